This design comes from an exercise in tuning for small area, a short achievable clock period and few clock cycles per item on the open sky130 flow, not from production work.
Only simulation tests tie the RTL to the original design; equivalence was not proved.
The runs stand in the order in which they began. Some may have run side by side, so a run need not build on the results above it, and the first need not be the original design.
The series may have gaps, and a smaller design here may also do less where the tests do not look.
No activity file was given, so power comes from the tool's default toggle rates.

`config.mk`:
```
export PLATFORM = sky130hd
export DESIGN_NAME = combinatorial_sequence_generator
export DESIGN_NICKNAME = combinatorial_sequence_generator
export VERILOG_FILES = /design/flow/design.v
export SDC_FILE = /design/flow/constraint.sdc
export NUM_CORES = 4
export LEC_CHECK = 0
export CAP_MARGIN = 20
export CORE_MARGIN = 2
export CORE_UTILIZATION = 40
export SLEW_MARGIN = 20
```
`run.sh`:
```
#!/bin/bash
# synth_recipe.tcl (not shown) runs the flow's synth.tcl, then flattens the netlist and writes it again
# the make line also repeats each setting of config.mk as NAME=value (left out here)
make -C /OpenROAD-flow-scripts/flow DESIGN_CONFIG=/design/flow/config.mk WORK_HOME=/design/flow/orfs CLKGATE_MAP_FILE= SYNTH_SCRIPT=/design/flow/synth_recipe.tcl finish
```
`constraint.sdc`:
```
create_clock -name core_clock -period 9.0 [get_ports {aclk}]
set_input_delay 1.8000 -clock core_clock [delete_from_list [all_inputs] [get_ports {aclk}]]
set_output_delay 1.8000 -clock core_clock [all_outputs]
set_load 0.01 [all_outputs]
```
`design.v`:
```
package csg_pkg;
    localparam int MAX_ITEMS_DEF = 16;
    localparam int MAX_PICKS_DEF = 8;
    localparam logic [1:0] MODE_WORDS = 2'd0;
    localparam logic [1:0] MODE_PERM  = 2'd1;
    localparam logic [1:0] MODE_COMB  = 2'd2;
    localparam logic [1:0] MODE_MULTI = 2'd3;
    localparam logic [1:0] REQ_ADVANCE = 2'd0;
    localparam logic [1:0] REQ_RESTART = 2'd1;
    localparam logic [1:0] REQ_WRITE   = 2'd2;
    localparam logic [1:0] REQ_NONE    = 2'd3;
    localparam logic [1:0] CFG_MODE  = 2'd0;
    localparam logic [1:0] CFG_ITEMS = 2'd1;
    localparam logic [1:0] CFG_PICKS = 2'd2;
    typedef struct packed {
        logic [3:0]  position_index;
        logic [31:0] item_value;
        logic        last;
        logic        wrapped;
        logic        error;
    } result_t;
endpackage
import csg_pkg::*;
module csg_engine
#(
    parameter int MAX_ITEMS = csg_pkg::MAX_ITEMS_DEF,
    parameter int MAX_PICKS = csg_pkg::MAX_PICKS_DEF
) (
    input  logic        aclk,
    input  logic        aresetn,
    input  logic        cfg_wr,
    input  logic [1:0]  mode,
    input  logic [4:0]  item_count,
    input  logic [3:0]  pick_count,
    input  logic        start,
    input  logic        restart,
    output logic        busy,
    output logic        done,
    output logic        wrapped,
    input  logic [3:0]  rd_sel,
    output logic [3:0]  rd_pos
);
    localparam int PW = $clog2(MAX_PICKS) + 1;
    localparam int IW = 4;
    localparam logic [3:0] ST_IDLE  = 4'd0;
    localparam logic [3:0] ST_INIT  = 4'd1;
    localparam logic [3:0] ST_SCAN  = 4'd2;
    localparam logic [3:0] ST_FILL  = 4'd3;
    localparam logic [3:0] ST_PMOB  = 4'd4;
    localparam logic [3:0] ST_PFLIP = 4'd5;
    localparam logic [3:0] ST_PSRT  = 4'd6;
    localparam logic [3:0] ST_DONE  = 4'd7;
    localparam logic [3:0] ST_PSWP  = 4'd8;
    logic [3:0]    state_reg, state_next;
    logic [IW-1:0] pos_reg [MAX_PICKS];
    logic          dir_reg [MAX_PICKS];
    logic [PW-1:0] mob_reg;
    logic [PW-1:0] i_reg;
    logic [PW-1:0] j_reg;
    logic          wrap_reg;
    logic          pcomb_reg;
    logic [IW-1:0] moved_reg, grt_reg;
    logic          sw_reg;
    logic [PW-1:0] best_reg;
    logic [PW-1:0] k;
    logic [5:0]    n;
    assign k = PW'(pick_count);
    assign n = 6'(item_count);
    logic [PW-1:0] im1;
    assign im1 = i_reg - PW'(1);
    assign busy    = state_reg != ST_IDLE;
    assign done    = state_reg == ST_DONE;
    assign wrapped = wrap_reg;
    assign rd_pos  = 4'(pos_reg[rd_sel[PW-2:0]]);
    always_comb begin
        state_next = state_reg;
        unique case (state_reg)
            ST_IDLE: if (start) state_next = restart ? ST_INIT : ST_SCAN;
            ST_DONE: state_next = ST_IDLE;
            default: state_next = state_reg;
        endcase
    end
    always_ff @(posedge aclk) begin
        if (!aresetn || cfg_wr) begin
            state_reg <= ST_IDLE;
            wrap_reg  <= 1'b0;
            for (int p = 0; p < MAX_PICKS; p++) begin
                pos_reg[p] <= (cfg_wr && (mode == MODE_PERM || mode == MODE_COMB)
                               && p < int'(k) && item_count != 0 && k != 0
                               && int'(item_count) <= MAX_ITEMS && int'(k) <= MAX_PICKS
                               && 5'(k) <= item_count) ? IW'(p) : '0;
                dir_reg[p] <= 1'b0;
            end
            mob_reg <= (cfg_wr && item_count != 0 && k != 0) ? k - PW'(1) : '0;
        end else begin
            unique case (state_reg)
                ST_IDLE: begin
                    if (start) begin
                        wrap_reg  <= 1'b0;
                        pcomb_reg <= 1'b0;
                        if (!restart) begin
                            if (mode == MODE_PERM) begin
                                if (k < PW'(2) || mob_reg >= k ||
                                    (dir_reg[mob_reg[PW-2:0]] && mob_reg + PW'(1) >= k) ||
                                    (!dir_reg[mob_reg[PW-2:0]] && mob_reg == '0)) begin
                                    state_reg <= ST_PSRT;
                                    i_reg     <= PW'(1);
                                    j_reg     <= PW'(1);
                                end else begin
                                    state_reg <= ST_PSWP;
                                end
                            end else begin
                                state_reg <= ST_SCAN;
                                i_reg     <= k;
                            end
                        end else begin
                            state_reg <= ST_INIT;
                        end
                    end
                end
                ST_INIT: begin
                    for (int p = 0; p < MAX_PICKS; p++) begin
                        pos_reg[p] <= (mode == MODE_PERM || mode == MODE_COMB) &&
                                      p < int'(k) ? IW'(p) : '0;
                        dir_reg[p] <= 1'b0;
                    end
                    mob_reg   <= k - PW'(1);
                    state_reg <= ST_DONE;
                end
                ST_SCAN: begin
                    if (i_reg == '0) begin
                        wrap_reg <= 1'b1;
                        for (int p = 0; p < MAX_PICKS; p++)
                            pos_reg[p] <= (mode == MODE_WORDS || mode == MODE_MULTI ||
                                           p >= int'(k)) ? '0 : IW'(p);
                        state_reg <= pcomb_reg ? ST_PFLIP : ST_DONE;
                    end else if (mode == MODE_WORDS) begin
                        if (6'(pos_reg[im1[PW-2:0]]) + 6'd1 < n) begin
                            pos_reg[im1[PW-2:0]] <= pos_reg[im1[PW-2:0]] + IW'(1);
                            state_reg <= ST_DONE;
                        end else begin
                            pos_reg[im1[PW-2:0]] <= '0;
                            i_reg <= im1;
                        end
                    end else if (mode == MODE_MULTI) begin
                        if (6'(pos_reg[im1[PW-2:0]]) + 6'd1 < n) begin
                            pos_reg[im1[PW-2:0]] <= pos_reg[im1[PW-2:0]] + IW'(1);
                            j_reg <= i_reg;
                            state_reg <= ST_FILL;
                        end else begin
                            i_reg <= im1;
                        end
                    end else begin
                        if (6'(pos_reg[im1[PW-2:0]]) < n - 6'(k) + 6'(im1)) begin
                            pos_reg[im1[PW-2:0]] <= pos_reg[im1[PW-2:0]] + IW'(1);
                            j_reg <= i_reg;
                            state_reg <= ST_FILL;
                        end else begin
                            i_reg <= im1;
                        end
                    end
                end
                ST_FILL: begin
                    if (j_reg >= k) begin
                        state_reg <= pcomb_reg ? ST_PFLIP : ST_DONE;
                    end else begin
                        pos_reg[j_reg[PW-2:0]] <= (mode == MODE_MULTI) ?
                            pos_reg[im1[PW-2:0]] :
                            pos_reg[j_reg[PW-2:0] - (PW-1)'(1)] + IW'(1);
                        j_reg <= j_reg + PW'(1);
                    end
                end
                ST_PSWP: begin
                    for (int p = 0; p < MAX_PICKS; p++) begin
                        if (PW'(p) == mob_reg) begin
                            if (dir_reg[p]) begin
                                pos_reg[p] <= pos_reg[(p + 1) % MAX_PICKS];
                                pos_reg[(p + 1) % MAX_PICKS] <= pos_reg[p];
                                dir_reg[p] <= dir_reg[(p + 1) % MAX_PICKS];
                                dir_reg[(p + 1) % MAX_PICKS] <= dir_reg[p];
                            end else begin
                                pos_reg[p] <= pos_reg[(p + MAX_PICKS - 1) % MAX_PICKS];
                                pos_reg[(p + MAX_PICKS - 1) % MAX_PICKS] <= pos_reg[p];
                                dir_reg[p] <= dir_reg[(p + MAX_PICKS - 1) % MAX_PICKS];
                                dir_reg[(p + MAX_PICKS - 1) % MAX_PICKS] <= dir_reg[p];
                            end
                        end
                    end
                    moved_reg <= pos_reg[mob_reg[PW-2:0]];
                    grt_reg   <= '0;
                    sw_reg    <= 1'b0;
                    best_reg  <= PW'(0);
                    i_reg     <= '0;
                    state_reg <= ST_PFLIP;
                end
                ST_PFLIP: begin
                    if (pcomb_reg) begin
                        for (int p = 0; p < MAX_PICKS; p++) dir_reg[p] <= 1'b0;
                        mob_reg   <= k - PW'(1);
                        state_reg <= ST_DONE;
                    end else if (i_reg >= k) begin
                        mob_reg   <= sw_reg ? best_reg : k;
                        state_reg <= ST_DONE;
                    end else begin
                        state_reg <= ST_PMOB;
                    end
                end
                ST_PMOB: begin
                    logic d;
                    logic inr;
                    logic [PW-1:0] nb;
                    logic [IW-1:0] pv;
                    d   = dir_reg[i_reg[PW-2:0]];
                    pv  = pos_reg[i_reg[PW-2:0]];
                    if (pv > moved_reg) d = ~d;
                    dir_reg[i_reg[PW-2:0]] <= d;
                    if (d) begin
                        nb = i_reg + PW'(1);
                        inr = nb < k;
                    end else begin
                        nb = im1;
                        inr = i_reg != '0;
                    end
                    if (inr && pv >= grt_reg && pv > pos_reg[nb[PW-2:0]]) begin
                        grt_reg  <= pv;
                        best_reg <= i_reg;
                        sw_reg   <= 1'b1;
                    end
                    i_reg     <= i_reg + PW'(1);
                    state_reg <= ST_PFLIP;
                end
                ST_PSRT: begin
                    if (i_reg >= k) begin
                        pcomb_reg <= 1'b1;
                        i_reg     <= k;
                        state_reg <= ST_SCAN;
                    end else if (j_reg != '0 &&
                                 pos_reg[j_reg[PW-2:0] - (PW-1)'(1)] >
                                 pos_reg[j_reg[PW-2:0]]) begin
                        pos_reg[j_reg[PW-2:0]] <= pos_reg[j_reg[PW-2:0] - (PW-1)'(1)];
                        pos_reg[j_reg[PW-2:0] - (PW-1)'(1)] <= pos_reg[j_reg[PW-2:0]];
                        j_reg <= j_reg - PW'(1);
                    end else begin
                        i_reg <= i_reg + PW'(1);
                        j_reg <= i_reg + PW'(1);
                    end
                end
                ST_DONE: state_reg <= state_next;
                default: state_reg <= ST_IDLE;
            endcase
        end
    end
endmodule
import csg_pkg::*;
module combinatorial_sequence_generator
#(
    parameter int MAX_ITEMS = csg_pkg::MAX_ITEMS_DEF,
    parameter int MAX_PICKS = csg_pkg::MAX_PICKS_DEF
) (
    input  logic        aclk,
    input  logic        aresetn,
    input  logic        cfg_we,
    input  logic [1:0]  cfg_index,
    input  logic [4:0]  cfg_data,
    input  logic        s_tvalid,
    output logic        s_tready,
    input  logic [39:0] s_tdata,    
    output logic        m_tvalid,
    input  logic        m_tready,
    output logic [39:0] m_tdata,    
    output logic        m_tlast,
    output logic [1:0]  m_tuser     
);
    logic [1:0]  mode_reg;
    logic [4:0]  items_reg;
    logic [3:0]  picks_reg;
    logic [31:0] vtab [MAX_ITEMS];
    logic [1:0]  req_type;
    logic [3:0]  table_index;
    logic [31:0] table_value;
    assign req_type    = s_tdata[1:0];
    assign table_index = s_tdata[5:2];
    assign table_value = s_tdata[37:6];
    logic cfg_ok;
    assign cfg_ok = items_reg != 0 && picks_reg != 0 &&
                    int'(items_reg) <= MAX_ITEMS && int'(picks_reg) <= MAX_PICKS &&
                    !((mode_reg == MODE_PERM || mode_reg == MODE_COMB) &&
                      5'(picks_reg) > items_reg);
    logic        emit_reg;
    logic [3:0]  cnt_reg;
    logic        ebusy, edone, ewrap, start;
    logic [3:0]  rd_pos;
    logic        ov_reg;
    csg_pkg::result_t res_reg;
    assign s_tready = !ebusy && !emit_reg && !ov_reg;
    assign start = s_tvalid && s_tready && cfg_ok &&
                   (req_type == REQ_ADVANCE || req_type == REQ_RESTART);
    csg_engine #(.MAX_ITEMS(MAX_ITEMS), .MAX_PICKS(MAX_PICKS)) u_engine (
        .aclk(aclk), .aresetn(aresetn),
        .cfg_wr(cfg_we && (cfg_index == CFG_MODE || cfg_index == CFG_ITEMS ||
                           cfg_index == CFG_PICKS)),
        .mode(cfg_index == CFG_MODE && cfg_we ? cfg_data[1:0] : mode_reg),
        .item_count(cfg_index == CFG_ITEMS && cfg_we ? cfg_data : items_reg),
        .pick_count(cfg_index == CFG_PICKS && cfg_we ? cfg_data[3:0] : picks_reg),
        .start(start), .restart(req_type == REQ_RESTART),
        .busy(ebusy), .done(edone), .wrapped(ewrap),
        .rd_sel(cnt_reg), .rd_pos(rd_pos)
    );
    always_ff @(posedge aclk) begin
        if (s_tvalid && s_tready && req_type == REQ_WRITE &&
            int'(table_index) < MAX_ITEMS)
            vtab[table_index] <= table_value;
    end
    always_ff @(posedge aclk) begin
        if (!aresetn) begin
            mode_reg  <= MODE_WORDS;
            items_reg <= 5'd2;
            picks_reg <= 4'd1;
            emit_reg  <= 1'b0;
            ov_reg    <= 1'b0;
            m_tvalid  <= 1'b0;
            cnt_reg   <= '0;
        end else begin
            if (cfg_we) begin
                unique case (cfg_index)
                    CFG_MODE:  mode_reg  <= cfg_data[1:0];
                    CFG_ITEMS: items_reg <= cfg_data;
                    CFG_PICKS: picks_reg <= cfg_data[3:0];
                    default: ;
                endcase
            end
            if (s_tvalid && s_tready && !cfg_ok &&
                (req_type == REQ_ADVANCE || req_type == REQ_RESTART)) begin
                ov_reg <= 1'b1;
            end
            if (edone) begin
                emit_reg <= 1'b1;
                cnt_reg  <= '0;
            end
            if (!m_tvalid || m_tready) begin
                if (ov_reg) begin
                    res_reg.position_index <= '0;
                    res_reg.item_value     <= '0;
                    res_reg.last           <= 1'b1;
                    res_reg.wrapped        <= 1'b0;
                    res_reg.error          <= 1'b1;
                    m_tvalid <= 1'b1;
                    ov_reg   <= 1'b0;
                end else if (emit_reg) begin
                    res_reg.position_index <= rd_pos;
                    res_reg.item_value     <= vtab[rd_pos];
                    res_reg.last           <= (5'(cnt_reg) + 5'd1 == 5'(picks_reg));
                    res_reg.wrapped        <= ewrap;
                    res_reg.error          <= 1'b0;
                    m_tvalid <= 1'b1;
                    cnt_reg  <= cnt_reg + 4'd1;
                    if (5'(cnt_reg) + 5'd1 == 5'(picks_reg)) emit_reg <= 1'b0;
                end else begin
                    m_tvalid <= 1'b0;
                end
            end
        end
    end
    assign m_tdata = {4'd0, res_reg.item_value, res_reg.position_index};
    assign m_tlast = res_reg.last;
    assign m_tuser = {res_reg.error, res_reg.wrapped};
endmodule
```
==> results of run 1 <==
## cell type report
| class | instances | area, sq um | area share |
|---|---|---|---|
| timing repair buffer | 131 | 1234 | 0.03402 |
| tap | 1050 | 1314 | 0.03622 |
| clock buffer | 94 | 1947 | 0.05368 |
| clock inverter | 36 | 401.6 | 0.01107 |
| antenna | 1 | 2.502 | 0.00006900 |
| sequential | 649 | 19160 | 0.5283 |
| multi-input combinational | 1840 | 11940 | 0.3292 |
| inverter | 71 | 269.0 | 0.007417 |
## layer usage
metal,vias to the layer above,routed length [um],global-route usage
met5,-,10,0
met1,11508,39400,0.3107
met2,1005,45930,0.3817
met4,2,3898,0.09620
met3,225,7495,0.03426
li1,10361,-,-
## final timing paths
path / startpoint / cells after the start / to / slack, ns
setup / recovery: cfg_index[1] / 17 / u_engine.pos_reg[0][2] / 1.85
hold reg to reg: u_engine.wrap_reg / 1 / u_engine.wrap_reg / 0.51
setup reg to reg: u_engine.j_reg[0] / 15 / u_engine.pos_reg[0][2] / 2.33
hold / removal: u_engine.wrap_reg / 1 / u_engine.wrap_reg / 0.51
## kinds of logic after synthesis
family / share of synthesized area
AND/OR/NAND/NOR: 0.1615
flip-flops: 0.6013
AO/OA/AOI/OAI: 0.1078
buffers and inverters: 0.03071
multiplexers: 0.05985
adder cells (fa/ha/maj): 0.02930
XOR/XNOR: 0.009386
other: 0.0001177
## power by group
| group | internal [mW] | leakage, nW | switching (mW) |
|---|---|---|---|
| clock network | 1.69 | 1.14 | 1.21 |
| logic | 0.274 | 5.59 | 0.480 |
| registers | 3.34 | 5.90 | 0.0674 |
## critical path: stages
cell             delay (ns)
clkdlybuf4s50_1        0.62
nand3b_1               0.32
mux2i_1                0.63
fa_1                   0.52
inv_1                  0.07
ha_1                   0.25
nor2_1                 0.13
nor2_1                 0.08
xnor2_1                0.14
ha_1                   0.29
a2111oi_0              0.51
a22oi_2                0.25
a221o_1                0.38
o211ai_1               0.22
a22o_1                 0.73
nand2_1                0.23
nand4_1                0.28
## cells in the final DEF, fill, tap and decap left out, types with 10 or more instances in the layout
cell / netlist / layout
nor2b_1: 26 / 26
a311oi_1: 103 / 103
clkinv_2: 0 / 11
a21boi_0: 11 / 11
a21oi_1: 51 / 51
xnor2_1: 19 / 19
a31oi_1: 57 / 57
inv_1: 65 / 65
clkbuf_16: 0 / 74
and2_1: 15 / 15
a22oi_1: 22 / 22
nand3_1: 183 / 183
and3_1: 74 / 74
dfxtp_1: 33 / 32
o211ai_1: 19 / 19
mux2i_1: 51 / 47
nor3_1: 19 / 15
nor2_1: 118 / 105
xor2_1: 12 / 11
ha_1: 69 / 69
mux4_2: 50 / 50
clkbuf_1: 125 / 18
a211oi_1: 39 / 39
clkdlybuf4s50_1: 0 / 90
o21ai_0: 49 / 49
nand2b_1: 21 / 21
o21a_1: 11 / 11
nand2_1: 625 / 625
nor2_4: 0 / 13
edfxtp_1: 616 / 616
clkinv_1: 3 / 15
mux2_2: 24 / 22
buf_4: 9 / 39
o22ai_1: 10 / 10
nand4_1: 15 / 15
## per-stage QoR
stage / setup WS, ns / power (mW) / instances / hold slack, ns
final: 1.849 / 7.068 / 3872 / 0.5076
after detailed placement: 1.342 / 4.216 / 3741 / 0.4885
after global placement: 1.497 / 4.197 / 3741 / 0.4879
after CTS: 1.993 / 7.113 / 3871 / 0.5092
after global routing: 1.486 / 7.308 / 3871 / 0.5473
after floorplan: 2.947 / 3.927 / 2730 / 0.4064
==> out/results.tsv, run 1 <==
metric	value	unit
drt_wl_total	96.74	mm
synth_commonest_cells	nand2_1 (625), edfxtp_1 (616), nand3_1 (183), clkbuf_1 (125), nor2_1 (118)	
nFillCells	7152	
critPathKind	input pin to flop	
synthTopCellsByArea	edfxtp_1 (58%), nand2_1 (7.4%), mux4_2 (3.5%), nand3_1 (2.9%), a311oi_1 (2.8%)	
power_density	194.9	nW/um^2
synth.ff_latch_count	649	
path_max_fanout	18	
synth.most_common_cell	nand2_1	
worst_pin_slew	1.207	ns
synth_flop_cell	edfxtp_1	
vias_per_cell	5.966	
clockBufferDepth	3	
synth.avg_cell_area	11.68	sq um
wl_per_cell	24.98	um
post-cts-setup-buffer-count	0	
power.leakage	12.63	nW
grt_max_degree	214	
tritoncts	done	
finalCritPeriodShare	0.7945	
finalNetCount	2889	
clkLatencyLatePin	0.63	ns
ys_seq_area_frac	0.6013	
die_area	81920	sq um
place_area	33900	sq um
fmax	139.8	MHz
grt_pass1_wl	143.9	mm
fin_tns_setup	0	ns
syn_to_final_growth	13.84	%
ant_nets	0	
antenna_found_initial	3	
post_cts_resized	0	
cts-root-buf	clkbuf_16	
final_core_util	0.4598	
hold_buffers	0	
cts.sink_count	649	
final_layout_size_suffix_gt1_frac	0.09607	
synth_edf_count	616	
drcViolationCount	0	
drtIter0Drc	2668	
overflow	0	
min_path_type	flop to flop	
start_util	0.4039	
critPathRequiredTime	9.31	ns
final_hold_viol_count	0	
core_area	78870	sq um
gp_congestion	0.9761	
row_count	103	
ioPinCount	97	
vias	23101	
grt_pass1_vias	22585	
syn_inst	2727	
yosys_warnings	2	
skew	0.03029	ns
status	complete, no violations	
largest_reg_flops	512	
die_y	286.2	um
ys_types	87	
start_kind	input pin	
first_pass_iters	6	
io_buffers	90	
grt_setup_unrepaired	no	
period_needed	7.151	ns
htreeDepth	3	
numCtsBuffers	72	
clkTransAtPathRegs	0.06	ns
drv_cap	0	
crit_arrival	7.46	ns
finalSetupViolations	0	
netlist_area	31860	sq um
cp-end-kind	flop	
synth_area_leader_cell	edfxtp_1	
vdd_drop_max	0.1371	mV
async_reset_ff_frac	0	
grt_usage	0.2329	
final_cell_area	36270	sq um
die_width	286.2	um
yosys.area.top_type_share	0.5806	
slew_headroom	0.1891	
slew_viol_final	0	
hpwl	56.61	mm
Testbench counts, summed over its fixed seeds: cycles 42,147, results 17,712.
==> run 2, diff against run 1 <==
==> design.v (replaced) <==
package csg_pkg;
    localparam int MAX_ITEMS_DEF = 16;
    localparam int MAX_PICKS_DEF = 8;
    localparam logic [1:0] MODE_WORDS = 2'd0;
    localparam logic [1:0] MODE_PERM  = 2'd1;
    localparam logic [1:0] MODE_COMB  = 2'd2;
    localparam logic [1:0] MODE_MULTI = 2'd3;
    localparam logic [1:0] REQ_ADVANCE = 2'd0;
    localparam logic [1:0] REQ_RESTART = 2'd1;
    localparam logic [1:0] REQ_WRITE   = 2'd2;
    localparam logic [1:0] REQ_NONE    = 2'd3;
    localparam logic [1:0] CFG_MODE  = 2'd0;
    localparam logic [1:0] CFG_ITEMS = 2'd1;
    localparam logic [1:0] CFG_PICKS = 2'd2;
    typedef struct packed {
        logic [3:0]  position_index;
        logic [31:0] item_value;
        logic        last;
        logic        wrapped;
        logic        error;
    } result_t;
endpackage
import csg_pkg::*;
module csg_engine
#(
    parameter int MAX_ITEMS = csg_pkg::MAX_ITEMS_DEF,
    parameter int MAX_PICKS = csg_pkg::MAX_PICKS_DEF
) (
    input  logic        aclk,
    input  logic        aresetn,
    input  logic        init,        
    input  logic        adv,         
    input  logic [1:0]  mode,
    input  logic [3:0]  k,
    input  logic [3:0]  lim,         
    output logic        wrap,        
    input  logic [2:0]  rd_sel,
    output logic [3:0]  rd_pos
);
    logic [3:0] pos [8];
    logic [7:0] dir;
    logic [2:0] mob;
    logic       mob_none;
    logic       srch;
    logic [7:0] kmask;
    logic       comblike, perm, words;
    always_comb begin
        for (int i = 0; i < 8; i++) kmask[i] = 4'(i) < k;
    end
    assign comblike = mode == MODE_PERM || mode == MODE_COMB;
    assign perm     = mode == MODE_PERM;
    assign words    = mode == MODE_WORDS;
    assign rd_pos = pos[rd_sel];
    logic       pfin;
    logic [7:0] mob_oh;
    logic       dm;
    logic [3:0] moved;
    logic [3:0] ppos [8];
    logic [7:0] pdir;
    assign pfin = (k < 4'd2) || mob_none;
    always_comb begin
        mob_oh = 8'd1 << mob;
        dm     = dir[mob];
        moved  = pos[mob];
        for (int i = 0; i < 8; i++) begin
            logic is_m, is_t;
            is_m = mob_oh[i];
            is_t = dm ? mob_oh[(i + 7) % 8] : mob_oh[(i + 1) % 8];
            if (is_m) begin
                ppos[i] = dm ? pos[(i + 1) % 8] : pos[(i + 7) % 8];
                pdir[i] = dm ? dir[(i + 1) % 8] : dir[(i + 7) % 8];
            end else if (is_t) begin
                ppos[i] = moved;
                pdir[i] = dm;
            end else begin
                ppos[i] = pos[i];
                pdir[i] = dir[i] ^ (pos[i] > moved);
            end
        end
    end
    logic [3:0] src [8];
    logic [3:0] q [8];
    logic [7:0] atmax, allhi, sel, ge;
    logic       wrapc;
    logic [3:0] base, inc;
    logic [3:0] npos [8];
    always_comb begin
        for (int i = 0; i < 8; i++) src[i] = pos[i];
        if (perm && k >= 4'd2) begin
            src[0] = pos[1];
            src[1] = pos[0];
        end
        for (int i = 0; i < 8; i++) begin
            q[i] = comblike ? src[i] - 4'(i) : src[i];
            atmax[i] = !kmask[i] || q[i] == lim;
        end
        allhi[7] = 1'b1;
        for (int i = 6; i >= 0; i--) allhi[i] = allhi[i+1] & atmax[i+1];
        for (int i = 0; i < 8; i++) sel[i] = !atmax[i] && allhi[i];
        wrapc = atmax[0] && allhi[0];
        base = '0;
        for (int i = 0; i < 8; i++) base = base | (sel[i] ? q[i] : 4'd0);
        inc = base + 4'd1;
        ge[0] = sel[0];
        for (int i = 1; i < 8; i++) ge[i] = ge[i-1] | sel[i];
        for (int j = 0; j < 8; j++) begin
            if (wrapc)
                npos[j] = (comblike && kmask[j]) ? 4'(j) : 4'd0;
            else if (!ge[j])
                npos[j] = src[j];
            else if (words && !sel[j])
                npos[j] = 4'd0;
            else
                npos[j] = comblike ? inc + 4'(j) : inc;
        end
    end
    assign wrap = !(perm && !pfin) && wrapc;
    logic [7:0] mobile, win;
    logic [2:0] smob;
    always_comb begin
        for (int i = 0; i < 8; i++) begin
            logic inr;
            logic [3:0] nbv;
            if (dir[i]) begin
                inr = (i < 7) ? kmask[(i + 1) % 8] : 1'b0;
                nbv = pos[(i + 1) % 8];
            end else begin
                inr = i > 0;
                nbv = pos[(i + 7) % 8];
            end
            mobile[i] = kmask[i] && inr && pos[i] > nbv;
        end
        for (int i = 0; i < 8; i++) begin
            win[i] = mobile[i];
            for (int j = 0; j < 8; j++) begin
                if (j > i && mobile[j] && pos[j] >= pos[i]) win[i] = 1'b0;
                if (j < i && mobile[j] && pos[j] > pos[i]) win[i] = 1'b0;
            end
        end
        smob = '0;
        for (int i = 0; i < 8; i++) if (win[i]) smob = smob | 3'(i);
    end
    always_ff @(posedge aclk) begin
        if (!aresetn) begin
            for (int i = 0; i < 8; i++) pos[i] <= '0;
            dir      <= '0;
            mob      <= '0;
            mob_none <= 1'b0;
            srch     <= 1'b0;
        end else if (init) begin
            for (int i = 0; i < 8; i++) pos[i] <= (comblike && kmask[i]) ? 4'(i) : 4'd0;
            dir      <= '0;
            mob      <= 3'(k - 4'd1);
            mob_none <= 1'b0;
            srch     <= 1'b0;
        end else if (adv) begin
            if (perm && !pfin) begin
                for (int i = 0; i < 8; i++) pos[i] <= ppos[i];
                dir  <= pdir;
                srch <= 1'b1;
            end else begin
                for (int i = 0; i < 8; i++) pos[i] <= npos[i];
                dir      <= '0;
                mob      <= 3'(k - 4'd1);
                mob_none <= 1'b0;
                srch     <= 1'b0;
            end
        end else if (srch) begin
            mob      <= smob;
            mob_none <= ~|mobile;
            srch     <= 1'b0;
        end
    end
endmodule
import csg_pkg::*;
module combinatorial_sequence_generator
#(
    parameter int MAX_ITEMS = csg_pkg::MAX_ITEMS_DEF,
    parameter int MAX_PICKS = csg_pkg::MAX_PICKS_DEF
) (
    input  logic        aclk,
    input  logic        aresetn,
    input  logic        cfg_we,
    input  logic [1:0]  cfg_index,
    input  logic [4:0]  cfg_data,
    input  logic        s_tvalid,
    output logic        s_tready,
    input  logic [39:0] s_tdata,    
    output logic        m_tvalid,
    input  logic        m_tready,
    output logic [39:0] m_tdata,    
    output logic        m_tlast,
    output logic [1:0]  m_tuser     
);
    logic [1:0]  mode_reg;
    logic [4:0]  items_reg;
    logic [3:0]  picks_reg;
    logic        cfg_dirty;     
    logic        cfg_ok;        
    logic [3:0]  lim_reg;       
    logic [2:0]  km1;
    assign km1 = 3'(picks_reg - 4'd1);
    always_ff @(posedge aclk) begin
        if (!aresetn) begin
            mode_reg  <= MODE_WORDS;
            items_reg <= 5'd2;
            picks_reg <= 4'd1;
            cfg_dirty <= 1'b0;
            cfg_ok    <= 1'b1;
            lim_reg   <= 4'd1;
        end else begin
            if (cfg_we) begin
                unique case (cfg_index)
                    CFG_MODE:  mode_reg  <= cfg_data[1:0];
                    CFG_ITEMS: items_reg <= cfg_data;
                    CFG_PICKS: picks_reg <= cfg_data[3:0];
                    default: ;
                endcase
            end
            cfg_dirty <= cfg_we && cfg_index != 2'd3;
            if (cfg_dirty) begin
                cfg_ok <= items_reg != 0 && picks_reg != 0 &&
                          int'(items_reg) <= MAX_ITEMS && int'(picks_reg) <= MAX_PICKS &&
                          !((mode_reg == MODE_PERM || mode_reg == MODE_COMB) &&
                            5'(picks_reg) > items_reg);
                lim_reg <= (mode_reg == MODE_PERM || mode_reg == MODE_COMB) ?
                           4'(items_reg - 5'(picks_reg)) : 4'(items_reg - 5'd1);
            end
        end
    end
    logic        in_v;
    logic [1:0]  in_type;
    logic [3:0]  in_idx;
    logic [31:0] in_data;
    assign s_tready = !in_v;
    logic        emitting;      
    logic        err_pend;      
    logic [2:0]  cnt;
    logic        cur_wrap;
    logic [3:0]  res_pos;
    logic [31:0] res_val;
    logic        res_last, res_wrap, res_err;
    logic [31:0] vtab [MAX_ITEMS];
    logic out_free, last_ld, slot_free, fire;
    logic step_fire, err_fire, wr_fire, is_rst;
    assign out_free  = !m_tvalid || m_tready;
    assign last_ld   = out_free && (err_pend || (emitting && cnt == km1));
    assign slot_free = !(emitting || err_pend) || last_ld;
    assign fire      = in_v && slot_free;
    assign is_rst    = in_type == REQ_RESTART;
    assign wr_fire   = fire && in_type == REQ_WRITE;
    assign step_fire = fire && in_type != REQ_WRITE && cfg_ok;
    assign err_fire  = fire && in_type != REQ_WRITE && !cfg_ok;
    logic       eng_wrap;
    logic [3:0] rd_pos;
    csg_engine #(.MAX_ITEMS(MAX_ITEMS), .MAX_PICKS(MAX_PICKS)) u_engine (
        .aclk(aclk), .aresetn(aresetn),
        .init(cfg_dirty || (step_fire && is_rst)),
        .adv(step_fire && !is_rst),
        .mode(mode_reg), .k(picks_reg), .lim(lim_reg),
        .wrap(eng_wrap),
        .rd_sel(cnt), .rd_pos(rd_pos)
    );
    always_ff @(posedge aclk) begin
        if (!in_v) begin
            in_type <= s_tdata[1:0];
            in_idx  <= s_tdata[5:2];
            in_data <= s_tdata[37:6];
        end
    end
    always_ff @(posedge aclk) begin
        if (wr_fire || (!aresetn && in_v && in_type == REQ_WRITE)) vtab[in_idx] <= in_data;
    end
    always_ff @(posedge aclk) begin
        if (!aresetn) begin
            in_v     <= 1'b0;
            m_tvalid <= 1'b0;
            emitting <= 1'b0;
            err_pend <= 1'b0;
            cnt      <= '0;
            cur_wrap <= 1'b0;
        end else begin
            if (!in_v) in_v <= s_tvalid && s_tdata[1:0] != REQ_NONE;
            else if (fire) in_v <= 1'b0;
            if (out_free) begin
                if (err_pend) begin
                    res_pos  <= '0;
                    res_val  <= '0;
                    res_last <= 1'b1;
                    res_wrap <= 1'b0;
                    res_err  <= 1'b1;
                    m_tvalid <= 1'b1;
                    err_pend <= 1'b0;
                end else if (emitting) begin
                    res_pos  <= rd_pos;
                    res_val  <= vtab[rd_pos];
                    res_last <= cnt == km1;
                    res_wrap <= cur_wrap;
                    res_err  <= 1'b0;
                    m_tvalid <= 1'b1;
                    cnt      <= cnt + 3'd1;
                    if (cnt == km1) emitting <= 1'b0;
                end else begin
                    m_tvalid <= 1'b0;
                end
            end
            if (step_fire) begin
                emitting <= 1'b1;
                cnt      <= '0;
                cur_wrap <= !is_rst && eng_wrap;
            end
            if (err_fire) err_pend <= 1'b1;
        end
    end
    assign m_tdata = {4'd0, res_val, res_pos};
    assign m_tlast = res_last;
    assign m_tuser = {res_err, res_wrap};
endmodule
==> out/results.tsv, run 2 <==
metric	value	unit	change
status	complete, no violations		unchanged
vdd_drop_max	0.1215	mV	was 0.1371 mV
hold_buffers	0		unchanged
finalNetCount	3511		was 2889
r2r_start	mode_reg[0]		was u_engine.j_reg[0]
dp_worst_setup_slack	3.200	ns	was 1.342 ns
synthMuxAreaShare	0.02124		was 0.05985
period_needed	5.924	ns	was 7.151 ns
drt_wl_total	106.6	mm	was 96.74 mm
synth_xor_area_frac	0.02186		was 0.009386
synth_comb_area_leader	simple AND/OR/NAND/NOR gates		unchanged
skew	0.03327	ns	was 0.03029 ns
tritoncts	done		unchanged
ys_types	92		was 87
power_density	192.6	nW/um^2	was 194.9 nW/um^2
synth-simple-area-share	0.1610		was 0.1615
finalCritPeriodShare	0.6582		was 0.7945
final_cell_mix	nand2_1 (656), edfxtp_1 (589), ha_1 (205)		was nand2_1 (625), edfxtp_1 (616), nand3_1 (183)
grt_setup_unrepaired	no		unchanged
io_buffers	90		unchanged
layout_commonest_cell	nand2_1		unchanged
core_area	86350	sq um	was 78870 sq um
syn_inst	3222		was 2727
path_max_fanout	34		was 18
worst_pin_slew	1.159	ns	was 1.207 ns
power.leakage	13.89	nW	was 12.63 nW
clkTransAtPathRegs	0.06	ns	about the same
critPathKind	flop to flop		was input pin to flop
die_y	298.5	um	was 286.2 um
synth_flop_cell	edfxtp_1		unchanged
grt_use_met1	0.3111		was 0.3107
drcViolationCount	0		unchanged
synth_edf_count	589		was 616
overflow	0		unchanged
crit_arrival	6.48	ns	was 7.46 ns
fin_tns_setup	0	ns	unchanged
slew_headroom	0.2259		was 0.1891
grt_pass1_wl	158.8	mm	was 143.9 mm
row_count	108		was 103
first_pass_iters	6		unchanged
synth_area_leader_cell	edfxtp_1		unchanged
gp_congestion	0.9818		was 0.9761
yosys_warnings	7		was 2
start_util	0.4018		was 0.4039
netlist_area	34690	sq um	was 31860 sq um
slowest_delay	0.79	ns	was 0.73 ns
r2r_slack	3.08	ns	was 2.33 ns
finalSetupViolations	0		unchanged
slew_viol_final	0		unchanged
yosys.area.top_type_share	0.5098		was 0.5806
worstRegToRegCells	20		was 15
drv_cap	0		unchanged
clockBufferDepth	3		unchanged
final_layout_size_suffix_gt1_frac	0.07411		was 0.09607
synthAdderAreaFrac	0.07487		was 0.02930
use_met2	0.3775		was 0.3817
synth.most_common_cell	nand2_1		unchanged
crit_chain	inv_1, ha_2, buf_4, mux2i_1, xnor2_1, o211ai_1, and2_1, nor4_1, buf_4, nand2_1, o211ai_4, ha_1, xnor2_2, inv_1, ha_1, and2_1, mux2i_1, xor2_1, o2111ai_1, a21oi_1		was clkdlybuf4s50_1, nand3b_1, mux2i_1, fa_1, inv_1, ha_1, nor2_1, nor2_1, xnor2_1, ha_1, a2111oi_0, a22oi_2, a221o_1, o211ai_1, a22o_1, nand2_1, nand4_1
grt_pass1_vias	24986		was 22585
numCtsBuffers	72		unchanged
final_core_util	0.4561		was 0.4598
cp-end-kind	flop		unchanged
n_antenna_cell	0		was 1
hpwl	62.55	mm	was 56.61 mm
syn_to_final_growth	13.53	%	was 13.84%
p_total	7.584	mW	was 7.068 mW
cts-root-buf	clkbuf_16		unchanged
async_reset_ff_frac	0		unchanged
vias	26136		was 23101
min_to	in_v		was u_engine.wrap_reg
wl_per_cell	23.89	um	was 24.98 um
vias_per_cell	5.859		was 5.966
synth.avg_cell_area	10.77	sq um	was 11.68 sq um
grt-busiest-layer	met2		unchanged
max_flop_register	vtab		
die_width	298.5	um	was 286.2 um
min_delay_path_depth	2		was 1
synthTopCellsByArea	edfxtp_1 (51%), ha_1 (7.4%), nand2_1 (7.1%), dfxtp_1 (4.0%), a311oi_1 (2.5%)		was edfxtp_1 (58%), nand2_1 (7.4%), mux4_2 (3.5%), nand3_1 (2.9%), a311oi_1 (2.8%)
met3_usage	0.03933		was 0.03426
min_path_type	flop to flop		unchanged
grt_usage	0.2346		was 0.2329
synth_commonest_cells	nand2_1 (656), edfxtp_1 (589), ha_1 (206), clkbuf_1 (180), nand3_1 (152)		was nand2_1 (625), edfxtp_1 (616), nand3_1 (183), clkbuf_1 (125), nor2_1 (118)
grt_max_degree	201		was 214
die_area	89110	sq um	was 81920 sq um
post-cts-setup-buffer-count	0		unchanged
cts.sink_count	659		was 649
synth_compound_area_frac	0.1378		was 0.1078
ioPinCount	97		unchanged
htreeDepth	3		unchanged
ant_nets	0		unchanged
start_kind	flop		was input pin
worstHoldStart	in_v		was u_engine.wrap_reg
clkLatencyLatePin	0.64	ns	was 0.63 ns
slowest_stage	ha_2		was a22o_1
largest_reg_flops	512		unchanged
final_hold_viol_count	0		unchanged
whs	0.4995	ns	was 0.5076 ns
post_cts_resized	0		unchanged
synth.ff_latch_count	659		was 649
fmax	168.8	MHz	was 139.8 MHz
ys_seq_area_frac	0.5502		was 0.6013
drtIter0Drc	2553		was 2668
antenna_found_initial	0		was 3
critPathRequiredTime	9.56	ns	was 9.31 ns
finalWorstSetupSlack	3.076	ns	was 1.849 ns
r2r_end	u_engine.pos[1][3]		was u_engine.pos_reg[0][2]
run 2: cell count changes after synthesis, sizes merged, moves of 21 or more:
cell / change
mux4: -44
nor2: +28
clkbuf: +55
a21oi: +87
ha: +137
edfxtp: -27
dfxtp: +37
nand2b: +28
o21ai: +77
nand3: -32
mux2: -21
xnor2: +22
nor2b: +36
nand2: +32
run 2: kinds of logic after synthesis:
kind of cell	Yosys count
buffers and inverters	292
xor gates and xnor gates	74
other	1
muxes	65
adders and majority gates	207
DFF	659
AOI/OAI and AO/OA	682
and+or+nand+nor	1242
run 2: per-stage QoR:
step           std cells  cell area [sq um]
6_report            4461              39390
3_5_place_dp        4333              37000
4_1_cts             4461              39380
2_1_floorplan       3225              34700
5_1_grt             4461              39390
3_3_place_gp        4332              36990
run 2: how the worst max path moves through the flow:
stage / cells after the start / startpoint / endpoint
4_1_cts: 20 / mode_reg[0] / u_engine.pos[1][3]
3_5_place_dp: 20 / mode_reg[0] / u_engine.pos[1][3]
3_3_place_gp: 20 / mode_reg[0] / u_engine.pos[1][3]
2_1_floorplan: 4 / aresetn / res_err
6_report: 20 / mode_reg[0] / u_engine.pos[1][3]
5_1_grt: 20 / mode_reg[0] / u_engine.pos[1][3]
run 2: report_power, final:
group | total [mW] | switching (mW) | internal (mW) | leakage [nW]
registers | 3.46 | 0.0677 | 3.39 | 5.92
logic | 1.14 | 0.732 | 0.412 | 6.83
clock network | 2.98 | 1.26 | 1.72 | 1.14
total | 7.58 | 2.06 | 5.52 | 13.9
run 2: worst max-delay path, delay by kind of cell (launching register included):
kind | cells | cell delay (ns)
fa+ha+maj | 3 | 1.36
simple gates | 4 | 1.12
compound gates | 4 | 0.97
buf+inv | 4 | 0.85
xor+xnor | 3 | 0.65
mux | 2 | 0.53
flops | 1 | 0.34
run 2: metal layers:
| layer | vias to the layer above | wire, um |
|---|---|---|
| met5 | - | 0 |
| met4 | 0 | 4718 |
| met3 | 249 | 8072 |
| li1 | 12062 | - |
| met1 | 12688 | 44550 |
| met2 | 1137 | 49240 |
run 2: layout make-up:
| cell class | instances | area [sq um] |
|---|---|---|
| Fill cell | 7954 | 46960 |
| Sequential cell | 659 | 19090 |
| Multi-Input combinational cell | 2274 | 14670 |
| Clock buffer | 90 | 1901 |
| Timing Repair Buffer | 167 | 1516 |
| Tap cell | 1155 | 1445 |
| Clock inverter | 38 | 475.5 |
| Inverter | 78 | 292.8 |
Testbench counts for the RTL of run 2, summed over its fixed seeds: cycles 19,890, results 17,712.
==> run 3, diff against run 2 <==
==> design.v (replaced) <==
package csg_pkg;
    localparam int MAX_ITEMS_DEF = 16;
    localparam int MAX_PICKS_DEF = 8;
    localparam logic [1:0] MODE_WORDS = 2'd0;
    localparam logic [1:0] MODE_PERM  = 2'd1;
    localparam logic [1:0] MODE_COMB  = 2'd2;
    localparam logic [1:0] MODE_MULTI = 2'd3;
    localparam logic [1:0] REQ_ADVANCE = 2'd0;
    localparam logic [1:0] REQ_RESTART = 2'd1;
    localparam logic [1:0] REQ_WRITE   = 2'd2;
    localparam logic [1:0] REQ_NONE    = 2'd3;
    localparam logic [1:0] CFG_MODE  = 2'd0;
    localparam logic [1:0] CFG_ITEMS = 2'd1;
    localparam logic [1:0] CFG_PICKS = 2'd2;
    typedef struct packed {
        logic [3:0]  position_index;
        logic [31:0] item_value;
        logic        last;
        logic        wrapped;
        logic        error;
    } result_t;
endpackage
import csg_pkg::*;
module csg_engine
#(
    parameter int MAX_ITEMS = csg_pkg::MAX_ITEMS_DEF,
    parameter int MAX_PICKS = csg_pkg::MAX_PICKS_DEF
) (
    input  logic        aclk,
    input  logic        aresetn,
    input  logic        init,        
    input  logic        adv,         
    input  logic [1:0]  mode,
    input  logic [3:0]  k,
    input  logic [3:0]  nm1,         
    output logic        wrap,        
    output logic        busy,        
    input  logic [2:0]  rd_sel,
    output logic [3:0]  rd_pos,
    input  logic        chk_en,      
    input  logic [3:0]  chk_idx,
    output logic        chk_hit      
);
    logic [3:0] pos [8];
    logic [7:0] dir;
    logic [2:0] mob;
    logic       mob_none;
    logic [2:0] maxs;        
    logic [7:0] fp;          
    logic       srch1, srch2;
    logic       cpend;       
    logic       wrap_q;
    logic [7:0] cand;
    logic [7:0] kmask, lastk;
    logic       comblike, perm, words;
    always_comb begin
        for (int i = 0; i < 8; i++) begin
            kmask[i] = 4'(i) < k;
            lastk[i] = 4'(i + 1) == k;
        end
    end
    assign comblike = mode == MODE_PERM || mode == MODE_COMB;
    assign perm     = mode == MODE_PERM;
    assign words    = mode == MODE_WORDS;
    assign rd_pos = pos[rd_sel];
    always_comb begin
        chk_hit = chk_en && cpend;
        for (int j = 0; j < 8; j++)
            if (chk_en && kmask[j] && 3'(j) >= rd_sel && (fp[j] || pos[j] == chk_idx))
                chk_hit = 1'b1;
    end
    logic [3:0] pinc [8];
    always_comb begin
        for (int i = 0; i < 8; i++) pinc[i] = pos[i] + 4'd1;
    end
    logic       pfin;
    logic [7:0] mob_oh;
    logic       dm;
    logic [3:0] moved;
    logic [2:0] tgtb;
    logic       atend;
    logic [3:0] ppos [8];
    logic [7:0] pdir;
    assign pfin = (k < 4'd2) || mob_none;
    always_comb begin
        mob_oh = 8'd1 << mob;
        dm     = dir[mob];
        moved  = pos[mob];
        tgtb   = dm ? mob + 3'd1 : mob - 3'd1;
        atend  = dm ? (4'(tgtb) + 4'd1 == k) : (tgtb == 3'd0);
        for (int i = 0; i < 8; i++) begin
            logic is_m, is_t;
            is_m = mob_oh[i];
            is_t = dm ? mob_oh[(i + 7) % 8] : mob_oh[(i + 1) % 8];
            if (is_m) begin
                ppos[i] = dm ? pos[(i + 1) % 8] : pos[(i + 7) % 8];
                pdir[i] = dm ? dir[(i + 1) % 8] : dir[(i + 7) % 8];
            end else if (is_t) begin
                ppos[i] = moved;
                pdir[i] = dm;
            end else begin
                ppos[i] = pos[i];
                pdir[i] = dir[i] ^ (pos[i] > moved);
            end
        end
    end
    logic [3:0] src [8];
    logic [3:0] sinc [8];
    logic [7:0] cmax, allhi, sel, ge;
    logic       wrapc;
    logic [3:0] npos [8];
    logic [7:0] nfp;
    always_comb begin
        for (int i = 0; i < 8; i++) begin
            src[i]  = pos[i];
            sinc[i] = pinc[i];
        end
        for (int i = 0; i < 8; i++) begin
            if (!kmask[i])
                cmax[i] = 1'b1;
            else if (comblike && !lastk[i])
                cmax[i] = src[(i + 1) % 8] == sinc[i];
            else
                cmax[i] = src[i] == nm1;
        end
        allhi[7] = 1'b1;
        for (int i = 6; i >= 0; i--) allhi[i] = allhi[i+1] & cmax[i+1];
        for (int i = 0; i < 8; i++) sel[i] = !cmax[i] && allhi[i];
        wrapc = cmax[0] && allhi[0];
        ge[0] = 1'b0;
        for (int i = 1; i < 8; i++) ge[i] = ge[i-1] | sel[i-1];
        for (int j = 0; j < 8; j++) begin
            if (wrapc)
                npos[j] = (comblike && kmask[j]) ? 4'(j) : 4'd0;
            else if (sel[j])
                npos[j] = sinc[j];
            else if (ge[j] && words)
                npos[j] = 4'd0;
            else
                npos[j] = src[j];
        end
        nfp = (wrapc || words) ? 8'd0 : (ge & kmask);
    end
    assign wrap = wrap_q;
    assign busy = cpend;
    logic [6:0] gtn;
    logic [7:0] mobile, c1a, c1b, c2a, c2b;
    logic [2:0] smob;
    always_comb begin
        for (int i = 0; i < 7; i++) gtn[i] = pos[i] > pos[i + 1];
        for (int i = 0; i < 8; i++) begin
            logic gtl, gtr;
            gtr = (i < 7) ? (kmask[(i + 1) % 8] && gtn[i % 7]) : 1'b0;
            gtl = (i > 0) ? !gtn[(i + 6) % 7] : 1'b0;
            mobile[i] = kmask[i] && (dir[i] ? gtr : gtl);
        end
        for (int i = 0; i < 8; i++) c1a[i] = mobile[i] && (pos[i][3] || !(|(mobile & {pos[7][3], pos[6][3], pos[5][3], pos[4][3], pos[3][3], pos[2][3], pos[1][3], pos[0][3]})));
        for (int i = 0; i < 8; i++) c1b[i] = c1a[i] && (pos[i][2] || !(|(c1a & {pos[7][2], pos[6][2], pos[5][2], pos[4][2], pos[3][2], pos[2][2], pos[1][2], pos[0][2]})));
        for (int i = 0; i < 8; i++) c2a[i] = cand[i] && (pos[i][1] || !(|(cand & {pos[7][1], pos[6][1], pos[5][1], pos[4][1], pos[3][1], pos[2][1], pos[1][1], pos[0][1]})));
        for (int i = 0; i < 8; i++) c2b[i] = c2a[i] && (pos[i][0] || !(|(c2a & {pos[7][0], pos[6][0], pos[5][0], pos[4][0], pos[3][0], pos[2][0], pos[1][0], pos[0][0]})));
        smob = '0;
        for (int i = 0; i < 8; i++) if (c2b[i]) smob = smob | 3'(i);
    end
    always_ff @(posedge aclk) begin
        if (!aresetn) begin
            for (int i = 0; i < 8; i++) pos[i] <= '0;
            dir      <= '0;
            mob      <= '0;
            mob_none <= 1'b0;
            maxs     <= '0;
            fp       <= '0;
            srch1    <= 1'b0;
            srch2    <= 1'b0;
            cpend    <= 1'b0;
            wrap_q   <= 1'b0;
        end else if (init) begin
            for (int i = 0; i < 8; i++) pos[i] <= (comblike && kmask[i]) ? 4'(i) : 4'd0;
            dir      <= '0;
            mob      <= 3'(k - 4'd1);
            mob_none <= 1'b0;
            maxs     <= 3'(k - 4'd1);
            fp       <= '0;
            srch1    <= 1'b0;
            srch2    <= 1'b0;
            cpend    <= 1'b0;
            wrap_q   <= 1'b0;
        end else if (adv && perm && !pfin) begin
            for (int i = 0; i < 8; i++) pos[i] <= ppos[i];
            dir    <= pdir;
            fp     <= '0;
            srch1  <= 1'b0;
            srch2  <= 1'b0;
            wrap_q <= 1'b0;
            if (mob == maxs) begin
                maxs <= tgtb;
                if (!atend) mob <= tgtb;
                else if (k == 4'd2) mob_none <= 1'b1;
                else srch1 <= 1'b1;
            end else begin
                mob <= maxs;
            end
        end else if (adv && perm && k >= 4'd2) begin
            pos[0] <= pos[1];
            pos[1] <= pos[0];
            fp     <= '0;
            srch1  <= 1'b0;
            srch2  <= 1'b0;
            cpend  <= 1'b1;
        end else if (adv || cpend) begin
            for (int i = 0; i < 8; i++) pos[i] <= npos[i];
            fp       <= nfp;
            dir      <= '0;
            mob      <= 3'(k - 4'd1);
            mob_none <= 1'b0;
            maxs     <= 3'(k - 4'd1);
            srch1    <= 1'b0;
            srch2    <= 1'b0;
            cpend    <= 1'b0;
            wrap_q   <= wrapc;
        end else begin
            for (int j = 1; j < 8; j++)
                if (fp[j] && !fp[j-1]) pos[j] <= comblike ? pinc[j-1] : pos[j-1];
            for (int j = 1; j < 8; j++) fp[j] <= fp[j] && fp[j-1];
            fp[0] <= 1'b0;
            srch1 <= 1'b0;
            srch2 <= srch1;
            if (srch1) cand <= c1b;
            if (srch2) begin
                mob      <= smob;
                mob_none <= ~|cand;
            end
        end
    end
endmodule
import csg_pkg::*;
module combinatorial_sequence_generator
#(
    parameter int MAX_ITEMS = csg_pkg::MAX_ITEMS_DEF,
    parameter int MAX_PICKS = csg_pkg::MAX_PICKS_DEF
) (
    input  logic        aclk,
    input  logic        aresetn,
    input  logic        cfg_we,
    input  logic [1:0]  cfg_index,
    input  logic [4:0]  cfg_data,
    input  logic        s_tvalid,
    output logic        s_tready,
    input  logic [39:0] s_tdata,    
    output logic        m_tvalid,
    input  logic        m_tready,
    output logic [39:0] m_tdata,    
    output logic        m_tlast,
    output logic [1:0]  m_tuser     
);
    logic [1:0]  mode_reg;
    logic [4:0]  items_reg;
    logic [3:0]  picks_reg;
    logic        cfg_dirty;     
    logic        cfg_ok;        
    logic [3:0]  nm1_reg;       
    logic [2:0]  km1;
    assign km1 = 3'(picks_reg - 4'd1);
    always_ff @(posedge aclk) begin
        if (!aresetn) begin
            mode_reg  <= MODE_WORDS;
            items_reg <= 5'd2;
            picks_reg <= 4'd1;
            cfg_dirty <= 1'b0;
            cfg_ok    <= 1'b1;
            nm1_reg   <= 4'd1;
        end else begin
            if (cfg_we) begin
                unique case (cfg_index)
                    CFG_MODE:  mode_reg  <= cfg_data[1:0];
                    CFG_ITEMS: items_reg <= cfg_data;
                    CFG_PICKS: picks_reg <= cfg_data[3:0];
                    default: ;
                endcase
            end
            cfg_dirty <= cfg_we && cfg_index != 2'd3;
            if (cfg_dirty) begin
                cfg_ok <= items_reg != 0 && picks_reg != 0 &&
                          int'(items_reg) <= MAX_ITEMS && int'(picks_reg) <= MAX_PICKS &&
                          !((mode_reg == MODE_PERM || mode_reg == MODE_COMB) &&
                            5'(picks_reg) > items_reg);
                nm1_reg <= 4'(items_reg - 5'd1);
            end
        end
    end
    logic        rdy_q;         
    logic        in_v;          
    logic [1:0]  in_type;
    logic [3:0]  in_idx;
    logic        q2_v;          
    logic [1:0]  q2_type;
    logic [3:0]  q2_idx;
    logic [31:0] in_data;       
    logic        wr_ok;         
    logic        emitting;      
    logic        err_pend;      
    logic [2:0]  cnt;
    logic        p0v, p1v;      
    logic [3:0]  p0idx, p1idx;
    logic        p0last, p1last, p0wrap, p1wrap, p0err, p1err;
    logic [3:0]  res_pos;
    logic [31:0] res_val;
    logic        res_last, res_wrap, res_err;
    logic [31:0] vtab [MAX_ITEMS];
    assign s_tready = rdy_q;
    logic       eng_wrap, eng_busy, chk_hit;
    logic [3:0] rd_pos;
    logic go, pop, push, src_free, is_wr, is_rst, wr_conf, idle;
    logic fire, step_fire, err_fire, wr_fire, take;
    logic emitting_n, err_pend_n, p0v_n, p1v_n, in_v_n, in_wr_n, q2_v_n, q2_wr_n, t_v, t_wr;
    logic n_idx_last, n_err;
    logic [3:0] n_idx;
    always_comb begin
        go        = !m_tvalid || m_tready;
        pop       = go && p0v;
        push      = (err_pend || (emitting && !eng_busy)) && !p1v;
        src_free  = !(emitting || err_pend) || (push && (err_pend || cnt == km1));
        is_wr     = in_type == REQ_WRITE;
        is_rst    = in_type == REQ_RESTART;
        idle      = !(emitting || err_pend || p0v || p1v);
        wr_conf   = chk_hit || (p0v && p0idx == in_idx) || (p1v && p1idx == in_idx);
        step_fire = in_v && !is_wr && cfg_ok && src_free;
        err_fire  = in_v && !is_wr && !cfg_ok && src_free;
        wr_fire   = in_v && is_wr && (idle || wr_ok);
        fire      = step_fire || err_fire || wr_fire;
        take      = s_tvalid && rdy_q;
        n_idx      = err_pend ? 4'd0 : rd_pos;
        n_idx_last = err_pend || cnt == km1;
        n_err      = err_pend;
        emitting_n = emitting;
        err_pend_n = err_pend;
        if (push) begin
            if (err_pend) err_pend_n = 1'b0;
            else if (cnt == km1) emitting_n = 1'b0;
        end
        if (step_fire) emitting_n = 1'b1;
        if (err_fire) err_pend_n = 1'b1;
        if (pop) begin
            p0v_n = p1v || push;
            p1v_n = p1v && push;
        end else begin
            p0v_n = p0v || push;
            p1v_n = p1v || (p0v && push);
        end
        t_v  = take && s_tdata[1:0] != REQ_NONE;
        t_wr = s_tdata[1:0] == REQ_WRITE;
        if (in_v && !fire) begin
            in_v_n  = 1'b1;
            in_wr_n = is_wr;
            q2_v_n  = q2_v || t_v;
            q2_wr_n = q2_v ? q2_type == REQ_WRITE : t_wr;
        end else if (q2_v) begin
            in_v_n  = 1'b1;
            in_wr_n = q2_type == REQ_WRITE;
            q2_v_n  = t_v;
            q2_wr_n = t_wr;
        end else begin
            in_v_n  = t_v;
            in_wr_n = t_wr;
            q2_v_n  = 1'b0;
            q2_wr_n = t_wr;
        end
    end
    csg_engine #(.MAX_ITEMS(MAX_ITEMS), .MAX_PICKS(MAX_PICKS)) u_engine (
        .aclk(aclk), .aresetn(aresetn),
        .init(cfg_dirty || (step_fire && is_rst)),
        .adv(step_fire && !is_rst),
        .mode(mode_reg), .k(picks_reg), .nm1(nm1_reg),
        .wrap(eng_wrap), .busy(eng_busy),
        .rd_sel(cnt), .rd_pos(rd_pos),
        .chk_en(emitting), .chk_idx(in_idx), .chk_hit(chk_hit)
    );
    always_ff @(posedge aclk) begin
        if (rdy_q) in_data <= s_tdata[37:6];
        if (in_v && !fire) begin
            if (!q2_v) begin
                q2_type <= s_tdata[1:0];
                q2_idx  <= s_tdata[5:2];
            end
        end else if (q2_v) begin
            in_type <= q2_type;
            in_idx  <= q2_idx;
            q2_type <= s_tdata[1:0];
            q2_idx  <= s_tdata[5:2];
        end else begin
            in_type <= s_tdata[1:0];
            in_idx  <= s_tdata[5:2];
        end
    end
    always_ff @(posedge aclk) begin
        if (wr_fire || (!aresetn && in_v && is_wr)) vtab[in_idx] <= in_data;
        else if (!aresetn && q2_v && q2_type == REQ_WRITE) vtab[q2_idx] <= in_data;
    end
    always_ff @(posedge aclk) begin
        if (pop) begin
            res_pos  <= p0idx;
            res_val  <= p0err ? 32'd0 : vtab[p0idx];
            res_last <= p0last;
            res_wrap <= p0wrap;
            res_err  <= p0err;
        end
        if (pop && p1v) begin
            p0idx  <= p1idx;
            p0last <= p1last;
            p0wrap <= p1wrap;
            p0err  <= p1err;
        end else if (pop || !p0v) begin
            p0idx  <= n_idx;
            p0last <= n_idx_last;
            p0wrap <= eng_wrap;
            p0err  <= n_err;
        end
        if (pop || !p1v) begin
            p1idx  <= n_idx;
            p1last <= n_idx_last;
            p1wrap <= eng_wrap;
            p1err  <= n_err;
        end
    end
    always_ff @(posedge aclk) begin
        if (!aresetn) begin
            rdy_q    <= 1'b1;
            in_v     <= 1'b0;
            q2_v     <= 1'b0;
            wr_ok    <= 1'b0;
            m_tvalid <= 1'b0;
            emitting <= 1'b0;
            err_pend <= 1'b0;
            p0v      <= 1'b0;
            p1v      <= 1'b0;
            cnt      <= '0;
        end else begin
            in_v     <= in_v_n;
            q2_v     <= q2_v_n;
            rdy_q    <= !in_v_n || (!q2_v_n && !in_wr_n) ||
                        (!q2_v_n && !emitting_n && !err_pend_n && !p0v_n && !p1v_n);
            wr_ok    <= in_v && is_wr && !wr_fire && !wr_conf;
            emitting <= emitting_n;
            err_pend <= err_pend_n;
            p0v      <= p0v_n;
            p1v      <= p1v_n;
            if (go) m_tvalid <= p0v;
            if (push && !err_pend) cnt <= cnt + 3'd1;
            if (step_fire) cnt <= '0;
        end
    end
    assign m_tdata = {4'd0, res_val, res_pos};
    assign m_tlast = res_last;
    assign m_tuser = {res_err, res_wrap};
endmodule
==> out/results.tsv, run 3 <==
metric	value	unit	change
status	complete, no violations		unchanged
overflow	0		unchanged
power.share.clock	0.399		was 0.393
critPathKind	flop to flop		unchanged
tritoncts	done		unchanged
finalNetCount	2726		was 3511
async_reset_ff_frac	0		unchanged
critPathRequiredTime	9.53	ns	was 9.56 ns
max_flop_register	vtab		unchanged
p_int	5.873	mW	was 5.525 mW
place_area	37120	sq um	was 37000 sq um
start_util	0.4018		about the same
synth_commonest_cells	edfxtp_1 (617), mux4_2 (164), nand2_1 (159), nor2_1 (126), a21oi_1 (107)		was nand2_1 (656), edfxtp_1 (589), ha_1 (206), clkbuf_1 (180), nand3_1 (152)
io_buffers	90		unchanged
yosys.area.top_type_share	0.5332		was 0.5098
ys_seq_area_frac	0.5833		was 0.5502
final_hold_viol_count	0		unchanged
nFillCells	7562		was 7954
numCtsBuffers	79		was 72
drt_wl_total	108.0	mm	was 106.6 mm
cts.sink_count	704		was 659
dp_cells	3657		was 4333
core_area	86480	sq um	was 86350 sq um
final_layout_size_suffix_gt1_frac	0.1619		was 0.07411
drv_cap	0		unchanged
path_max_fanout	22		was 34
hpwl	66.29	mm	was 62.55 mm
syn_to_final_growth	14.28	%	was 13.53%
p_switching	2.103	mW	was 2.060 mW
grt_max_degree	110		was 201
clkLatencyLatePin	0.66	ns	was 0.64 ns
slew_headroom	0.2263		was 0.2259
cts-root-buf	clkbuf_16		unchanged
pwr-share-comb	0.137		was 0.151
finalCritPeriodShare	0.6546		was 0.6582
skew	0.07726	ns	was 0.03327 ns
fmax	169.7	MHz	was 168.8 MHz
ant_nets	0		unchanged
fin_tns_setup	0	ns	unchanged
vias_per_cell	6.177		was 5.859
vias	23478		was 26136
die_width	298.7	um	was 298.5 um
largest_reg_flops	512		unchanged
synthTopCellsByArea	edfxtp_1 (53%), mux4_2 (11%), dfxtp_1 (5.0%), ha_1 (3.3%), xnor2_1 (2.4%)		was edfxtp_1 (51%), ha_1 (7.4%), nand2_1 (7.1%), dfxtp_1 (4.0%), a311oi_1 (2.5%)
syn_inst	2503		was 3222
first_pass_iters	8		was 6
row_count	108		unchanged
drcViolationCount	0		unchanged
min_path_type	flop to flop		unchanged
clkTransAtPathRegs	0.06	ns	about the same
die_area	89240	sq um	was 89110 sq um
synth.ff_latch_count	704		was 659
period_needed	5.892	ns	was 5.924 ns
swShare	0.2637		was 0.2716
crit_arrival	6.43	ns	was 6.48 ns
antenna_found_initial	3		was 0
synth_area_leader_cell	edfxtp_1		unchanged
yosys_warnings	8		was 7
netlist_area	34750	sq um	was 34690 sq um
grt_pass1_vias	23290		was 24986
synth.most_common_cell	edfxtp_1		was nand2_1
post-cts-setup-buffer-count	0		unchanged
power_density	200.9	nW/um^2	was 192.6 nW/um^2
cp-end-kind	flop		unchanged
drtIter0Drc	2881		was 2553
sequentialPowerShare	0.464		was 0.456
htreeDepth	3		unchanged
gp_congestion	0.9776		was 0.9818
slew_viol_final	0		unchanged
wl_per_cell	28.42	um	was 23.89 um
grt_pass1_wl	157.2	mm	was 158.8 mm
layout_commonest_cell	edfxtp_1		was nand2_1
power.leakage	12.78	nW	was 13.89 nW
synth_edf_count	617		was 589
finalSetupViolations	0		unchanged
grt_setup_unrepaired	no		unchanged
final_cell_area	39710	sq um	was 39390 sq um
synth.avg_cell_area	13.88	sq um	was 10.77 sq um
ys_types	97		was 92
hold_buffers	0		unchanged
vdd_drop_max	0.1408	mV	was 0.1215 mV
instances_no_fill	3801		was 4461
post_cts_resized	0		unchanged
synth_flop_cell	edfxtp_1		unchanged
worst_pin_slew	1.151	ns	was 1.159 ns
ioPinCount	97		unchanged
die_y	298.7	um	was 298.5 um
clockBufferDepth	3		unchanged
final_cell_mix	edfxtp_1 (617), mux4_2 (164), nand2_1 (159)		was nand2_1 (656), edfxtp_1 (589), ha_1 (205)
start_kind	flop		unchanged
grt_usage	0.2390		was 0.2346
-- run 3: cells by family after synthesis --
| kind of cell | after synthesis | share of synthesized area |
|---|---|---|
| mux | 235 | 0.1276 |
| other cells | 1 | 0.0001079 |
| simple gates | 559 | 0.07962 |
| compound gates | 522 | 0.1062 |
| flops | 704 | 0.5833 |
| buf+inv | 236 | 0.02762 |
| fa+ha+maj | 92 | 0.03306 |
| xor+xnor | 154 | 0.04245 |
-- run 3: area by class of cell --
cell class | count | area, sq um | area share
inverters | 65 | 244.0 | 0.006144
flip-flops and latches | 704 | 20270 | 0.5105
multi-input cells | 1566 | 13670 | 0.3442
clock buffers | 97 | 2054 | 0.05174
diodes | 2 | 5.005 | 0.0001260
clock inverters | 45 | 529.3 | 0.01333
repair buffers | 167 | 1491 | 0.03756
well taps | 1155 | 1445 | 0.03639
-- run 3: final timing paths --
path,slack [ns],cells after the start,end,startpoint
setup / recovery,3.11,14,u_engine.dir[2],u_engine.mob[2]
hold / removal,0.41,0,res_last,p0last
hold reg to reg,0.41,0,res_last,p0last
setup reg to reg,3.11,14,u_engine.dir[2],u_engine.mob[2]
-- run 3: metrics by stage --
step / utilization / power [mW] / hold WS [ns] / setup WS, ns
2_1_floorplan: - / 4.462 / 0.4003 / 4.213
6_report: 0.4591 / 7.976 / 0.4147 / 3.108
4_1_cts: 0.4591 / 8.006 / 0.3988 / 3.216
3_3_place_gp: 0.4292 / 4.810 / 0.4098 / 3.239
3_5_place_dp: 0.4292 / 4.834 / 0.4120 / 3.259
5_1_grt: 0.4591 / 8.249 / 0.4088 / 2.702
-- run 3: power by group through the flow --
stage | combinational, mW | sequential (mW) | clock, mW
2_1_floorplan | 0.749 | 3.71 | 0
3_3_place_gp | 1.05 | 3.76 | 0
3_5_place_dp | 1.07 | 3.76 | 0
4_1_cts | 1.08 | 3.70 | 3.23
5_1_grt | 1.18 | 3.70 | 3.37
6_report | 1.10 | 3.70 | 3.18
-- run 3: metal layers --
metal	up-vias	share of wire	track usage
li1	10012	-	-
met1	12056	0.42	0.3393
met2	1161	0.45	0.3648
met3	247	0.087	0.04507
met4	2	0.038	0.09286
met5	-	0.000074	0
-- run 3: worst max-delay path: stages (launching register included) --
cell      delay [ns]
dfxtp_1         0.88
clkinv_1        0.48
ha_1            0.59
or4_1           0.68
nand2b_1        0.23
a31oi_1         0.70
inv_1           0.46
ha_1            0.44
o21a_1          0.11
o21a_1          0.16
o21ai_0         0.29
xor2_1          0.21
a221o_1         0.16
o21ai_0         0.13
a32o_1          0.24
Testbench counts for the RTL of run 3, summed over its fixed seeds: cycles 19,096, results 17,712.
==> run 4, diff against run 3 <==
--- a/design.v
+++ b/design.v
@@ -31,7 +31,7 @@
     input  logic        init,        
     input  logic        adv,         
     input  logic [1:0]  mode,
-    input  logic [3:0]  k,
+    input  logic [7:0]  kmask,       
     input  logic [3:0]  nm1,         
     output logic        wrap,        
     output logic        busy,        
@@ -43,22 +43,20 @@
 );
     logic [3:0] pos [8];
     logic [7:0] dir;
-    logic [2:0] mob;
+    logic [7:0] mob;         
     logic       mob_none;
-    logic [2:0] maxs;        
+    logic [7:0] maxs;        
     logic [7:0] fp;          
     logic       srch1, srch2;
     logic       cpend;       
     logic       wrap_q;
     logic [7:0] cand;
-    logic [7:0] kmask, lastk;
+    logic [7:0] lastk;       
+    logic       k_lt2, k_eq2;
     logic       comblike, perm, words;
-    always_comb begin
-        for (int i = 0; i < 8; i++) begin
-            kmask[i] = 4'(i) < k;
-            lastk[i] = 4'(i + 1) == k;
-        end
-    end
+    assign lastk = kmask & ~{1'b0, kmask[7:1]};
+    assign k_lt2 = !kmask[1];
+    assign k_eq2 = kmask[1] && !kmask[2];
     assign comblike = mode == MODE_PERM || mode == MODE_COMB;
     assign perm     = mode == MODE_PERM;
     assign words    = mode == MODE_WORDS;
@@ -74,24 +72,23 @@
         for (int i = 0; i < 8; i++) pinc[i] = pos[i] + 4'd1;
     end
     logic       pfin;
-    logic [7:0] mob_oh;
     logic       dm;
     logic [3:0] moved;
-    logic [2:0] tgtb;
+    logic [7:0] tgt;
     logic       atend;
     logic [3:0] ppos [8];
     logic [7:0] pdir;
-    assign pfin = (k < 4'd2) || mob_none;
+    assign pfin = k_lt2 || mob_none;
     always_comb begin
-        mob_oh = 8'd1 << mob;
-        dm     = dir[mob];
-        moved  = pos[mob];
-        tgtb   = dm ? mob + 3'd1 : mob - 3'd1;
-        atend  = dm ? (4'(tgtb) + 4'd1 == k) : (tgtb == 3'd0);
+        dm     = |(mob & dir);
+        moved  = '0;
+        for (int i = 0; i < 8; i++) moved = moved | (mob[i] ? pos[i] : 4'd0);
+        tgt    = dm ? {mob[6:0], 1'b0} : {1'b0, mob[7:1]};
+        atend  = dm ? |(tgt & lastk) : tgt[0];
         for (int i = 0; i < 8; i++) begin
             logic is_m, is_t;
-            is_m = mob_oh[i];
-            is_t = dm ? mob_oh[(i + 7) % 8] : mob_oh[(i + 1) % 8];
+            is_m = mob[i];
+            is_t = tgt[i];
             if (is_m) begin
                 ppos[i] = dm ? pos[(i + 1) % 8] : pos[(i + 7) % 8];
                 pdir[i] = dm ? dir[(i + 1) % 8] : dir[(i + 7) % 8];
@@ -145,7 +142,6 @@
     assign busy = cpend;
     logic [6:0] gtn;
     logic [7:0] mobile, c1a, c1b, c2a, c2b;
-    logic [2:0] smob;
     always_comb begin
         for (int i = 0; i < 7; i++) gtn[i] = pos[i] > pos[i + 1];
         for (int i = 0; i < 8; i++) begin
@@ -158,16 +154,14 @@
         for (int i = 0; i < 8; i++) c1b[i] = c1a[i] && (pos[i][2] || !(|(c1a & {pos[7][2], pos[6][2], pos[5][2], pos[4][2], pos[3][2], pos[2][2], pos[1][2], pos[0][2]})));
         for (int i = 0; i < 8; i++) c2a[i] = cand[i] && (pos[i][1] || !(|(cand & {pos[7][1], pos[6][1], pos[5][1], pos[4][1], pos[3][1], pos[2][1], pos[1][1], pos[0][1]})));
         for (int i = 0; i < 8; i++) c2b[i] = c2a[i] && (pos[i][0] || !(|(c2a & {pos[7][0], pos[6][0], pos[5][0], pos[4][0], pos[3][0], pos[2][0], pos[1][0], pos[0][0]})));
-        smob = '0;
-        for (int i = 0; i < 8; i++) if (c2b[i]) smob = smob | 3'(i);
     end
     always_ff @(posedge aclk) begin
         if (!aresetn) begin
             for (int i = 0; i < 8; i++) pos[i] <= '0;
             dir      <= '0;
-            mob      <= '0;
+            mob      <= 8'd1;
             mob_none <= 1'b0;
-            maxs     <= '0;
+            maxs     <= 8'd1;
             fp       <= '0;
             srch1    <= 1'b0;
             srch2    <= 1'b0;
@@ -176,9 +170,9 @@
         end else if (init) begin
             for (int i = 0; i < 8; i++) pos[i] <= (comblike && kmask[i]) ? 4'(i) : 4'd0;
             dir      <= '0;
-            mob      <= 3'(k - 4'd1);
+            mob      <= lastk;
             mob_none <= 1'b0;
-            maxs     <= 3'(k - 4'd1);
+            maxs     <= lastk;
             fp       <= '0;
             srch1    <= 1'b0;
             srch2    <= 1'b0;
@@ -191,15 +185,15 @@
             srch1  <= 1'b0;
             srch2  <= 1'b0;
             wrap_q <= 1'b0;
-            if (mob == maxs) begin
-                maxs <= tgtb;
-                if (!atend) mob <= tgtb;
-                else if (k == 4'd2) mob_none <= 1'b1;
+            if (|(mob & maxs)) begin
+                maxs <= tgt;
+                if (!atend) mob <= tgt;
+                else if (k_eq2) mob_none <= 1'b1;
                 else srch1 <= 1'b1;
             end else begin
                 mob <= maxs;
             end
-        end else if (adv && perm && k >= 4'd2) begin
+        end else if (adv && perm && !k_lt2) begin
             pos[0] <= pos[1];
             pos[1] <= pos[0];
             fp     <= '0;
@@ -210,9 +204,9 @@
             for (int i = 0; i < 8; i++) pos[i] <= npos[i];
             fp       <= nfp;
             dir      <= '0;
-            mob      <= 3'(k - 4'd1);
+            mob      <= lastk;
             mob_none <= 1'b0;
-            maxs     <= 3'(k - 4'd1);
+            maxs     <= lastk;
             srch1    <= 1'b0;
             srch2    <= 1'b0;
             cpend    <= 1'b0;
@@ -226,7 +220,7 @@
             srch2 <= srch1;
             if (srch1) cand <= c1b;
             if (srch2) begin
-                mob      <= smob;
+                mob      <= c2b;
                 mob_none <= ~|cand;
             end
         end
@@ -259,6 +253,7 @@
     logic        cfg_ok;        
     logic [3:0]  nm1_reg;       
     logic [2:0]  km1;
+    logic [7:0]  kmask_reg;     
     assign km1 = 3'(picks_reg - 4'd1);
     always_ff @(posedge aclk) begin
         if (!aresetn) begin
@@ -268,12 +263,16 @@
             cfg_dirty <= 1'b0;
             cfg_ok    <= 1'b1;
             nm1_reg   <= 4'd1;
+            kmask_reg <= 8'd1;
         end else begin
             if (cfg_we) begin
                 unique case (cfg_index)
                     CFG_MODE:  mode_reg  <= cfg_data[1:0];
                     CFG_ITEMS: items_reg <= cfg_data;
-                    CFG_PICKS: picks_reg <= cfg_data[3:0];
+                    CFG_PICKS: begin
+                        picks_reg <= cfg_data[3:0];
+                        for (int i = 0; i < 8; i++) kmask_reg[i] <= 4'(i) < cfg_data[3:0];
+                    end
                     default: ;
                 endcase
             end
@@ -369,14 +368,19 @@
         .aclk(aclk), .aresetn(aresetn),
         .init(cfg_dirty || (step_fire && is_rst)),
         .adv(step_fire && !is_rst),
-        .mode(mode_reg), .k(picks_reg), .nm1(nm1_reg),
+        .mode(mode_reg), .kmask(kmask_reg), .nm1(nm1_reg),
         .wrap(eng_wrap), .busy(eng_busy),
         .rd_sel(cnt), .rd_pos(rd_pos),
         .chk_en(emitting), .chk_idx(in_idx), .chk_hit(chk_hit)
     );
     always_ff @(posedge aclk) begin
         if (rdy_q) in_data <= s_tdata[37:6];
-        if (in_v && !fire) begin
+        if (!aresetn) begin
+            if (!(in_v && is_wr && !wr_fire)) begin
+                in_type <= q2_type;
+                in_idx  <= q2_idx;
+            end
+        end else if (in_v && !fire) begin
             if (!q2_v) begin
                 q2_type <= s_tdata[1:0];
                 q2_idx  <= s_tdata[5:2];
@@ -392,8 +396,7 @@
         end
     end
     always_ff @(posedge aclk) begin
-        if (wr_fire || (!aresetn && in_v && is_wr)) vtab[in_idx] <= in_data;
-        else if (!aresetn && q2_v && q2_type == REQ_WRITE) vtab[q2_idx] <= in_data;
+        if (wr_fire) vtab[in_idx] <= in_data;
     end
     always_ff @(posedge aclk) begin
         if (pop) begin
@@ -423,8 +426,8 @@
     end
     always_ff @(posedge aclk) begin
         if (!aresetn) begin
-            rdy_q    <= 1'b1;
-            in_v     <= 1'b0;
+            rdy_q    <= 1'b0;
+            in_v     <= (in_v && is_wr && !wr_fire) || (q2_v && q2_type == REQ_WRITE);
             q2_v     <= 1'b0;
             wr_ok    <= 1'b0;
             m_tvalid <= 1'b0;
--- a/config.mk
+++ b/config.mk
@@ -8,4 +8,5 @@
 export CAP_MARGIN = 20
 export CORE_MARGIN = 2
 export CORE_UTILIZATION = 40
+export SETUP_SLACK_MARGIN = 5
 export SLEW_MARGIN = 20
==> out/results.tsv, run 4 <==
metric	value	unit	change
cts.sink_count	721		was 704
yosys_warnings	8		unchanged
r2r_slack	4.96	ns	was 3.11 ns
syn_inst	2504		was 2503
grt_pass1_wl	151.7	mm	was 157.2 mm
antenna_found_initial	2		was 3
finalCritPeriodShare	0.4488		was 0.6546
layout_commonest_cell	edfxtp_1		unchanged
clkTransAtPathRegs	0.06	ns	about the same
core_area	85280	sq um	was 86480 sq um
crit_arrival	4.60	ns	was 6.43 ns
yosys.area.top_type_share	0.5382		was 0.5332
critPathRequiredTime	9.56	ns	was 9.53 ns
synth.most_common_cell	edfxtp_1		unchanged
worstRegToRegCells	11		was 14
synth_xor_area_frac	0.04016		was 0.04245
largest_reg_flops	512		unchanged
finalNetCount	2704		was 2726
row_count	107		was 108
ant_nets	0		unchanged
grt_setup_unrepaired	yes		was no
grt_usage	0.2287		was 0.2390
tritoncts	done		unchanged
cp-end-kind	flop		unchanged
min_path_type	flop to flop		unchanged
ys_seq_area_frac	0.5987		was 0.5833
drtIter0Drc	2700		was 2881
r2r_start	u_engine.pos[0][0]		was u_engine.mob[2]
skew	0.04377	ns	was 0.07726 ns
first_pass_iters	6		was 8
synth_commonest_cells	edfxtp_1 (617), nand2_1 (173), mux4_2 (160), nor2_1 (145), a21oi_1 (119)		was edfxtp_1 (617), mux4_2 (164), nand2_1 (159), nor2_1 (126), a21oi_1 (107)
wl_per_cell	27.11	um	was 28.42 um
htreeDepth	3		unchanged
drcViolationCount	0		unchanged
die_y	297.4	um	was 298.7 um
drt_wl_total	102.5	mm	was 108.0 mm
vias	23094		was 23478
synth_compound_area_frac	0.1016		was 0.1062
synth_comb_area_leader	multiplexers		unchanged
final_cell_mix	edfxtp_1 (617), nand2_1 (170), mux4_2 (160)		was edfxtp_1 (617), mux4_2 (164), nand2_1 (159)
netlist_area	34430	sq um	was 34750 sq um
slew_viol_final	0		unchanged
synth.avg_cell_area	13.75	sq um	was 13.88 sq um
ioPinCount	97		unchanged
status	complete, no violations		unchanged
synthTopCellsByArea	edfxtp_1 (54%), mux4_2 (10%), dfxtp_1 (6.0%), ha_1 (2.9%), xnor2_1 (2.0%)		was edfxtp_1 (53%), mux4_2 (11%), dfxtp_1 (5.0%), ha_1 (3.3%), xnor2_1 (2.4%)
final_hold_viol_count	0		unchanged
p_total	8.404	mW	was 7.976 mW
synthAdderAreaFrac	0.02944		was 0.03306
die_area	88430	sq um	was 89240 sq um
critPathKind	flop to flop		unchanged
clkLatencyLatePin	0.65	ns	was 0.66 ns
async_reset_ff_frac	0		unchanged
cts-root-buf	clkbuf_16		unchanged
ys_types	86		was 97
hpwl	62.98	mm	was 66.29 mm
min_delay_path_depth	0		unchanged
synthMuxAreaShare	0.1170		was 0.1276
period_needed	4.039	ns	was 5.892 ns
slew_headroom	0.2744		was 0.2263
fin_tns_setup	0	ns	unchanged
finalSetupViolations	0		unchanged
syn_to_final_growth	14.81	%	was 14.28%
final_layout_size_suffix_gt1_frac	0.1764		was 0.1619
synth-simple-area-share	0.08297		was 0.07962
hold_buffers	0		unchanged
numCtsBuffers	77		was 79
fmax	247.6	MHz	was 169.7 MHz
clockBufferDepth	3		unchanged
grt_max_degree	114		was 110
r2r_end	u_engine.pos[1][0]		was u_engine.dir[2]
synth_flop_cell	edfxtp_1		unchanged
min_to	res_last		unchanged
start_util	0.4037		was 0.4018
overflow	0		unchanged
worst_pin_slew	1.084	ns	was 1.151 ns
synth_area_leader_cell	edfxtp_1		unchanged
vias_per_cell	6.106		was 6.177
io_buffers	90		unchanged
worstHoldStart	p0last		unchanged
die_width	297.4	um	was 298.7 um
vdd_drop_max	0.1410	mV	was 0.1408 mV
power_density	212.6	nW/um^2	was 200.9 nW/um^2
path_max_fanout	13		was 22
synth.ff_latch_count	721		was 704
gp_congestion	0.9675		was 0.9776
max_flop_register	vtab		unchanged
power.leakage	12.64	nW	was 12.78 nW
synth_edf_count	617		unchanged
grt_pass1_vias	22671		was 23290
start_kind	flop		unchanged
drv_cap	0		unchanged
[run 4: how the worst max path moves through the flow]
stage,cells past startpoint,end,from
floorplan,4,vtab[0][0],in_idx[1]
global placement,11,u_engine.pos[2][1],cnt[2]
detailed placement,11,u_engine.pos[2][1],cnt[2]
CTS,13,u_engine.pos[1][0],mode_reg[0]
global route,11,u_engine.pos[1][0],u_engine.pos[0][0]
finish,11,u_engine.pos[1][0],u_engine.pos[0][0]
[run 4: area by class of cell]
cell class	instances	area [sq um]
well taps	1144	1431
inverters	65	254.0
multi-input cells	1529	13040
diodes	2	5.005
clock buffers	97	2032
flip-flops and latches	721	20640
repair buffers	177	1609
fillers	7488	45760
clock inverters	47	515.5
[run 4: metrics by stage]
step	hold WS (ns)	utilization	setup WS, ns	instances	cell area (sq um)
after global placement	0.4121	0.4301	4.207	3622	36680
after floorplan	0.4003	-	5.092	2507	34450
after CTS	0.4224	0.4613	4.899	3771	39340
after detailed placement	0.4189	0.4304	4.220	3624	36710
final	0.4214	0.4635	4.961	3782	39530
after global routing	0.4257	0.4634	4.952	3780	39520
[run 4: timing repair]
action | 4_1_cts | 5_1_grt
pin swaps | 0 | 5
gates cloned | 0 | 0
setup buffers | 3 | 8
resized for setup | 26 | 26
setup endpoints to repair | 60 | 40
[run 4: cells by family after synthesis]
family / Yosys count
buf+inv: 257
mux: 200
fa+ha+maj: 81
other cells: 1
flops: 721
xor+xnor: 140
simple gates: 587
compound gates: 517
[run 4: per-layer routing]
metal | GRT usage | wire [um]
met1 | 0.3187 | 43270
met2 | 0.3536 | 46530
met3 | 0.04601 | 8542
met4 | 0.08814 | 4201
met5 | 0 | 0
[run 4: critical path: stages, from the launching register on]
cell      delay, ns
dfxtp_2        0.60
inv_1          0.29
ha_1           0.35
nand2b_1       0.16
or4_1          0.55
o221ai_2       0.23
nand2_2        0.19
nor3_4         0.38
nand3_4        0.27
o2111a_1       0.35
or4_1          0.47
o311ai_1       0.09
[run 4: report_power, final]
group / internal (mW) / switching [mW] / total, mW
Clock: 1.80 / 1.36 / 3.16
Sequential: 3.73 / 0.171 / 3.90
Combinational: 0.542 / 0.806 / 1.35
Testbench counts for the RTL of run 4, summed over its fixed seeds: cycles 19,104, results 17,712.
==> run 5, diff against run 4 <==
--- a/config.mk
+++ b/config.mk
@@ -7,6 +7,7 @@
 export LEC_CHECK = 0
 export CAP_MARGIN = 20
 export CORE_MARGIN = 2
-export CORE_UTILIZATION = 40
+export CORE_UTILIZATION = 65
+export CTS_BUF_LIST = sky130_fd_sc_hd__clkbuf_4 sky130_fd_sc_hd__clkbuf_8
 export SETUP_SLACK_MARGIN = 5
 export SLEW_MARGIN = 20
==> out/results.tsv, run 5 <==
metric	value	unit	change
cts.sink_count	721		unchanged
cp_top_family	simple AND/OR/NAND/NOR gates		unchanged
worst_pin_slew	1.131	ns	was 1.084 ns
slowest_delay	0.75	ns	was 0.60 ns
async_reset_ff_frac	0		unchanged
wl_per_cell	29.66	um	was 27.11 um
core_area	52450	sq um	was 85280 sq um
path_max_fanout	30		was 13
status	complete, no violations		unchanged
slew_headroom	0.2403		was 0.2744
syn_inst	2504		unchanged
p_total	7.893	mW	was 8.404 mW
synth.ff_latch_count	721		unchanged
yosys_warnings	8		unchanged
start_kind	input pin		was flop
clockBufferDepth	3		unchanged
hold_buffers	0		unchanged
power_density	205.4	nW/um^2	was 212.6 nW/um^2
crit_chain	clkdlybuf4s50_1, buf_4, inv_2, nor2_1, nand2_1, nor4_1		was inv_1, ha_1, nand2b_1, or4_1, o221ai_2, nand2_2, nor3_4, nand3_4, o2111a_1, or4_1, o311ai_1
critPathKind	input pin to flop		was flop to flop
synth_area_leader_cell	edfxtp_1		unchanged
period_needed	3.922	ns	was 4.039 ns
antenna_found_initial	0		was 2
gp_congestion	1.023		was 0.9675
vdd_drop_max	0.1860	mV	was 0.1410 mV
syn_to_final_growth	11.64	%	was 14.81%
htreeDepth	3		unchanged
tritoncts	done		unchanged
die_width	234.1	um	was 297.4 um
swShare	0.2845		was 0.2776
synth.avg_cell_area	13.75	sq um	unchanged
min_path_type	flop to flop		unchanged
finalCritPeriodShare	0.4358		was 0.4488
critPathRequiredTime	9.62	ns	was 9.56 ns
grt_setup_unrepaired	no		was yes
drt_wl_total	99.94	mm	was 102.5 mm
fmax	254.9	MHz	was 247.6 MHz
synth_commonest_cells	edfxtp_1 (617), nand2_1 (173), mux4_2 (160), nor2_1 (145), a21oi_1 (119)		unchanged
drv_cap	0		unchanged
synth_flop_cell	edfxtp_1		unchanged
sequentialPowerShare	0.496		was 0.464
synth.most_common_cell	edfxtp_1		unchanged
first_pass_iters	8		was 6
final_core_util	0.7328		was 0.4635
pwr-share-comb	0.166		was 0.160
vias	23585		was 23094
vias_per_cell	7.001		was 6.106
overflow	0		unchanged
grt_pass1_vias	22790		was 22671
start_util	0.6564		was 0.4037
drtIter0Drc	3371		was 2700
power.share.clock	0.338		was 0.376
finalWorstSetupSlack	5.078	ns	was 4.961 ns
ioPinCount	97		unchanged
synth_edf_count	617		unchanged
grt_pass1_wl	145.3	mm	was 151.7 mm
drcViolationCount	0		unchanged
dp_cells	3151		was 3624
cp-end-kind	flop		unchanged
ys_seq_area_frac	0.5987		unchanged
row_count	84		was 107
crit_arrival	4.54	ns	was 4.60 ns
final_cell_mix	edfxtp_1 (617), nand2_1 (171), mux4_2 (160)		was edfxtp_1 (617), nand2_1 (170), mux4_2 (160)
io_buffers	90		unchanged
yosys.area.top_type_share	0.5382		unchanged
instances_no_fill	3369		was 3782
clkTransAtPathRegs	0.07	ns	was 0.06 ns
die_y	234.1	um	was 297.4 um
cts-root-buf	clkbuf_8		was clkbuf_16
p_switching	2.246	mW	was 2.333 mW
dp_worst_setup_slack	4.066	ns	was 4.220 ns
hpwl	59.76	mm	was 62.98 mm
slew_viol_final	0		unchanged
final_hold_viol_count	0		unchanged
grt_max_degree	110		was 114
max_flop_register	vtab		unchanged
power.leakage	12.46	nW	was 12.64 nW
clkLatencyLatePin	0.75	ns	was 0.65 ns
slowest_stage	nor2_1		was dfxtp_2
finalNetCount	2724		was 2704
numCtsBuffers	110		was 77
finalSetupViolations	0		unchanged
die_area	54820	sq um	was 88430 sq um
p_int	5.647	mW	was 6.071 mW
layout_commonest_cell	edfxtp_1		unchanged
fin_tns_setup	0	ns	unchanged
ys_types	86		unchanged
skew	0.05410	ns	was 0.04377 ns
ant_nets	0		unchanged
critPathBufInv	3		was 1
largest_reg_flops	512		unchanged
final_layout_size_suffix_gt1_frac	0.1925		was 0.1764
grt_usage	0.3677		was 0.2287
synthTopCellsByArea	edfxtp_1 (54%), mux4_2 (10%), dfxtp_1 (6.0%), ha_1 (2.9%), xnor2_1 (2.0%)		unchanged
netlist_area	34430	sq um	unchanged
run 5: cell counts after synthesis:
Identical to the previous run, type by type.
run 5: cells by family (layout without fill, tap and decap cells):
| group | Yosys count | after routing | synth area share |
|---|---|---|---|
| DFF | 721 | 721 | 0.5987 |
| adders and majority gates | 81 | 81 | 0.02944 |
| muxes | 200 | 200 | 0.1170 |
| AOI/OAI and AO/OA | 517 | 517 | 0.1016 |
| other | 1 | 5 | 0.0001089 |
| buffers and inverters | 257 | 429 | 0.03006 |
| xor gates and xnor gates | 140 | 140 | 0.04016 |
| and+or+nand+nor | 587 | 588 | 0.08297 |
run 5: final cells by class:
class	instances	area [sq um]
Clock buffer	143	1774
Multi-Input combinational cell	1530	13040
Tap cell	688	860.8
Sequential cell	721	20640
Timing Repair Buffer	163	1469
Clock inverter	58	390.4
Fill cell	3323	14010
Antenna cell	1	2.502
Inverter	65	256.5
run 5: timing repair:
action,in CTS,in global routing
setup endpoints to repair,67,46
setup buffers,5,10
pin swaps,3,5
gates resized for setup,33,19
cloned,1,0
run 5: final timing paths:
check	from	to	slack (ns)	depth (start not counted)
min reg2reg	u_engine.fp[4]	u_engine.fp[5]	0.44	2
min	u_engine.fp[4]	u_engine.fp[5]	0.44	2
max reg2reg	cnt[2]	u_engine.pos[4][0]	5.12	9
max	aresetn	u_engine.fp[1]	5.08	6
run 5: worst min-delay path, cell delays in order (launching register included):
cell and delay [ns]:
dfxtp_1 0.32, nand3_1 0.06, a21oi_1 0.05
run 5: metal layers:
metal	part of all wire	track usage	up-vias
li1	-	-	9927
met1	0.38	0.5054	11766
met2	0.46	0.5699	1559
met3	0.11	0.08560	333
met4	0.047	0.1570	0
met5	0	0	-
run 5: through the flow:
step / hold WS (ns) / area (sq um)
4_1_cts: 0.4455 / 38290
6_report: 0.4424 / 38430
2_1_floorplan: 0.4003 / 34450
3_5_place_dp: 0.4610 / 36000
5_1_grt: 0.4737 / 38430
3_3_place_gp: 0.4523 / 36000
run 5: power by group through the flow:
stage          clock, mW  sequential, mW  combinational [mW]
5_1_grt             2.84            3.92                1.40
3_3_place_gp           0            3.96                1.22
2_1_floorplan          0            3.86               0.921
4_1_cts             2.70            3.91                1.26
3_5_place_dp           0            3.97                1.25
6_report            2.66            3.92                1.31
==> run 6, diff against run 5 <==
==> flow/run.sh (new file) <==
#!/bin/bash
set -e
cd "$(dirname "$0")/.."
echo 'export SETUP_SLACK_MARGIN = 6' >> config.mk
bash standard.sh finish > standard_flow.log 2>&1
==> standard.sh (new file) <==
#!/bin/bash
# synth_recipe.tcl (not shown) runs the flow's synth.tcl, then flattens the netlist and writes it again
# the make line also repeats each setting of config.mk as NAME=value (left out here)
make -C /OpenROAD-flow-scripts/flow DESIGN_CONFIG=/design/flow/config.mk WORK_HOME=/design/flow/orfs CLKGATE_MAP_FILE= SYNTH_SCRIPT=/design/flow/synth_recipe.tcl "${@:-finish}"
--- a/config.mk
+++ b/config.mk
@@ -9,5 +9,5 @@
 export CORE_MARGIN = 2
 export CORE_UTILIZATION = 65
 export CTS_BUF_LIST = sky130_fd_sc_hd__clkbuf_4 sky130_fd_sc_hd__clkbuf_8
-export SETUP_SLACK_MARGIN = 5
 export SLEW_MARGIN = 20
+export SETUP_SLACK_MARGIN = 6
removed: run.sh
==> out/results.tsv, run 6 <==
metric	value	unit	change
grt_usage	0.4097		was 0.3677
status	complete, no violations		unchanged
ant_nets	0		unchanged
slowest_stage	dfxtp_4		was nor2_1
die_area	54820	sq um	unchanged
ys_seq_area_frac	0.5987		unchanged
largest_reg_flops	512		unchanged
fin_tns_setup	0	ns	unchanged
finalWorstSetupSlack	5.736	ns	was 5.078 ns
path_max_fanout	6		was 30
worstHoldStart	p0wrap		was u_engine.fp[4]
synth_edf_count	617		unchanged
async_reset_ff_frac	0		unchanged
drt_wl_total	114.1	mm	was 99.94 mm
worst_pin_slew	0.9190	ns	was 1.131 ns
drcViolationCount	0		unchanged
critPathKind	flop to flop		was input pin to flop
worstRegToRegCells	12		was 9
first_pass_iters	9		was 8
drv_cap	0		unchanged
min_delay_path_depth	0		was 2
synthAdderAreaFrac	0.02944		unchanged
finalNetCount	2949		was 2724
synth_xor_area_frac	0.04016		unchanged
crit_arrival	3.73	ns	was 4.54 ns
vias_per_cell	7.175		was 7.001
antenna_found_initial	1		was 0
numCtsBuffers	111		was 110
finalSetupViolations	0		unchanged
period_needed	3.264	ns	was 3.922 ns
htreeDepth	3		unchanged
gp_congestion	1.009		was 1.023
synthMuxAreaShare	0.1170		unchanged
synthTopCellsByArea	edfxtp_1 (54%), mux4_2 (10%), dfxtp_1 (6.0%), ha_1 (2.9%), xnor2_1 (2.0%)		unchanged
ioPinCount	97		unchanged
vdd_drop_max	0.1434	mV	was 0.1860 mV
whs	0.4338	ns	was 0.4424 ns
grt_pass1_vias	24817		was 22790
start_util	0.6564		unchanged
min_to	res_wrap		was u_engine.fp[5]
row_count	84		unchanged
drtIter0Drc	3748		was 3371
hpwl	59.53	mm	was 59.76 mm
synth_flop_cell	edfxtp_1		unchanged
synth_compound_area_frac	0.1016		unchanged
final_layout_size_suffix_gt1_frac	0.3558		was 0.1925
nFillCells	2774		was 3323
die_y	234.1	um	unchanged
crit_chain	inv_1, ha_1, and2_4, a32o_2, a32o_2, a22oi_2, buf_4, and3_4, o211ai_1, o311a_1, and2_4, o221a_4		was clkdlybuf4s50_1, buf_4, inv_2, nor2_1, nand2_1, nor4_1
met3_usage	0.1082		was 0.08560
clkLatencyLatePin	0.74	ns	was 0.75 ns
power_density	201.2	nW/um^2	was 205.4 nW/um^2
synth_commonest_cells	edfxtp_1 (617), nand2_1 (173), mux4_2 (160), nor2_1 (145), a21oi_1 (119)		unchanged
slew_headroom	0.3874		was 0.2403
cts-root-buf	clkbuf_8		unchanged
fmax	306.4	MHz	was 254.9 MHz
p_total	8.557	mW	was 7.893 mW
synth.avg_cell_area	13.75	sq um	unchanged
tritoncts	done		unchanged
synth_comb_area_leader	multiplexers		unchanged
grt_setup_unrepaired	yes		was no
vias	25824		was 23585
final_cell_mix	edfxtp_1 (617), buf_4 (215), mux4_2 (160)		was edfxtp_1 (617), nand2_1 (171), mux4_2 (160)
layout_commonest_cell	edfxtp_1		unchanged
max_flop_register	vtab		unchanged
clockBufferDepth	3		unchanged
io_buffers	90		unchanged
finalCritPeriodShare	0.3626		was 0.4358
synth_area_leader_cell	edfxtp_1		unchanged
yosys.area.top_type_share	0.5382		unchanged
synth.ff_latch_count	721		unchanged
wl_per_cell	31.71	um	was 29.66 um
final_hold_viol_count	0		unchanged
yosys_warnings	8		unchanged
grt-busiest-layer	met2		unchanged
dp_worst_setup_slack	4.353	ns	was 4.066 ns
synth.most_common_cell	edfxtp_1		unchanged
start_kind	flop		was input pin
grt_max_degree	130		was 110
cp-end-kind	flop		unchanged
slowest_delay	0.35	ns	was 0.75 ns
critPathRequiredTime	9.46	ns	was 9.62 ns
grt_pass1_wl	160.5	mm	was 145.3 mm
netlist_area	34430	sq um	unchanged
skew	0.03380	ns	was 0.05410 ns
core_area	52450	sq um	unchanged
r2r_slack	5.74	ns	was 5.12 ns
synth-simple-area-share	0.08297		unchanged
clkTransAtPathRegs	0.06	ns	was 0.07 ns
power.leakage	14.21	nW	was 12.46 nW
min_path_type	flop to flop		unchanged
slew_viol_final	0		unchanged
r2r_start	u_engine.pos[3][2]		was cnt[2]
ys_types	86		unchanged
grt_use_met1	0.5126		was 0.5054
die_width	234.1	um	unchanged
syn_to_final_growth	23.52	%	was 11.64%
use_met2	0.6373		was 0.5699
cts.sink_count	721		unchanged
r2r_end	u_engine.cand[2]		was u_engine.pos[4][0]
overflow	0		unchanged
syn_inst	2504		unchanged
## run 6: cell count changes in the layout (fill, tap and decap cells not counted), moves of 27 or more
cell             previous run  this run
a21oi_1                   117        90
buf_2                       0        39
buf_4                      71       215
buf_6                       0        42
clkdlybuf4s50_1            90        49
dfxtp_1                    81        54
dfxtp_4                     2        31
ha_1                       81        54
## run 6: routing by layer
metal | wire [um] | part of all wire | vias up
met3 | 14110 | 0.12 | 648
li1 | - | - | 10394
met1 | 38770 | 0.34 | 12601
met4 | 8582 | 0.075 | 0
met5 | 0 | 0 | -
met2 | 52650 | 0.46 | 2181
## run 6: how the worst max path moves through the flow
stage | start | endpoint | slack [ns]
6_report | u_engine.pos[3][2] | u_engine.cand[2] | 5.74
5_1_grt | u_engine.pos[2][1] | u_engine.cand[2] | 5.68
4_1_cts | res_val[30] | m_tdata[34] | 5.85
3_5_place_dp | cnt[2] | u_engine.mob[0] | 4.35
3_3_place_gp | cnt[2] | u_engine.mob[0] | 4.37
2_1_floorplan | m_tready | p0idx[0] | 5.74
## run 6: area by class of cell
type / count / area [sq um] / area share
antenna: 2 / 5.005 / 0.0001177
clock inverter: 70 / 524.3 / 0.01233
clock buffer: 136 / 1734 / 0.04078
inverter: 65 / 306.5 / 0.007209
tap: 688 / 860.8 / 0.02024
sequential: 721 / 20750 / 0.4880
multi-input combinational: 1531 / 14710 / 0.3459
timing repair buffer: 386 / 3635 / 0.08547
## run 6: critical path: cells and delay by family (launching register included)
family	cells	cell delay [ns]
AND/OR/NAND/NOR	3	0.56
buffers and inverters	2	0.39
flip-flops	1	0.35
AO/OA/AOI/OAI	6	1.39
adder cells (fa/ha/maj)	1	0.30
## run 6: where the power goes
part | internal, mW | leakage, nW | total (mW) | switching, mW
sequential | 3.73 | 6.50 | 3.88 | 0.149
combinational | 0.807 | 6.52 | 1.88 | 1.07
clock | 1.48 | 1.18 | 2.80 | 1.32
## run 6: kinds of logic (layout without fill, tap and decap cells)
| group | after synthesis | count (layout) |
|---|---|---|
| flops | 721 | 721 |
| fa+ha+maj | 81 | 81 |
| compound gates | 517 | 517 |
| other cells | 1 | 6 |
| mux | 200 | 200 |
| buf+inv | 257 | 657 |
| xor+xnor | 140 | 140 |
| simple gates | 587 | 589 |
## run 6: through the flow
stage	utilization	std cells	instance area, sq um
floorplan	-	2507	34660
global placement	0.6889	3153	36130
detailed placement	0.6889	3153	36130
CTS	0.7841	3544	41120
global route	0.8108	3598	42520
finish	0.8108	3599	42520
## run 6: what timing repair did
item | in CTS | in global routing
endpoints found under the setup margin | 199 | 315
hold buffers | 0 | 0
pin swaps | 87 | 104
setup buffers | 175 | 52
resized for setup | 487 | 197
endpoints found under the hold margin | 0 | 0
cloned | 10 | 1
==> run 7, diff against run 6 <==
--- a/design.v
+++ b/design.v
@@ -156,18 +156,7 @@
         for (int i = 0; i < 8; i++) c2b[i] = c2a[i] && (pos[i][0] || !(|(c2a & {pos[7][0], pos[6][0], pos[5][0], pos[4][0], pos[3][0], pos[2][0], pos[1][0], pos[0][0]})));
     end
     always_ff @(posedge aclk) begin
-        if (!aresetn) begin
-            for (int i = 0; i < 8; i++) pos[i] <= '0;
-            dir      <= '0;
-            mob      <= 8'd1;
-            mob_none <= 1'b0;
-            maxs     <= 8'd1;
-            fp       <= '0;
-            srch1    <= 1'b0;
-            srch2    <= 1'b0;
-            cpend    <= 1'b0;
-            wrap_q   <= 1'b0;
-        end else if (init) begin
+        if (init) begin
             for (int i = 0; i < 8; i++) pos[i] <= (comblike && kmask[i]) ? 4'(i) : 4'd0;
             dir      <= '0;
             mob      <= lastk;
@@ -260,7 +249,7 @@
             mode_reg  <= MODE_WORDS;
             items_reg <= 5'd2;
             picks_reg <= 4'd1;
-            cfg_dirty <= 1'b0;
+            cfg_dirty <= 1'b1;     
             cfg_ok    <= 1'b1;
             nm1_reg   <= 4'd1;
             kmask_reg <= 8'd1;
@@ -298,9 +287,10 @@
     logic        emitting;      
     logic        err_pend;      
     logic [2:0]  cnt;
-    logic        p0v, p1v;      
-    logic [3:0]  p0idx, p1idx;
-    logic        p0last, p1last, p0wrap, p1wrap, p0err, p1err;
+    logic        pav, pbv;      
+    logic [3:0]  paidx, pbidx;
+    logic        palast, pblast, pawrap, pbwrap, paerr, pberr;
+    logic        prp, pwp;      
     logic [3:0]  res_pos;
     logic [31:0] res_val;
     logic        res_last, res_wrap, res_err;
@@ -310,18 +300,27 @@
     logic [3:0] rd_pos;
     logic go, pop, push, src_free, is_wr, is_rst, wr_conf, idle;
     logic fire, step_fire, err_fire, wr_fire, take;
-    logic emitting_n, err_pend_n, p0v_n, p1v_n, in_v_n, in_wr_n, q2_v_n, q2_wr_n, t_v, t_wr;
+    logic nonempty, full;
+    logic [3:0] h_idx;
+    logic h_last, h_wrap, h_err;
+    logic emitting_n, err_pend_n, pav_n, pbv_n, in_v_n, in_wr_n, q2_v_n, q2_wr_n, t_v, t_wr;
     logic n_idx_last, n_err;
     logic [3:0] n_idx;
     always_comb begin
         go        = !m_tvalid || m_tready;
-        pop       = go && p0v;
-        push      = (err_pend || (emitting && !eng_busy)) && !p1v;
+        nonempty  = pav || pbv;
+        full      = pav && pbv;
+        h_idx     = prp ? pbidx : paidx;
+        h_last    = prp ? pblast : palast;
+        h_wrap    = prp ? pbwrap : pawrap;
+        h_err     = prp ? pberr : paerr;
+        pop       = go && nonempty;
+        push      = (err_pend || (emitting && !eng_busy)) && !full;
         src_free  = !(emitting || err_pend) || (push && (err_pend || cnt == km1));
         is_wr     = in_type == REQ_WRITE;
         is_rst    = in_type == REQ_RESTART;
-        idle      = !(emitting || err_pend || p0v || p1v);
-        wr_conf   = chk_hit || (p0v && p0idx == in_idx) || (p1v && p1idx == in_idx);
+        idle      = !(emitting || err_pend || nonempty);
+        wr_conf   = chk_hit || (pav && paidx == in_idx) || (pbv && pbidx == in_idx);
         step_fire = in_v && !is_wr && cfg_ok && src_free;
         err_fire  = in_v && !is_wr && !cfg_ok && src_free;
         wr_fire   = in_v && is_wr && (idle || wr_ok);
@@ -338,13 +337,8 @@
         end
         if (step_fire) emitting_n = 1'b1;
         if (err_fire) err_pend_n = 1'b1;
-        if (pop) begin
-            p0v_n = p1v || push;
-            p1v_n = p1v && push;
-        end else begin
-            p0v_n = p0v || push;
-            p1v_n = p1v || (p0v && push);
-        end
+        pav_n = (pav && !(pop && !prp)) || (push && !pwp);
+        pbv_n = (pbv && !(pop && prp)) || (push && pwp);
         t_v  = take && s_tdata[1:0] != REQ_NONE;
         t_wr = s_tdata[1:0] == REQ_WRITE;
         if (in_v && !fire) begin
@@ -400,28 +394,23 @@
     end
     always_ff @(posedge aclk) begin
         if (pop) begin
-            res_pos  <= p0idx;
-            res_val  <= p0err ? 32'd0 : vtab[p0idx];
-            res_last <= p0last;
-            res_wrap <= p0wrap;
-            res_err  <= p0err;
+            res_pos  <= h_idx;
+            res_val  <= h_err ? 32'd0 : vtab[h_idx];
+            res_last <= h_last;
+            res_wrap <= h_wrap;
+            res_err  <= h_err;
         end
-        if (pop && p1v) begin
-            p0idx  <= p1idx;
-            p0last <= p1last;
-            p0wrap <= p1wrap;
-            p0err  <= p1err;
-        end else if (pop || !p0v) begin
-            p0idx  <= n_idx;
-            p0last <= n_idx_last;
-            p0wrap <= eng_wrap;
-            p0err  <= n_err;
+        if (push && !pwp) begin
+            paidx  <= n_idx;
+            palast <= n_idx_last;
+            pawrap <= eng_wrap;
+            paerr  <= n_err;
         end
-        if (pop || !p1v) begin
-            p1idx  <= n_idx;
-            p1last <= n_idx_last;
-            p1wrap <= eng_wrap;
-            p1err  <= n_err;
+        if (push && pwp) begin
+            pbidx  <= n_idx;
+            pblast <= n_idx_last;
+            pbwrap <= eng_wrap;
+            pberr  <= n_err;
         end
     end
     always_ff @(posedge aclk) begin
@@ -433,20 +422,24 @@
             m_tvalid <= 1'b0;
             emitting <= 1'b0;
             err_pend <= 1'b0;
-            p0v      <= 1'b0;
-            p1v      <= 1'b0;
+            pav      <= 1'b0;
+            pbv      <= 1'b0;
+            prp      <= 1'b0;
+            pwp      <= 1'b0;
             cnt      <= '0;
         end else begin
             in_v     <= in_v_n;
             q2_v     <= q2_v_n;
             rdy_q    <= !in_v_n || (!q2_v_n && !in_wr_n) ||
-                        (!q2_v_n && !emitting_n && !err_pend_n && !p0v_n && !p1v_n);
+                        (!q2_v_n && !emitting_n && !err_pend_n && !pav_n && !pbv_n);
             wr_ok    <= in_v && is_wr && !wr_fire && !wr_conf;
             emitting <= emitting_n;
             err_pend <= err_pend_n;
-            p0v      <= p0v_n;
-            p1v      <= p1v_n;
-            if (go) m_tvalid <= p0v;
+            pav      <= pav_n;
+            pbv      <= pbv_n;
+            if (pop) prp <= !prp;
+            if (push) pwp <= !pwp;
+            if (go) m_tvalid <= nonempty;
             if (push && !err_pend) cnt <= cnt + 3'd1;
             if (step_fire) cnt <= '0;
         end
--- a/config.mk
+++ b/config.mk
@@ -8,6 +8,8 @@
 export CAP_MARGIN = 20
 export CORE_MARGIN = 2
 export CORE_UTILIZATION = 65
-export CTS_BUF_LIST = sky130_fd_sc_hd__clkbuf_4 sky130_fd_sc_hd__clkbuf_8
+export CTS_BUF_LIST = sky130_fd_sc_hd__clkbuf_8 sky130_fd_sc_hd__clkbuf_16
+export CTS_CLUSTER_DIAMETER = 80
+export CTS_CLUSTER_SIZE = 20
 export SLEW_MARGIN = 20
 export SETUP_SLACK_MARGIN = 6
==> out/results.tsv, run 7 <==
metric	value	unit	change
async_reset_ff_frac	0		unchanged
ys_seq_area_frac	0.5990		was 0.5987
ys_types	98		was 86
die_width	236.7	um	was 234.1 um
layout_commonest_cell	nand2_1		was edfxtp_1
slew_viol_final	0		unchanged
core_area	53710	sq um	was 52450 sq um
n_antenna_cell	0		was 2
start_kind	flop		unchanged
clkLatencyLatePin	0.63	ns	was 0.74 ns
drv_cap	0		unchanged
dp_cells	3767		was 3153
grt_setup_unrepaired	yes		unchanged
yosys_warnings	8		unchanged
htreeDepth	2		was 3
antenna_found_initial	2		was 1
synth.avg_cell_area	11.15	sq um	was 13.75 sq um
vdd_drop_max	0.1747	mV	was 0.1434 mV
synth_edf_count	661		was 617
grt_pass1_wl	161.3	mm	was 160.5 mm
gp_congestion	0.9771		was 1.009
hpwl	58.31	mm	was 59.53 mm
syn_to_final_growth	19.12	%	was 23.52%
worst_pin_slew	0.9913	ns	was 0.9190 ns
min_path_type	flop to flop		unchanged
yosys.area.top_type_share	0.5638		was 0.5382
ant_nets	0		unchanged
fmax	292.2	MHz	was 306.4 MHz
die_area	56040	sq um	was 54820 sq um
ioPinCount	97		unchanged
finalCritPeriodShare	0.3803		was 0.3626
final_layout_size_suffix_gt1_frac	0.2031		was 0.3558
drt_wl_total	113.8	mm	was 114.1 mm
instances_no_fill	4093		was 3599
synth.most_common_cell	nand2_1		was edfxtp_1
power.leakage	14.87	nW	was 14.21 nW
p_total	8.621	mW	was 8.557 mW
wl_per_cell	27.81	um	was 31.71 um
die_y	236.7	um	was 234.1 um
tritoncts	done		unchanged
largest_reg_flops	512		unchanged
slew_headroom	0.3221		was 0.3874
synth_flop_cell	edfxtp_1		unchanged
numCtsBuffers	45		was 111
clockBufferDepth	3		unchanged
cts-root-buf	clkbuf_16		was clkbuf_8
cts.sink_count	723		was 721
dp_worst_setup_slack	4.551	ns	was 4.353 ns
finalWorstSetupSlack	5.578	ns	was 5.736 ns
critPathRequiredTime	9.38	ns	was 9.46 ns
skew	0.03811	ns	was 0.03380 ns
syn_inst	3158		was 2504
vias_per_cell	6.993		was 7.175
final_cell_mix	nand2_1 (671), edfxtp_1 (661), buf_4 (210)		was edfxtp_1 (617), buf_4 (215), mux4_2 (160)
max_flop_register	vtab		unchanged
synth.ff_latch_count	723		was 721
netlist_area	35210	sq um	was 34430 sq um
grt_pass1_vias	26655		was 24817
whs	0.4823	ns	was 0.4338 ns
row_count	85		was 84
crit_arrival	3.81	ns	was 3.73 ns
synth_area_leader_cell	edfxtp_1		unchanged
critPathKind	flop to flop		unchanged
drtIter0Drc	4680		was 3748
finalNetCount	3514		was 2949
path_max_fanout	14		was 6
power_density	205.6	nW/um^2	was 201.2 nW/um^2
grt_usage	0.3850		was 0.4097
clkTransAtPathRegs	0.09	ns	was 0.06 ns
period_needed	3.422	ns	was 3.264 ns
overflow	0		unchanged
synthTopCellsByArea	edfxtp_1 (56%), nand2_1 (7.3%), dfxtp_1 (3.5%), ha_1 (2.9%), a311oi_1 (2.5%)		was edfxtp_1 (54%), mux4_2 (10%), dfxtp_1 (6.0%), ha_1 (2.9%), xnor2_1 (2.0%)
grt_max_degree	101		was 130
finalSetupViolations	0		unchanged
hold_buffers	0		unchanged
final_hold_viol_count	0		unchanged
io_buffers	90		unchanged
fin_tns_setup	0	ns	unchanged
drcViolationCount	0		unchanged
status	complete, no violations		unchanged
start_util	0.6555		was 0.6564
first_pass_iters	12		was 9
synth_commonest_cells	nand2_1 (683), edfxtp_1 (661), nand3_1 (167), clkbuf_1 (163), nor2_1 (108)		was edfxtp_1 (617), nand2_1 (173), mux4_2 (160), nor2_1 (145), a21oi_1 (119)
vias	28623		was 25824
cp-end-kind	flop		unchanged
-- run 7: critical path: stages (launching register included) --
cell      delay [ns]
edfxtp_1        0.45
buf_6           0.21
ha_1            0.30
and4_1          0.26
a21oi_1         0.14
nand3_1         0.10
or4_4           0.54
nor3_4          0.36
nor2b_4         0.22
o22a_1          0.14
and4bb_4        0.22
o221a_4         0.22
-- run 7: report_power, final --
part | internal, mW | leakage [nW] | switching [mW]
Combinational | 1.01 | 7.61 | 1.57
Clock | 0.967 | 0.675 | 1.12
Sequential | 3.81 | 6.59 | 0.140
-- run 7: cell families after synthesis --
kind of cell / share of synthesized area
other: 0.0001065
AOI/OAI and AO/OA: 0.1294
adders and majority gates: 0.02879
muxes: 0.009915
and+or+nand+nor: 0.1585
xor gates and xnor gates: 0.03774
buffers and inverters: 0.03646
DFF: 0.5990
-- run 7: area by class of cell --
cell class                      count  area [sq um]
Inverter                           62         295.3
Sequential cell                   723         21120
Clock inverter                     16         161.4
Timing Repair Buffer              413          3951
Multi-Input combinational cell   2136         14380
Tap cell                          696         870.8
Clock buffer                       47          1165
Fill cell                        3280         11770
-- run 7: timing repair --
| action | CTS | global route |
|---|---|---|
| pin swaps | 44 | 116 |
| cloned | 9 | 6 |
| setup buffers | 148 | 100 |
| gates resized for setup | 374 | 210 |
| setup endpoints to repair | 252 | 411 |
| hold endpoints to repair | 0 | 0 |
-- run 7: path summary, 6_finish.rpt --
kind                           end  depth (start not counted)  slack (ns)                from
setup reg to reg  u_engine.cand[0]                         11        5.58  u_engine.pos[2][1]
setup / recovery  u_engine.cand[0]                         11        5.58  u_engine.pos[2][1]
hold reg to reg     u_engine.srch2                          1        0.48      u_engine.srch1
hold / removal      u_engine.srch2                          1        0.48      u_engine.srch1
-- run 7: metal layers --
| layer | global-route usage | routed length, um |
|---|---|---|
| met1 | 0.5049 | 40500 |
| met2 | 0.6052 | 51270 |
| met3 | 0.08464 | 14020 |
| met4 | 0.2066 | 8037 |
| met5 | 0 | 12 |
-- run 7: through the flow --
step,area (sq um),utilization
final,41940,0.7809
after global routing,41940,0.7809
after CTS,40150,0.7476
after detailed placement,36730,0.6839
after global placement,36730,0.6839
after floorplan,35380,-
Testbench counts for the RTL of run 7, summed over its fixed seeds: cycles 19,104, results 17,712.
==> run 8, diff against run 7 <==
--- a/design.v
+++ b/design.v
@@ -141,7 +141,7 @@
     assign wrap = wrap_q;
     assign busy = cpend;
     logic [6:0] gtn;
-    logic [7:0] mobile, c1a, c1b, c2a, c2b;
+    logic [7:0] mobile, c1a, c2a, c2b, c2c;
     always_comb begin
         for (int i = 0; i < 7; i++) gtn[i] = pos[i] > pos[i + 1];
         for (int i = 0; i < 8; i++) begin
@@ -151,9 +151,9 @@
             mobile[i] = kmask[i] && (dir[i] ? gtr : gtl);
         end
         for (int i = 0; i < 8; i++) c1a[i] = mobile[i] && (pos[i][3] || !(|(mobile & {pos[7][3], pos[6][3], pos[5][3], pos[4][3], pos[3][3], pos[2][3], pos[1][3], pos[0][3]})));
-        for (int i = 0; i < 8; i++) c1b[i] = c1a[i] && (pos[i][2] || !(|(c1a & {pos[7][2], pos[6][2], pos[5][2], pos[4][2], pos[3][2], pos[2][2], pos[1][2], pos[0][2]})));
-        for (int i = 0; i < 8; i++) c2a[i] = cand[i] && (pos[i][1] || !(|(cand & {pos[7][1], pos[6][1], pos[5][1], pos[4][1], pos[3][1], pos[2][1], pos[1][1], pos[0][1]})));
-        for (int i = 0; i < 8; i++) c2b[i] = c2a[i] && (pos[i][0] || !(|(c2a & {pos[7][0], pos[6][0], pos[5][0], pos[4][0], pos[3][0], pos[2][0], pos[1][0], pos[0][0]})));
+        for (int i = 0; i < 8; i++) c2a[i] = cand[i] && (pos[i][2] || !(|(cand & {pos[7][2], pos[6][2], pos[5][2], pos[4][2], pos[3][2], pos[2][2], pos[1][2], pos[0][2]})));
+        for (int i = 0; i < 8; i++) c2b[i] = c2a[i] && (pos[i][1] || !(|(c2a & {pos[7][1], pos[6][1], pos[5][1], pos[4][1], pos[3][1], pos[2][1], pos[1][1], pos[0][1]})));
+        for (int i = 0; i < 8; i++) c2c[i] = c2b[i] && (pos[i][0] || !(|(c2b & {pos[7][0], pos[6][0], pos[5][0], pos[4][0], pos[3][0], pos[2][0], pos[1][0], pos[0][0]})));
     end
     always_ff @(posedge aclk) begin
         if (init) begin
@@ -207,9 +207,9 @@
             fp[0] <= 1'b0;
             srch1 <= 1'b0;
             srch2 <= srch1;
-            if (srch1) cand <= c1b;
+            if (srch1) cand <= c1a;
             if (srch2) begin
-                mob      <= c2b;
+                mob      <= c2c;
                 mob_none <= ~|cand;
             end
         end
--- a/config.mk
+++ b/config.mk
@@ -7,7 +7,7 @@
 export LEC_CHECK = 0
 export CAP_MARGIN = 20
 export CORE_MARGIN = 2
-export CORE_UTILIZATION = 65
+export CORE_UTILIZATION = 58
 export CTS_BUF_LIST = sky130_fd_sc_hd__clkbuf_8 sky130_fd_sc_hd__clkbuf_16
 export CTS_CLUSTER_DIAMETER = 80
 export CTS_CLUSTER_SIZE = 20
==> out/results.tsv, run 8 <==
metric	value	unit	change
hold_buffers	0		unchanged
vdd_drop_max	0.1524	mV	was 0.1747 mV
wl_per_cell	26.69	um	was 27.81 um
slew_viol_final	0		unchanged
grt_pass1_vias	25890		was 26655
synth_commonest_cells	edfxtp_1 (661), nand2_1 (653), nand3_1 (173), clkbuf_1 (162), nor2_1 (131)		was nand2_1 (683), edfxtp_1 (661), nand3_1 (167), clkbuf_1 (163), nor2_1 (108)
ys_seq_area_frac	0.5999		was 0.5990
layout_commonest_cell	edfxtp_1		was nand2_1
grt_usage	0.3357		was 0.3850
overflow	0		unchanged
drtIter0Drc	3237		was 4680
slew_headroom	0.2861		was 0.3221
status	complete, no violations		unchanged
critPathKind	flop to flop		unchanged
cts-root-buf	clkbuf_16		unchanged
syn_to_final_growth	15.07	%	was 19.12%
drv_cap	0		unchanged
die_y	250.2	um	was 236.7 um
async_reset_ff_frac	0		unchanged
p_total	8.379	mW	was 8.621 mW
synth.avg_cell_area	11.17	sq um	was 11.15 sq um
finalNetCount	3414		was 3514
min_to	u_engine.srch2		unchanged
die_width	250.2	um	was 236.7 um
antenna_found_initial	0		was 2
nFillCells	4544		was 3280
n_antenna_cell	0		unchanged
cp-end-kind	flop		unchanged
yosys_warnings	8		unchanged
io_buffers	90		unchanged
worst_pin_slew	1.071	ns	was 0.9913 ns
path_max_fanout	10		was 14
cts.sink_count	723		unchanged
clkTransAtPathRegs	0.09	ns	about the same
crit_arrival	3.43	ns	was 3.81 ns
drcViolationCount	0		unchanged
largest_reg_flops	512		unchanged
numCtsBuffers	45		unchanged
power.share.clock	0.248		was 0.242
fin_tns_setup	0	ns	unchanged
ant_nets	0		unchanged
sequentialPowerShare	0.469		was 0.458
max_flop_register	vtab		unchanged
min_delay_path_depth	1		unchanged
min_path_type	flop to flop		unchanged
p_switching	2.692	mW	was 2.835 mW
power.leakage	14.07	nW	was 14.87 nW
swShare	0.3213		was 0.3289
yosys.area.top_type_share	0.5646		was 0.5638
synthTopCellsByArea	edfxtp_1 (56%), nand2_1 (7.0%), dfxtp_1 (3.5%), ha_1 (2.9%), xnor2_1 (2.5%)		was edfxtp_1 (56%), nand2_1 (7.3%), dfxtp_1 (3.5%), ha_1 (2.9%), a311oi_1 (2.5%)
final_hold_viol_count	0		unchanged
finalCritPeriodShare	0.3453		was 0.3803
finalSetupViolations	0		unchanged
first_pass_iters	6		was 12
synth.ff_latch_count	723		unchanged
final_layout_size_suffix_gt1_frac	0.1659		was 0.2031
netlist_area	35160	sq um	was 35210 sq um
start_kind	flop		unchanged
worstHoldStart	u_engine.srch1		unchanged
gp_congestion	0.9399		was 0.9771
pwr-share-comb	0.283		was 0.299
drt_wl_total	108.9	mm	was 113.8 mm
clkLatencyLatePin	0.62	ns	was 0.63 ns
skew	0.02743	ns	was 0.03811 ns
power_density	207.1	nW/um^2	was 205.6 nW/um^2
hpwl	58.47	mm	was 58.31 mm
grt_pass1_wl	158.4	mm	was 161.3 mm
r2r_start	u_engine.pos[3][1]		was u_engine.pos[2][1]
period_needed	3.108	ns	was 3.422 ns
worstRegToRegCells	12		was 11
htreeDepth	2		unchanged
final_core_util	0.6728		was 0.7809
core_area	60130	sq um	was 53710 sq um
synth.most_common_cell	edfxtp_1		was nand2_1
synth_area_leader_cell	edfxtp_1		unchanged
die_area	62610	sq um	was 56040 sq um
final_cell_mix	edfxtp_1 (661), nand2_1 (647), buf_4 (172)		was nand2_1 (671), edfxtp_1 (661), buf_4 (210)
ys_types	92		was 98
tritoncts	done		unchanged
fmax	321.8	MHz	was 292.2 MHz
p_int	5.686	mW	was 5.786 mW
grt_setup_unrepaired	yes		unchanged
synth_edf_count	661		unchanged
start_util	0.5847		was 0.6555
syn_inst	3149		was 3158
grt_max_degree	107		was 101
synth_flop_cell	edfxtp_1		unchanged
clockBufferDepth	3		unchanged
critPathRequiredTime	9.33	ns	was 9.38 ns
r2r_end	u_engine.pos[2][0]		was u_engine.cand[0]
vias_per_cell	6.642		was 6.993
row_count	90		was 85
vias	27094		was 28623
r2r_slack	5.89	ns	was 5.58 ns
ioPinCount	97		unchanged
==> run 8: cell count changes after synthesis, sizes merged, moves of 9 or more <==
| cell | delta |
|---|---|
| xnor2 | +22 |
| o211ai | -10 |
| nor2b | +11 |
| xor2 | -24 |
| a21oi | +11 |
| nor2 | +19 |
| o21a | +28 |
| o31ai | +9 |
| a31oi | -9 |
| o22ai | -9 |
| nand2 | -35 |
==> run 8: cell families after synthesis <==
| kind of cell | count (synthesis) | share of synthesized area |
|---|---|---|
| xor+xnor | 151 | 0.03961 |
| other cells | 1 | 0.0001067 |
| buf+inv | 303 | 0.03726 |
| mux | 36 | 0.01078 |
| compound gates | 633 | 0.1254 |
| fa+ha+maj | 82 | 0.02911 |
| flops | 723 | 0.5999 |
| simple gates | 1220 | 0.1579 |
==> run 8: stage by stage <==
step                std cells  hold slack (ns)  cell area [sq um]  setup slack [ns]
CTS                      4020           0.4843              39320             5.928
detailed placement       3851           0.4628              36760             4.851
global placement         3851           0.4611              36760             4.938
finish                   4079           0.4846              40460             5.892
global route             4079           0.5085              40460             5.851
floorplan                3152           0.4254              35210             5.651
==> run 8: power by group through the flow <==
stage	clock, mW	sequential, mW	combinational, mW
global route	2.21	3.94	2.53
floorplan	0	3.96	1.34
detailed placement	0	4.08	1.84
finish	2.07	3.93	2.37
CTS	2.10	3.93	2.14
global placement	0	4.07	1.79
==> run 8: routing by layer <==
layer / track usage / part of all wire / up-vias
li1: - / - / 11849
met1: 0.4355 / 0.37 / 13166
met2: 0.5502 / 0.47 / 1632
met3: 0.05549 / 0.096 / 447
met4: 0.1682 / 0.060 / 0
met5: 0 / 0 / -
==> run 8: how the worst max path moves through the flow <==
stage	endpoint	cells after the start	slack, ns	startpoint
floorplan	res_err	2	5.65	m_tready
global placement	q2_idx[2]	3	4.94	aresetn
detailed placement	q2_idx[0]	3	4.85	aresetn
CTS	m_tdata[18]	1	5.93	res_val[14]
global route	u_engine.dir[6]	15	5.85	u_engine.mob[0]
finish	u_engine.pos[2][0]	12	5.89	u_engine.pos[3][1]
==> run 8: timing repair <==
item / CTS / global route
pin swaps: 28 / 60
endpoints found under the hold margin: 0 / 0
setup buffers: 102 / 55
endpoints found under the setup margin: 240 / 154
gates cloned: 4 / 4
gates resized for setup: 284 / 151
==> run 8: cell type report <==
class                      count  area [sq um]  area share
clock inverter                16         153.9    0.003804
timing repair buffer         326          3030     0.07491
clock buffer                  47          1165     0.02879
tap                          782         978.4     0.02419
sequential                   723         21120      0.5220
inverter                      58         265.3    0.006557
multi-input combinational   2127         13740      0.3397
==> run 8: worst max-delay path: stages (launching register included) <==
cell      delay (ns)
edfxtp_1        0.43
buf_6           0.19
ha_4            0.24
xor2_1          0.17
nor4b_2         0.34
nand3_1         0.17
and3_4          0.24
nor3_4          0.25
nand3b_1        0.17
nor2_2          0.19
o21ai_2         0.11
a31oi_4         0.18
buf_6           0.15
Testbench counts for the RTL of run 8, summed over its fixed seeds: cycles 19,104, results 17,712.
==> run 9, diff against run 8 <==
--- a/config.mk
+++ b/config.mk
@@ -7,7 +7,7 @@
 export LEC_CHECK = 0
 export CAP_MARGIN = 20
 export CORE_MARGIN = 2
-export CORE_UTILIZATION = 58
+export CORE_UTILIZATION = 50
 export CTS_BUF_LIST = sky130_fd_sc_hd__clkbuf_8 sky130_fd_sc_hd__clkbuf_16
 export CTS_CLUSTER_DIAMETER = 80
 export CTS_CLUSTER_SIZE = 20
==> out/results.tsv, run 9 <==
metric	value	unit	change
drtIter0Drc	3045		was 3237
worstRegToRegCells	14		was 12
path_max_fanout	4		was 10
synth_flop_cell	edfxtp_1		unchanged
die_width	269.2	um	was 250.2 um
power_density	205.5	nW/um^2	was 207.1 nW/um^2
overflow	0		unchanged
clkTransAtPathRegs	0.08	ns	was 0.09 ns
clkLatencyLatePin	0.62	ns	about the same
ioPinCount	97		unchanged
min_to	u_engine.srch2		unchanged
ys_types	92		unchanged
cp-end-kind	flop		unchanged
syn_inst	3149		unchanged
drcViolationCount	0		unchanged
gp_congestion	0.9185		was 0.9399
period_needed	3.178	ns	was 3.108 ns
vias_per_cell	6.324		was 6.642
start_kind	flop		unchanged
ant_nets	0		unchanged
crit_arrival	3.72	ns	was 3.43 ns
synth_edf_count	661		unchanged
io_buffers	90		unchanged
grt_pass1_wl	160.0	mm	was 158.4 mm
synth_area_leader_cell	edfxtp_1		unchanged
final_layout_size_suffix_gt1_frac	0.1817		was 0.1659
min_delay_path_depth	1		unchanged
place_area	36860	sq um	was 36760 sq um
netlist_area	35160	sq um	unchanged
finalSetupViolations	0		unchanged
final_hold_viol_count	0		unchanged
wl_per_cell	25.63	um	was 26.69 um
critPathRequiredTime	9.55	ns	was 9.33 ns
fmax	314.7	MHz	was 321.8 MHz
pwr-share-comb	0.285		was 0.283
vdd_drop_max	0.1254	mV	was 0.1524 mV
yosys_warnings	8		unchanged
finalNetCount	3450		was 3414
hpwl	57.55	mm	was 58.47 mm
r2r_slack	5.82	ns	was 5.89 ns
p_total	8.447	mW	was 8.379 mW
grt_max_degree	95		was 107
grt_usage	0.2908		was 0.3357
grt_setup_unrepaired	yes		unchanged
numCtsBuffers	46		was 45
p_switching	2.712	mW	was 2.692 mW
grt_pass1_vias	25843		was 25890
core_area	69790	sq um	was 60130 sq um
fin_tns_setup	0	ns	unchanged
sequentialPowerShare	0.467		was 0.469
synth_commonest_cells	edfxtp_1 (661), nand2_1 (653), nand3_1 (173), clkbuf_1 (162), nor2_1 (131)		unchanged
skew	0.02443	ns	was 0.02743 ns
die_y	269.2	um	was 250.2 um
slew_headroom	0.3208		was 0.2861
row_count	97		was 90
whs	0.4814	ns	was 0.4846 ns
swShare	0.3211		was 0.3213
slew_viol_final	0		unchanged
ys_seq_area_frac	0.5999		unchanged
worst_pin_slew	1.019	ns	was 1.071 ns
htreeDepth	2		unchanged
status	complete, no violations		unchanged
final_cell_mix	edfxtp_1 (661), nand2_1 (645), buf_4 (213)		was edfxtp_1 (661), nand2_1 (647), buf_4 (172)
power.leakage	14.30	nW	was 14.07 nW
r2r_start	u_engine.pos[3][0]		was u_engine.pos[3][1]
hold_buffers	0		unchanged
cts.sink_count	723		unchanged
yosys.area.top_type_share	0.5646		unchanged
cts-root-buf	clkbuf_16		unchanged
start_util	0.5038		was 0.5847
clockBufferDepth	3		unchanged
layout_commonest_cell	edfxtp_1		unchanged
synth.ff_latch_count	723		unchanged
first_pass_iters	6		unchanged
r2r_end	u_engine.fp[2]		was u_engine.pos[2][0]
synthTopCellsByArea	edfxtp_1 (56%), nand2_1 (7.0%), dfxtp_1 (3.5%), ha_1 (2.9%), xnor2_1 (2.5%)		unchanged
die_area	72460	sq um	was 62610 sq um
critPathKind	flop to flop		unchanged
synth.most_common_cell	edfxtp_1		unchanged
largest_reg_flops	512		unchanged
power.share.clock	0.248		about the same
final_cell_area	41100	sq um	was 40460 sq um
tritoncts	done		unchanged
vias	27047		was 27094
worstHoldStart	u_engine.srch1		unchanged
syn_to_final_growth	16.89	%	was 15.07%
max_flop_register	vtab		unchanged
drt_wl_total	109.6	mm	was 108.9 mm
p_int	5.735	mW	was 5.686 mW
drv_cap	0		unchanged
min_path_type	flop to flop		unchanged
finalCritPeriodShare	0.3531		was 0.3453
antenna_found_initial	0		unchanged
async_reset_ff_frac	0		unchanged
synth.avg_cell_area	11.17	sq um	unchanged
run 9: layout make-up:
| cell class | count | area [sq um] |
|---|---|---|
| Clock inverter | 20 | 171.4 |
| Timing Repair Buffer | 361 | 3296 |
| Antenna cell | 1 | 2.502 |
| Inverter | 58 | 270.3 |
| Timing Repair inverter | 1 | 8.758 |
| Clock buffer | 47 | 1176 |
| Tap cell | 940 | 1176 |
| Fill cell | 5637 | 28690 |
| Multi-Input combinational cell | 2126 | 13880 |
| Sequential cell | 723 | 21120 |
run 9: logic make-up (layout without fill, tap and decap cells):
group,count (synthesis),in the layout,share of synthesized area
DFF,723,723,0.5999
adders and majority gates,82,82,0.02911
buffers and inverters,303,487,0.03726
and+or+nand+nor,1220,1220,0.1579
other,1,5,0.0001067
AOI/OAI and AO/OA,633,633,0.1254
xor gates and xnor gates,151,151,0.03961
muxes,36,36,0.01078
run 9: stage by stage:
stage,util,cells,setup slack [ns]
after global placement,0.5279,3996,4.841
after detailed placement,0.5282,3997,4.795
after floorplan,-,3152,5.651
final,0.5889,4277,5.822
after CTS,0.5733,4226,5.884
after global routing,0.5889,4276,5.823
run 9: power groups by stage:
stage,clock network [mW],registers (mW),logic (mW)
2_1_floorplan,0,3.96,1.34
3_3_place_gp,0,4.11,1.73
3_5_place_dp,0,4.12,1.79
4_1_cts,2.14,3.95,2.17
5_1_grt,2.25,3.95,2.56
6_report,2.10,3.94,2.41
run 9: worst max-delay path, cell delays in order, from the launching register on:
cell,delay [ns]
edfxtp_1,0.56
ha_4,0.33
xor2_2,0.14
nor4b_2,0.37
nand3_1,0.17
and3_4,0.23
nor3_4,0.22
nand3b_1,0.24
nor2_4,0.20
buf_6,0.12
buf_6,0.08
buf_6,0.08
buf_6,0.09
o211ai_1,0.11
a21oi_1,0.17
run 9: repair_timing:
item | CTS | global route
pin swaps | 40 | 63
gates resized for setup | 318 | 143
cloned | 7 | 1
setup endpoints to repair | 194 | 158
setup buffers | 155 | 49
run 9: layer usage:
| layer | GRT usage | routed length [um] |
|---|---|---|
| met1 | 0.3885 | 43610 |
| met3 | 0.04132 | 9110 |
| met2 | 0.4671 | 50650 |
| met4 | 0.1455 | 6229 |
| met5 | 0 | 0 |
run 9: how the worst max path moves through the flow:
stage,start,to,slack (ns),cells past startpoint
2_1_floorplan,m_tready,res_err,5.65,2
3_3_place_gp,u_engine.pos[5][0],u_engine.pos[2][2],4.84,10
3_5_place_dp,prp,res_val[9],4.80,9
4_1_cts,res_val[31],m_tdata[35],5.88,1
5_1_grt,mode_reg[1],u_engine.pos[2][0],5.82,13
6_report,u_engine.pos[3][0],u_engine.fp[2],5.82,14
==> run 10, diff against run 9 <==
--- a/design.v
+++ b/design.v
@@ -32,7 +32,7 @@
     input  logic        adv,         
     input  logic [1:0]  mode,
     input  logic [7:0]  kmask,       
-    input  logic [3:0]  nm1,         
+    input  logic [31:0] lim,         
     output logic        wrap,        
     output logic        busy,        
     input  logic [2:0]  rd_sel,
@@ -112,14 +112,7 @@
             src[i]  = pos[i];
             sinc[i] = pinc[i];
         end
-        for (int i = 0; i < 8; i++) begin
-            if (!kmask[i])
-                cmax[i] = 1'b1;
-            else if (comblike && !lastk[i])
-                cmax[i] = src[(i + 1) % 8] == sinc[i];
-            else
-                cmax[i] = src[i] == nm1;
-        end
+        for (int i = 0; i < 8; i++) cmax[i] = !kmask[i] || src[i] == lim[4*i +: 4];
         allhi[7] = 1'b1;
         for (int i = 6; i >= 0; i--) allhi[i] = allhi[i+1] & cmax[i+1];
         for (int i = 0; i < 8; i++) sel[i] = !cmax[i] && allhi[i];
@@ -240,7 +233,7 @@
     logic [3:0]  picks_reg;
     logic        cfg_dirty;     
     logic        cfg_ok;        
-    logic [3:0]  nm1_reg;       
+    logic [31:0] lim_reg;       
     logic [2:0]  km1;
     logic [7:0]  kmask_reg;     
     assign km1 = 3'(picks_reg - 4'd1);
@@ -251,7 +244,7 @@
             picks_reg <= 4'd1;
             cfg_dirty <= 1'b1;     
             cfg_ok    <= 1'b1;
-            nm1_reg   <= 4'd1;
+            lim_reg   <= {8{4'd1}};
             kmask_reg <= 8'd1;
         end else begin
             if (cfg_we) begin
@@ -271,7 +264,9 @@
                           int'(items_reg) <= MAX_ITEMS && int'(picks_reg) <= MAX_PICKS &&
                           !((mode_reg == MODE_PERM || mode_reg == MODE_COMB) &&
                             5'(picks_reg) > items_reg);
-                nm1_reg <= 4'(items_reg - 5'd1);
+                for (int i = 0; i < 8; i++)
+                    lim_reg[4*i +: 4] <= (mode_reg == MODE_PERM || mode_reg == MODE_COMB) ?
+                                         4'(items_reg - 5'(picks_reg) + 5'(i)) : 4'(items_reg - 5'd1);
             end
         end
     end
@@ -362,7 +357,7 @@
         .aclk(aclk), .aresetn(aresetn),
         .init(cfg_dirty || (step_fire && is_rst)),
         .adv(step_fire && !is_rst),
-        .mode(mode_reg), .kmask(kmask_reg), .nm1(nm1_reg),
+        .mode(mode_reg), .kmask(kmask_reg), .lim(lim_reg),
         .wrap(eng_wrap), .busy(eng_busy),
         .rd_sel(cnt), .rd_pos(rd_pos),
         .chk_en(emitting), .chk_idx(in_idx), .chk_hit(chk_hit)
--- a/config.mk
+++ b/config.mk
@@ -7,7 +7,7 @@
 export LEC_CHECK = 0
 export CAP_MARGIN = 20
 export CORE_MARGIN = 2
-export CORE_UTILIZATION = 50
+export CORE_UTILIZATION = 58
 export CTS_BUF_LIST = sky130_fd_sc_hd__clkbuf_8 sky130_fd_sc_hd__clkbuf_16
 export CTS_CLUSTER_DIAMETER = 80
 export CTS_CLUSTER_SIZE = 20
==> out/results.tsv, run 10 <==
metric	value	unit	change
status	complete, no violations		unchanged
min_path_type	flop to flop		unchanged
grt_setup_unrepaired	yes		unchanged
synthAdderAreaFrac	0.03257		was 0.02911
start_kind	flop		unchanged
critPathKind	flop to output pin		was flop to flop
critPathRequiredTime	7.20	ns	was 9.55 ns
ys_types	87		was 92
cts-root-buf	clkbuf_16		unchanged
slowest_delay	0.48	ns	was 0.56 ns
overflow	0		unchanged
synth_area_leader_cell	edfxtp_1		unchanged
drcViolationCount	0		unchanged
synth_comb_area_leader	simple AND/OR/NAND/NOR gates		unchanged
power.leakage	14.25	nW	was 14.30 nW
yosys_warnings	8		unchanged
synth_flop_cell	edfxtp_1		unchanged
final_hold_viol_count	0		unchanged
cp_top_family	flip-flops		was simple AND/OR/NAND/NOR gates
period_needed	3.070	ns	was 3.178 ns
antenna_found_initial	1		was 0
row_count	90		was 97
dp_cells	3918		was 3997
swShare	0.3274		was 0.3211
drt_wl_total	108.7	mm	was 109.6 mm
final_cell_mix	nand2_1 (671), edfxtp_1 (661), nand3_1 (175)		was edfxtp_1 (661), nand2_1 (645), buf_4 (213)
synth_commonest_cells	nand2_1 (676), edfxtp_1 (661), clkbuf_1 (196), nand3_1 (177), a21oi_1 (144)		was edfxtp_1 (661), nand2_1 (653), nand3_1 (173), clkbuf_1 (162), nor2_1 (131)
clkTransAtPathRegs	0.08	ns	about the same
crit_chain	buf_2		was ha_4, xor2_2, nor4b_2, nand3_1, and3_4, nor3_4, nand3b_1, nor2_4, buf_6, buf_6, buf_6, buf_6, o211ai_1, a21oi_1
finalSetupViolations	0		unchanged
drtIter0Drc	3060		was 3045
ys_seq_area_frac	0.6031		was 0.5999
hold_buffers	0		unchanged
synth-simple-area-share	0.1522		was 0.1579
cp-end-kind	output pin		was flop
nFillCells	4502		was 5637
slowest_stage	edfxtp_1		unchanged
layout_commonest_cell	nand2_1		was edfxtp_1
synthMuxAreaShare	0.01171		was 0.01078
power.share.clock	0.244		was 0.248
cp.depth	1		was 14
final_core_util	0.6671		was 0.5889
tritoncts	done		unchanged
grt_pass1_vias	25483		was 25843
sequentialPowerShare	0.473		was 0.467
syn_to_final_growth	13.41	%	was 16.89%
hpwl	59.47	mm	was 57.55 mm
startpoint	res_val[0]		was u_engine.pos[3][0]
grt_pass1_wl	158.7	mm	was 160.0 mm
largest_reg_flops	512		unchanged
htreeDepth	2		unchanged
crit_arrival	1.27	ns	was 3.72 ns
worst_pin_slew	0.9778	ns	was 1.019 ns
final_layout_size_suffix_gt1_frac	0.1373		was 0.1817
slew_headroom	0.3313		was 0.3208
ant_nets	0		unchanged
synthTopCellsByArea	edfxtp_1 (56%), nand2_1 (7.1%), dfxtp_1 (4.5%), ha_1 (3.2%), a311oi_1 (2.6%)		was edfxtp_1 (56%), nand2_1 (7.0%), dfxtp_1 (3.5%), ha_1 (2.9%), xnor2_1 (2.5%)
p_int	5.692	mW	was 5.735 mW
r2r_slack	5.99	ns	was 5.82 ns
synth.most_common_cell	nand2_1		was edfxtp_1
synth_edf_count	661		unchanged
cts.sink_count	741		was 723
vdd_drop_max	0.1481	mV	was 0.1254 mV
yosys.area.top_type_share	0.5581		was 0.5646
grt_max_degree	103		was 95
instances_no_fill	4096		was 4277
vias	26971		was 27047
slew_viol_final	0		unchanged
clockBufferDepth	3		unchanged
core_area	60470	sq um	was 69790 sq um
die_y	251.6	um	was 269.2 um
critPathBufInv	1		was 4
first_pass_iters	7		was 6
max_flop_register	vtab		unchanged
whs	0.4778	ns	was 0.4814 ns
die_width	251.6	um	was 269.2 um
drv_cap	0		unchanged
finalNetCount	3444		was 3450
power_density	209.8	nW/um^2	was 205.5 nW/um^2
async_reset_ff_frac	0		unchanged
clkLatencyLatePin	0.62	ns	about the same
start_util	0.5882		was 0.5038
io_buffers	90		unchanged
finalCritPeriodShare	0.3411		was 0.3531
r2r_start	picks_reg[1]		was u_engine.pos[3][0]
numCtsBuffers	45		was 46
p_total	8.464	mW	was 8.447 mW
pwr-share-comb	0.283		was 0.285
worstRegToRegCells	10		was 14
r2r_end	u_engine.pos[6][2]		was u_engine.fp[2]
die_area	63320	sq um	was 72460 sq um
wl_per_cell	26.53	um	was 25.63 um
vias_per_cell	6.585		was 6.324
gp_congestion	0.9512		was 0.9185
synth_compound_area_frac	0.1329		was 0.1254
synth_xor_area_frac	0.03194		was 0.03961
path_max_fanout	1		was 4
p_switching	2.771	mW	was 2.712 mW
netlist_area	35570	sq um	was 35160 sq um
synth.avg_cell_area	11.05	sq um	was 11.17 sq um
ioPinCount	97		unchanged
fmax	325.7	MHz	was 314.7 MHz
grt_usage	0.3352		was 0.2908
crit_end	m_tdata[4]		was u_engine.fp[2]
skew	0.02965	ns	was 0.02443 ns
syn_inst	3220		was 3149
synth.ff_latch_count	741		was 723
fin_tns_setup	0	ns	unchanged
-- run 10: changes by cell type after synthesis, moves of 12 or more --
cell      change
xnor2_1      -52
a21oi_1      +41
clkbuf_1     +34
xor2_1       +34
nand2_1      +23
buf_2        -20
dfxtp_1      +18
inv_1        +12
-- run 10: what timing repair did --
action | CTS | global route
setup buffers | 81 | 30
setup endpoints to repair | 472 | 270
gates cloned | 3 | 3
gates resized for setup | 278 | 120
pin swaps | 26 | 47
-- run 10: metrics by stage --
step,instance area (sq um),setup WS [ns]
floorplan,35640,5.628
global placement,37290,4.689
detailed placement,37290,4.591
CTS,39540,5.904
global route,40330,5.898
finish,40340,5.930
-- run 10: final cells by class --
type | instances | area, sq um | area share
Clock buffer | 46 | 1151 | 0.02854
Timing Repair Buffer | 280 | 2522 | 0.06253
Clock inverter | 14 | 138.9 | 0.003443
Sequential cell | 741 | 21480 | 0.5324
Antenna cell | 1 | 2.502 | 0.00006204
Multi-Input combinational cell | 2162 | 13750 | 0.3408
Tap cell | 782 | 978.4 | 0.02426
Inverter | 69 | 311.5 | 0.007724
Timing Repair inverter | 1 | 11.26 | 0.0002792
-- run 10: kinds of logic (layout without fill, tap and decap cells) --
family / Yosys count / after routing
and+or+nand+nor: 1216 / 1217
DFF: 741 / 741
AOI/OAI and AO/OA: 680 / 681
buffers and inverters: 322 / 410
xor gates and xnor gates: 128 / 128
adders and majority gates: 92 / 92
muxes: 40 / 40
other: 1 / 5
-- run 10: worst reg2reg max path, delay by kind of cell (launching register included) --
kind                       cells  cell delay [ns]
AOI/OAI and AO/OA              1             0.26
and+or+nand+nor                4             1.32
buffers and inverters          3             0.51
xor gates and xnor gates       1             0.23
adders and majority gates      1             0.13
DFF                            1             0.34
-- run 10: how the worst min path moves through the flow --
stage	startpoint	to	slack, ns	cells past startpoint
floorplan	err_pend	paerr	0.42	0
global placement	u_engine.srch1	u_engine.srch2	0.46	1
detailed placement	lim_reg[11]	lim_reg[11]	0.47	2
CTS	lim_reg[11]	lim_reg[11]	0.48	2
global route	u_engine.srch1	u_engine.srch2	0.50	1
finish	lim_reg[11]	lim_reg[11]	0.48	2
-- run 10: power groups by stage --
stage / registers [mW] / logic (mW) / clock network (mW)
finish: 4.00 / 2.40 / 2.06
global route: 4.02 / 2.56 / 2.19
CTS: 4.00 / 2.20 / 2.08
detailed placement: 4.14 / 1.95 / 0
global placement: 4.13 / 1.88 / 0
floorplan: 4.04 / 1.37 / 0
-- run 10: routing by layer --
metal / global-route usage / wire length [um] / vias to the layer above
met3: 0.05685 / 10070 / 308
met1: 0.4459 / 42430 / 13225
li1: - / - / 12034
met5: 0 / 0 / -
met2: 0.5435 / 50400 / 1404
met4: 0.1520 / 5759 / 0
Testbench counts for the RTL of run 10, summed over its fixed seeds: cycles 19,104, results 17,712.
==> run 11, diff against run 10 <==
--- a/config.mk
+++ b/config.mk
@@ -7,7 +7,7 @@
 export LEC_CHECK = 0
 export CAP_MARGIN = 20
 export CORE_MARGIN = 2
-export CORE_UTILIZATION = 58
+export CORE_UTILIZATION = 62
 export CTS_BUF_LIST = sky130_fd_sc_hd__clkbuf_8 sky130_fd_sc_hd__clkbuf_16
 export CTS_CLUSTER_DIAMETER = 80
 export CTS_CLUSTER_SIZE = 20
==> out/results.tsv, run 11 <==
metric	value	unit	change
status	complete, no violations		unchanged
drt_wl_total	108.1	mm	was 108.7 mm
clkLatencyLatePin	0.64	ns	was 0.62 ns
largest_reg_flops	512		unchanged
r2r_start	cnt[2]		was picks_reg[1]
skew	0.03528	ns	was 0.02965 ns
core_area	56600	sq um	was 60470 sq um
synth_flop_cell	edfxtp_1		unchanged
ys_types	87		unchanged
path_max_fanout	5		was 1
die_width	243.5	um	was 251.6 um
multi_input_area	13740	sq um	was 13750 sq um
wl_per_cell	26.45	um	was 26.53 um
synth_area_leader_cell	edfxtp_1		unchanged
hold_buffers	0		unchanged
yosys.area.top_type_share	0.5581		unchanged
r2r_end	u_engine.pos[3][1]		was u_engine.pos[6][2]
cp-end-kind	flop		was output pin
clockBufferDepth	3		unchanged
synth.ff_latch_count	741		unchanged
start_kind	flop		unchanged
critPathBufInv	1		unchanged
critPathRequiredTime	9.34	ns	was 7.20 ns
n_antenna_cell	0		was 1
first_pass_iters	6		was 7
htreeDepth	2		unchanged
finalSetupViolations	0		unchanged
crit_chain	xor3_1, and4bb_4, o2111ai_4, or3_4, nor2_4, nor2_4, nand3_4, nor2_2, nor4_4, buf_4		was buf_2
hpwl	59.40	mm	was 59.47 mm
worstHoldStart	lim_reg[22]		was lim_reg[11]
cts.sink_count	741		unchanged
nFillCells	3962		was 4502
slowest_delay	0.43	ns	was 0.48 ns
min_path_type	flop to flop		unchanged
final_cell_mix	nand2_1 (671), edfxtp_1 (661), nand3_1 (176)		was nand2_1 (671), edfxtp_1 (661), nand3_1 (175)
final_layout_size_suffix_gt1_frac	0.1433		was 0.1373
vias_per_cell	6.732		was 6.585
final_hold_viol_count	0		unchanged
synthAdderAreaFrac	0.03257		unchanged
critPathKind	flop to flop		was flop to output pin
drcViolationCount	0		unchanged
netlist_area	35570	sq um	unchanged
io_buffers	90		unchanged
synth_compound_area_frac	0.1329		unchanged
final_cell_area	40490	sq um	was 40340 sq um
grt_pass1_vias	26272		was 25483
layout_commonest_cell	nand2_1		unchanged
overflow	0		unchanged
slew_headroom	0.2701		was 0.3313
place_area	37260	sq um	was 37290 sq um
grt_setup_unrepaired	yes		unchanged
synthMuxAreaShare	0.01171		unchanged
ioPinCount	97		unchanged
synth_edf_count	661		unchanged
power_density	210.7	nW/um^2	was 209.8 nW/um^2
crit_arrival	3.43	ns	was 1.27 ns
clkTransAtPathRegs	0.09	ns	was 0.08 ns
synth_comb_area_leader	simple AND/OR/NAND/NOR gates		unchanged
slowest_stage	xor3_1		was edfxtp_1
syn_to_final_growth	13.82	%	was 13.41%
finalNetCount	3458		was 3444
worst_pin_slew	1.095	ns	was 0.9778 ns
drv_cap	0		unchanged
ys_seq_area_frac	0.6031		unchanged
fmax	323.4	MHz	was 325.7 MHz
row_count	87		was 90
period_needed	3.092	ns	was 3.070 ns
grt_usage	0.3553		was 0.3352
worstRegToRegCells	10		unchanged
die_area	59300	sq um	was 63320 sq um
max_flop_register	vtab		unchanged
vdd_drop_max	0.1691	mV	was 0.1481 mV
yosys_warnings	8		unchanged
synth_commonest_cells	nand2_1 (676), edfxtp_1 (661), clkbuf_1 (196), nand3_1 (177), a21oi_1 (144)		unchanged
finalCritPeriodShare	0.3435		was 0.3411
register_area	21470	sq um	was 21480 sq um
ant_nets	0		unchanged
slew_viol_final	0		unchanged
start_util	0.6284		was 0.5882
min_to	lim_reg[22]		was lim_reg[11]
cts-root-buf	clkbuf_16		unchanged
grt_pass1_wl	159.1	mm	was 158.7 mm
cp_top_family	simple AND/OR/NAND/NOR gates		was flip-flops
drtIter0Drc	3492		was 3060
vias	27502		was 26971
synth-simple-area-share	0.1522		unchanged
min_delay_path_depth	2		unchanged
syn_inst	3220		unchanged
synth.avg_cell_area	11.05	sq um	unchanged
antenna_found_initial	0		was 1
r2r_slack	5.91	ns	was 5.99 ns
power.leakage	14.33	nW	was 14.25 nW
fin_tns_setup	0	ns	unchanged
synth_xor_area_frac	0.03194		unchanged
gp_congestion	0.9904		was 0.9512
tritoncts	done		unchanged
grt_max_degree	101		was 103
synthTopCellsByArea	edfxtp_1 (56%), nand2_1 (7.1%), dfxtp_1 (4.5%), ha_1 (3.2%), a311oi_1 (2.6%)		unchanged
cp_common_cell	nor2_4		
numCtsBuffers	47		was 45
die_y	243.5	um	was 251.6 um
async_reset_ff_frac	0		unchanged
synth.most_common_cell	nand2_1		unchanged
[run 11: cell counts after synthesis]
Identical to the previous run, type by type.
[run 11: worst max-delay path by stage]
| stage | from | end | slack, ns | depth (start not counted) |
|---|---|---|---|---|
| 2_1_floorplan | pbv | vtab[12][0] | 5.63 | 6 |
| 6_report | cnt[2] | u_engine.pos[3][1] | 5.91 | 10 |
| 4_1_cts | res_val[0] | m_tdata[4] | 5.86 | 1 |
| 3_3_place_gp | cnt[2] | u_engine.maxs[4] | 4.55 | 6 |
| 5_1_grt | u_engine.pos[4][1] | u_engine.dir[1] | 5.85 | 14 |
| 3_5_place_dp | cnt[2] | u_engine.maxs[7] | 4.48 | 6 |
[run 11: timing repair]
action                     in CTS  in global routing
pin swaps                      23                 35
setup endpoints to repair     285                444
gates resized for setup       281                106
setup buffers                  74                 49
cloned                          4                  2
hold endpoints to repair        0                  0
[run 11: worst min-delay path, cell delays in order (launching register included)]
cell     delay, ns
dfxtp_1       0.33
nand2_1       0.06
a21oi_1       0.05
[run 11: logic make-up after synthesis]
group	count (synthesis)
AOI/OAI and AO/OA	680
xor gates and xnor gates	128
adders and majority gates	92
buffers and inverters	322
DFF	741
muxes	40
other	1
and+or+nand+nor	1216
[run 11: per-layer routing]
metal,vias to the layer above,wire (um),GRT usage
met5,-,0,0
met4,0,6146,0.1876
met3,382,11230,0.05497
met2,1729,50230,0.5681
met1,13336,40460,0.4731
li1,12055,-,-
[run 11: final cells by class]
cell class                      instances  share of cell area
Clock buffer                           49             0.03001
Clock inverter                         15            0.004636
Inverter                               69            0.007479
Multi-Input combinational cell       2161              0.3394
Sequential cell                       741              0.5304
Tap cell                              756             0.02336
Timing Repair Buffer                  293             0.06450
Timing Repair inverter                  1           0.0002163
[run 11: per-stage QoR]
| stage | hold slack, ns | instances | power, mW | setup slack, ns | utilization |
|---|---|---|---|---|---|
| floorplan | 0.4202 | 3223 | 5.417 | 5.628 | - |
| global placement | 0.4554 | 3892 | 6.012 | 4.547 | 0.6582 |
| detailed placement | 0.4605 | 3892 | 6.081 | 4.477 | 0.6582 |
| CTS | 0.4794 | 4034 | 8.365 | 5.865 | 0.6991 |
| global route | 0.4957 | 4085 | 8.834 | 5.852 | 0.7152 |
| finish | 0.4829 | 4085 | 8.532 | 5.908 | 0.7152 |
[run 11: power breakdown]
| part | total [mW] | internal [mW] | switching [mW] | leakage, nW |
|---|---|---|---|---|
| Sequential | 4.02 | 3.89 | 0.131 | 6.73 |
| Clock | 2.16 | 0.998 | 1.16 | 0.698 |
| Combinational | 2.35 | 0.854 | 1.50 | 6.90 |
| Total | 8.53 | 5.74 | 2.79 | 14.3 |

-- afterwards: timing with drivers on the ports --
The results above use ideal ports. As a check the final layouts listed here were re-extracted and re-timed, cells and wires unchanged. Step 1: set_driving_cell puts a clkbuf_16 on aclk and a buf_2 on each other input, an assumption about the parent block. Step 2 moves the port delays by t, midway between the first and last clock arrival at a register: inputs arrive t later, outputs are due t later. That takes back most of the time a late clock gives input paths. a / b / c = ideal / step 1 / step 2; a / b = the first two.
| run | t (ns) | setup WS [ns] | clock arrival spread, ns |
|---|---|---|---|
| run 1 | 0.686 | 1.849 / 1.894 / 1.207 | 0.031 / 0.031 |
| run 2 | 0.685 | 3.076 / 3.076 / 3.076 | 0.034 / 0.034 |
| run 3 | 0.695 | 3.108 / 3.108 / 3.108 | 0.077 / 0.077 |
| run 4 | 0.697 | 4.961 / 4.961 / 4.409 | 0.046 / 0.046 |
| run 5 | 0.784 | 5.078 / 5.116 / 4.332 | 0.057 / 0.057 |
| run 6 | 0.781 | 5.736 / 5.736 / 5.195 | 0.039 / 0.038 |
| run 7 | 0.674 | 5.578 / 5.578 / 5.477 | 0.038 / 0.039 |
| run 8 | 0.673 | 5.892 / 5.883 / 5.462 | 0.028 / 0.029 |
| run 9 | 0.670 | 5.822 / 5.822 / 5.457 | 0.027 / 0.026 |
| run 10 | 0.676 | 5.930 / 5.864 / 5.481 | 0.029 / 0.030 |
| run 11 | 0.690 | 5.908 / 5.862 / 5.415 | 0.035 / 0.035 |
After both steps setup and hold are still met in every run listed. The setup slack of run 5, which loses most, moves by +0.038 ns with the drivers and by -0.746 ns with both steps.
